This is an optimization exercise on Yosys and OpenROAD, whose aim is small area, a short achievable clock period and few clock cycles per item, not a production implementation.
RTL that was checked went through simulation tests only; none was proved equivalent to the original.
Order is by start time. A run may have started before the one above it ended, and the first run may already hold edits.
Not every run is shown, and edits may drop behaviour that the tests do not exercise.
The RTL of runs 3, 4, 6 to 8, 11, 13, 14 and 17 was laid out without a check of its function.

--- flow/config.mk ---
export PLATFORM = sky130hd
export DESIGN_NAME = hmm_viterbi_decoder
export DESIGN_NICKNAME = hmm_viterbi_decoder
export VERILOG_FILES = /design/flow/design.v
export SDC_FILE = /design/flow/constraint.sdc
export NUM_CORES = 4
export LEC_CHECK = 0
export CAP_MARGIN = 20
export CORE_MARGIN = 2
export CORE_UTILIZATION = 40
export SLEW_MARGIN = 20
--- flow/constraint.sdc ---
create_clock -name core_clock -period 24.0 [get_ports {clk}]
set_input_delay 4.8000 -clock core_clock [delete_from_list [all_inputs] [get_ports {clk}]]
set_output_delay 4.8000 -clock core_clock [all_outputs]
set_load 0.01 [all_outputs]
--- flow/design.v ---
module hmm_viterbi_decoder #(
  parameter int DATA_PREC       = 16,
  parameter int HIDDEN_STATES   = 4,
  parameter int OBSERVED_STATES = 4,
  parameter int OBSERVED_LEN    = 16,
  localparam int SW = (HIDDEN_STATES > 1) ? $clog2(HIDDEN_STATES) : 1,
  localparam int OW = (OBSERVED_STATES > 1) ? $clog2(OBSERVED_STATES) : 1
) (
  input  logic                 clk,
  input  logic                 rst,
  input  logic [HIDDEN_STATES*HIDDEN_STATES*DATA_PREC-1:0]   trans,
  input  logic [HIDDEN_STATES*OBSERVED_STATES*DATA_PREC-1:0] emm,
  input  logic [HIDDEN_STATES*DATA_PREC-1:0]                 stationary_distribution,
  input  logic                 in_valid,
  output logic                 in_ready,
  input  logic [OW-1:0]        in_obs,
  output logic                 out_valid,
  input  logic                 out_ready,
  output logic [SW-1:0]        out_state,
  output logic                 out_last,
  output logic [DATA_PREC-1:0] out_prob
);
  localparam int TW = (OBSERVED_LEN > 1) ? $clog2(OBSERVED_LEN) : 1;
  localparam logic [SW-1:0] J_LAST = SW'(HIDDEN_STATES - 1);
  localparam logic [TW-1:0] T_LAST = TW'(OBSERVED_LEN - 1);
  typedef enum logic [1:0] {S_IN, S_CALC, S_ARGMAX, S_OUT} state_t;
  state_t               state_q, state_d;
  logic [TW-1:0]        t_q, t_d;
  logic [SW-1:0]        j_q, j_d;
  logic [OW-1:0]        obs_q, obs_d;
  logic [SW-1:0]        path_q, path_d;
  logic [DATA_PREC-1:0] prob_q, prob_d;
  logic [HIDDEN_STATES-1:0][DATA_PREC-1:0] delta_prev_q, delta_prev_d;
  logic [HIDDEN_STATES-1:0][DATA_PREC-1:0] delta_cur_q, delta_cur_d;
  logic [OBSERVED_LEN-1:0][HIDDEN_STATES-1:0][SW-1:0] bp_q, bp_d;
  logic [DATA_PREC-1:0] emit, cand, best_m, arg_v;
  logic [SW-1:0]        best_i, arg_i;
  function automatic logic [DATA_PREC-1:0] multiply(input logic [DATA_PREC-1:0] a,
                                                    input logic [DATA_PREC-1:0] b);
    logic [2*DATA_PREC-1:0] p;
    p = {{DATA_PREC{1'b0}}, a} * {{DATA_PREC{1'b0}}, b};
    multiply = p[2*DATA_PREC-1:DATA_PREC];
  endfunction
  assign in_ready  = (state_q == S_IN);
  assign out_valid = (state_q == S_OUT);
  assign out_last  = (state_q == S_OUT) && (t_q == '0);
  assign out_state = path_q;
  assign out_prob  = prob_q;
  always_comb begin
    state_d      = state_q;
    t_d          = t_q;
    j_d          = j_q;
    obs_d        = obs_q;
    path_d       = path_q;
    prob_d       = prob_q;
    delta_prev_d = delta_prev_q;
    delta_cur_d  = delta_cur_q;
    bp_d         = bp_q;
    emit = '0;
    if (int'(obs_q) < OBSERVED_STATES)
      emit = emm[(int'(j_q)*OBSERVED_STATES + int'(obs_q))*DATA_PREC +: DATA_PREC];
    best_m = '0;
    best_i = '0;
    cand   = '0;
    for (int i = 0; i < HIDDEN_STATES; i++) begin
      cand = multiply(delta_prev_q[i], trans[(i*HIDDEN_STATES + int'(j_q))*DATA_PREC +: DATA_PREC]);
      if (cand > best_m) begin
        best_m = cand;
        best_i = SW'(i);
      end
    end
    arg_v = '0;
    arg_i = '0;
    for (int k = 0; k < HIDDEN_STATES; k++) begin
      if (delta_cur_q[k] > arg_v) begin
        arg_v = delta_cur_q[k];
        arg_i = SW'(k);
      end
    end
    case (state_q)
      S_IN: begin
        if (in_valid) begin
          obs_d   = in_obs;
          j_d     = '0;
          state_d = S_CALC;
        end
      end
      S_CALC: begin
        if (t_q == '0) begin
          delta_cur_d[j_q] = multiply(stationary_distribution[int'(j_q)*DATA_PREC +: DATA_PREC], emit);
        end else begin
          delta_cur_d[j_q] = multiply(best_m, emit);
          bp_d[t_q][j_q]   = best_i;
        end
        if (j_q != J_LAST) begin
          j_d = j_q + SW'(1);
        end else if (t_q != T_LAST) begin
          delta_prev_d = delta_cur_d;
          t_d          = t_q + TW'(1);
          state_d      = S_IN;
        end else begin
          state_d = S_ARGMAX;
        end
      end
      S_ARGMAX: begin
        path_d  = arg_i;
        prob_d  = arg_v;
        state_d = S_OUT;
      end
      S_OUT: begin
        if (out_ready) begin
          if (t_q != '0) begin
            path_d = bp_q[t_q][path_q];
            t_d    = t_q - TW'(1);
          end else begin
            t_d     = '0;
            state_d = S_IN;
          end
        end
      end
      default: state_d = S_IN;
    endcase
  end
  always_ff @(posedge clk or posedge rst) begin
    if (rst) begin
      state_q      <= S_IN;
      t_q          <= '0;
      j_q          <= '0;
      obs_q        <= '0;
      path_q       <= '0;
      prob_q       <= '0;
      delta_prev_q <= '0;
      delta_cur_q  <= '0;
      bp_q         <= '0;
    end else begin
      state_q      <= state_d;
      t_q          <= t_d;
      j_q          <= j_d;
      obs_q        <= obs_d;
      path_q       <= path_d;
      prob_q       <= prob_d;
      delta_prev_q <= delta_prev_d;
      delta_cur_q  <= delta_cur_d;
      bp_q         <= bp_d;
    end
  end
endmodule
--- flow/run.sh ---
#!/bin/bash
# synth_recipe.tcl (not shown) runs the flow's synth.tcl, then flattens the netlist and writes it again
# the make line also repeats each setting of config.mk as NAME=value (left out here)
make -C /OpenROAD-flow-scripts/flow DESIGN_CONFIG=/design/flow/config.mk WORK_HOME=/design/flow/orfs CLKGATE_MAP_FILE= SYNTH_SCRIPT=/design/flow/synth_recipe.tcl finish
==> flow_metrics.env, run 1 <==
export IMPL_status="no timing/DRC/antenna violations"
export IMPL_ys_seq_elements=284
export IMPL_worstSkewPairLatency_ns=0.59
export IMPL_die_area_um2=174000
export IMPL_synth_edf_count=0
export IMPL_cts_num_sinks=284
export IMPL_gp_congestion=0.935
export IMPL_row_count=151
export IMPL_synth_xor_area_share_pct=1.32
export IMPL_worst_path_most_repeated_cell="fa_1"
export IMPL_synthFlopType="dfrtp_1"
export IMPL_avgSynthCellArea_um2=9.25
export IMPL_overflow=0
export IMPL_crit_buf_inv=17
export IMPL_max_stage_delay_ns=0.60
export IMPL_yosysMostFrequentCell="inv_1"
export IMPL_vias=54118
export IMPL_grt_pass1_wl_um=346000
export IMPL_wl_per_cell_um=22.1
export IMPL_viasPerCell=5.38
export IMPL_synthMuxAreaShare_pct=8.93
export IMPL_seq_area_frac_synth_pct=10.4
export IMPL_netlist_top_cells_area="fa_1, ha_1, dfrtp_1"
export IMPL_synth_distinct_cells=92
export IMPL_slew_headroom_pct=26.6
export IMPL_cap_violations=0
export IMPL_yosysWarnings=1
export IMPL_drcViolationCount=0
export IMPL_htreeDepth=2
export IMPL_netlist_instances=7380
export IMPL_ioPinCount=603
export IMPL_final_max_slew_viol_count=0
export IMPL_fin_cells=10064
export IMPL_fin_skew_ns=0.0408
export IMPL_fin_setup_tns_ns=0
export IMPL_crit_family="adder cells"
export IMPL_cts_max_path_buffers=3
export IMPL_drive_above_1_share_pct=7.59
export IMPL_start_kind="input pin"
export IMPL_drt_iter0_markers=3565
export IMPL_fillers=16240
export IMPL_start_util_pct=40.3
export IMPL_setup_viol=0
export IMPL_nNetsFinal=10276
export IMPL_antenna_found_initial=15
export IMPL_grt_usage_pct=25.9
export IMPL_tightestPinTransition_ns=1.09
export IMPL_dr_pass1_iters=6
export IMPL_io_buffers=602
export IMPL_core_um2=169000
export IMPL_crit_fanout=20
export IMPL_drt_wl_total_um=223000
export IMPL_synth_comb_area_leader="adder cells"
export IMPL_ant_nets=0
export IMPL_synth_simple_area_share_pct=15.3
export IMPL_critPathKind="in -> reg"
export IMPL_grt_pass1_vias=58804
export IMPL_synthTopCellsByCount="inv_1, nand2_1, fa_1"
export IMPL_place_hpwl_um=178000
export IMPL_path_clk_slew_ns=0.06
export IMPL_synth_compound_area_share_pct=7.14
export IMPL_clock_root_buffer="clkbuf_16"
export IMPL_ctsHoldBuffers=0
export IMPL_syn_area_um2=68200
export IMPL_rsz0062_at_grt="no"
export IMPL_finalHoldViolations=0
export IMPL_fin_crit_sh_pct=96.2
export IMPL_worst_endpoint_required_ns=24.44
export IMPL_cpMaxStageDelayCell="mux4_2"
export IMPL_placed_cells=9972
export IMPL_numCtsBuffers=34
export IMPL_synth_top_cell_area_share_pct=34.0
export IMPL_fp_dieH_um=417
export IMPL_fmax_mhz=43.3
export IMPL_area_growth_syn_to_layout_pct=14.5
export IMPL_grt_max_degree=146
export IMPL_worstPathArrival_ns=23.53
export IMPL_synthArstFlopShare_pct=100
export IMPL_end_kind="flip-flop"
export IMPL_fin_util_pct=46.1
export IMPL_hp_class="reg -> reg"
export IMPL_timing_hold_ws_ns=0.479
export IMPL_synthAdderAreaFrac_pct=47.2
export IMPL_cts_tree="done"
export IMPL_r2r_slack_ns=4.12
export IMPL_synth_top_cell_by_area="fa_1"
export IMPL_die_w_um=417
export IMPL_finalCriticalPeriod_ns=23.08
[repair_timing]
action                     CTS  global route
setup buffers                0            24
gates resized for setup      0            19
setup endpoints to repair    0           128
[final cells by class]
| class | count | area (um2) | area share, % |
|---|---|---|---|
| Antenna cell | 7 | 17.5 | 0.0224 |
| Clock buffer | 50 | 991 | 1.27 |
| Clock inverter | 10 | 130 | 0.166 |
| Inverter | 1425 | 5360 | 6.86 |
| Multi-Input combinational cell | 5333 | 54700 | 69.9 |
| Sequential cell | 284 | 7120 | 9.11 |
| Tap cell | 2218 | 2780 | 3.55 |
| Timing Repair Buffer | 737 | 7110 | 9.09 |
[through the flow]
stage / worst slack [ns] / area (um2)
after CTS: 0.263 / 77800
after global placement: -0.0355 / 76700
after floorplan: 1.63 / 68200
after global routing: 0.00927 / 78200
final: 0.917 / 78200
after detailed placement: -0.306 / 76700
[state kept, by name, indices dropped and copies added, names as in the netlist, named ones only]
register      count
j_q               2
t_q               4
path_q            2
delta_cur_q      64
bp_q            128
obs_q             2
delta_prev_q     64
state_q           1
prob_q           16
[logic make-up after synthesis]
kind of cell	after synthesis
AOI/OAI and AO/OA	731
muxes	350
and+or+nand+nor	2270
buffers and inverters	1763
xor gates and xnor gates	103
DFF	284
adders and majority gates	1879
[path summary, 6_finish.rpt]
| path | start | to | cells after the start |
|---|---|---|---|
| setup / recovery | trans[52] | delta_cur_q[29] | 72 |
| hold / removal | delta_cur_q[1] | delta_cur_q[1] | 2 |
| setup reg to reg | j_q[0] | delta_cur_q[29] | 72 |
| hold reg to reg | delta_cur_q[1] | delta_cur_q[1] | 2 |
| max in group asynchronous | rst | obs_q[0] | 3 |
| min in group asynchronous | rst | delta_prev_q[10] | 2 |
[metal layers]
layer / vias up / global-route usage [%] / wire, um
li1: 24117 / - / -
met1: 27825 / 33.2 / 90700
met3: 338 / 3.58 / 13800
met2: 1838 / 44.9 / 109000
met4: 0 / 8.80 / 9100
met5: - / 0 / 0
[cells in the final DEF (no fill, tap or decap), types with 16 or more instances in the layout]
cell	count
nand2b_1	27
o21bai_1	27
and2_1	474
clkdlybuf4s50_1	602
inv_1	1416
a21oi_1	169
nand4_1	45
a31oi_1	33
nor2_1	307
and3_1	21
a211oi_1	18
nor2b_1	50
xnor2_1	65
clkbuf_16	34
ha_1	721
mux2i_1	23
a22o_1	24
dfrtp_1	279
nor3_1	42
mux2_2	130
nor3b_1	16
o211ai_1	25
nand3_1	42
fa_1	1158
xor2_1	38
mux4_2	194
o21a_1	62
buf_4	129
o21ai_0	147
a21o_1	72
o21ai_1	19
nand2_1	1191
[worst reg2reg max path: cells and delay by family, from the launching register on]
kind | cells | cell delay, ns
AOI/OAI and AO/OA | 23 | 5.20
muxes | 3 | 1.64
DFF | 1 | 0.74
xor gates and xnor gates | 1 | 0.20
and+or+nand+nor | 11 | 2.01
buffers and inverters | 17 | 2.51
adders and majority gates | 17 | 7.42
Testbench counts, summed over its fixed seeds: cycles 24,832, sequences 256.
Power of run 1 is left out: the tool's default activity adds up to more than one toggle a clock period on the data nets, which glitch-free logic cannot reach.
==> run 2, diff against run 1 <==
==> flow/design.v (replaced) <==
module hmm_viterbi_decoder #(
  parameter int DATA_PREC       = 16,
  parameter int HIDDEN_STATES   = 4,
  parameter int OBSERVED_STATES = 4,
  parameter int OBSERVED_LEN    = 16,
  localparam int SW = (HIDDEN_STATES > 1) ? $clog2(HIDDEN_STATES) : 1,
  localparam int OW = (OBSERVED_STATES > 1) ? $clog2(OBSERVED_STATES) : 1
) (
  input  logic                 clk,
  input  logic                 rst,
  input  logic [HIDDEN_STATES*HIDDEN_STATES*DATA_PREC-1:0]   trans,
  input  logic [HIDDEN_STATES*OBSERVED_STATES*DATA_PREC-1:0] emm,
  input  logic [HIDDEN_STATES*DATA_PREC-1:0]                 stationary_distribution,
  input  logic                 in_valid,
  output logic                 in_ready,
  input  logic [OW-1:0]        in_obs,
  output logic                 out_valid,
  input  logic                 out_ready,
  output logic [SW-1:0]        out_state,
  output logic                 out_last,
  output logic [DATA_PREC-1:0] out_prob
);
  localparam int DP = DATA_PREC;
  function automatic logic [DP-1:0] multiply(input logic [DP-1:0] a, input logic [DP-1:0] b);
    logic [2*DP-1:0] p;
    p = {{DP{1'b0}}, a} * {{DP{1'b0}}, b};
    multiply = p[2*DP-1:DP];
  endfunction
  typedef enum logic [1:0] {S_WAIT, S_RUN, S_OUT} state_t;
  state_t     state_q;
  logic [2:0] ph_q;
  logic [3:0] t_q;
  logic       full_q;        
  logic [1:0] obs_q;
  logic       in_ready_q, out_valid_q, out_last_q;
  wire run    = (state_q == S_RUN);
  wire last_f = (t_q == 4'd15);
  wire accept = in_valid & in_ready_q;
  wire out_hs = out_valid_q & out_ready;
  logic [DP-1:0] a_q, b_q, d_q;
  logic [3:0][DP-1:0] tr_q, p_q, m_q;
  logic [3:0][1:0]    bpc_q;
  logic [DP-1:0] prob_q;
  logic [1:0]    st_q;
  logic [14:1][3:0][1:0] bp_q;
  wire fold_en    = run & ~last_f & (ph_q >= 3'd2);
  wire fold_first = run & ~last_f & (ph_q == 3'd2);
  wire [1:0] src  = ph_q[1:0] - 2'd2;    
  logic [3:0][DP-1:0] fold_res;
  logic [3:0][1:0]    fold_bp;
  always_comb begin
    for (int k = 0; k < 4; k++) begin
      fold_res[k] = m_q[k];
      fold_bp[k]  = bpc_q[k];
      if (fold_first) begin
        fold_res[k] = p_q[k];
        fold_bp[k]  = 2'd0;
      end else if (fold_en && (p_q[k] > m_q[k])) begin
        fold_res[k] = p_q[k];
        fold_bp[k]  = src;
      end
    end
  end
  logic [1:0] jn;       
  always_comb begin
    case (ph_q)
      3'd0: jn = 2'd1;
      3'd1: jn = 2'd2;
      3'd2: jn = 2'd3;
      default: jn = 2'd0;
    endcase
    if (!run) jn = 2'd0;
  end
  logic [DP-1:0] a_n;
  always_comb begin
    a_n = fold_res[0];
    if (run) begin
      case (ph_q)
        3'd0: a_n = m_q[1];
        3'd1: a_n = m_q[2];
        3'd2: a_n = m_q[3];
        default: a_n = fold_res[0];
      endcase
    end
  end
  always_ff @(posedge clk) begin
    a_q <= a_n;
    b_q <= emm[({jn, obs_q})*DP +: DP];
    d_q <= multiply(a_q, b_q);
    for (int k = 0; k < 4; k++) begin
      tr_q[k] <= trans[({ph_q[1:0], 2'(k)})*DP +: DP];
      p_q[k]  <= multiply(d_q, tr_q[k]);
      m_q[k]  <= (state_q == S_WAIT && t_q == 4'd0) ? stationary_distribution[k*DP +: DP] : fold_res[k];
      bpc_q[k] <= fold_bp[k];
    end
    if (run && last_f && ph_q >= 3'd1 && ph_q <= 3'd4) begin
      if (ph_q == 3'd1 || d_q > prob_q) begin
        prob_q <= d_q;
        st_q   <= ph_q[1:0] - 2'd1;
      end
    end else if (out_hs) begin
      if (t_q == 4'd15) st_q <= bpc_q[st_q];
      else if (t_q != 4'd0) st_q <= bp_q[t_q][st_q];
    end
    if (run && ph_q == 3'd0 && t_q != 4'd0 && !last_f)
      bp_q[t_q] <= bpc_q;
  end
  assign out_state = st_q;
  assign out_prob  = prob_q;
  assign out_valid = out_valid_q;
  assign out_last  = out_last_q;
  assign in_ready  = in_ready_q;
  state_t     state_d;
  logic [2:0] ph_d;
  logic [3:0] t_d;
  logic       full_d;
  always_comb begin
    state_d = state_q;
    ph_d    = ph_q;
    t_d     = t_q;
    full_d  = full_q;
    if (run && ph_q == 3'd2) full_d = 1'b0;    
    if (accept) full_d = 1'b1;
    case (state_q)
      S_WAIT: begin
        if (full_q) begin
          state_d = S_RUN;
          ph_d    = 3'd0;
        end
      end
      S_RUN: begin
        ph_d = ph_q + 3'd1;
        if (last_f && ph_q == 3'd4) begin
          state_d = S_OUT;
        end else if (ph_q == 3'd5) begin
          t_d  = t_q + 4'd1;
          ph_d = 3'd0;
          if (!full_q) state_d = S_WAIT;
        end
      end
      S_OUT: begin
        if (out_hs) begin
          if (t_q == 4'd0) state_d = S_WAIT;
          else t_d = t_q - 4'd1;
        end
      end
      default: state_d = S_WAIT;
    endcase
  end
  always_ff @(posedge clk or posedge rst) begin
    if (rst) begin
      state_q     <= S_WAIT;
      ph_q        <= 3'd0;
      t_q         <= 4'd0;
      full_q      <= 1'b0;
      in_ready_q  <= 1'b1;
      out_valid_q <= 1'b0;
      out_last_q  <= 1'b0;
    end else begin
      state_q     <= state_d;
      ph_q        <= ph_d;
      t_q         <= t_d;
      full_q      <= full_d;
      in_ready_q  <= ~full_d & ~(state_d == S_OUT) & ~(state_d == S_RUN && t_d == 4'd15);
      out_valid_q <= (state_d == S_OUT);
      out_last_q  <= (state_d == S_OUT) && (t_d == 4'd0);
    end
  end
  always_ff @(posedge clk) begin
    if (accept) obs_q <= in_obs;
  end
endmodule
==> run 2 against run 1 <==
Critical path type is now reg -> reg; highest routed layer is now met5; clock skew is 0.0026 ns higher; via count is 19% lower; critical path depth is 48 lower; register-to-register slack better by 12 ns; worst setup slack better by 16 ns; still clean; largest cell class unchanged; core utilization is 0.60 points higher.
==> flow_metrics.env, run 2 <==
export IMPL_nNetsFinal=8577
export IMPL_numCtsBuffers=51
export IMPL_cts_tree="done"
export IMPL_grt_usage_pct=23.8
export IMPL_overflow=0
export IMPL_final_max_slew_viol_count=0
export IMPL_avgSynthCellArea_um2=9.91
export IMPL_ctsHoldBuffers=0
export IMPL_synth_edf_count=180
export IMPL_start_util_pct=40.3
export IMPL_row_count=141
export IMPL_place_hpwl_um=139000
export IMPL_crit_start="d_q[10]"
export IMPL_cap_violations=0
export IMPL_core_um2=148000
export IMPL_drt_wl_total_um=179000
export IMPL_largest_register_ffs=112
export IMPL_synthFlopType="dfxtp_1"
export IMPL_die_w_um=390
export IMPL_drcViolationCount=0
export IMPL_netlist_top_cells_area="fa_1, ha_1, edfxtp_1"
export IMPL_synth_compound_area_share_pct=4.63
export IMPL_setup_viol=0
export IMPL_antenna_found_initial=17
export IMPL_netlist_instances=6020
export IMPL_seq_area_frac_synth_pct=16.3
export IMPL_finalInstanceArea_um2=69200
export IMPL_syn_area_um2=59700
export IMPL_final_common_cell="inv_1"
export IMPL_critPathKind="reg -> reg"
export IMPL_drt_iter0_markers=2685
export IMPL_wl_per_cell_um=21.3
export IMPL_dr_pass1_iters=5
export IMPL_worstSkewPairLatency_ns=0.68
export IMPL_grt_pass1_wl_um=279000
export IMPL_slew_headroom_pct=29.1
export IMPL_synthTopCellsByCount="inv_1, fa_1, nand2_1"
export IMPL_synth_top_cell_area_share_pct=32.4
export IMPL_grt_pass1_vias=47392
export IMPL_finalCriticalPeriod_ns=7.43
export IMPL_cts_max_path_buffers=3
export IMPL_start_kind="flip-flop"
export IMPL_viasPerCell=5.24
export IMPL_grt_max_degree=89
export IMPL_rsz0062_at_grt="no"
export IMPL_drive_above_1_share_pct=7.93
export IMPL_ioPinCount=603
export IMPL_synth_xor_area_share_pct=1.33
export IMPL_fin_skew_ns=0.0435
export IMPL_die_area_um2=152000
export IMPL_max_flop_register="bp_q"
export IMPL_fp_dieH_um=390
export IMPL_post_cts_buffers=0
export IMPL_end_kind="flip-flop"
export IMPL_crit_fanout=34
export IMPL_yosysWarnings=1
export IMPL_path_clk_slew_ns=0.07
export IMPL_vias=44053
export IMPL_status="no timing/DRC/antenna violations"
export IMPL_clock_root_buffer="clkbuf_16"
export IMPL_fmax_mhz=135
export IMPL_dpl_cell_area_um2=67400
export IMPL_cts_resized=0
export IMPL_finalHoldViolations=0
export IMPL_fin_crit_sh_pct=31.0
export IMPL_fin_setup_tns_ns=0
export IMPL_tightestPinTransition_ns=1.06
export IMPL_min_delay_start="m_q[5]"
export IMPL_ys_seq_elements=393
export IMPL_synthAdderAreaFrac_pct=45.0
export IMPL_r2r_start="d_q[10]"
export IMPL_synth_distinct_cells=82
export IMPL_io_buffers=602
export IMPL_area_growth_syn_to_layout_pct=15.9
export IMPL_worst_endpoint_required_ns=24.57
export IMPL_synthArstFlopShare_pct=3.31
export IMPL_layout_common_cells="inv_1, fa_1, nand2_1"
export IMPL_worstPathArrival_ns=8.00
export IMPL_cts_num_sinks=393
export IMPL_synthMuxAreaShare_pct=9.58
export IMPL_htreeDepth=2
export IMPL_hp_class="reg -> reg"
export IMPL_synth_simple_area_share_pct=13.5
export IMPL_synth_comb_area_leader="adder cells"
export IMPL_ant_nets=0
export IMPL_yosysMostFrequentCell="inv_1"
export IMPL_gp_congestion=0.908
export IMPL_synth_top_cell_by_area="fa_1"
[run 2: changes by cell type after synthesis, moves of 41 or more]
cell	before	now
buf_1	68	13
dfrtp_1	284	12
nand2_1	1192	920
dfxtp_1	0	200
a21oi_1	170	97
inv_1	1418	1224
fa_1	1158	965
nor2_1	309	73
ha_1	721	603
o21a_1	62	21
o21ai_0	149	88
edfxtp_1	0	180
[run 2: worst paths after layout]
check                      slack [ns]  depth (start not counted)       to
hold / removal                   0.54                          2   m_q[5]
max in group asynchronous       18.88                          2  ph_q[0]
hold reg to reg                  0.54                          2   m_q[5]
setup reg to reg                16.57                         24  p_q[15]
setup / recovery                16.57                         24  p_q[15]
min in group asynchronous        4.72                          2   t_q[3]
[run 2: cells by family after synthesis]
kind of cell    Yosys count
flops                   393
compound gates          421
xor+xnor                 90
mux                     346
buf+inv                1521
simple gates           1681
fa+ha+maj              1568
[run 2: through the flow]
step	util, %	hold WS, ns	cells	setup WS, ns
floorplan	-	0.429	6020	17.57
global placement	45.5	0.522	8304	16.65
detailed placement	45.5	0.537	8304	16.60
CTS	46.7	0.548	8399	16.55
global route	46.7	0.576	8403	16.21
finish	46.7	0.542	8406	16.57
[run 2: routing by layer]
metal	wire, um	GRT usage, %	part of all wire (%)
met1	78200	32.6	44
met2	85000	39.5	48
met3	10100	3.01	5.6
met4	5470	7.03	3.1
met5	13	0	0.0073
[run 2: worst max-delay path, stage by stage, from the launching register on]
cell,delay [ns]
dfxtp_2,0.31
buf_4,0.41
buf_4,0.53
nand2_1,0.16
fa_1,0.57
inv_1,0.06
fa_1,0.53
inv_1,0.05
fa_1,0.48
fa_1,0.54
inv_1,0.05
fa_1,0.48
inv_1,0.05
fa_1,0.48
inv_1,0.05
ha_1,0.28
a21oi_1,0.15
nor3b_1,0.07
o41ai_2,0.35
o211ai_1,0.31
a221o_1,0.46
a211o_1,0.33
a211o_1,0.31
a21oi_2,0.15
xnor2_1,0.13
[run 2: area by class of cell]
type | count | area [um2]
inverters | 1224 | 4590
fillers | 13880 | 78900
flip-flops and latches | 393 | 9760
repair buffers | 651 | 6400
well taps | 1930 | 2410
clock buffers | 65 | 1360
diodes | 7 | 17.5
clock inverters | 30 | 379
multi-input cells | 4106 | 44200
Testbench counts for the RTL of run 2, summed over its fixed seeds: cycles 28,928, sequences 256.
Power of run 2 is left out for the same reason.
==> run 3, diff against run 2 <==
--- a/flow/design.v
+++ b/flow/design.v
@@ -21,11 +21,6 @@
   output logic [DATA_PREC-1:0] out_prob
 );
   localparam int DP = DATA_PREC;
-  function automatic logic [DP-1:0] multiply(input logic [DP-1:0] a, input logic [DP-1:0] b);
-    logic [2*DP-1:0] p;
-    p = {{DP{1'b0}}, a} * {{DP{1'b0}}, b};
-    multiply = p[2*DP-1:DP];
-  endfunction
   typedef enum logic [1:0] {S_WAIT, S_RUN, S_OUT} state_t;
   state_t     state_q;
   logic [2:0] ph_q;
@@ -83,13 +78,19 @@
       endcase
     end
   end
+  logic [DP-1:0] em_y;
+  logic [3:0][DP-1:0] tr_y;
+  mul16hi u_em (.a(a_q), .b(b_q), .y(em_y));
+  for (genvar k = 0; k < 4; k++) begin : g_tr
+    mul16hi u_tr (.a(d_q), .b(tr_q[k]), .y(tr_y[k]));
+  end
   always_ff @(posedge clk) begin
     a_q <= a_n;
     b_q <= emm[({jn, obs_q})*DP +: DP];
-    d_q <= multiply(a_q, b_q);
+    d_q <= em_y;
     for (int k = 0; k < 4; k++) begin
       tr_q[k] <= trans[({ph_q[1:0], 2'(k)})*DP +: DP];
-      p_q[k]  <= multiply(d_q, tr_q[k]);
+      p_q[k]  <= tr_y[k];
       m_q[k]  <= (state_q == S_WAIT && t_q == 4'd0) ? stationary_distribution[k*DP +: DP] : fold_res[k];
       bpc_q[k] <= fold_bp[k];
     end
@@ -170,3 +171,1155 @@
     if (accept) obs_q <= in_obs;
   end
 endmodule
+module mul16hi (input [15:0] a, input [15:0] b, output [15:0] y);
+  wire pp1;
+  wire pp2;
+  wire pp3;
+  wire pp4;
+  wire pp5;
+  wire pp6;
+  wire pp7;
+  wire pp8;
+  wire pp9;
+  wire pp10;
+  wire pp11;
+  wire pp12;
+  wire pp13;
+  wire pp14;
+  wire pp15;
+  wire pp16;
+  wire pp17;
+  wire pp18;
+  wire pp19;
+  wire pp20;
+  wire pp21;
+  wire pp22;
+  wire pp23;
+  wire pp24;
+  wire pp25;
+  wire pp26;
+  wire pp27;
+  wire pp28;
+  wire pp29;
+  wire pp30;
+  wire pp31;
+  wire pp32;
+  wire pp33;
+  wire pp34;
+  wire pp35;
+  wire pp36;
+  wire pp37;
+  wire pp38;
+  wire pp39;
+  wire pp40;
+  wire pp41;
+  wire pp42;
+  wire pp43;
+  wire pp44;
+  wire pp45;
+  wire pp46;
+  wire pp47;
+  wire pp48;
+  wire pp49;
+  wire pp50;
+  wire pp51;
+  wire pp52;
+  wire pp53;
+  wire pp54;
+  wire pp55;
+  wire pp56;
+  wire pp57;
+  wire pp58;
+  wire pp59;
+  wire pp60;
+  wire pp61;
+  wire pp62;
+  wire pp63;
+  wire pp64;
+  wire pp65;
+  wire pp66;
+  wire pp67;
+  wire pp68;
+  wire pp69;
+  wire pp70;
+  wire pp71;
+  wire pp72;
+  wire pp73;
+  wire pp74;
+  wire pp75;
+  wire pp76;
+  wire pp77;
+  wire pp78;
+  wire pp79;
+  wire pp80;
+  wire pp81;
+  wire pp82;
+  wire pp83;
+  wire pp84;
+  wire pp85;
+  wire pp86;
+  wire pp87;
+  wire pp88;
+  wire pp89;
+  wire pp90;
+  wire pp91;
+  wire pp92;
+  wire pp93;
+  wire pp94;
+  wire pp95;
+  wire pp96;
+  wire pp97;
+  wire pp98;
+  wire pp99;
+  wire pp100;
+  wire pp101;
+  wire pp102;
+  wire pp103;
+  wire pp104;
+  wire pp105;
+  wire pp106;
+  wire pp107;
+  wire pp108;
+  wire pp109;
+  wire pp110;
+  wire pp111;
+  wire pp112;
+  wire pp113;
+  wire pp114;
+  wire pp115;
+  wire pp116;
+  wire pp117;
+  wire pp118;
+  wire pp119;
+  wire pp120;
+  wire pp121;
+  wire pp122;
+  wire pp123;
+  wire pp124;
+  wire pp125;
+  wire pp126;
+  wire pp127;
+  wire pp128;
+  wire pp129;
+  wire pp130;
+  wire pp131;
+  wire pp132;
+  wire pp133;
+  wire pp134;
+  wire pp135;
+  wire pp136;
+  wire pp137;
+  wire pp138;
+  wire pp139;
+  wire pp140;
+  wire pp141;
+  wire pp142;
+  wire pp143;
+  wire pp144;
+  wire pp145;
+  wire pp146;
+  wire pp147;
+  wire pp148;
+  wire pp149;
+  wire pp150;
+  wire pp151;
+  wire pp152;
+  wire pp153;
+  wire pp154;
+  wire pp155;
+  wire pp156;
+  wire pp157;
+  wire pp158;
+  wire pp159;
+  wire pp160;
+  wire pp161;
+  wire pp162;
+  wire pp163;
+  wire pp164;
+  wire pp165;
+  wire pp166;
+  wire pp167;
+  wire pp168;
+  wire pp169;
+  wire pp170;
+  wire pp171;
+  wire pp172;
+  wire pp173;
+  wire pp174;
+  wire pp175;
+  wire pp176;
+  wire pp177;
+  wire pp178;
+  wire pp179;
+  wire pp180;
+  wire pp181;
+  wire pp182;
+  wire pp183;
+  wire pp184;
+  wire pp185;
+  wire pp186;
+  wire pp187;
+  wire pp188;
+  wire pp189;
+  wire pp190;
+  wire pp191;
+  wire pp192;
+  wire pp193;
+  wire pp194;
+  wire pp195;
+  wire pp196;
+  wire pp197;
+  wire pp198;
+  wire pp199;
+  wire pp200;
+  wire pp201;
+  wire pp202;
+  wire pp203;
+  wire pp204;
+  wire pp205;
+  wire pp206;
+  wire pp207;
+  wire pp208;
+  wire pp209;
+  wire pp210;
+  wire pp211;
+  wire pp212;
+  wire pp213;
+  wire pp214;
+  wire pp215;
+  wire pp216;
+  wire pp217;
+  wire pp218;
+  wire pp219;
+  wire pp220;
+  wire pp221;
+  wire pp222;
+  wire pp223;
+  wire pp224;
+  wire pp225;
+  wire pp226;
+  wire pp227;
+  wire pp228;
+  wire pp229;
+  wire pp230;
+  wire pp231;
+  wire pp232;
+  wire pp233;
+  wire pp234;
+  wire pp235;
+  wire pp236;
+  wire pp237;
+  wire pp238;
+  wire pp239;
+  wire pp240;
+  wire pp241;
+  wire pp242;
+  wire pp243;
+  wire pp244;
+  wire pp245;
+  wire pp246;
+  wire pp247;
+  wire pp248;
+  wire pp249;
+  wire pp250;
+  wire pp251;
+  wire pp252;
+  wire pp253;
+  wire pp254;
+  wire pp255;
+  wire pp256;
+  wire s257;
+  wire c258;
+  wire s259;
+  wire c260;
+  wire s261;
+  wire c262;
+  wire s263;
+  wire c264;
+  wire s265;
+  wire c266;
+  wire s267;
+  wire c268;
+  wire s269;
+  wire c270;
+  wire s271;
+  wire c272;
+  wire s273;
+  wire c274;
+  wire s275;
+  wire c276;
+  wire s277;
+  wire c278;
+  wire s279;
+  wire c280;
+  wire s281;
+  wire c282;
+  wire s283;
+  wire c284;
+  wire s285;
+  wire c286;
+  wire s287;
+  wire c288;
+  wire s289;
+  wire c290;
+  wire s291;
+  wire c292;
+  wire s293;
+  wire c294;
+  wire s295;
+  wire c296;
+  wire s297;
+  wire c298;
+  wire s299;
+  wire c300;
+  wire s301;
+  wire c302;
+  wire s303;
+  wire c304;
+  wire s305;
+  wire c306;
+  wire s307;
+  wire c308;
+  wire s309;
+  wire c310;
+  wire s311;
+  wire c312;
+  wire s313;
+  wire c314;
+  wire s315;
+  wire c316;
+  wire s317;
+  wire c318;
+  wire s319;
+  wire c320;
+  wire s321;
+  wire c322;
+  wire s323;
+  wire c324;
+  wire s325;
+  wire c326;
+  wire s327;
+  wire c328;
+  wire s329;
+  wire c330;
+  wire s331;
+  wire c332;
+  wire s333;
+  wire c334;
+  wire s335;
+  wire c336;
+  wire s337;
+  wire c338;
+  wire s339;
+  wire c340;
+  wire s341;
+  wire c342;
+  wire s343;
+  wire c344;
+  wire s345;
+  wire c346;
+  wire s347;
+  wire c348;
+  wire s349;
+  wire c350;
+  wire s351;
+  wire c352;
+  wire s353;
+  wire c354;
+  wire s355;
+  wire c356;
+  wire s357;
+  wire c358;
+  wire s359;
+  wire c360;
+  wire s361;
+  wire c362;
+  wire s363;
+  wire c364;
+  wire s365;
+  wire c366;
+  wire s367;
+  wire c368;
+  wire s369;
+  wire c370;
+  wire s371;
+  wire c372;
+  wire s373;
+  wire c374;
+  wire s375;
+  wire c376;
+  wire s377;
+  wire c378;
+  wire s379;
+  wire c380;
+  wire s381;
+  wire c382;
+  wire s383;
+  wire c384;
+  wire s385;
+  wire c386;
+  wire s387;
+  wire c388;
+  wire s389;
+  wire c390;
+  wire s391;
+  wire c392;
+  wire s393;
+  wire c394;
+  wire s395;
+  wire c396;
+  wire s397;
+  wire c398;
+  wire s399;
+  wire c400;
+  wire s401;
+  wire c402;
+  wire s403;
+  wire c404;
+  wire s405;
+  wire c406;
+  wire s407;
+  wire c408;
+  wire s409;
+  wire c410;
+  wire s411;
+  wire c412;
+  wire s413;
+  wire c414;
+  wire s415;
+  wire c416;
+  wire s417;
+  wire c418;
+  wire s419;
+  wire c420;
+  wire s421;
+  wire c422;
+  wire s423;
+  wire c424;
+  wire s425;
+  wire c426;
+  wire s427;
+  wire c428;
+  wire s429;
+  wire c430;
+  wire s431;
+  wire c432;
+  wire s433;
+  wire c434;
+  wire s435;
+  wire c436;
+  wire s437;
+  wire c438;
+  wire s439;
+  wire c440;
+  wire s441;
+  wire c442;
+  wire s443;
+  wire c444;
+  wire s445;
+  wire c446;
+  wire s447;
+  wire c448;
+  wire s449;
+  wire c450;
+  wire s451;
+  wire c452;
+  wire s453;
+  wire c454;
+  wire s455;
+  wire c456;
+  wire s457;
+  wire c458;
+  wire s459;
+  wire c460;
+  wire s461;
+  wire c462;
+  wire s463;
+  wire c464;
+  wire s465;
+  wire c466;
+  wire s467;
+  wire c468;
+  wire s469;
+  wire c470;
+  wire s471;
+  wire c472;
+  wire s473;
+  wire c474;
+  wire s475;
+  wire c476;
+  wire s477;
+  wire c478;
+  wire s479;
+  wire c480;
+  wire s481;
+  wire c482;
+  wire s483;
+  wire c484;
+  wire s485;
+  wire c486;
+  wire s487;
+  wire c488;
+  wire s489;
+  wire c490;
+  wire s491;
+  wire c492;
+  wire s493;
+  wire c494;
+  wire s495;
+  wire c496;
+  wire s497;
+  wire c498;
+  wire s499;
+  wire c500;
+  wire s501;
+  wire c502;
+  wire s503;
+  wire c504;
+  wire s505;
+  wire c506;
+  wire s507;
+  wire c508;
+  wire s509;
+  wire c510;
+  wire s511;
+  wire c512;
+  wire s513;
+  wire c514;
+  wire s515;
+  wire c516;
+  wire s517;
+  wire c518;
+  wire s519;
+  wire c520;
+  wire s521;
+  wire c522;
+  wire s523;
+  wire c524;
+  wire s525;
+  wire c526;
+  wire s527;
+  wire c528;
+  wire s529;
+  wire c530;
+  wire s531;
+  wire c532;
+  wire s533;
+  wire c534;
+  wire s535;
+  wire c536;
+  wire s537;
+  wire c538;
+  wire s539;
+  wire c540;
+  wire s541;
+  wire c542;
+  wire s543;
+  wire c544;
+  wire s545;
+  wire c546;
+  wire s547;
+  wire c548;
+  wire s549;
+  wire c550;
+  wire s551;
+  wire c552;
+  wire s553;
+  wire c554;
+  wire s555;
+  wire c556;
+  wire s557;
+  wire c558;
+  wire s559;
+  wire c560;
+  wire s561;
+  wire c562;
+  wire s563;
+  wire c564;
+  wire s565;
+  wire c566;
+  wire s567;
+  wire c568;
+  wire s569;
+  wire c570;
+  wire s571;
+  wire c572;
+  wire s573;
+  wire c574;
+  wire s575;
+  wire c576;
+  wire s577;
+  wire c578;
+  wire s579;
+  wire c580;
+  wire s581;
+  wire c582;
+  wire s583;
+  wire c584;
+  wire s585;
+  wire c586;
+  wire s587;
+  wire c588;
+  wire s589;
+  wire c590;
+  wire s591;
+  wire c592;
+  wire s593;
+  wire c594;
+  wire s595;
+  wire c596;
+  wire s597;
+  wire c598;
+  wire s599;
+  wire c600;
+  wire s601;
+  wire c602;
+  wire s603;
+  wire c604;
+  wire s605;
+  wire c606;
+  wire s607;
+  wire c608;
+  wire s609;
+  wire c610;
+  wire s611;
+  wire c612;
+  wire s613;
+  wire c614;
+  wire s615;
+  wire c616;
+  wire s617;
+  wire c618;
+  wire s619;
+  wire c620;
+  wire s621;
+  wire c622;
+  wire s623;
+  wire c624;
+  wire s625;
+  wire c626;
+  wire s627;
+  wire c628;
+  wire s629;
+  wire c630;
+  wire s631;
+  wire c632;
+  wire s633;
+  wire c634;
+  wire s635;
+  wire c636;
+  wire s637;
+  wire c638;
+  wire s639;
+  wire c640;
+  wire s641;
+  wire c642;
+  wire s643;
+  wire c644;
+  wire s645;
+  wire c646;
+  wire s647;
+  wire c648;
+  wire s649;
+  wire c650;
+  wire s651;
+  wire c652;
+  wire s653;
+  wire c654;
+  wire s655;
+  wire c656;
+  wire s657;
+  wire c658;
+  wire s659;
+  wire c660;
+  wire s661;
+  wire c662;
+  wire s663;
+  wire c664;
+  wire s665;
+  wire c666;
+  wire s667;
+  wire c668;
+  wire s669;
+  wire c670;
+  wire s671;
+  wire c672;
+  wire s673;
+  wire c674;
+  wire s675;
+  wire c676;
+  assign pp1 = ~(a[0] & b[0]);
+  assign pp2 = ~(a[0] & b[1]);
+  assign pp3 = ~(a[0] & b[2]);
+  assign pp4 = ~(a[0] & b[3]);
+  assign pp5 = ~(a[0] & b[4]);
+  assign pp6 = ~(a[0] & b[5]);
+  assign pp7 = ~(a[0] & b[6]);
+  assign pp8 = ~(a[0] & b[7]);
+  assign pp9 = ~(a[0] & b[8]);
+  assign pp10 = ~(a[0] & b[9]);
+  assign pp11 = ~(a[0] & b[10]);
+  assign pp12 = ~(a[0] & b[11]);
+  assign pp13 = ~(a[0] & b[12]);
+  assign pp14 = ~(a[0] & b[13]);
+  assign pp15 = ~(a[0] & b[14]);
+  assign pp16 = ~(a[0] & b[15]);
+  assign pp17 = ~(a[1] & b[0]);
+  assign pp18 = ~(a[1] & b[1]);
+  assign pp19 = ~(a[1] & b[2]);
+  assign pp20 = ~(a[1] & b[3]);
+  assign pp21 = ~(a[1] & b[4]);
+  assign pp22 = ~(a[1] & b[5]);
+  assign pp23 = ~(a[1] & b[6]);
+  assign pp24 = ~(a[1] & b[7]);
+  assign pp25 = ~(a[1] & b[8]);
+  assign pp26 = ~(a[1] & b[9]);
+  assign pp27 = ~(a[1] & b[10]);
+  assign pp28 = ~(a[1] & b[11]);
+  assign pp29 = ~(a[1] & b[12]);
+  assign pp30 = ~(a[1] & b[13]);
+  assign pp31 = ~(a[1] & b[14]);
+  assign pp32 = ~(a[1] & b[15]);
+  assign pp33 = ~(a[2] & b[0]);
+  assign pp34 = ~(a[2] & b[1]);
+  assign pp35 = ~(a[2] & b[2]);
+  assign pp36 = ~(a[2] & b[3]);
+  assign pp37 = ~(a[2] & b[4]);
+  assign pp38 = ~(a[2] & b[5]);
+  assign pp39 = ~(a[2] & b[6]);
+  assign pp40 = ~(a[2] & b[7]);
+  assign pp41 = ~(a[2] & b[8]);
+  assign pp42 = ~(a[2] & b[9]);
+  assign pp43 = ~(a[2] & b[10]);
+  assign pp44 = ~(a[2] & b[11]);
+  assign pp45 = ~(a[2] & b[12]);
+  assign pp46 = ~(a[2] & b[13]);
+  assign pp47 = ~(a[2] & b[14]);
+  assign pp48 = ~(a[2] & b[15]);
+  assign pp49 = ~(a[3] & b[0]);
+  assign pp50 = ~(a[3] & b[1]);
+  assign pp51 = ~(a[3] & b[2]);
+  assign pp52 = ~(a[3] & b[3]);
+  assign pp53 = ~(a[3] & b[4]);
+  assign pp54 = ~(a[3] & b[5]);
+  assign pp55 = ~(a[3] & b[6]);
+  assign pp56 = ~(a[3] & b[7]);
+  assign pp57 = ~(a[3] & b[8]);
+  assign pp58 = ~(a[3] & b[9]);
+  assign pp59 = ~(a[3] & b[10]);
+  assign pp60 = ~(a[3] & b[11]);
+  assign pp61 = ~(a[3] & b[12]);
+  assign pp62 = ~(a[3] & b[13]);
+  assign pp63 = ~(a[3] & b[14]);
+  assign pp64 = ~(a[3] & b[15]);
+  assign pp65 = ~(a[4] & b[0]);
+  assign pp66 = ~(a[4] & b[1]);
+  assign pp67 = ~(a[4] & b[2]);
+  assign pp68 = ~(a[4] & b[3]);
+  assign pp69 = ~(a[4] & b[4]);
+  assign pp70 = ~(a[4] & b[5]);
+  assign pp71 = ~(a[4] & b[6]);
+  assign pp72 = ~(a[4] & b[7]);
+  assign pp73 = ~(a[4] & b[8]);
+  assign pp74 = ~(a[4] & b[9]);
+  assign pp75 = ~(a[4] & b[10]);
+  assign pp76 = ~(a[4] & b[11]);
+  assign pp77 = ~(a[4] & b[12]);
+  assign pp78 = ~(a[4] & b[13]);
+  assign pp79 = ~(a[4] & b[14]);
+  assign pp80 = ~(a[4] & b[15]);
+  assign pp81 = ~(a[5] & b[0]);
+  assign pp82 = ~(a[5] & b[1]);
+  assign pp83 = ~(a[5] & b[2]);
+  assign pp84 = ~(a[5] & b[3]);
+  assign pp85 = ~(a[5] & b[4]);
+  assign pp86 = ~(a[5] & b[5]);
+  assign pp87 = ~(a[5] & b[6]);
+  assign pp88 = ~(a[5] & b[7]);
+  assign pp89 = ~(a[5] & b[8]);
+  assign pp90 = ~(a[5] & b[9]);
+  assign pp91 = ~(a[5] & b[10]);
+  assign pp92 = ~(a[5] & b[11]);
+  assign pp93 = ~(a[5] & b[12]);
+  assign pp94 = ~(a[5] & b[13]);
+  assign pp95 = ~(a[5] & b[14]);
+  assign pp96 = ~(a[5] & b[15]);
+  assign pp97 = ~(a[6] & b[0]);
+  assign pp98 = ~(a[6] & b[1]);
+  assign pp99 = ~(a[6] & b[2]);
+  assign pp100 = ~(a[6] & b[3]);
+  assign pp101 = ~(a[6] & b[4]);
+  assign pp102 = ~(a[6] & b[5]);
+  assign pp103 = ~(a[6] & b[6]);
+  assign pp104 = ~(a[6] & b[7]);
+  assign pp105 = ~(a[6] & b[8]);
+  assign pp106 = ~(a[6] & b[9]);
+  assign pp107 = ~(a[6] & b[10]);
+  assign pp108 = ~(a[6] & b[11]);
+  assign pp109 = ~(a[6] & b[12]);
+  assign pp110 = ~(a[6] & b[13]);
+  assign pp111 = ~(a[6] & b[14]);
+  assign pp112 = ~(a[6] & b[15]);
+  assign pp113 = ~(a[7] & b[0]);
+  assign pp114 = ~(a[7] & b[1]);
+  assign pp115 = ~(a[7] & b[2]);
+  assign pp116 = ~(a[7] & b[3]);
+  assign pp117 = ~(a[7] & b[4]);
+  assign pp118 = ~(a[7] & b[5]);
+  assign pp119 = ~(a[7] & b[6]);
+  assign pp120 = ~(a[7] & b[7]);
+  assign pp121 = ~(a[7] & b[8]);
+  assign pp122 = ~(a[7] & b[9]);
+  assign pp123 = ~(a[7] & b[10]);
+  assign pp124 = ~(a[7] & b[11]);
+  assign pp125 = ~(a[7] & b[12]);
+  assign pp126 = ~(a[7] & b[13]);
+  assign pp127 = ~(a[7] & b[14]);
+  assign pp128 = ~(a[7] & b[15]);
+  assign pp129 = ~(a[8] & b[0]);
+  assign pp130 = ~(a[8] & b[1]);
+  assign pp131 = ~(a[8] & b[2]);
+  assign pp132 = ~(a[8] & b[3]);
+  assign pp133 = ~(a[8] & b[4]);
+  assign pp134 = ~(a[8] & b[5]);
+  assign pp135 = ~(a[8] & b[6]);
+  assign pp136 = ~(a[8] & b[7]);
+  assign pp137 = ~(a[8] & b[8]);
+  assign pp138 = ~(a[8] & b[9]);
+  assign pp139 = ~(a[8] & b[10]);
+  assign pp140 = ~(a[8] & b[11]);
+  assign pp141 = ~(a[8] & b[12]);
+  assign pp142 = ~(a[8] & b[13]);
+  assign pp143 = ~(a[8] & b[14]);
+  assign pp144 = ~(a[8] & b[15]);
+  assign pp145 = ~(a[9] & b[0]);
+  assign pp146 = ~(a[9] & b[1]);
+  assign pp147 = ~(a[9] & b[2]);
+  assign pp148 = ~(a[9] & b[3]);
+  assign pp149 = ~(a[9] & b[4]);
+  assign pp150 = ~(a[9] & b[5]);
+  assign pp151 = ~(a[9] & b[6]);
+  assign pp152 = ~(a[9] & b[7]);
+  assign pp153 = ~(a[9] & b[8]);
+  assign pp154 = ~(a[9] & b[9]);
+  assign pp155 = ~(a[9] & b[10]);
+  assign pp156 = ~(a[9] & b[11]);
+  assign pp157 = ~(a[9] & b[12]);
+  assign pp158 = ~(a[9] & b[13]);
+  assign pp159 = ~(a[9] & b[14]);
+  assign pp160 = ~(a[9] & b[15]);
+  assign pp161 = ~(a[10] & b[0]);
+  assign pp162 = ~(a[10] & b[1]);
+  assign pp163 = ~(a[10] & b[2]);
+  assign pp164 = ~(a[10] & b[3]);
+  assign pp165 = ~(a[10] & b[4]);
+  assign pp166 = ~(a[10] & b[5]);
+  assign pp167 = ~(a[10] & b[6]);
+  assign pp168 = ~(a[10] & b[7]);
+  assign pp169 = ~(a[10] & b[8]);
+  assign pp170 = ~(a[10] & b[9]);
+  assign pp171 = ~(a[10] & b[10]);
+  assign pp172 = ~(a[10] & b[11]);
+  assign pp173 = ~(a[10] & b[12]);
+  assign pp174 = ~(a[10] & b[13]);
+  assign pp175 = ~(a[10] & b[14]);
+  assign pp176 = ~(a[10] & b[15]);
+  assign pp177 = ~(a[11] & b[0]);
+  assign pp178 = ~(a[11] & b[1]);
+  assign pp179 = ~(a[11] & b[2]);
+  assign pp180 = ~(a[11] & b[3]);
+  assign pp181 = ~(a[11] & b[4]);
+  assign pp182 = ~(a[11] & b[5]);
+  assign pp183 = ~(a[11] & b[6]);
+  assign pp184 = ~(a[11] & b[7]);
+  assign pp185 = ~(a[11] & b[8]);
+  assign pp186 = ~(a[11] & b[9]);
+  assign pp187 = ~(a[11] & b[10]);
+  assign pp188 = ~(a[11] & b[11]);
+  assign pp189 = ~(a[11] & b[12]);
+  assign pp190 = ~(a[11] & b[13]);
+  assign pp191 = ~(a[11] & b[14]);
+  assign pp192 = ~(a[11] & b[15]);
+  assign pp193 = ~(a[12] & b[0]);
+  assign pp194 = ~(a[12] & b[1]);
+  assign pp195 = ~(a[12] & b[2]);
+  assign pp196 = ~(a[12] & b[3]);
+  assign pp197 = ~(a[12] & b[4]);
+  assign pp198 = ~(a[12] & b[5]);
+  assign pp199 = ~(a[12] & b[6]);
+  assign pp200 = ~(a[12] & b[7]);
+  assign pp201 = ~(a[12] & b[8]);
+  assign pp202 = ~(a[12] & b[9]);
+  assign pp203 = ~(a[12] & b[10]);
+  assign pp204 = ~(a[12] & b[11]);
+  assign pp205 = ~(a[12] & b[12]);
+  assign pp206 = ~(a[12] & b[13]);
+  assign pp207 = ~(a[12] & b[14]);
+  assign pp208 = ~(a[12] & b[15]);
+  assign pp209 = ~(a[13] & b[0]);
+  assign pp210 = ~(a[13] & b[1]);
+  assign pp211 = ~(a[13] & b[2]);
+  assign pp212 = ~(a[13] & b[3]);
+  assign pp213 = ~(a[13] & b[4]);
+  assign pp214 = ~(a[13] & b[5]);
+  assign pp215 = ~(a[13] & b[6]);
+  assign pp216 = ~(a[13] & b[7]);
+  assign pp217 = ~(a[13] & b[8]);
+  assign pp218 = ~(a[13] & b[9]);
+  assign pp219 = ~(a[13] & b[10]);
+  assign pp220 = ~(a[13] & b[11]);
+  assign pp221 = ~(a[13] & b[12]);
+  assign pp222 = ~(a[13] & b[13]);
+  assign pp223 = ~(a[13] & b[14]);
+  assign pp224 = ~(a[13] & b[15]);
+  assign pp225 = ~(a[14] & b[0]);
+  assign pp226 = ~(a[14] & b[1]);
+  assign pp227 = ~(a[14] & b[2]);
+  assign pp228 = ~(a[14] & b[3]);
+  assign pp229 = ~(a[14] & b[4]);
+  assign pp230 = ~(a[14] & b[5]);
+  assign pp231 = ~(a[14] & b[6]);
+  assign pp232 = ~(a[14] & b[7]);
+  assign pp233 = ~(a[14] & b[8]);
+  assign pp234 = ~(a[14] & b[9]);
+  assign pp235 = ~(a[14] & b[10]);
+  assign pp236 = ~(a[14] & b[11]);
+  assign pp237 = ~(a[14] & b[12]);
+  assign pp238 = ~(a[14] & b[13]);
+  assign pp239 = ~(a[14] & b[14]);
+  assign pp240 = ~(a[14] & b[15]);
+  assign pp241 = ~(a[15] & b[0]);
+  assign pp242 = ~(a[15] & b[1]);
+  assign pp243 = ~(a[15] & b[2]);
+  assign pp244 = ~(a[15] & b[3]);
+  assign pp245 = ~(a[15] & b[4]);
+  assign pp246 = ~(a[15] & b[5]);
+  assign pp247 = ~(a[15] & b[6]);
+  assign pp248 = ~(a[15] & b[7]);
+  assign pp249 = ~(a[15] & b[8]);
+  assign pp250 = ~(a[15] & b[9]);
+  assign pp251 = ~(a[15] & b[10]);
+  assign pp252 = ~(a[15] & b[11]);
+  assign pp253 = ~(a[15] & b[12]);
+  assign pp254 = ~(a[15] & b[13]);
+  assign pp255 = ~(a[15] & b[14]);
+  assign pp256 = ~(a[15] & b[15]);
+  vfa u_s257 (.a(pp14), .b(pp29), .c(1'b1), .s(s257), .co(c258));
+  vfa u_s259 (.a(pp15), .b(pp30), .c(pp45), .s(s259), .co(c260));
+  vfa u_s261 (.a(pp60), .b(pp75), .c(1'b1), .s(s261), .co(c262));
+  vfa u_s263 (.a(pp16), .b(pp31), .c(pp46), .s(s263), .co(c264));
+  vfa u_s265 (.a(pp61), .b(pp76), .c(pp91), .s(s265), .co(c266));
+  vfa u_s267 (.a(pp106), .b(pp121), .c(1'b1), .s(s267), .co(c268));
+  vfa u_s269 (.a(pp32), .b(pp47), .c(pp62), .s(s269), .co(c270));
+  vfa u_s271 (.a(pp77), .b(pp92), .c(pp107), .s(s271), .co(c272));
+  vfa u_s273 (.a(pp122), .b(pp137), .c(1'b1), .s(s273), .co(c274));
+  vfa u_s275 (.a(pp48), .b(pp63), .c(pp78), .s(s275), .co(c276));
+  vfa u_s277 (.a(pp93), .b(pp108), .c(pp123), .s(s277), .co(c278));
+  vfa u_s279 (.a(pp64), .b(pp79), .c(pp94), .s(s279), .co(c280));
+  vfa u_s281 (.a(pp10), .b(pp25), .c(1'b1), .s(s281), .co(c282));
+  vfa u_s283 (.a(pp11), .b(pp26), .c(pp41), .s(s283), .co(c284));
+  vfa u_s285 (.a(pp56), .b(pp71), .c(1'b1), .s(s285), .co(c286));
+  vfa u_s287 (.a(pp12), .b(pp27), .c(pp42), .s(s287), .co(c288));
+  vfa u_s289 (.a(pp57), .b(pp72), .c(pp87), .s(s289), .co(c290));
+  vfa u_s291 (.a(pp102), .b(pp117), .c(1'b1), .s(s291), .co(c292));
+  vfa u_s293 (.a(pp13), .b(pp28), .c(pp43), .s(s293), .co(c294));
+  vfa u_s295 (.a(pp58), .b(pp73), .c(pp88), .s(s295), .co(c296));
+  vfa u_s297 (.a(pp103), .b(pp118), .c(pp133), .s(s297), .co(c298));
+  vfa u_s299 (.a(pp148), .b(pp163), .c(1'b1), .s(s299), .co(c300));
+  vfa u_s301 (.a(pp44), .b(pp59), .c(pp74), .s(s301), .co(c302));
+  vfa u_s303 (.a(pp89), .b(pp104), .c(pp119), .s(s303), .co(c304));
+  vfa u_s305 (.a(pp134), .b(pp149), .c(pp164), .s(s305), .co(c306));
+  vfa u_s307 (.a(pp179), .b(pp194), .c(pp209), .s(s307), .co(c308));
+  vfa u_s309 (.a(pp90), .b(pp105), .c(pp120), .s(s309), .co(c310));
+  vfa u_s311 (.a(pp135), .b(pp150), .c(pp165), .s(s311), .co(c312));
+  vfa u_s313 (.a(pp180), .b(pp195), .c(pp210), .s(s313), .co(c314));
+  vfa u_s315 (.a(pp225), .b(s259), .c(s261), .s(s315), .co(c316));
+  vfa u_s317 (.a(pp136), .b(pp151), .c(pp166), .s(s317), .co(c318));
+  vfa u_s319 (.a(pp181), .b(pp196), .c(pp211), .s(s319), .co(c320));
+  vfa u_s321 (.a(pp226), .b(pp241), .c(s263), .s(s321), .co(c322));
+  vfa u_s323 (.a(s265), .b(s267), .c(c260), .s(s323), .co(c324));
+  vfa u_s325 (.a(pp152), .b(pp167), .c(pp182), .s(s325), .co(c326));
+  vfa u_s327 (.a(pp197), .b(pp212), .c(pp227), .s(s327), .co(c328));
+  vfa u_s329 (.a(pp242), .b(s269), .c(s271), .s(s329), .co(c330));
+  vfa u_s331 (.a(s273), .b(c264), .c(c266), .s(s331), .co(c332));
+  vfa u_s333 (.a(pp138), .b(pp153), .c(pp168), .s(s333), .co(c334));
+  vfa u_s335 (.a(pp183), .b(pp198), .c(pp213), .s(s335), .co(c336));
+  vfa u_s337 (.a(pp228), .b(pp243), .c(s275), .s(s337), .co(c338));
+  vfa u_s339 (.a(s277), .b(c270), .c(c272), .s(s339), .co(c340));
+  vfa u_s341 (.a(pp109), .b(pp124), .c(pp139), .s(s341), .co(c342));
+  vfa u_s343 (.a(pp154), .b(pp169), .c(pp184), .s(s343), .co(c344));
+  vfa u_s345 (.a(pp199), .b(pp214), .c(pp229), .s(s345), .co(c346));
+  vfa u_s347 (.a(pp244), .b(s279), .c(c276), .s(s347), .co(c348));
+  vfa u_s349 (.a(pp80), .b(pp95), .c(pp110), .s(s349), .co(c350));
+  vfa u_s351 (.a(pp125), .b(pp140), .c(pp155), .s(s351), .co(c352));
+  vfa u_s353 (.a(pp170), .b(pp185), .c(pp200), .s(s353), .co(c354));
+  vfa u_s355 (.a(pp215), .b(pp230), .c(pp245), .s(s355), .co(c356));
+  vfa u_s357 (.a(pp96), .b(pp111), .c(pp126), .s(s357), .co(c358));
+  vfa u_s359 (.a(pp141), .b(pp156), .c(pp171), .s(s359), .co(c360));
+  vfa u_s361 (.a(pp186), .b(pp201), .c(pp216), .s(s361), .co(c362));
+  vfa u_s363 (.a(pp112), .b(pp127), .c(pp142), .s(s363), .co(c364));
+  vfa u_s365 (.a(pp157), .b(pp172), .c(pp187), .s(s365), .co(c366));
+  vfa u_s367 (.a(pp128), .b(pp143), .c(pp158), .s(s367), .co(c368));
+  vfa u_s369 (.a(pp7), .b(pp22), .c(1'b1), .s(s369), .co(c370));
+  vfa u_s371 (.a(pp8), .b(pp23), .c(pp38), .s(s371), .co(c372));
+  vfa u_s373 (.a(pp53), .b(pp68), .c(1'b1), .s(s373), .co(c374));
+  vfa u_s375 (.a(pp9), .b(pp24), .c(pp39), .s(s375), .co(c376));
+  vfa u_s377 (.a(pp54), .b(pp69), .c(pp84), .s(s377), .co(c378));
+  vfa u_s379 (.a(pp99), .b(pp114), .c(1'b1), .s(s379), .co(c380));
+  vfa u_s381 (.a(pp40), .b(pp55), .c(pp70), .s(s381), .co(c382));
+  vfa u_s383 (.a(pp85), .b(pp100), .c(pp115), .s(s383), .co(c384));
+  vfa u_s385 (.a(pp130), .b(pp145), .c(s281), .s(s385), .co(c386));
+  vfa u_s387 (.a(pp86), .b(pp101), .c(pp116), .s(s387), .co(c388));
+  vfa u_s389 (.a(pp131), .b(pp146), .c(pp161), .s(s389), .co(c390));
+  vfa u_s391 (.a(s283), .b(s285), .c(c282), .s(s391), .co(c392));
+  vfa u_s393 (.a(pp132), .b(pp147), .c(pp162), .s(s393), .co(c394));
+  vfa u_s395 (.a(pp177), .b(s287), .c(s289), .s(s395), .co(c396));
+  vfa u_s397 (.a(s291), .b(c284), .c(c286), .s(s397), .co(c398));
+  vfa u_s399 (.a(pp178), .b(pp193), .c(s293), .s(s399), .co(c400));
+  vfa u_s401 (.a(s295), .b(s297), .c(s299), .s(s401), .co(c402));
+  vfa u_s403 (.a(c288), .b(c290), .c(c292), .s(s403), .co(c404));
+  vfa u_s405 (.a(s257), .b(s301), .c(s303), .s(s405), .co(c406));
+  vfa u_s407 (.a(s305), .b(s307), .c(c294), .s(s407), .co(c408));
+  vfa u_s409 (.a(c296), .b(c298), .c(c300), .s(s409), .co(c410));
+  vfa u_s411 (.a(c258), .b(s309), .c(s311), .s(s411), .co(c412));
+  vfa u_s413 (.a(s313), .b(s315), .c(c302), .s(s413), .co(c414));
+  vfa u_s415 (.a(c304), .b(c306), .c(c308), .s(s415), .co(c416));
+  vfa u_s417 (.a(c262), .b(s317), .c(s319), .s(s417), .co(c418));
+  vfa u_s419 (.a(s321), .b(s323), .c(c310), .s(s419), .co(c420));
+  vfa u_s421 (.a(c312), .b(c314), .c(c316), .s(s421), .co(c422));
+  vfa u_s423 (.a(c268), .b(s325), .c(s327), .s(s423), .co(c424));
+  vfa u_s425 (.a(s329), .b(s331), .c(c318), .s(s425), .co(c426));
+  vfa u_s427 (.a(c320), .b(c322), .c(c324), .s(s427), .co(c428));
+  vfa u_s429 (.a(c274), .b(s333), .c(s335), .s(s429), .co(c430));
+  vfa u_s431 (.a(s337), .b(s339), .c(c326), .s(s431), .co(c432));
+  vfa u_s433 (.a(c328), .b(c330), .c(c332), .s(s433), .co(c434));
+  vfa u_s435 (.a(c278), .b(s341), .c(s343), .s(s435), .co(c436));
+  vfa u_s437 (.a(s345), .b(s347), .c(c334), .s(s437), .co(c438));
+  vfa u_s439 (.a(c336), .b(c338), .c(c340), .s(s439), .co(c440));
+  vfa u_s441 (.a(c280), .b(s349), .c(s351), .s(s441), .co(c442));
+  vfa u_s443 (.a(s353), .b(s355), .c(c342), .s(s443), .co(c444));
+  vfa u_s445 (.a(c344), .b(c346), .c(c348), .s(s445), .co(c446));
+  vfa u_s447 (.a(pp231), .b(pp246), .c(s357), .s(s447), .co(c448));
+  vfa u_s449 (.a(s359), .b(s361), .c(c350), .s(s449), .co(c450));
+  vfa u_s451 (.a(c352), .b(c354), .c(c356), .s(s451), .co(c452));
+  vfa u_s453 (.a(pp202), .b(pp217), .c(pp232), .s(s453), .co(c454));
+  vfa u_s455 (.a(pp247), .b(s363), .c(s365), .s(s455), .co(c456));
+  vfa u_s457 (.a(c358), .b(c360), .c(c362), .s(s457), .co(c458));
+  vfa u_s459 (.a(pp173), .b(pp188), .c(pp203), .s(s459), .co(c460));
+  vfa u_s461 (.a(pp218), .b(pp233), .c(pp248), .s(s461), .co(c462));
+  vfa u_s463 (.a(s367), .b(c364), .c(c366), .s(s463), .co(c464));
+  vfa u_s465 (.a(pp144), .b(pp159), .c(pp174), .s(s465), .co(c466));
+  vfa u_s467 (.a(pp189), .b(pp204), .c(pp219), .s(s467), .co(c468));
+  vfa u_s469 (.a(pp234), .b(pp249), .c(c368), .s(s469), .co(c470));
+  vfa u_s471 (.a(pp160), .b(pp175), .c(pp190), .s(s471), .co(c472));
+  vfa u_s473 (.a(pp205), .b(pp220), .c(pp235), .s(s473), .co(c474));
+  vfa u_s475 (.a(pp176), .b(pp191), .c(pp206), .s(s475), .co(c476));
+  vfa u_s477 (.a(pp5), .b(pp20), .c(1'b1), .s(s477), .co(c478));
+  vfa u_s479 (.a(pp6), .b(pp21), .c(pp36), .s(s479), .co(c480));
+  vfa u_s481 (.a(pp51), .b(pp66), .c(1'b1), .s(s481), .co(c482));
+  vfa u_s483 (.a(pp37), .b(pp52), .c(pp67), .s(s483), .co(c484));
+  vfa u_s485 (.a(pp82), .b(pp97), .c(s369), .s(s485), .co(c486));
+  vfa u_s487 (.a(pp83), .b(pp98), .c(pp113), .s(s487), .co(c488));
+  vfa u_s489 (.a(s371), .b(s373), .c(c370), .s(s489), .co(c490));
+  vfa u_s491 (.a(pp129), .b(s375), .c(s377), .s(s491), .co(c492));
+  vfa u_s493 (.a(s379), .b(c372), .c(c374), .s(s493), .co(c494));
+  vfa u_s495 (.a(s381), .b(s383), .c(s385), .s(s495), .co(c496));
+  vfa u_s497 (.a(c376), .b(c378), .c(c380), .s(s497), .co(c498));
+  vfa u_s499 (.a(s387), .b(s389), .c(s391), .s(s499), .co(c500));
+  vfa u_s501 (.a(c382), .b(c384), .c(c386), .s(s501), .co(c502));
+  vfa u_s503 (.a(s393), .b(s395), .c(s397), .s(s503), .co(c504));
+  vfa u_s505 (.a(c388), .b(c390), .c(c392), .s(s505), .co(c506));
+  vfa u_s507 (.a(s399), .b(s401), .c(s403), .s(s507), .co(c508));
+  vfa u_s509 (.a(c394), .b(c396), .c(c398), .s(s509), .co(c510));
+  vfa u_s511 (.a(s405), .b(s407), .c(s409), .s(s511), .co(c512));
+  vfa u_s513 (.a(c400), .b(c402), .c(c404), .s(s513), .co(c514));
+  vfa u_s515 (.a(s411), .b(s413), .c(s415), .s(s515), .co(c516));
+  vfa u_s517 (.a(c406), .b(c408), .c(c410), .s(s517), .co(c518));
+  vfa u_s519 (.a(s417), .b(s419), .c(s421), .s(s519), .co(c520));
+  vfa u_s521 (.a(c412), .b(c414), .c(c416), .s(s521), .co(c522));
+  vfa u_s523 (.a(s423), .b(s425), .c(s427), .s(s523), .co(c524));
+  vfa u_s525 (.a(c418), .b(c420), .c(c422), .s(s525), .co(c526));
+  vfa u_s527 (.a(s429), .b(s431), .c(s433), .s(s527), .co(c528));
+  vfa u_s529 (.a(c424), .b(c426), .c(c428), .s(s529), .co(c530));
+  vfa u_s531 (.a(s435), .b(s437), .c(s439), .s(s531), .co(c532));
+  vfa u_s533 (.a(c430), .b(c432), .c(c434), .s(s533), .co(c534));
+  vfa u_s535 (.a(s441), .b(s443), .c(s445), .s(s535), .co(c536));
+  vfa u_s537 (.a(c436), .b(c438), .c(c440), .s(s537), .co(c538));
+  vfa u_s539 (.a(s447), .b(s449), .c(s451), .s(s539), .co(c540));
+  vfa u_s541 (.a(c442), .b(c444), .c(c446), .s(s541), .co(c542));
+  vfa u_s543 (.a(s453), .b(s455), .c(s457), .s(s543), .co(c544));
+  vfa u_s545 (.a(c448), .b(c450), .c(c452), .s(s545), .co(c546));
+  vfa u_s547 (.a(s459), .b(s461), .c(s463), .s(s547), .co(c548));
+  vfa u_s549 (.a(c454), .b(c456), .c(c458), .s(s549), .co(c550));
+  vfa u_s551 (.a(s465), .b(s467), .c(s469), .s(s551), .co(c552));
+  vfa u_s553 (.a(c460), .b(c462), .c(c464), .s(s553), .co(c554));
+  vfa u_s555 (.a(pp250), .b(s471), .c(s473), .s(s555), .co(c556));
+  vfa u_s557 (.a(c466), .b(c468), .c(c470), .s(s557), .co(c558));
+  vfa u_s559 (.a(pp221), .b(pp236), .c(pp251), .s(s559), .co(c560));
+  vfa u_s561 (.a(s475), .b(c472), .c(c474), .s(s561), .co(c562));
+  vfa u_s563 (.a(pp192), .b(pp207), .c(pp222), .s(s563), .co(c564));
+  vfa u_s565 (.a(pp237), .b(pp252), .c(c476), .s(s565), .co(c566));
+  vfa u_s567 (.a(pp208), .b(pp223), .c(pp238), .s(s567), .co(c568));
+  vfa u_s569 (.a(pp4), .b(pp19), .c(1'b1), .s(s569), .co(c570));
+  vfa u_s571 (.a(pp35), .b(pp50), .c(pp65), .s(s571), .co(c572));
+  vfa u_s573 (.a(pp81), .b(s479), .c(s481), .s(s573), .co(c574));
+  vfa u_s575 (.a(s483), .b(s485), .c(c480), .s(s575), .co(c576));
+  vfa u_s577 (.a(s487), .b(s489), .c(c484), .s(s577), .co(c578));
+  vfa u_s579 (.a(s491), .b(s493), .c(c488), .s(s579), .co(c580));
+  vfa u_s581 (.a(s495), .b(s497), .c(c492), .s(s581), .co(c582));
+  vfa u_s583 (.a(s499), .b(s501), .c(c496), .s(s583), .co(c584));
+  vfa u_s585 (.a(s503), .b(s505), .c(c500), .s(s585), .co(c586));
+  vfa u_s587 (.a(s507), .b(s509), .c(c504), .s(s587), .co(c588));
+  vfa u_s589 (.a(s511), .b(s513), .c(c508), .s(s589), .co(c590));
+  vfa u_s591 (.a(s515), .b(s517), .c(c512), .s(s591), .co(c592));
+  vfa u_s593 (.a(s519), .b(s521), .c(c516), .s(s593), .co(c594));
+  vfa u_s595 (.a(s523), .b(s525), .c(c520), .s(s595), .co(c596));
+  vfa u_s597 (.a(s527), .b(s529), .c(c524), .s(s597), .co(c598));
+  vfa u_s599 (.a(s531), .b(s533), .c(c528), .s(s599), .co(c600));
+  vfa u_s601 (.a(s535), .b(s537), .c(c532), .s(s601), .co(c602));
+  vfa u_s603 (.a(s539), .b(s541), .c(c536), .s(s603), .co(c604));
+  vfa u_s605 (.a(s543), .b(s545), .c(c540), .s(s605), .co(c606));
+  vfa u_s607 (.a(s547), .b(s549), .c(c544), .s(s607), .co(c608));
+  vfa u_s609 (.a(s551), .b(s553), .c(c548), .s(s609), .co(c610));
+  vfa u_s611 (.a(s555), .b(s557), .c(c552), .s(s611), .co(c612));
+  vfa u_s613 (.a(s559), .b(s561), .c(c556), .s(s613), .co(c614));
+  vfa u_s615 (.a(s563), .b(s565), .c(c560), .s(s615), .co(c616));
+  vfa u_s617 (.a(pp253), .b(s567), .c(c564), .s(s617), .co(c618));
+  vfa u_s619 (.a(pp224), .b(pp239), .c(pp254), .s(s619), .co(c620));
+  vfa u_s621 (.a(pp3), .b(pp18), .c(1'b1), .s(s621), .co(c622));
+  vfa u_s623 (.a(pp34), .b(pp49), .c(s569), .s(s623), .co(c624));
+  vfa u_s625 (.a(s477), .b(s571), .c(c570), .s(s625), .co(c626));
+  vfa u_s627 (.a(c478), .b(s573), .c(c572), .s(s627), .co(c628));
+  vfa u_s629 (.a(c482), .b(s575), .c(c574), .s(s629), .co(c630));
+  vfa u_s631 (.a(c486), .b(s577), .c(c576), .s(s631), .co(c632));
+  vfa u_s633 (.a(c490), .b(s579), .c(c578), .s(s633), .co(c634));
+  vfa u_s635 (.a(c494), .b(s581), .c(c580), .s(s635), .co(c636));
+  vfa u_s637 (.a(c498), .b(s583), .c(c582), .s(s637), .co(c638));
+  vfa u_s639 (.a(c502), .b(s585), .c(c584), .s(s639), .co(c640));
+  vfa u_s641 (.a(c506), .b(s587), .c(c586), .s(s641), .co(c642));
+  vfa u_s643 (.a(c510), .b(s589), .c(c588), .s(s643), .co(c644));
+  vfa u_s645 (.a(c514), .b(s591), .c(c590), .s(s645), .co(c646));
+  vfa u_s647 (.a(c518), .b(s593), .c(c592), .s(s647), .co(c648));
+  vfa u_s649 (.a(c522), .b(s595), .c(c594), .s(s649), .co(c650));
+  vfa u_s651 (.a(c526), .b(s597), .c(c596), .s(s651), .co(c652));
+  vfa u_s653 (.a(c530), .b(s599), .c(c598), .s(s653), .co(c654));
+  vfa u_s655 (.a(c534), .b(s601), .c(c600), .s(s655), .co(c656));
+  vfa u_s657 (.a(c538), .b(s603), .c(c602), .s(s657), .co(c658));
+  vfa u_s659 (.a(c542), .b(s605), .c(c604), .s(s659), .co(c660));
+  vfa u_s661 (.a(c546), .b(s607), .c(c606), .s(s661), .co(c662));
+  vfa u_s663 (.a(c550), .b(s609), .c(c608), .s(s663), .co(c664));
+  vfa u_s665 (.a(c554), .b(s611), .c(c610), .s(s665), .co(c666));
+  vfa u_s667 (.a(c558), .b(s613), .c(c612), .s(s667), .co(c668));
+  vfa u_s669 (.a(c562), .b(s615), .c(c614), .s(s669), .co(c670));
+  vfa u_s671 (.a(c566), .b(s617), .c(c616), .s(s671), .co(c672));
+  vfa u_s673 (.a(c568), .b(s619), .c(c618), .s(s673), .co(c674));
+  vfa u_s675 (.a(pp240), .b(pp255), .c(c620), .s(s675), .co(c676));
+  wire [31:0] r0 = {1'b1, pp256, s675, s673, s671, s669, s667, s665, s663, s661, s659, s657, s655, s653, s651, s649, s647, s645, s643, s641, s639, s637, s635, s633, s631, s629, s627, s625, s623, pp33, pp2, pp1};
+  wire [31:0] r1 = {1'b1, c676, c674, c672, c670, c668, c666, c664, c662, c660, c658, c656, c654, c652, c650, c648, c646, c644, c642, c640, c638, c636, c634, c632, c630, c628, c626, c624, c622, s621, pp17, 1'b1};
+  wire [31:0] sum = r0 + r1 + 32'd1;
+  assign y = ~sum[31:16];
+endmodule
+module vfa (input a, input b, input c, output s, output co);
+  assign s = a ^ b ^ c;
+  assign co = (a & b) | (a & c) | (b & c);
+endmodule
==> flow/flow/run.sh (new file) <==
#!/bin/bash
# Layout flow: the standard ORFS flow (standard.sh), with
#  - port buffers of the smallest plain buffer instead of the default delay buffer,
#  - repair_timing asked for extra setup slack so that the layout is sized for speed
#    (the clock and constraints are the design's; only the repair target changes).
set -euo pipefail
source flow/params.sh
bash standard.sh \
  "BUFFER_PORTS_ARGS=-buffer_cell sky130_fd_sc_hd__buf_1" \
  "SETUP_SLACK_MARGIN=${MARGIN}" \
  finish > flow_make.log 2>&1
==> flow/flow/params.sh (new file) <==
MARGIN=17.5
==> flow/standard.sh (new file) <==
#!/bin/bash
# synth_recipe.tcl (not shown) runs the flow's synth.tcl, then flattens the netlist and writes it again
# the make line also repeats each setting of config.mk as NAME=value (left out here)
make -C /OpenROAD-flow-scripts/flow DESIGN_CONFIG=/design/flow/config.mk WORK_HOME=/design/flow/orfs CLKGATE_MAP_FILE= SYNTH_SCRIPT=/design/flow/synth_recipe.tcl "${@:-finish}"
--- a/flow/config.mk
+++ b/flow/config.mk
@@ -5,7 +5,9 @@
 export SDC_FILE = /design/flow/constraint.sdc
 export NUM_CORES = 4
 export LEC_CHECK = 0
+export ABC_CLOCK_PERIOD_IN_PS = 5500
 export CAP_MARGIN = 20
 export CORE_MARGIN = 2
 export CORE_UTILIZATION = 40
 export SLEW_MARGIN = 20
+export SYNTH_HIERARCHICAL = 1
removed: flow/run.sh
==> run 3 against run 2 <==
Core utilization down 2.3 points; die area fell by 9.7%; wire length grew 1.8%; global-route usage up 2.8 points; maximum frequency up 16%; register-to-register slack better by 1.2 ns; via count shrank 4.8%; synthesized area is 9.8% lower; hold slack worse by 0.052 ns; clock skew grew 0.0034 ns; critical path type is now reg -> out; largest cell class unchanged.
==> flow_metrics.env, run 3 <==
export IMPL_fillers=12665
export IMPL_r2r_start="d_q[10]"
export IMPL_post_cts_buffers=0
export IMPL_largest_register_ffs=112
export IMPL_fin_setup_tns_ns=0
export IMPL_r2r_end="p_q[60]"
export IMPL_synth_xor_area_share_pct=1.28
export IMPL_wl_per_cell_um=25.2
export IMPL_clock_root_buffer="clkbuf_16"
export IMPL_drcViolationCount=0
export IMPL_syn_area_um2=53900
export IMPL_die_w_um=371
export IMPL_io_buffers=602
export IMPL_crit_path_end="out_state[0]"
export IMPL_synthFlopType="dfxtp_1"
export IMPL_synthMuxAreaShare_pct=10.1
export IMPL_htreeDepth=2
export IMPL_area_growth_syn_to_layout_pct=10.2
export IMPL_vias=41918
export IMPL_synthArstFlopShare_pct=3.31
export IMPL_place_hpwl_um=136000
export IMPL_netlist_top_cells_area="fa_1, edfxtp_1, nand2_1"
export IMPL_slew_headroom_pct=22.1
export IMPL_dpl_cell_area_um2=57500
export IMPL_dp_slack_ns=17.43
export IMPL_crit_cells=2
export IMPL_rr_worst_depth=15
export IMPL_worstPathArrival_ns=1.58
export IMPL_drive_above_1_share_pct=10.3
export IMPL_numCtsBuffers=50
export IMPL_multiInputGateArea_um2=42400
export IMPL_crit_start="st_q[0]"
export IMPL_cts_tree="done"
export IMPL_cap_violations=0
export IMPL_synth_distinct_cells=84
export IMPL_tightestPinTransition_ns=1.16
export IMPL_grt_max_degree=70
export IMPL_drt_iter0_markers=3165
export IMPL_worstSkewPairLatency_ns=0.70
export IMPL_grt_usage_pct=26.6
export IMPL_synth_top_cell_area_share_pct=39.0
export IMPL_synthAdderAreaFrac_pct=44.7
export IMPL_row_count=134
export IMPL_synth_edf_count=180
export IMPL_gp_congestion=0.954
export IMPL_cpMaxStageDelayCell="clkbuf_8"
export IMPL_synth_simple_area_share_pct=13.9
export IMPL_seqCellArea_um2=9780
export IMPL_start_util_pct=40.3
export IMPL_hp_class="reg -> reg"
export IMPL_overflow=0
export IMPL_cts_num_sinks=393
export IMPL_max_stage_delay_ns=0.36
export IMPL_synth_top_cell_by_area="fa_1"
export IMPL_setup_viol=0
export IMPL_fin_skew_ns=0.0468
export IMPL_crit_fanout=31
export IMPL_ioPinCount=603
export IMPL_ant_nets=0
export IMPL_avgSynthCellArea_um2=10.7
export IMPL_layout_common_cells="nand2_1, fa_1, buf_1"
export IMPL_grt_pass1_wl_um=276000
export IMPL_finalInstanceArea_um2=59300
export IMPL_ys_seq_elements=393
export IMPL_finalCriticalPeriod_ns=6.38
export IMPL_nNetsFinal=7273
export IMPL_dr_pass1_iters=7
export IMPL_status="no timing/DRC/antenna violations"
export IMPL_fin_ws_ns=17.62
export IMPL_timing_hold_ws_ns=0.490
export IMPL_yosysWarnings=7
export IMPL_finalHoldViolations=0
export IMPL_worst_endpoint_required_ns=19.20
export IMPL_synth_compound_area_share_pct=8.26
export IMPL_path_clk_slew_ns=0.06
export IMPL_synthTopCellsByCount="nand2_1, fa_1, clkbuf_1"
export IMPL_fmax_mhz=157
export IMPL_max_flop_register="bp_q"
export IMPL_rsz0062_at_grt="yes"
export IMPL_drt_wl_total_um=182000
export IMPL_crit_chain="clkbuf_8 > buf_1"
export IMPL_fp_dieH_um=371
export IMPL_crit_buf_inv=2
export IMPL_seq_area_frac_synth_pct=18.1
export IMPL_r2r_slack_ns=17.76
export IMPL_critPathKind="reg -> out"
export IMPL_crit_family="buffers and inverters"
export IMPL_synth_comb_area_leader="adder cells"
export IMPL_die_area_um2=138000
export IMPL_core_um2=134000
export IMPL_final_max_slew_viol_count=0
export IMPL_antenna_found_initial=19
export IMPL_cts_max_path_buffers=3
export IMPL_fin_crit_sh_pct=26.6
export IMPL_end_kind="primary output"
export IMPL_start_kind="flip-flop"
export IMPL_netlist_instances=5044
export IMPL_grt_pass1_vias=44913
export IMPL_viasPerCell=5.81
export IMPL_yosysMostFrequentCell="nand2_1"
export IMPL_final_common_cell="nand2_1"
## run 3: worst min-delay path by stage
stage | cells after the start | startpoint | end
after floorplan | 1 | full_q | full_q
after global placement | 0 | d_q[9] | prob_q[9]
after detailed placement | 0 | d_q[9] | prob_q[9]
after CTS | 0 | d_q[9] | prob_q[9]
after global routing | 0 | d_q[9] | prob_q[9]
final | 0 | d_q[9] | prob_q[9]
## run 3: area by class of cell
type | instances | share of cell area [%]
multi-input cells | 4193 | 71.5
well taps | 1768 | 3.73
clock inverters | 27 | 0.590
repair buffers | 657 | 4.62
inverters | 103 | 0.652
clock buffers | 67 | 2.39
flip-flops and latches | 393 | 16.5
diodes | 10 | 0.0422
## run 3: kinds of logic after synthesis
logic type / after synthesis
xor+xnor: 79
simple gates: 1774
other cells: 5
flops: 393
compound gates: 643
fa+ha+maj: 1293
buf+inv: 528
mux: 329
## run 3: repair_timing
| item | in CTS | in global routing |
|---|---|---|
| setup endpoints to repair | 12 | 49 |
| hold buffers | 0 | 0 |
| resized for setup | 5 | 29 |
| gates cloned | 0 | 0 |
## run 3: worst register-to-register path, stage by stage (launching register included)
cell      delay [ns]
dfxtp_2         0.75
buf_4           0.77
nand2_1         0.20
fa_1            0.59
fa_1            0.44
fa_1            0.51
fa_1            0.61
fa_1            0.47
ha_1            0.40
a211oi_1        0.27
o21bai_1        0.17
a21o_1          0.20
a21o_1          0.19
a221o_1         0.32
a31oi_1         0.17
xor2_1          0.15
## run 3: per-stage QoR
| stage | utilization, % | std cells |
|---|---|---|
| 6_report | 44.4 | 7218 |
| 5_1_grt | 44.4 | 7216 |
| 2_1_floorplan | - | 5114 |
| 4_1_cts | 44.3 | 7208 |
| 3_3_place_gp | 43.0 | 7114 |
| 3_5_place_dp | 43.0 | 7114 |
## run 3: metal layers
| metal | vias up | GRT usage, % | routed length, um |
|---|---|---|---|
| met5 | - | 0 | 52 |
| met4 | 6 | 11.2 | 8180 |
| met3 | 344 | 5.73 | 16300 |
| met2 | 2130 | 43.8 | 85800 |
| met1 | 21765 | 34.0 | 71500 |
| li1 | 17673 | - | - |
## run 3: Yosys stat by module (local to each module, per instance)
| module | times used | cells | flip-flops and latches |
|---|---|---|---|
| hmm_viterbi_decoder | 1 | 1544 | 393 |
| vfa | 1050 | 1 | 0 |
| mul16hi | 5 | 490 | 0 |
Power of run 3 is left out for the same reason.
==> run 4, diff against run 3 <==
==> flow/flow/params.sh (replaced) <==
MARGIN=18.5
==> run 4 against run 3 <==
Non-clock buffer count increased by 194; cell count increased by 2.7%; final area increased by 7.1%; via count increased by 4.0%; hold slack improved by 0.066 ns; global-route usage increased by 1.9 points; largest cell class unchanged; critical path depth unchanged.
==> flow_metrics.env, run 4 <==
export IMPL_antenna_found_initial=14
export IMPL_syn_area_um2=53900
export IMPL_overflow=0
export IMPL_dr_pass1_iters=9
export IMPL_wl_per_cell_um=26.6
export IMPL_cpMaxStageDelayCell="edfxtp_1"
export IMPL_drt_iter0_markers=3753
export IMPL_r2r_slack_ns=18.39
export IMPL_largest_register_ffs=112
export IMPL_grt_pass1_vias=45889
export IMPL_netlist_top_cells_area="fa_1, edfxtp_1, nand2_1"
export IMPL_core_um2=134000
export IMPL_synth_distinct_cells=84
export IMPL_synth_edf_count=180
export IMPL_cts_num_sinks=393
export IMPL_synthArstFlopShare_pct=3.31
export IMPL_worstSkewPairLatency_ns=0.67
export IMPL_avgSynthCellArea_um2=10.7
export IMPL_vias=43590
export IMPL_end_kind="primary output"
export IMPL_netlist_instances=5044
export IMPL_final_max_slew_viol_count=0
export IMPL_fin_skew_ns=0.0710
export IMPL_path_clk_slew_ns=0.06
export IMPL_gp_congestion=0.901
export IMPL_start_util_pct=40.3
export IMPL_synthTopCellsByCount="nand2_1, fa_1, clkbuf_1"
export IMPL_r2r_end="p_q[47]"
export IMPL_row_count=134
export IMPL_grt_usage_pct=28.5
export IMPL_r2r_start="d_q[4]"
export IMPL_status="no timing/DRC/antenna violations"
export IMPL_crit_family="flip-flops"
export IMPL_numCtsBuffers=50
export IMPL_cts_tree="done"
export IMPL_ys_seq_elements=393
export IMPL_layout_common_cells="nand2_1, fa_1, buf_1"
export IMPL_yosysMostFrequentCell="nand2_1"
export IMPL_max_stage_delay_ns=0.43
export IMPL_synthFlopType="dfxtp_1"
export IMPL_cts_max_path_buffers=3
export IMPL_fin_ws_ns=17.81
export IMPL_clock_root_buffer="clkbuf_16"
export IMPL_seq_area_frac_synth_pct=18.1
export IMPL_placed_cells=7112
export IMPL_drive_above_1_share_pct=18.5
export IMPL_ctsHoldBuffers=0
export IMPL_crit_cells=2
export IMPL_rr_worst_depth=18
export IMPL_grt_pass1_wl_um=292000
export IMPL_crit_path_end="out_prob[12]"
export IMPL_final_common_cell="nand2_1"
export IMPL_crit_fanout=2
export IMPL_drcViolationCount=0
export IMPL_area_growth_syn_to_layout_pct=18.0
export IMPL_yosysWarnings=7
export IMPL_worst_endpoint_required_ns=19.20
export IMPL_viasPerCell=5.88
export IMPL_die_w_um=371
export IMPL_synth_top_cell_by_area="fa_1"
export IMPL_setup_viol=0
export IMPL_critPathKind="reg -> out"
export IMPL_slew_headroom_pct=23.4
export IMPL_synth_top_cell_area_share_pct=39.0
export IMPL_ioPinCount=603
export IMPL_crit_chain="buf_12 > buf_6"
export IMPL_fin_crit_sh_pct=25.8
export IMPL_htreeDepth=2
export IMPL_io_buffers=602
export IMPL_worstPathArrival_ns=1.39
export IMPL_fin_setup_tns_ns=0
export IMPL_finalHoldViolations=0
export IMPL_tightestPinTransition_ns=1.14
export IMPL_fp_dieH_um=371
export IMPL_timing_hold_ws_ns=0.556
export IMPL_start_kind="flip-flop"
export IMPL_rsz0062_at_grt="yes"
export IMPL_finalCriticalPeriod_ns=6.19
export IMPL_crit_start="prob_q[12]"
export IMPL_die_area_um2=138000
export IMPL_ant_nets=0
export IMPL_hp_class="reg -> reg"
export IMPL_fmax_mhz=162
export IMPL_nNetsFinal=7467
export IMPL_fin_cells=7410
export IMPL_drt_wl_total_um=197000
export IMPL_cap_violations=0
export IMPL_max_flop_register="bp_q"
export IMPL_crit_buf_inv=2
export IMPL_dp_slack_ns=17.38
export IMPL_place_hpwl_um=138000
export IMPL_grt_max_degree=78
run 4: Yosys stat by module, one instance, submodules excluded:
module	flops+latches	cells	copies in the design	cell area, um2
hmm_viterbi_decoder	393	1544	1	20400
mul16hi	0	490	5	2480
vfa	0	1	1050	20.0
run 4: cell families (layout without fill, tap and decap cells):
kind of cell,after synthesis,count (layout),synth area share [%]
compound gates,643,643,8.26
mux,329,329,10.1
buf+inv,528,1046,3.70
flops,393,393,18.1
other cells,5,85,0.0349
xor+xnor,79,79,1.28
fa+ha+maj,1293,1293,44.7
simple gates,1774,1774,13.9
run 4: worst min path at each step:
stage	cells past startpoint	startpoint	endpoint	slack, ns
floorplan	1	full_q	full_q	0.49
global placement	2	m_q[11]	m_q[11]	0.54
detailed placement	2	p_q[6]	m_q[6]	0.54
CTS	2	p_q[6]	m_q[6]	0.55
global route	2	m_q[2]	m_q[2]	0.58
finish	2	m_q[3]	m_q[3]	0.56
run 4: through the flow:
step	area, um2	utilization (%)
after global placement	57500	43.0
after detailed placement	57500	43.0
after floorplan	54200	-
after CTS	61700	46.2
after global routing	63500	47.6
final	63500	47.6
run 4: layout make-up:
cell class              count  area [um2]
diodes                     10        25.0
clock buffers              64        1350
well taps                1768        2210
flip-flops and latches    393       10000
clock inverters            28         314
fillers                 12250       70100
inverters                 103         387
repair buffers            851        5430
multi-input cells        4193       43800
run 4: worst min-delay path: stages, from the launching register on:
cell and delay [ns]:
dfxtp_1 0.31, o211ai_1 0.11, a31oi_1 0.09
run 4: repair_timing:
action                     in CTS  in global routing
setup endpoints to repair     141                104
setup buffers                 102                 74
cloned                         17                  3
pin swaps                      62                176
gates resized for setup       296                247
run 4: layer usage:
metal	GRT usage, %	vias up	wire length [um]
li1	-	18082	-
met1	36.2	22581	75000
met2	45.6	2436	91600
met3	6.04	487	18400
met4	15.7	4	12400
met5	0	-	27
Power of run 4 is left out for the same reason.
==> run 5, diff against run 4 <==
--- a/flow/design.v
+++ b/flow/design.v
@@ -21,38 +21,90 @@
   output logic [DATA_PREC-1:0] out_prob
 );
   localparam int DP = DATA_PREC;
+  function automatic logic [DP-1:0] tr_at(input int i, input int k);
+    tr_at = trans[(i*4 + k)*DP +: DP];
+  endfunction
   typedef enum logic [1:0] {S_WAIT, S_RUN, S_OUT} state_t;
   state_t     state_q;
   logic [2:0] ph_q;
   logic [3:0] t_q;
   logic       full_q;        
+  logic       cont_q;        
+  logic       abort_q;       
   logic [1:0] obs_q;
   logic       in_ready_q, out_valid_q, out_last_q;
   wire run    = (state_q == S_RUN);
   wire last_f = (t_q == 4'd15);
   wire accept = in_valid & in_ready_q;
   wire out_hs = out_valid_q & out_ready;
-  logic [DP-1:0] a_q, b_q, d_q;
-  logic [3:0][DP-1:0] tr_q, p_q, m_q;
+  logic [DP-1:0] a_q, b_q, d_q, x1_q, x2_q;
+  logic [2:0][DP-1:0] tr_q, p_q;
+  logic [3:0][DP-1:0] m_q;
   logic [3:0][1:0]    bpc_q;
-  logic [DP-1:0] prob_q;
   logic [1:0]    st_q;
   logic [14:1][3:0][1:0] bp_q;
-  wire fold_en    = run & ~last_f & (ph_q >= 3'd2);
-  wire fold_first = run & ~last_f & (ph_q == 3'd2);
-  wire [1:0] src  = ph_q[1:0] - 2'd2;    
+  logic [DP-1:0] em_y;
+  logic [2:0][DP-1:0] tr_y;
+  mul16hi u_em (.a(a_q), .b(b_q), .y(em_y));
+  mul16hi u_m0 (.a(d_q), .b(tr_q[0]), .y(tr_y[0]));
+  mul16hi u_m1 (.a(x1_q), .b(tr_q[1]), .y(tr_y[1]));
+  mul16hi u_m2 (.a(x2_q), .b(tr_q[2]), .y(tr_y[2]));
+  wire cur  = run & ~last_f;    
+  wire prev = run & cont_q;     
+  wire amax = run & last_f & ~abort_q & (ph_q >= 3'd1) & (ph_q <= 3'd4);   
+  logic [3:0]         f_en, f_first;
+  logic [3:0][1:0]    f_idx;
+  logic [3:0][DP-1:0] f_p;
+  always_comb begin
+    f_en = '0; f_first = '0; f_idx = '0;
+    f_p[0] = p_q[0];
+    f_p[1] = p_q[1];
+    f_p[2] = p_q[2];
+    f_p[3] = p_q[2];
+    case (ph_q)
+      3'd0: begin
+        f_en[1] = prev; f_idx[1] = 2'd3; f_p[1] = p_q[0];
+        f_en[2] = prev; f_idx[2] = 2'd3; f_p[2] = p_q[1];
+        f_en[3] = prev; f_idx[3] = 2'd2;
+      end
+      3'd1: begin
+        f_en[3] = prev; f_idx[3] = 2'd3; f_p[3] = p_q[0];
+        f_first[0] = amax;
+      end
+      3'd2: begin
+        f_en[2:0] = {3{cur}}; f_first[2:0] = {3{cur}};
+      end
+      3'd3: begin
+        f_en[0] = cur; f_idx[0] = 2'd1;
+        f_en[1] = cur; f_idx[1] = 2'd1;
+        f_en[3] = cur; f_first[3] = cur;
+      end
+      3'd4: begin
+        f_en[0] = cur; f_idx[0] = 2'd2;
+        f_en[2] = cur; f_idx[2] = 2'd1; f_p[2] = p_q[1];
+        f_en[3] = cur; f_idx[3] = 2'd1;
+      end
+      3'd5: begin
+        f_en[0] = cur; f_idx[0] = 2'd3;
+        f_en[1] = cur; f_idx[1] = 2'd2;
+        f_en[2] = cur; f_idx[2] = 2'd2;
+      end
+      default: ;
+    endcase
+    if (amax) begin
+      f_en[0] = 1'b1;
+      f_p[0]  = d_q;
+    end
+  end
   logic [3:0][DP-1:0] fold_res;
   logic [3:0][1:0]    fold_bp;
   always_comb begin
     for (int k = 0; k < 4; k++) begin
       fold_res[k] = m_q[k];
       fold_bp[k]  = bpc_q[k];
-      if (fold_first) begin
-        fold_res[k] = p_q[k];
-        fold_bp[k]  = 2'd0;
-      end else if (fold_en && (p_q[k] > m_q[k])) begin
-        fold_res[k] = p_q[k];
-        fold_bp[k]  = src;
+      if (f_first[k] || (f_en[k] && (f_p[k] > m_q[k]))) begin
+        fold_res[k] = f_p[k];
+        fold_bp[k]  = f_idx[k];
       end
     end
   end
@@ -68,58 +120,71 @@
   end
   logic [DP-1:0] a_n;
   always_comb begin
-    a_n = fold_res[0];
-    if (run) begin
-      case (ph_q)
-        3'd0: a_n = m_q[1];
-        3'd1: a_n = m_q[2];
-        3'd2: a_n = m_q[3];
-        default: a_n = fold_res[0];
-      endcase
-    end
+    case (ph_q)
+      3'd0: a_n = fold_res[1];
+      3'd1: a_n = m_q[2];
+      3'd2: a_n = m_q[3];
+      default: a_n = fold_res[0];
+    endcase
+    if (!run) a_n = fold_res[0];
   end
-  logic [DP-1:0] em_y;
-  logic [3:0][DP-1:0] tr_y;
-  mul16hi u_em (.a(a_q), .b(b_q), .y(em_y));
-  for (genvar k = 0; k < 4; k++) begin : g_tr
-    mul16hi u_tr (.a(d_q), .b(tr_q[k]), .y(tr_y[k]));
+  logic [2:0][DP-1:0] tr_n;
+  always_comb begin
+    case (ph_q)
+      3'd0: tr_n = {tr_at(0, 2), tr_at(0, 1), tr_at(0, 0)};    
+      3'd1: tr_n = {tr_at(0, 3), tr_at(1, 1), tr_at(1, 0)};    
+      3'd2: tr_n = {tr_at(1, 3), tr_at(1, 2), tr_at(2, 0)};    
+      3'd3: tr_n = {tr_at(2, 2), tr_at(2, 1), tr_at(3, 0)};    
+      3'd4: tr_n = {tr_at(2, 3), tr_at(3, 2), tr_at(3, 1)};    
+      default: tr_n = {tr_at(2, 3), tr_at(3, 2), tr_at(3, 3)};  
+    endcase
   end
+  wire amax_take = f_first[0] | (f_p[0] > m_q[0]);
   always_ff @(posedge clk) begin
     a_q <= a_n;
     b_q <= emm[({jn, obs_q})*DP +: DP];
-    d_q <= em_y;
+    if (run && ph_q <= 3'd3) d_q <= em_y;
+    if (run) begin
+      case (ph_q)
+        3'd0: begin x1_q <= em_y; x2_q <= em_y; end
+        3'd1: x1_q <= em_y;
+        3'd2: x2_q <= d_q;
+        3'd3: begin x1_q <= d_q; x2_q <= d_q; end
+        3'd4: x1_q <= d_q;
+        default: ;
+      endcase
+    end
+    tr_q <= tr_n;
+    p_q  <= tr_y;
     for (int k = 0; k < 4; k++) begin
-      tr_q[k] <= trans[({ph_q[1:0], 2'(k)})*DP +: DP];
-      p_q[k]  <= tr_y[k];
-      m_q[k]  <= (state_q == S_WAIT && t_q == 4'd0) ? stationary_distribution[k*DP +: DP] : fold_res[k];
-      bpc_q[k] <= fold_bp[k];
+      m_q[k]   <= (state_q == S_WAIT && t_q == 4'd0) ? stationary_distribution[k*DP +: DP] : fold_res[k];
+      if (k != 0 || !amax) bpc_q[k] <= fold_bp[k];
     end
-    if (run && last_f && ph_q >= 3'd1 && ph_q <= 3'd4) begin
-      if (ph_q == 3'd1 || d_q > prob_q) begin
-        prob_q <= d_q;
-        st_q   <= ph_q[1:0] - 2'd1;
-      end
+    if (amax) begin
+      if (amax_take) st_q <= ph_q[1:0] - 2'd1;
     end else if (out_hs) begin
       if (t_q == 4'd15) st_q <= bpc_q[st_q];
       else if (t_q != 4'd0) st_q <= bp_q[t_q][st_q];
     end
-    if (run && ph_q == 3'd0 && t_q != 4'd0 && !last_f)
+    if (run && ph_q == 3'd2 && t_q != 4'd0 && !last_f)
       bp_q[t_q] <= bpc_q;
   end
   assign out_state = st_q;
-  assign out_prob  = prob_q;
+  assign out_prob  = m_q[0];
   assign out_valid = out_valid_q;
   assign out_last  = out_last_q;
   assign in_ready  = in_ready_q;
   state_t     state_d;
   logic [2:0] ph_d;
   logic [3:0] t_d;
-  logic       full_d;
+  logic       full_d, cont_d, abort_d;
   always_comb begin
     state_d = state_q;
     ph_d    = ph_q;
     t_d     = t_q;
     full_d  = full_q;
+    cont_d  = cont_q;
+    abort_d = abort_q;
     if (run && ph_q == 3'd2) full_d = 1'b0;    
     if (accept) full_d = 1'b1;
     case (state_q)
@@ -127,16 +192,21 @@
         if (full_q) begin
           state_d = S_RUN;
           ph_d    = 3'd0;
+          cont_d  = 1'b0;
+          abort_d = 1'b0;
         end
       end
       S_RUN: begin
         ph_d = ph_q + 3'd1;
-        if (last_f && ph_q == 3'd4) begin
+        if (ph_q == 3'd1 && abort_q) begin
+          state_d = S_WAIT;
+        end else if (last_f && ph_q == 3'd4) begin
           state_d = S_OUT;
         end else if (ph_q == 3'd5) begin
-          t_d  = t_q + 4'd1;
-          ph_d = 3'd0;
-          if (!full_q) state_d = S_WAIT;
+          t_d     = t_q + 4'd1;
+          ph_d    = 3'd0;
+          cont_d  = 1'b1;
+          abort_d = ~full_q;
         end
       end
       S_OUT: begin
@@ -154,6 +224,8 @@
       ph_q        <= 3'd0;
       t_q         <= 4'd0;
       full_q      <= 1'b0;
+      cont_q      <= 1'b0;
+      abort_q     <= 1'b0;
       in_ready_q  <= 1'b1;
       out_valid_q <= 1'b0;
       out_last_q  <= 1'b0;
@@ -162,6 +234,8 @@
       ph_q        <= ph_d;
       t_q         <= t_d;
       full_q      <= full_d;
+      cont_q      <= cont_d;
+      abort_q     <= abort_d;
       in_ready_q  <= ~full_d & ~(state_d == S_OUT) & ~(state_d == S_RUN && t_d == 4'd15);
       out_valid_q <= (state_d == S_OUT);
       out_last_q  <= (state_d == S_OUT) && (t_d == 4'd0);
==> flow/flow/params.sh (replaced) <==
MARGIN=17.5
==> run 5 against run 4 <==
Die area is 9.3% lower; synthesized cell count fell by 6.9%; wire length fell by 13%; sequential cell count fell by 14; maximum frequency is 2.2% lower; critical path depth rose by 12; via count shrank 9.1%; final area fell by 15%; worst setup slack got worse by 0.14 ns; critical path type is now reg -> reg.
==> flow_metrics.env, run 5 <==
export IMPL_fmax_mhz=158
export IMPL_reg_largest_list="bp_q (112), m_q (64)"
export IMPL_crit_start="ph_q[1]"
export IMPL_start_kind="flip-flop"
export IMPL_fin_setup_tns_ns=0
export IMPL_die_area_um2=125000
export IMPL_cap_violations=0
export IMPL_grt_pass1_vias=40880
export IMPL_row_count=128
export IMPL_io_buffers=602
export IMPL_numCtsBuffers=48
export IMPL_place_hpwl_um=129000
export IMPL_finalHoldViolations=0
export IMPL_status="no timing/DRC/antenna violations"
export IMPL_path_clk_slew_ns=0.06
export IMPL_clock_root_buffer="clkbuf_16"
export IMPL_synth_top_cell_by_area="fa_1"
export IMPL_gp_congestion=0.941
export IMPL_yosysWarnings=7
export IMPL_fp_dieH_um=353
export IMPL_netlist_instances=4694
export IMPL_setup_viol=0
export IMPL_dpl_cell_area_um2=52100
export IMPL_drcViolationCount=0
export IMPL_seq_area_frac_synth_pct=19.9
export IMPL_hp_class="reg -> reg"
export IMPL_core_um2=121000
export IMPL_crit_fanout=39
export IMPL_slew_headroom_pct=23.8
export IMPL_tightestPinTransition_ns=1.14
export IMPL_grt_pass1_wl_um=257000
export IMPL_finalInstanceArea_um2=53900
export IMPL_end_kind="flip-flop"
export IMPL_syn_area_um2=48800
export IMPL_synthFlopType="edfxtp_1"
export IMPL_antenna_found_initial=20
export IMPL_min_delay_start="bp_q[34]"
export IMPL_cts_tree="done"
export IMPL_finalCriticalPeriod_ns=6.32
export IMPL_overflow=0
export IMPL_drt_iter0_markers=3547
export IMPL_cts_max_path_buffers=3
export IMPL_nNetsFinal=6683
export IMPL_dr_pass1_iters=7
export IMPL_r2r_slack_ns=17.68
export IMPL_final_max_slew_viol_count=0
export IMPL_worstPathArrival_ns=6.83
export IMPL_worstSkewPairLatency_ns=0.64
export IMPL_synth_distinct_cells=86
export IMPL_rsz0062_at_grt="no"
export IMPL_netlist_top_cells_area="fa_1, edfxtp_1, nand2_1"
export IMPL_htreeDepth=2
export IMPL_fin_skew_ns=0.0424
export IMPL_layout_common_cells="nand2_1, fa_1, buf_1"
export IMPL_final_common_cell="nand2_1"
export IMPL_worst_endpoint_required_ns=24.50
export IMPL_start_util_pct=40.2
export IMPL_vias=39638
export IMPL_area_growth_syn_to_layout_pct=10.6
export IMPL_fin_crit_sh_pct=26.4
export IMPL_synth_edf_count=204
export IMPL_drt_wl_total_um=171000
export IMPL_ys_seq_elements=379
export IMPL_r2r_start="ph_q[1]"
export IMPL_max_flop_register="bp_q"
export IMPL_crit_path_end="a_q[3]"
export IMPL_rr_worst_depth=14
export IMPL_avgSynthCellArea_um2=10.4
export IMPL_cts_num_sinks=379
export IMPL_die_w_um=353
export IMPL_ctsHoldBuffers=0
export IMPL_largest_register_ffs=112
export IMPL_synthTopCellsByCount="nand2_1, fa_1, clkbuf_1"
export IMPL_ant_nets=0
export IMPL_synth_top_cell_area_share_pct=34.5
export IMPL_grt_usage_pct=27.0
export IMPL_viasPerCell=5.90
export IMPL_synthArstFlopShare_pct=3.96
export IMPL_yosysMostFrequentCell="nand2_1"
export IMPL_ioPinCount=603
export IMPL_r2r_end="a_q[3]"
export IMPL_critPathKind="reg -> reg"
export IMPL_drive_above_1_share_pct=10.3
export IMPL_grt_max_degree=79
export IMPL_wl_per_cell_um=25.4
## run 5: changes by cell type after synthesis, moves of 37 or more
| cell | before | now |
|---|---|---|
| ha_1 | 243 | 206 |
| a22o_1 | 17 | 92 |
| a31oi_1 | 74 | 35 |
| dfxtp_1 | 200 | 160 |
| mux4_2 | 155 | 100 |
| fa_1 | 1050 | 840 |
| nand2_1 | 1416 | 1227 |
| clkbuf_1 | 396 | 353 |
| a22oi_1 | 4 | 87 |
## run 5: what timing repair did
item / in CTS / in global routing
gates resized for setup: 0 / 18
setup buffers: 0 / 17
endpoints found under the setup margin: 0 / 42
## run 5: worst min path at each step
stage	end	slack [ns]	cells after the start
floorplan	full_q	0.52	1
global placement	bp_q[38]	0.54	1
detailed placement	bp_q[65]	0.55	1
CTS	bp_q[34]	0.57	1
global route	bp_q[65]	0.58	1
finish	bp_q[34]	0.56	1
## run 5: routing by layer
| layer | share of wire [%] | GRT usage [%] | up-vias | wire, um |
|---|---|---|---|---|
| met5 | 0.048 | 0 | - | 82 |
| met4 | 2.4 | 6.44 | 14 | 4020 |
| met3 | 10 | 6.80 | 229 | 17600 |
| met2 | 45 | 41.6 | 2017 | 77200 |
| met1 | 42 | 38.2 | 20591 | 71900 |
| li1 | - | - | 16787 | - |
## run 5: critical path: stages (launching register included)
cell,delay (ns)
dfrtp_1,0.46
inv_1,0.18
ha_2,0.91
nor2b_4,1.07
buf_4,0.57
mux2_2,0.42
ha_1,0.32
a21oi_1,0.17
o21a_1,0.14
o211ai_1,0.08
a211oi_1,0.28
o31a_2,0.81
mux2_2,0.30
a21oi_1,0.07
a21oi_1,0.36
## run 5: per-stage QoR
step | setup WS [ns] | hold slack (ns) | cells | util [%]
global placement | 17.68 | 0.542 | 6613 | 42.9
CTS | 17.55 | 0.567 | 6703 | 44.3
detailed placement | 17.58 | 0.550 | 6613 | 42.9
finish | 17.68 | 0.562 | 6724 | 44.4
global route | 17.51 | 0.581 | 6722 | 44.4
floorplan | 18.08 | 0.520 | 4750 | -
## run 5: kinds of logic after synthesis
family | Yosys count | synth area share [%]
compound gates | 745 | 11.0
xor+xnor | 72 | 1.32
fa+ha+maj | 1046 | 39.7
buf+inv | 538 | 4.41
flops | 379 | 19.9
mux | 336 | 9.96
other cells | 4 | 0.0308
simple gates | 1574 | 13.7
## run 5: area by class of cell
type	count	area, um2
Fill cell	11603	67400
Multi-Input combinational cell	3833	37200
Sequential cell	379	9730
Timing Repair Buffer	673	2860
Tap cell	1625	2030
Clock buffer	65	1380
Inverter	120	450
Clock inverter	25	267
Antenna cell	4	10.0
## run 5: Yosys stat by module (local to each module, per instance)
module	times used	flops+latches
hmm_viterbi_decoder	1	379
vfa	840	0
mul16hi	4	0
Testbench counts for the RTL of run 5, summed over its fixed seeds: cycles 28,928, sequences 256.
Power of run 5 is left out for the same reason.
==> run 6, diff against run 5 <==
--- a/flow/design.v
+++ b/flow/design.v
@@ -33,6 +33,7 @@
   logic       abort_q;       
   logic [1:0] obs_q;
   logic       in_ready_q, out_valid_q, out_last_q;
+  logic       bpw_q;         
   wire run    = (state_q == S_RUN);
   wire last_f = (t_q == 4'd15);
   wire accept = in_valid & in_ready_q;
@@ -49,52 +50,25 @@
   mul16hi u_m0 (.a(d_q), .b(tr_q[0]), .y(tr_y[0]));
   mul16hi u_m1 (.a(x1_q), .b(tr_q[1]), .y(tr_y[1]));
   mul16hi u_m2 (.a(x2_q), .b(tr_q[2]), .y(tr_y[2]));
-  wire cur  = run & ~last_f;    
-  wire prev = run & cont_q;     
   wire amax = run & last_f & ~abort_q & (ph_q >= 3'd1) & (ph_q <= 3'd4);   
-  logic [3:0]         f_en, f_first;
+  logic [3:0] fen_q, ffirst_q;
+  logic       s0d_q, s1p0_q, s2p1_q, s3p0_q;    
   logic [3:0][1:0]    f_idx;
   logic [3:0][DP-1:0] f_p;
   always_comb begin
-    f_en = '0; f_first = '0; f_idx = '0;
-    f_p[0] = p_q[0];
-    f_p[1] = p_q[1];
-    f_p[2] = p_q[2];
-    f_p[3] = p_q[2];
+    f_idx = '0;
     case (ph_q)
-      3'd0: begin
-        f_en[1] = prev; f_idx[1] = 2'd3; f_p[1] = p_q[0];
-        f_en[2] = prev; f_idx[2] = 2'd3; f_p[2] = p_q[1];
-        f_en[3] = prev; f_idx[3] = 2'd2;
-      end
-      3'd1: begin
-        f_en[3] = prev; f_idx[3] = 2'd3; f_p[3] = p_q[0];
-        f_first[0] = amax;
-      end
-      3'd2: begin
-        f_en[2:0] = {3{cur}}; f_first[2:0] = {3{cur}};
-      end
-      3'd3: begin
-        f_en[0] = cur; f_idx[0] = 2'd1;
-        f_en[1] = cur; f_idx[1] = 2'd1;
-        f_en[3] = cur; f_first[3] = cur;
-      end
-      3'd4: begin
-        f_en[0] = cur; f_idx[0] = 2'd2;
-        f_en[2] = cur; f_idx[2] = 2'd1; f_p[2] = p_q[1];
-        f_en[3] = cur; f_idx[3] = 2'd1;
-      end
-      3'd5: begin
-        f_en[0] = cur; f_idx[0] = 2'd3;
-        f_en[1] = cur; f_idx[1] = 2'd2;
-        f_en[2] = cur; f_idx[2] = 2'd2;
-      end
+      3'd0: begin f_idx[1] = 2'd3; f_idx[2] = 2'd3; f_idx[3] = 2'd2; end
+      3'd1: begin f_idx[3] = 2'd3; end
+      3'd3: begin f_idx[0] = 2'd1; f_idx[1] = 2'd1; end
+      3'd4: begin f_idx[0] = 2'd2; f_idx[2] = 2'd1; f_idx[3] = 2'd1; end
+      3'd5: begin f_idx[0] = 2'd3; f_idx[1] = 2'd2; f_idx[2] = 2'd2; end
       default: ;
     endcase
-    if (amax) begin
-      f_en[0] = 1'b1;
-      f_p[0]  = d_q;
-    end
+    f_p[0] = s0d_q  ? d_q    : p_q[0];
+    f_p[1] = s1p0_q ? p_q[0] : p_q[1];
+    f_p[2] = s2p1_q ? p_q[1] : p_q[2];
+    f_p[3] = s3p0_q ? p_q[0] : p_q[2];
   end
   logic [3:0][DP-1:0] fold_res;
   logic [3:0][1:0]    fold_bp;
@@ -102,7 +76,7 @@
     for (int k = 0; k < 4; k++) begin
       fold_res[k] = m_q[k];
       fold_bp[k]  = bpc_q[k];
-      if (f_first[k] || (f_en[k] && (f_p[k] > m_q[k]))) begin
+      if (ffirst_q[k] || (fen_q[k] && (f_p[k] > m_q[k]))) begin
         fold_res[k] = f_p[k];
         fold_bp[k]  = f_idx[k];
       end
@@ -126,7 +100,7 @@
       3'd2: a_n = m_q[3];
       default: a_n = fold_res[0];
     endcase
-    if (!run) a_n = fold_res[0];
+    if (!run) a_n = (t_q == 4'd0) ? stationary_distribution[0 +: DP] : fold_res[0];
   end
   logic [2:0][DP-1:0] tr_n;
   always_comb begin
@@ -139,18 +113,16 @@
       default: tr_n = {tr_at(2, 3), tr_at(3, 2), tr_at(3, 3)};  
     endcase
   end
-  wire amax_take = f_first[0] | (f_p[0] > m_q[0]);
+  wire amax_take = ffirst_q[0] | (f_p[0] > m_q[0]);
   always_ff @(posedge clk) begin
     a_q <= a_n;
-    b_q <= emm[({jn, obs_q})*DP +: DP];
+    b_q <= emm[({jn, (jn == 2'd0 && !full_q) ? in_obs : obs_q})*DP +: DP];
     if (run && ph_q <= 3'd3) d_q <= em_y;
+    x1_q <= (ph_q <= 3'd1) ? em_y : d_q;
     if (run) begin
       case (ph_q)
-        3'd0: begin x1_q <= em_y; x2_q <= em_y; end
-        3'd1: x1_q <= em_y;
-        3'd2: x2_q <= d_q;
-        3'd3: begin x1_q <= d_q; x2_q <= d_q; end
-        3'd4: x1_q <= d_q;
+        3'd0: x2_q <= em_y;
+        3'd1, 3'd2, 3'd3: x2_q <= d_q;
         default: ;
       endcase
     end
@@ -166,7 +138,7 @@
       if (t_q == 4'd15) st_q <= bpc_q[st_q];
       else if (t_q != 4'd0) st_q <= bp_q[t_q][st_q];
     end
-    if (run && ph_q == 3'd2 && t_q != 4'd0 && !last_f)
+    if (bpw_q)
       bp_q[t_q] <= bpc_q;
   end
   assign out_state = st_q;
@@ -189,7 +161,7 @@
     if (accept) full_d = 1'b1;
     case (state_q)
       S_WAIT: begin
-        if (full_q) begin
+        if (full_q || accept) begin
           state_d = S_RUN;
           ph_d    = 3'd0;
           cont_d  = 1'b0;
@@ -206,7 +178,7 @@
           t_d     = t_q + 4'd1;
           ph_d    = 3'd0;
           cont_d  = 1'b1;
-          abort_d = ~full_q;
+          abort_d = ~(full_q | accept);
         end
       end
       S_OUT: begin
@@ -218,8 +190,53 @@
       default: state_d = S_WAIT;
     endcase
   end
+  logic [3:0] fen_d, ffirst_d;
+  logic       s0d_d, s1p0_d, s2p1_d, s3p0_d;
+  always_comb begin
+    logic run_n, cur_n, prev_n, amax_n;
+    run_n  = (state_d == S_RUN);
+    cur_n  = run_n & (t_d != 4'd15);
+    prev_n = run_n & cont_d;
+    amax_n = run_n & (t_d == 4'd15) & ~abort_d & (ph_d >= 3'd1) & (ph_d <= 3'd4);
+    fen_d = '0; ffirst_d = '0;
+    s1p0_d = 1'b0; s2p1_d = 1'b0; s3p0_d = 1'b0;
+    case (ph_d)
+      3'd0: begin
+        fen_d[1] = prev_n; s1p0_d = 1'b1;
+        fen_d[2] = prev_n; s2p1_d = 1'b1;
+        fen_d[3] = prev_n;
+      end
+      3'd1: begin
+        fen_d[3] = prev_n; s3p0_d = 1'b1;
+      end
+      3'd2: begin
+        fen_d[2:0] = {3{cur_n}}; ffirst_d[2:0] = {3{cur_n}};
+      end
+      3'd3: begin
+        fen_d[0] = cur_n; fen_d[1] = cur_n;
+        fen_d[3] = cur_n; ffirst_d[3] = cur_n;
+      end
+      3'd4: begin
+        fen_d[0] = cur_n; fen_d[2] = cur_n; s2p1_d = 1'b1;
+        fen_d[3] = cur_n;
+      end
+      3'd5: begin
+        fen_d[0] = cur_n; fen_d[1] = cur_n; fen_d[2] = cur_n;
+      end
+      default: ;
+    endcase
+    s0d_d = amax_n;
+    if (amax_n) begin
+      fen_d[0]    = 1'b1;
+      ffirst_d[0] = (ph_d == 3'd1);
+    end
+  end
   always_ff @(posedge clk or posedge rst) begin
     if (rst) begin
+      fen_q       <= '0;
+      ffirst_q    <= '0;
+      {s0d_q, s1p0_q, s2p1_q, s3p0_q} <= '0;
+      bpw_q       <= 1'b0;
       state_q     <= S_WAIT;
       ph_q        <= 3'd0;
       t_q         <= 4'd0;
@@ -230,6 +247,10 @@
       out_valid_q <= 1'b0;
       out_last_q  <= 1'b0;
     end else begin
+      fen_q       <= fen_d;
+      ffirst_q    <= ffirst_d;
+      {s0d_q, s1p0_q, s2p1_q, s3p0_q} <= {s0d_d, s1p0_d, s2p1_d, s3p0_d};
+      bpw_q       <= (state_d == S_RUN) && (ph_d == 3'd2) && (t_d != 4'd0) && (t_d != 4'd15);
       state_q     <= state_d;
       ph_q        <= ph_d;
       t_q         <= t_d;
--- a/flow/config.mk
+++ b/flow/config.mk
@@ -9,5 +9,6 @@
 export CAP_MARGIN = 20
 export CORE_MARGIN = 2
 export CORE_UTILIZATION = 40
+export CTS_BUF_LIST = sky130_fd_sc_hd__clkbuf_4
 export SLEW_MARGIN = 20
 export SYNTH_HIERARCHICAL = 1
==> run 6 against run 5 <==
Cell count rose by 2.5%; final area is 0.56% higher; register-to-register slack hardly changed; synthesized cell count increased by 0.53%; synthesized area is 0.11% higher; via count is 1.6% higher; hold slack got worse by 0.0032 ns; critical path type is now reg -> out.
==> flow_metrics.env, run 6 <==
export IMPL_path_clk_slew_ns=0.07
export IMPL_critPathKind="reg -> out"
export IMPL_htreeDepth=3
export IMPL_hp_class="reg -> reg"
export IMPL_overflow=0
export IMPL_synth_edf_count=188
export IMPL_crit_chain="buf_12 > buf_6"
export IMPL_drt_wl_total_um=173000
export IMPL_grt_usage_pct=27.4
export IMPL_start_util_pct=40.2
export IMPL_finalCriticalPeriod_ns=6.54
export IMPL_synthFlopType="edfxtp_1"
export IMPL_io_buffers=602
export IMPL_gp_congestion=0.988
export IMPL_fin_setup_tns_ns=0
export IMPL_rr_worst_depth=14
export IMPL_die_w_um=353
export IMPL_numCtsBuffers=115
export IMPL_finalHoldViolations=0
export IMPL_synth_distinct_cells=93
export IMPL_max_stage_delay_ns=0.44
export IMPL_place_hpwl_um=132000
export IMPL_max_flop_register="bp_q"
export IMPL_drcViolationCount=0
export IMPL_die_area_um2=125000
export IMPL_setup_viol=0
export IMPL_final_max_slew_viol_count=0
export IMPL_worst_endpoint_required_ns=19.20
export IMPL_wl_per_cell_um=25.1
export IMPL_cpMaxStageDelayCell="edfxtp_1"
export IMPL_synthTopCellsByCount="nand2_1, fa_1, clkbuf_1"
export IMPL_rsz0062_at_grt="yes"
export IMPL_clock_root_buffer="clkbuf_4"
export IMPL_fin_skew_ns=0.128
export IMPL_hold_depth=1
export IMPL_slew_headroom_pct=33.2
export IMPL_cts_max_path_buffers=3
export IMPL_dr_pass1_iters=8
export IMPL_crit_cells=2
export IMPL_netlist_instances=4719
export IMPL_antenna_found_initial=24
export IMPL_largest_register_ffs=112
export IMPL_grt_pass1_vias=41886
export IMPL_fmax_mhz=153
export IMPL_worstPathArrival_ns=1.74
export IMPL_row_count=128
export IMPL_yosysMostFrequentCell="nand2_1"
export IMPL_fp_dieH_um=353
export IMPL_drt_iter0_markers=3810
export IMPL_yosysWarnings=7
export IMPL_worstSkewPairLatency_ns=1.04
export IMPL_status="no timing/DRC/antenna violations"
export IMPL_vias=40254
export IMPL_reg_largest_list="bp_q (112), m_q (64)"
export IMPL_syn_area_um2=48900
export IMPL_ys_seq_elements=391
export IMPL_netlist_top_cells_area="fa_1, edfxtp_1, nand2_1"
export IMPL_crit_buf_inv=2
export IMPL_ctsHoldBuffers=0
export IMPL_start_kind="flip-flop"
export IMPL_crit_family="flip-flops"
export IMPL_synth_top_cell_by_area="fa_1"
export IMPL_grt_max_degree=76
export IMPL_final_common_cell="nand2_1"
export IMPL_ioPinCount=603
export IMPL_end_kind="primary output"
export IMPL_cap_violations=0
export IMPL_ant_nets=0
export IMPL_core_um2=122000
export IMPL_seq_area_frac_synth_pct=20.2
export IMPL_drive_above_1_share_pct=13.7
export IMPL_cts_num_sinks=391
export IMPL_synth_top_cell_area_share_pct=34.4
export IMPL_nNetsFinal=6777
export IMPL_area_growth_syn_to_layout_pct=11.0
export IMPL_grt_pass1_wl_um=260000
export IMPL_tightestPinTransition_ns=0.977
export IMPL_crit_fanout=2
export IMPL_cts_tree="done"
export IMPL_synthArstFlopShare_pct=6.91
export IMPL_avgSynthCellArea_um2=10.4
export IMPL_viasPerCell=5.84
export IMPL_fin_crit_sh_pct=27.3
export IMPL_layout_common_cells="nand2_1, fa_1, buf_1"
==> run 6: cell count changes after synthesis, moves of 20 or more <==
cell,before,now
o21ai_0,68,88
mux2_2,179,223
a22o_1,92,34
mux2i_1,41,9
o21bai_1,3,28
buf_1,9,38
a31oi_1,35,14
a22oi_1,87,130
==> run 6: cell type report <==
class,instances,area [um2]
diodes,14,35.0
clock buffers,172,1290
clock inverters,44,273
fillers,11673,67300
inverters,105,394
multi-input cells,3857,37300
flip-flops and latches,391,9900
well taps,1625,2030
repair buffers,685,3040
==> run 6: metrics by stage <==
stage / cell area (um2) / utilization, % / std cells / hold slack (ns) / worst slack (ns)
after floorplan: 49100 / - / 4775 / 0.500 / 17.56
after global placement: 52400 / 43.1 / 6654 / 0.542 / 16.40
after detailed placement: 52400 / 43.1 / 6654 / 0.547 / 16.34
after CTS: 54200 / 44.6 / 6879 / 0.563 / 17.37
after global routing: 54200 / 44.6 / 6885 / 0.590 / 17.33
final: 54200 / 44.6 / 6893 / 0.559 / 17.46
==> run 6: kinds of logic (layout without fill, tap and decap cells) <==
group           after synthesis  in the layout  synth area share (%)
compound gates              809            809                  11.6
xor+xnor                     61             61                  1.09
fa+ha+maj                  1040           1040                  39.5
buf+inv                     527           1006                  4.22
flops                       391            391                  20.2
mux                         345            345                  10.3
other cells                   4             74                0.0307
simple gates               1542           1542                  13.1
==> run 6: layer usage <==
| layer | vias to the layer above | share of wire (%) | global-route usage, % |
|---|---|---|---|
| met4 | 12 | 2.7 | 7.81 |
| met1 | 20665 | 43 | 38.6 |
| li1 | 17193 | - | - |
| met3 | 296 | 10 | 7.74 |
| met5 | - | 0.046 | 0 |
| met2 | 2088 | 44 | 41.4 |
==> run 6: Yosys stat by module, one instance, submodules excluded <==
| module | area (um2) | flip-flops and latches | times used | cells inside |
|---|---|---|---|---|
| hmm_viterbi_decoder | 21900 | 391 | 1 | 1855 |
| mul16hi | 2520 | 0 | 4 | 506 |
| vfa | 20.0 | 0 | 840 | 1 |
==> run 6: repair_timing <==
item | CTS | global route
gates cloned | 2 | 0
endpoints found under the setup margin | 26 | 29
resized for setup | 54 | 24
setup buffers | 7 | 0
==> run 6: final timing paths <==
kind / start / end / slack (ns)
max reg2reg: x2_q[1] / p_q[43] / 17.69
max: st_q[0] / out_state[0] / 17.46
max in group asynchronous: rst / s2p1_q / 19.86
min in group asynchronous: rst / t_q[0] / 3.78
min: full_q / full_q / 0.56
min reg2reg: full_q / full_q / 0.56
Power of run 6 is left out for the same reason.
==> run 7, diff against run 6 <==
==> flow/flow/params.sh (replaced) <==
MARGIN=18.0
--- a/flow/config.mk
+++ b/flow/config.mk
@@ -9,6 +9,7 @@
 export CAP_MARGIN = 20
 export CORE_MARGIN = 2
 export CORE_UTILIZATION = 40
-export CTS_BUF_LIST = sky130_fd_sc_hd__clkbuf_4
+export CTS_CLUSTER_DIAMETER = 60
+export CTS_CLUSTER_SIZE = 30
 export SLEW_MARGIN = 20
 export SYNTH_HIERARCHICAL = 1
==> run 7 against run 6 <==
First-iteration DRC count up 2.5%; via count is 0.50% lower; non-clock buffer count increased by 50; die area is the same; clock skew down 0.058 ns; still clean; critical endpoint is now in_ready; global-route usage shrank 0.076 points; maximum frequency grew 6.3%; final area up 1.7%; hold slack gained 0.0093 ns; sequential cell count is the same; critical path depth down 1.
==> flow_metrics.env, run 7 <==
export IMPL_cpMaxStageDelayCell="dfstp_2"
export IMPL_synth_top_cell_by_area="fa_1"
export IMPL_largest_register_ffs=112
export IMPL_start_kind="flip-flop"
export IMPL_placed_cells=6653
export IMPL_finalHoldViolations=0
export IMPL_htreeDepth=2
export IMPL_fmax_mhz=163
export IMPL_seq_area_frac_synth_pct=20.2
export IMPL_cts_num_sinks=391
export IMPL_gp_congestion=0.962
export IMPL_slew_headroom_pct=28.3
export IMPL_overflow=0
export IMPL_max_stage_delay_ns=0.56
export IMPL_fin_skew_ns=0.0700
export IMPL_row_count=128
export IMPL_synthArstFlopShare_pct=6.91
export IMPL_max_flop_register="bp_q"
export IMPL_synth_edf_count=188
export IMPL_final_common_cell="nand2_1"
export IMPL_synthTopCellsByCount="nand2_1, fa_1, clkbuf_1"
export IMPL_rsz0062_at_grt="yes"
export IMPL_nNetsFinal=6756
export IMPL_ant_nets=0
export IMPL_synth_top_cell_area_share_pct=34.4
export IMPL_syn_area_um2=48900
export IMPL_clock_root_buffer="clkbuf_16"
export IMPL_dr_pass1_iters=5
export IMPL_final_max_slew_viol_count=0
export IMPL_avgSynthCellArea_um2=10.4
export IMPL_vias=40054
export IMPL_antenna_found_initial=27
export IMPL_fin_util_pct=45.4
export IMPL_yosysMostFrequentCell="nand2_1"
export IMPL_place_hpwl_um=132000
export IMPL_fin_crit_sh_pct=25.6
export IMPL_worst_endpoint_required_ns=19.20
export IMPL_fin_setup_tns_ns=0
export IMPL_drive_above_1_share_pct=14.2
export IMPL_grt_usage_pct=27.4
export IMPL_end_kind="primary output"
export IMPL_path_clk_slew_ns=0.08
export IMPL_finalInstanceArea_um2=55200
export IMPL_grt_max_degree=91
export IMPL_setup_viol=0
export IMPL_die_area_um2=125000
export IMPL_tightestPinTransition_ns=1.05
export IMPL_grt_pass1_wl_um=259000
export IMPL_yosysWarnings=7
export IMPL_io_buffers=602
export IMPL_layout_common_cells="nand2_1, fa_1, buf_1"
export IMPL_crit_family="flip-flops"
export IMPL_cts_tree="done"
export IMPL_area_growth_syn_to_layout_pct=12.9
export IMPL_die_w_um=353
export IMPL_synth_distinct_cells=93
export IMPL_hp_class="reg -> reg"
export IMPL_ioPinCount=603
export IMPL_numCtsBuffers=44
export IMPL_start_util_pct=40.2
export IMPL_fp_dieH_um=353
export IMPL_drt_wl_total_um=173000
export IMPL_finalCriticalPeriod_ns=6.15
export IMPL_core_um2=122000
export IMPL_worstPathArrival_ns=1.35
export IMPL_critPathKind="reg -> out"
export IMPL_dpl_cell_area_um2=52400
export IMPL_netlist_instances=4719
export IMPL_fin_cells=6803
export IMPL_reg_largest_list="bp_q (112), m_q (64)"
export IMPL_crit_buf_inv=1
export IMPL_drt_iter0_markers=3907
export IMPL_status="no timing/DRC/antenna violations"
export IMPL_synthFlopType="edfxtp_1"
export IMPL_grt_pass1_vias=41357
export IMPL_cap_violations=0
export IMPL_viasPerCell=5.89
export IMPL_ys_seq_elements=391
export IMPL_cts_max_path_buffers=3
export IMPL_drcViolationCount=0
export IMPL_crit_chain="buf_6"
export IMPL_netlist_top_cells_area="fa_1, edfxtp_1, nand2_1"
export IMPL_worstSkewPairLatency_ns=0.68
export IMPL_crit_fanout=2
export IMPL_wl_per_cell_um=25.5
run 7: cell counts after synthesis:
No cell type changed its count.
run 7: cells by family after synthesis:
family | Yosys count | synth area share, %
buf+inv | 527 | 4.22
simple gates | 1542 | 13.1
xor+xnor | 61 | 1.09
flops | 391 | 20.2
mux | 345 | 10.3
compound gates | 809 | 11.6
other cells | 4 | 0.0307
fa+ha+maj | 1040 | 39.5
run 7: modules after synthesis, one instance, submodules excluded:
module	flip-flops and latches	area, um2
mul16hi	0	2520
vfa	0	20.0
hmm_viterbi_decoder	391	21900
run 7: area by class of cell:
cell class | instances | area (um2)
Timing Repair Buffer | 735 | 3560
Antenna cell | 8 | 20.0
Inverter | 105 | 398
Clock inverter | 37 | 576
Tap cell | 1625 | 2030
Sequential cell | 391 | 10000
Clock buffer | 45 | 1100
Multi-Input combinational cell | 3857 | 37500
Fill cell | 11420 | 66400
run 7: per-stage QoR:
step,setup slack [ns],hold WS [ns]
4_1_cts,17.81,0.570
6_report,17.85,0.569
5_1_grt,17.82,0.588
3_3_place_gp,16.49,0.542
3_5_place_dp,16.49,0.550
2_1_floorplan,17.79,0.500
run 7: what timing repair did:
item	4_1_cts	5_1_grt
resized for setup	146	66
setup endpoints to repair	87	53
hold buffers	0	0
endpoints found under the hold margin	0	0
pin swaps	1	5
setup buffers	34	26
run 7: metal layers:
layer	GRT usage (%)	part of all wire [%]	up-vias
met2	40.7	44	2022
met4	8.27	3.1	14
li1	-	-	17058
met1	39.0	42	20656
met3	7.35	11	304
met5	0	0.053	-
run 7: worst paths after layout:
kind / from / endpoint / slack, ns / cells past startpoint
setup / recovery: in_ready_q / in_ready / 17.85 / 1
hold / removal: full_q / full_q / 0.57 / 1
setup reg to reg: b_q[11] / x2_q[15] / 18.11 / 17
hold reg to reg: full_q / full_q / 0.57 / 1
max in group asynchronous: rst / bpw_q / 19.39 / 2
min in group asynchronous: rst / out_valid_q / 4.16 / 2
Power of run 7 is left out for the same reason.
==> run 8, diff against run 7 <==
--- a/flow/config.mk
+++ b/flow/config.mk
@@ -9,7 +9,5 @@
 export CAP_MARGIN = 20
 export CORE_MARGIN = 2
 export CORE_UTILIZATION = 40
-export CTS_CLUSTER_DIAMETER = 60
-export CTS_CLUSTER_SIZE = 30
 export SLEW_MARGIN = 20
 export SYNTH_HIERARCHICAL = 1
==> run 8 against run 7 <==
Still clean; via count about the same; non-clock buffer count decreased by 6; wire length grew 0.42%; clock-buffer cell count grew 17; worst setup slack improved by 0.029 ns; clock skew fell by 0.026 ns; sequential cell count unchanged; maximum frequency up 0.48%; synthesized cell count stayed put; first-iteration DRC count is 0.18% lower; cell count is essentially flat; global-route usage up 0.073 points; critical endpoint unchanged; largest cell class unchanged; highest routed layer unchanged.
==> flow_metrics.env, run 8 <==
export IMPL_start_util_pct=40.2
export IMPL_final_common_cell="nand2_1"
export IMPL_core_um2=122000
export IMPL_reg_largest_list="bp_q (112), m_q (64)"
export IMPL_syn_area_um2=48900
export IMPL_synth_distinct_cells=93
export IMPL_setup_viol=0
export IMPL_cts_num_sinks=391
export IMPL_cts_max_path_buffers=3
export IMPL_critPathKind="reg -> out"
export IMPL_yosysWarnings=7
export IMPL_ant_nets=0
export IMPL_worstSkewPairLatency_ns=0.67
export IMPL_grt_pass1_wl_um=260000
export IMPL_netlist_top_cells_area="fa_1, edfxtp_1, nand2_1"
export IMPL_dr_pass1_iters=5
export IMPL_clock_root_buffer="clkbuf_16"
export IMPL_max_flop_register="bp_q"
export IMPL_grt_pass1_vias=41425
export IMPL_max_stage_delay_ns=0.55
export IMPL_place_hpwl_um=132000
export IMPL_final_max_slew_viol_count=0
export IMPL_synth_edf_count=188
export IMPL_hp_class="reg -> reg"
export IMPL_yosysMostFrequentCell="nand2_1"
export IMPL_synthTopCellsByCount="nand2_1, fa_1, clkbuf_1"
export IMPL_ys_seq_elements=391
export IMPL_tightestPinTransition_ns=1.05
export IMPL_end_kind="primary output"
export IMPL_nNetsFinal=6755
export IMPL_hold_depth=1
export IMPL_cap_violations=0
export IMPL_die_area_um2=125000
export IMPL_finalHoldViolations=0
export IMPL_rsz0062_at_grt="yes"
export IMPL_antenna_found_initial=28
export IMPL_viasPerCell=5.88
export IMPL_crit_fanout=2
export IMPL_status="no timing/DRC/antenna violations"
export IMPL_vias=40038
export IMPL_wl_met1_um=73900
export IMPL_fin_skew_ns=0.0445
export IMPL_routed_top_layer="met5"
export IMPL_min_delay_start="full_q"
export IMPL_drt_wl_total_um=174000
export IMPL_fp_dieH_um=353
export IMPL_finalCriticalPeriod_ns=6.12
export IMPL_drt_iter0_markers=3900
export IMPL_htreeDepth=2
export IMPL_path_clk_slew_ns=0.06
export IMPL_fin_crit_sh_pct=25.5
export IMPL_fmax_mhz=163
export IMPL_crit_buf_inv=1
export IMPL_drive_above_1_share_pct=14.2
export IMPL_wl_met3_um=18600
export IMPL_area_growth_syn_to_layout_pct=12.9
export IMPL_ioPinCount=603
export IMPL_drcViolationCount=0
export IMPL_crit_start="in_ready_q"
export IMPL_io_buffers=602
export IMPL_crit_chain="buf_6"
export IMPL_row_count=128
export IMPL_synthArstFlopShare_pct=6.91
export IMPL_ctsHoldBuffers=0
export IMPL_wl_per_cell_um=25.6
export IMPL_die_w_um=353
export IMPL_worst_endpoint_required_ns=19.20
export IMPL_synth_top_cell_by_area="fa_1"
export IMPL_crit_cells=1
export IMPL_layout_common_cells="nand2_1, fa_1, buf_1"
export IMPL_worstPathArrival_ns=1.32
export IMPL_cts_tree="done"
export IMPL_netlist_instances=4719
export IMPL_slew_headroom_pct=28.4
export IMPL_rr_worst_depth=17
export IMPL_grt_usage_pct=27.4
export IMPL_cpMaxStageDelayCell="dfstp_2"
export IMPL_overflow=0
export IMPL_met2_length_um=76800
export IMPL_gp_congestion=0.962
export IMPL_avgSynthCellArea_um2=10.4
export IMPL_crit_family="flip-flops"
export IMPL_numCtsBuffers=49
export IMPL_start_kind="flip-flop"
export IMPL_grt_max_degree=91
export IMPL_r2r_start="b_q[10]"
export IMPL_fin_setup_tns_ns=0
export IMPL_synth_top_cell_area_share_pct=34.4
export IMPL_largest_register_ffs=112
export IMPL_seq_area_frac_synth_pct=20.2
export IMPL_synthFlopType="edfxtp_1"
-- run 8: logic make-up after synthesis --
family          count (synthesis)  share of synthesized area, %
flops                         391                          20.2
xor+xnor                       61                          1.09
compound gates                809                          11.6
fa+ha+maj                    1040                          39.5
buf+inv                       527                          4.22
other cells                     4                        0.0307
simple gates                 1542                          13.1
mux                           345                          10.3
-- run 8: through the flow --
step	cell area, um2	cells	hold slack [ns]	setup slack, ns	utilization [%]
after floorplan	49200	4775	0.500	17.79	-
after global placement	52400	6653	0.542	16.49	43.1
after detailed placement	52400	6653	0.550	16.49	43.1
after CTS	54600	6771	0.564	17.83	44.9
after global routing	55200	6800	0.570	17.83	45.4
final	55200	6808	0.562	17.88	45.4
-- run 8: routing by layer --
layer  vias up  global-route usage (%)
li1      17055                       -
met1     20740                    38.9
met2      1950                    41.0
met3       273                    7.78
met4        20                    7.64
met5         -                       0
-- run 8: layout make-up --
cell class | count | area (um2)
diodes | 9 | 22.5
inverters | 105 | 398
clock inverters | 30 | 365
fillers | 11420 | 66400
flip-flops and latches | 391 | 10000
repair buffers | 729 | 3470
multi-input cells | 3857 | 37500
clock buffers | 62 | 1370
well taps | 1625 | 2030
-- run 8: per-module statistics from Yosys, one instance, submodules excluded --
module	copies in the design	cell area [um2]	flip-flops and latches
hmm_viterbi_decoder	1	21900	391
mul16hi	4	2520	0
vfa	840	20.0	0
-- run 8: repair_timing --
action / in CTS / in global routing
pin swaps: 1 / 7
setup buffers: 26 / 28
setup endpoints to repair: 91 / 56
gates resized for setup: 138 / 80
-- run 8: worst paths after layout --
kind / to / slack, ns
worst max-delay path: in_ready / 17.88
worst min-delay path: full_q / 0.56
worst max register to register: x2_q[15] / 18.15
worst min register to register: full_q / 0.56
max in group asynchronous: bpw_q / 19.37
min in group asynchronous: t_q[0] / 4.18
Power of run 8 is left out for the same reason.
==> run 9, diff against run 8 <==
--- a/flow/design.v
+++ b/flow/design.v
@@ -92,6 +92,7 @@
     endcase
     if (!run) jn = 2'd0;
   end
+  wire b_byp = (jn == 2'd0) & ~full_q;
   logic [DP-1:0] a_n;
   always_comb begin
     case (ph_q)
@@ -116,7 +117,7 @@
   wire amax_take = ffirst_q[0] | (f_p[0] > m_q[0]);
   always_ff @(posedge clk) begin
     a_q <= a_n;
-    b_q <= emm[({jn, (jn == 2'd0 && !full_q) ? in_obs : obs_q})*DP +: DP];
+    b_q <= b_byp ? emm[({2'd0, in_obs})*DP +: DP] : emm[({jn, obs_q})*DP +: DP];
     if (run && ph_q <= 3'd3) d_q <= em_y;
     x1_q <= (ph_q <= 3'd1) ? em_y : d_q;
     if (run) begin
@@ -1411,8 +1412,170 @@
   vfa u_s675 (.a(pp240), .b(pp255), .c(c620), .s(s675), .co(c676));
   wire [31:0] r0 = {1'b1, pp256, s675, s673, s671, s669, s667, s665, s663, s661, s659, s657, s655, s653, s651, s649, s647, s645, s643, s641, s639, s637, s635, s633, s631, s629, s627, s625, s623, pp33, pp2, pp1};
   wire [31:0] r1 = {1'b1, c676, c674, c672, c670, c668, c666, c664, c662, c660, c658, c656, c654, c652, c650, c648, c646, c644, c642, c640, c638, c636, c634, c632, c630, c628, c626, c624, c622, s621, pp17, 1'b1};
-  wire [31:0] sum = r0 + r1 + 32'd1;
-  assign y = ~sum[31:16];
+  wire [31:0] g = r0 & r1;
+  wire [31:0] p = r0 ^ r1;
+  wire gg0_0 = g[0] | p[0];
+  wire G1_1 = g[1] | (p[1] & gg0_0);
+  wire P1_1 = p[1] & p[0];
+  wire G1_3 = g[3] | (p[3] & g[2]);
+  wire P1_3 = p[3] & p[2];
+  wire G1_5 = g[5] | (p[5] & g[4]);
+  wire P1_5 = p[5] & p[4];
+  wire G1_7 = g[7] | (p[7] & g[6]);
+  wire P1_7 = p[7] & p[6];
+  wire G1_9 = g[9] | (p[9] & g[8]);
+  wire P1_9 = p[9] & p[8];
+  wire G1_11 = g[11] | (p[11] & g[10]);
+  wire P1_11 = p[11] & p[10];
+  wire G1_13 = g[13] | (p[13] & g[12]);
+  wire P1_13 = p[13] & p[12];
+  wire G1_15 = g[15] | (p[15] & g[14]);
+  wire P1_15 = p[15] & p[14];
+  wire G1_17 = g[17] | (p[17] & g[16]);
+  wire P1_17 = p[17] & p[16];
+  wire G1_19 = g[19] | (p[19] & g[18]);
+  wire P1_19 = p[19] & p[18];
+  wire G1_21 = g[21] | (p[21] & g[20]);
+  wire P1_21 = p[21] & p[20];
+  wire G1_23 = g[23] | (p[23] & g[22]);
+  wire P1_23 = p[23] & p[22];
+  wire G1_25 = g[25] | (p[25] & g[24]);
+  wire P1_25 = p[25] & p[24];
+  wire G1_27 = g[27] | (p[27] & g[26]);
+  wire P1_27 = p[27] & p[26];
+  wire G1_29 = g[29] | (p[29] & g[28]);
+  wire P1_29 = p[29] & p[28];
+  wire G1_31 = g[31] | (p[31] & g[30]);
+  wire P1_31 = p[31] & p[30];
+  wire G2_2 = g[2] | (p[2] & G1_1);
+  wire P2_2 = p[2] & P1_1;
+  wire G2_3 = G1_3 | (P1_3 & G1_1);
+  wire P2_3 = P1_3 & P1_1;
+  wire G2_6 = g[6] | (p[6] & G1_5);
+  wire P2_6 = p[6] & P1_5;
+  wire G2_7 = G1_7 | (P1_7 & G1_5);
+  wire P2_7 = P1_7 & P1_5;
+  wire G2_10 = g[10] | (p[10] & G1_9);
+  wire P2_10 = p[10] & P1_9;
+  wire G2_11 = G1_11 | (P1_11 & G1_9);
+  wire P2_11 = P1_11 & P1_9;
+  wire G2_14 = g[14] | (p[14] & G1_13);
+  wire P2_14 = p[14] & P1_13;
+  wire G2_15 = G1_15 | (P1_15 & G1_13);
+  wire P2_15 = P1_15 & P1_13;
+  wire G2_18 = g[18] | (p[18] & G1_17);
+  wire P2_18 = p[18] & P1_17;
+  wire G2_19 = G1_19 | (P1_19 & G1_17);
+  wire P2_19 = P1_19 & P1_17;
+  wire G2_22 = g[22] | (p[22] & G1_21);
+  wire P2_22 = p[22] & P1_21;
+  wire G2_23 = G1_23 | (P1_23 & G1_21);
+  wire P2_23 = P1_23 & P1_21;
+  wire G2_26 = g[26] | (p[26] & G1_25);
+  wire P2_26 = p[26] & P1_25;
+  wire G2_27 = G1_27 | (P1_27 & G1_25);
+  wire P2_27 = P1_27 & P1_25;
+  wire G2_30 = g[30] | (p[30] & G1_29);
+  wire P2_30 = p[30] & P1_29;
+  wire G2_31 = G1_31 | (P1_31 & G1_29);
+  wire P2_31 = P1_31 & P1_29;
+  wire G3_4 = g[4] | (p[4] & G2_3);
+  wire P3_4 = p[4] & P2_3;
+  wire G3_5 = G1_5 | (P1_5 & G2_3);
+  wire P3_5 = P1_5 & P2_3;
+  wire G3_6 = G2_6 | (P2_6 & G2_3);
+  wire P3_6 = P2_6 & P2_3;
+  wire G3_7 = G2_7 | (P2_7 & G2_3);
+  wire P3_7 = P2_7 & P2_3;
+  wire G3_12 = g[12] | (p[12] & G2_11);
+  wire P3_12 = p[12] & P2_11;
+  wire G3_13 = G1_13 | (P1_13 & G2_11);
+  wire P3_13 = P1_13 & P2_11;
+  wire G3_14 = G2_14 | (P2_14 & G2_11);
+  wire P3_14 = P2_14 & P2_11;
+  wire G3_15 = G2_15 | (P2_15 & G2_11);
+  wire P3_15 = P2_15 & P2_11;
+  wire G3_20 = g[20] | (p[20] & G2_19);
+  wire P3_20 = p[20] & P2_19;
+  wire G3_21 = G1_21 | (P1_21 & G2_19);
+  wire P3_21 = P1_21 & P2_19;
+  wire G3_22 = G2_22 | (P2_22 & G2_19);
+  wire P3_22 = P2_22 & P2_19;
+  wire G3_23 = G2_23 | (P2_23 & G2_19);
+  wire P3_23 = P2_23 & P2_19;
+  wire G3_28 = g[28] | (p[28] & G2_27);
+  wire P3_28 = p[28] & P2_27;
+  wire G3_29 = G1_29 | (P1_29 & G2_27);
+  wire P3_29 = P1_29 & P2_27;
+  wire G3_30 = G2_30 | (P2_30 & G2_27);
+  wire P3_30 = P2_30 & P2_27;
+  wire G3_31 = G2_31 | (P2_31 & G2_27);
+  wire P3_31 = P2_31 & P2_27;
+  wire G4_8 = g[8] | (p[8] & G3_7);
+  wire P4_8 = p[8] & P3_7;
+  wire G4_9 = G1_9 | (P1_9 & G3_7);
+  wire P4_9 = P1_9 & P3_7;
+  wire G4_10 = G2_10 | (P2_10 & G3_7);
+  wire P4_10 = P2_10 & P3_7;
+  wire G4_11 = G2_11 | (P2_11 & G3_7);
+  wire P4_11 = P2_11 & P3_7;
+  wire G4_12 = G3_12 | (P3_12 & G3_7);
+  wire P4_12 = P3_12 & P3_7;
+  wire G4_13 = G3_13 | (P3_13 & G3_7);
+  wire P4_13 = P3_13 & P3_7;
+  wire G4_14 = G3_14 | (P3_14 & G3_7);
+  wire P4_14 = P3_14 & P3_7;
+  wire G4_15 = G3_15 | (P3_15 & G3_7);
+  wire P4_15 = P3_15 & P3_7;
+  wire G4_24 = g[24] | (p[24] & G3_23);
+  wire P4_24 = p[24] & P3_23;
+  wire G4_25 = G1_25 | (P1_25 & G3_23);
+  wire P4_25 = P1_25 & P3_23;
+  wire G4_26 = G2_26 | (P2_26 & G3_23);
+  wire P4_26 = P2_26 & P3_23;
+  wire G4_27 = G2_27 | (P2_27 & G3_23);
+  wire P4_27 = P2_27 & P3_23;
+  wire G4_28 = G3_28 | (P3_28 & G3_23);
+  wire P4_28 = P3_28 & P3_23;
+  wire G4_29 = G3_29 | (P3_29 & G3_23);
+  wire P4_29 = P3_29 & P3_23;
+  wire G4_30 = G3_30 | (P3_30 & G3_23);
+  wire P4_30 = P3_30 & P3_23;
+  wire G4_31 = G3_31 | (P3_31 & G3_23);
+  wire P4_31 = P3_31 & P3_23;
+  wire G5_16 = g[16] | (p[16] & G4_15);
+  wire P5_16 = p[16] & P4_15;
+  wire G5_17 = G1_17 | (P1_17 & G4_15);
+  wire P5_17 = P1_17 & P4_15;
+  wire G5_18 = G2_18 | (P2_18 & G4_15);
+  wire P5_18 = P2_18 & P4_15;
+  wire G5_19 = G2_19 | (P2_19 & G4_15);
+  wire P5_19 = P2_19 & P4_15;
+  wire G5_20 = G3_20 | (P3_20 & G4_15);
+  wire P5_20 = P3_20 & P4_15;
+  wire G5_21 = G3_21 | (P3_21 & G4_15);
+  wire P5_21 = P3_21 & P4_15;
+  wire G5_22 = G3_22 | (P3_22 & G4_15);
+  wire P5_22 = P3_22 & P4_15;
+  wire G5_23 = G3_23 | (P3_23 & G4_15);
+  wire P5_23 = P3_23 & P4_15;
+  wire G5_24 = G4_24 | (P4_24 & G4_15);
+  wire P5_24 = P4_24 & P4_15;
+  wire G5_25 = G4_25 | (P4_25 & G4_15);
+  wire P5_25 = P4_25 & P4_15;
+  wire G5_26 = G4_26 | (P4_26 & G4_15);
+  wire P5_26 = P4_26 & P4_15;
+  wire G5_27 = G4_27 | (P4_27 & G4_15);
+  wire P5_27 = P4_27 & P4_15;
+  wire G5_28 = G4_28 | (P4_28 & G4_15);
+  wire P5_28 = P4_28 & P4_15;
+  wire G5_29 = G4_29 | (P4_29 & G4_15);
+  wire P5_29 = P4_29 & P4_15;
+  wire G5_30 = G4_30 | (P4_30 & G4_15);
+  wire P5_30 = P4_30 & P4_15;
+  wire G5_31 = G4_31 | (P4_31 & G4_15);
+  wire P5_31 = P4_31 & P4_15;
+  assign y = {~(p[31] ^ G5_30), ~(p[30] ^ G5_29), ~(p[29] ^ G5_28), ~(p[28] ^ G5_27), ~(p[27] ^ G5_26), ~(p[26] ^ G5_25), ~(p[25] ^ G5_24), ~(p[24] ^ G5_23), ~(p[23] ^ G5_22), ~(p[22] ^ G5_21), ~(p[21] ^ G5_20), ~(p[20] ^ G5_19), ~(p[19] ^ G5_18), ~(p[18] ^ G5_17), ~(p[17] ^ G5_16), ~(p[16] ^ G4_15)};
 endmodule
 module vfa (input a, input b, input c, output s, output co);
   assign s = a ^ b ^ c;
==> flow/flow/params.sh (replaced) <==
MARGIN=18.5
==> run 9 against run 8 <==
Still clean; non-clock buffer count is 239 higher; synthesized area is 3.7% lower; sequential share of layout area is 0.40 points lower; sequential cell count stayed put; core utilization is 3.6 points higher; clock skew is 0.029 ns higher; clock-buffer cell count is 1 lower; cell count is 1.7% lower.
==> flow_metrics.env, run 9 <==
export IMPL_status="no timing/DRC/antenna violations"
export IMPL_synth_comb_area_leader="adder cells"
export IMPL_io_buffers=602
export IMPL_cap_violations=0
export IMPL_die_area_um2=120000
export IMPL_crit_family="flip-flops"
export IMPL_drt_wl_total_um=173000
export IMPL_clock_root_buffer="clkbuf_16"
export IMPL_multiInputGateArea_um2=37000
export IMPL_tightestPinTransition_ns=1.15
export IMPL_critPathKind="reg -> out"
export IMPL_rsz0062_at_grt="yes"
export IMPL_cts_max_path_buffers=3
export IMPL_finalHoldViolations=0
export IMPL_yosysWarnings=7
export IMPL_cts_num_sinks=391
export IMPL_worst_endpoint_required_ns=19.20
export IMPL_yosysMostFrequentCell="nand2_1"
export IMPL_drt_iter0_markers=3684
export IMPL_dp_slack_ns=16.60
export IMPL_overflow=0
export IMPL_grt_pass1_wl_um=258000
export IMPL_drive_above_1_share_pct=21.1
export IMPL_worstSkewPairLatency_ns=0.67
export IMPL_final_max_slew_viol_count=0
export IMPL_vias=39084
export IMPL_synth_simple_area_share_pct=13.3
export IMPL_grt_pass1_vias=40984
export IMPL_start_util_pct=40.4
export IMPL_hp_class="reg -> reg"
export IMPL_fin_setup_tns_ns=0
export IMPL_crit_buf_inv=1
export IMPL_cts_tree="done"
export IMPL_ys_seq_elements=391
export IMPL_end_kind="primary output"
export IMPL_layout_common_cells="nand2_1, fa_1, buf_1"
export IMPL_htreeDepth=2
export IMPL_max_stage_delay_ns=0.58
export IMPL_antenna_found_initial=22
export IMPL_area_growth_syn_to_layout_pct=21.3
export IMPL_fin_ws_ns=17.83
export IMPL_fin_util_pct=49.0
export IMPL_ctsHoldBuffers=0
export IMPL_max_flop_register="bp_q"
export IMPL_fin_crit_sh_pct=25.7
export IMPL_netlist_instances=4439
export IMPL_gp_congestion=0.963
export IMPL_viasPerCell=5.84
export IMPL_worstPathArrival_ns=1.37
export IMPL_cpMaxStageDelayCell="dfstp_2"
export IMPL_seqCellArea_um2=10100
export IMPL_crit_fanout=3
export IMPL_setup_viol=0
export IMPL_drcViolationCount=0
export IMPL_path_clk_slew_ns=0.07
export IMPL_fmax_mhz=162
export IMPL_core_um2=116000
export IMPL_grt_max_degree=80
export IMPL_synthAdderAreaFrac_pct=41.3
export IMPL_synthTopCellsByCount="nand2_1, fa_1, clkbuf_1"
export IMPL_fin_skew_ns=0.0736
export IMPL_seq_area_frac_synth_pct=20.9
export IMPL_wl_per_cell_um=25.9
export IMPL_largest_register_ffs=112
export IMPL_final_common_cell="nand2_1"
export IMPL_slew_headroom_pct=21.4
export IMPL_row_count=125
export IMPL_ant_nets=0
export IMPL_syn_area_um2=47000
export IMPL_finalCriticalPeriod_ns=6.17
export IMPL_synth_top_cell_by_area="fa_1"
export IMPL_crit_chain="buf_6"
export IMPL_die_w_um=347
export IMPL_synthFlopType="edfxtp_1"
export IMPL_numCtsBuffers=48
export IMPL_synth_compound_area_share_pct=9.24
export IMPL_synth_xor_area_share_pct=1.19
export IMPL_synthArstFlopShare_pct=6.91
export IMPL_synthMuxAreaShare_pct=10.0
export IMPL_synth_top_cell_area_share_pct=35.9
export IMPL_netlist_top_cells_area="fa_1, edfxtp_1, nand2_1"
export IMPL_grt_usage_pct=28.5
export IMPL_synth_distinct_cells=81
export IMPL_nNetsFinal=6757
export IMPL_synth_edf_count=188
export IMPL_fillers=10584
export IMPL_avgSynthCellArea_um2=10.6
export IMPL_reg_largest_list="bp_q (112), m_q (64)"
export IMPL_dr_pass1_iters=14
export IMPL_ioPinCount=603
export IMPL_fp_dieH_um=347
export IMPL_place_hpwl_um=124000
export IMPL_start_kind="flip-flop"
run 9: changes by cell type after synthesis, moves of 24 or more:
cell / change
mux2i_1: +30
nand3_1: +35
a21oi_1: -97
o21bai_1: -28
o211ai_1: -38
buf_1: -26
a22o_1: +24
nand2_1: -44
mux2_2: -40
run 9: Yosys stat by module (local to each module, per instance):
module / area (um2) / times used / cells inside
hmm_viterbi_decoder: 22000 / 1 / 1927
mul16hi: 2060 / 4 / 418
vfa: 20.0 / 840 / 1
run 9: metal layers:
layer | wire [um] | GRT usage, % | vias up
met2 | 77600 | 42.9 | 2005
met3 | 17100 | 8.13 | 371
met5 | 171 | 0 | -
met1 | 71200 | 39.0 | 20217
met4 | 7080 | 11.0 | 28
li1 | - | - | 16463
run 9: worst reg2reg max path: stages, from the launching register on:
cell and delay [ns]:
dfxtp_4 0.38, buf_12 0.12, nand2_1 0.08, fa_1 0.57
fa_1 0.44, fa_1 0.56, fa_1 0.48, fa_1 0.59
fa_1 0.49, ha_4 0.36, nand3_1 0.16, nor2_2 0.26
nand2_1 0.10, o21a_4 0.25, o21ai_4 0.23, a21bo_4 0.23
xnor2_4 0.10, mux2_2 0.28
run 9: cell families after synthesis:
kind of cell,Yosys count
simple gates,1516
fa+ha+maj,1046
compound gates,610
buf+inv,488
flops,391
mux,322
xor+xnor,62
other cells,4
run 9: final timing paths:
| check | end | cells past startpoint | from | slack [ns] |
|---|---|---|---|---|
| max | in_ready | 1 | in_ready_q | 17.83 |
| min | bp_q[93] | 1 | bp_q[93] | 0.57 |
| max reg2reg | x2_q[14] | 17 | a_q[3] | 17.99 |
| min reg2reg | bp_q[93] | 1 | bp_q[93] | 0.57 |
| max in group asynchronous | bpw_q | 2 | rst | 19.32 |
| min in group asynchronous | fen_q[3] | 2 | rst | 4.23 |
run 9: what timing repair did:
item | 4_1_cts | 5_1_grt
setup buffers | 235 | 52
gates cloned | 7 | 1
endpoints found under the setup margin | 144 | 140
resized for setup | 436 | 145
pin swaps | 108 | 118
run 9: cell type report:
class / instances / area share [%]
clock buffer: 61 / 2.31
antenna: 1 / 0.00439
sequential: 391 / 17.8
clock inverter: 29 / 0.610
tap: 1524 / 3.34
timing repair buffer: 968 / 10.3
inverter: 103 / 0.709
multi-input combinational: 3617 / 64.9
run 9: per-stage QoR:
step                      hold WS (ns)  cell area, um2  instances
after floorplan                  0.513           47700       4495
final                            0.572           57000       6694
after global routing             0.577           57000       6694
after CTS                        0.555           55900       6639
after global placement           0.525           50700       6307
after detailed placement         0.537           50700       6307
Testbench counts for the RTL of run 9, summed over its fixed seeds: cycles 28,672, sequences 256.
Power of run 9 is left out for the same reason.
==> run 10, diff against run 9 <==
==> flow/flow/params.sh (replaced) <==
MARGIN=18.0
==> run 10 against run 9 <==
Clock skew is 0.013 ns lower; core utilization decreased by 2.8 points; die area did not move; hold slack improved by 0.0054 ns; via count fell by 2.5%; cell count fell by 3.1%; sequential share of layout area is 0.97 points higher; still clean on timing, DRC and antenna; wire length down 2.3%; clock-buffer cell count is 1 lower.
==> flow_metrics.env, run 10 <==
export IMPL_row_count=125
export IMPL_fin_ws_ns=17.80
export IMPL_largest_register_ffs=112
export IMPL_grt_pass1_wl_um=253000
export IMPL_fmax_mhz=161
export IMPL_ant_nets=0
export IMPL_worstPathArrival_ns=1.40
export IMPL_netlist_top_cells_area="fa_1, edfxtp_1, nand2_1"
export IMPL_finalHoldViolations=0
export IMPL_drcViolationCount=0
export IMPL_synthArstFlopShare_pct=6.91
export IMPL_final_max_slew_viol_count=0
export IMPL_crit_buf_inv=1
export IMPL_synth_distinct_cells=81
export IMPL_cts_num_sinks=391
export IMPL_end_kind="primary output"
export IMPL_synth_simple_area_share_pct=13.3
export IMPL_antenna_found_initial=16
export IMPL_finalCriticalPeriod_ns=6.20
export IMPL_fin_setup_tns_ns=0
export IMPL_seq_area_frac_synth_pct=20.9
export IMPL_drt_iter0_markers=4052
export IMPL_crit_fanout=2
export IMPL_status="no timing/DRC/antenna violations"
export IMPL_layout_common_cells="nand2_1, fa_1, buf_1"
export IMPL_die_area_um2=120000
export IMPL_hp_class="reg -> reg"
export IMPL_reg_largest_list="bp_q (112), m_q (64)"
export IMPL_synth_edf_count=188
export IMPL_start_util_pct=40.4
export IMPL_clock_root_buffer="clkbuf_16"
export IMPL_synth_top_cell_area_share_pct=35.9
export IMPL_path_clk_slew_ns=0.06
export IMPL_wl_per_cell_um=26.1
export IMPL_synth_top_cell_by_area="fa_1"
export IMPL_dr_pass1_iters=9
export IMPL_seqCellArea_um2=10100
export IMPL_viasPerCell=5.87
export IMPL_crit_family="flip-flops"
export IMPL_fin_skew_ns=0.0602
export IMPL_synthTopCellsByCount="nand2_1, fa_1, clkbuf_1"
export IMPL_ioPinCount=603
export IMPL_synth_xor_area_share_pct=1.19
export IMPL_numCtsBuffers=47
export IMPL_drt_wl_total_um=169000
export IMPL_max_flop_register="bp_q"
export IMPL_cts_tree="done"
export IMPL_dpl_cell_area_um2=50500
export IMPL_synthFlopType="edfxtp_1"
export IMPL_synth_comb_area_leader="adder cells"
export IMPL_crit_chain="buf_6"
export IMPL_syn_area_um2=47000
export IMPL_cts_max_path_buffers=3
export IMPL_netlist_instances=4439
export IMPL_fin_crit_sh_pct=25.8
export IMPL_start_kind="flip-flop"
export IMPL_dp_slack_ns=16.50
export IMPL_yosysWarnings=7
export IMPL_ys_seq_elements=391
export IMPL_rsz0062_at_grt="yes"
export IMPL_core_um2=116000
export IMPL_setup_viol=0
export IMPL_tightestPinTransition_ns=1.05
export IMPL_synthMuxAreaShare_pct=10.0
export IMPL_die_w_um=347
export IMPL_nNetsFinal=6544
export IMPL_overflow=0
export IMPL_fillers=10904
export IMPL_grt_pass1_vias=39398
export IMPL_fp_dieH_um=347
export IMPL_synth_compound_area_share_pct=9.24
export IMPL_yosysMostFrequentCell="nand2_1"
export IMPL_worst_endpoint_required_ns=19.20
export IMPL_io_buffers=602
export IMPL_slew_headroom_pct=29.6
export IMPL_avgSynthCellArea_um2=10.6
export IMPL_vias=38111
export IMPL_cap_violations=0
export IMPL_worstSkewPairLatency_ns=0.66
export IMPL_area_growth_syn_to_layout_pct=14.4
export IMPL_cpMaxStageDelayCell="dfstp_2"
export IMPL_gp_congestion=0.979
export IMPL_synthAdderAreaFrac_pct=41.3
export IMPL_grt_usage_pct=27.9
export IMPL_ctsHoldBuffers=0
export IMPL_multiInputGateArea_um2=36000
export IMPL_drive_above_1_share_pct=14.9
export IMPL_finalInstanceArea_um2=53800
export IMPL_max_stage_delay_ns=0.62
export IMPL_final_common_cell="nand2_1"
export IMPL_grt_max_degree=66
export IMPL_critPathKind="reg -> out"
export IMPL_place_hpwl_um=127000
export IMPL_htreeDepth=2
run 10: layer usage:
| metal | up-vias | GRT usage (%) | share of wire [%] |
|---|---|---|---|
| li1 | 16043 | - | - |
| met1 | 19840 | 39.8 | 42 |
| met2 | 1957 | 43.0 | 45 |
| met3 | 269 | 5.78 | 9.3 |
| met4 | 2 | 7.83 | 3.0 |
| met5 | - | 0 | 0.010 |
run 10: kinds of logic after synthesis:
family          after synthesis
simple gates               1516
buf+inv                     488
flops                       391
mux                         322
xor+xnor                     62
fa+ha+maj                  1046
other cells                   4
compound gates              610
run 10: layout make-up:
class                      instances  share of cell area, %
multi-input combinational       3616                   66.8
sequential                       391                   18.7
timing repair buffer             757                   6.85
tap                             1524                   3.54
clock buffer                      60                   2.51
clock inverter                    27                  0.744
inverter                         103                  0.730
antenna                           11                 0.0511
run 10: stage by stage:
step / cells / hold slack [ns] / util, %
2_1_floorplan: 4495 / 0.513 / -
3_3_place_gp: 6295 / 0.555 / 43.4
3_5_place_dp: 6296 / 0.564 / 43.4
4_1_cts: 6463 / 0.578 / 45.8
5_1_grt: 6482 / 0.595 / 46.2
6_report: 6489 / 0.578 / 46.3
run 10: worst register-to-register path, stage by stage, from the launching register on:
cell       delay (ns)
dfxtp_4          0.42
nand2_2          0.08
fa_1             0.55
fa_1             0.45
fa_1             0.57
fa_1             0.43
fa_1             0.51
fa_1             0.46
ha_4             0.30
nand4_1          0.15
nor4_2           0.34
o2bb2ai_2        0.18
o21ai_2          0.11
o21a_2           0.25
o21ai_4          0.30
a31oi_2          0.16
xor2_1           0.19
mux2_2           0.27
run 10: worst paths after layout:
path	end	cells past startpoint	from	slack (ns)
min in group asynchronous	t_q[3]	2	rst	4.12
max in group asynchronous	bpw_q	3	rst	19.40
setup / recovery	in_ready	1	in_ready_q	17.80
setup reg to reg	x2_q[13]	17	b_q[12]	17.98
hold / removal	bp_q[92]	1	bp_q[92]	0.58
hold reg to reg	bp_q[92]	1	bp_q[92]	0.58
run 10: Yosys stat by module, one instance, submodules excluded:
module               area, um2  times used
hmm_viterbi_decoder      22000           1
mul16hi                   2060           4
vfa                       20.0         840
run 10: what timing repair did:
item                                    CTS  global route
pin swaps                                 5            58
setup buffers                            79            14
endpoints found under the setup margin  134            90
gates cloned                              1             1
resized for setup                       159           114
Power of run 10 is left out for the same reason.
==> run 11, diff against run 10 <==
--- a/flow/design.v
+++ b/flow/design.v
@@ -115,8 +115,19 @@
     endcase
   end
   wire amax_take = ffirst_q[0] | (f_p[0] > m_q[0]);
+  logic [1:0] st_n;
+  always_comb begin
+    st_n = st_q;
+    if (amax) begin
+      if (amax_take) st_n = ph_q[1:0] - 2'd1;
+    end else if (out_hs) begin
+      if (t_q == 4'd15) st_n = bpc_q[st_q];
+      else if (t_q != 4'd0) st_n = bp_q[t_q][st_q];
+    end
+  end
   always_ff @(posedge clk) begin
     a_q <= a_n;
+    st_q <= st_n;
     b_q <= b_byp ? emm[({2'd0, in_obs})*DP +: DP] : emm[({jn, obs_q})*DP +: DP];
     if (run && ph_q <= 3'd3) d_q <= em_y;
     x1_q <= (ph_q <= 3'd1) ? em_y : d_q;
@@ -130,15 +141,9 @@
     tr_q <= tr_n;
     p_q  <= tr_y;
     for (int k = 0; k < 4; k++) begin
-      m_q[k]   <= (state_q == S_WAIT && t_q == 4'd0) ? stationary_distribution[k*DP +: DP] : fold_res[k];
+      m_q[k]   <= (k != 0 && state_q == S_WAIT && t_q == 4'd0) ? stationary_distribution[k*DP +: DP] : fold_res[k];
       if (k != 0 || !amax) bpc_q[k] <= fold_bp[k];
     end
-    if (amax) begin
-      if (amax_take) st_q <= ph_q[1:0] - 2'd1;
-    end else if (out_hs) begin
-      if (t_q == 4'd15) st_q <= bpc_q[st_q];
-      else if (t_q != 4'd0) st_q <= bp_q[t_q][st_q];
-    end
     if (bpw_q)
       bp_q[t_q] <= bpc_q;
   end
@@ -244,7 +249,7 @@
       full_q      <= 1'b0;
       cont_q      <= 1'b0;
       abort_q     <= 1'b0;
-      in_ready_q  <= 1'b1;
+      in_ready_q  <= 1'b0;
       out_valid_q <= 1'b0;
       out_last_q  <= 1'b0;
     end else begin
==> run 11 against run 10 <==
Still clean on timing, DRC and antenna; first-iteration DRC count is 13% lower; synthesized area is 0.82% lower; clock-buffer cell count is 10 higher; register-to-register slack better by 0.08 ns; non-clock buffer count is 45 higher; critical path depth is 7 higher; final area is 0.13% lower; worst setup slack worse by 0.069 ns; cell count is 0.17% lower; clock skew is 0.0072 ns lower; core utilization is 0.13 points higher.
==> flow_metrics.env, run 11 <==
export IMPL_status="no timing/DRC/antenna violations"
export IMPL_area_growth_syn_to_layout_pct=15.2
export IMPL_max_stage_delay_ns=0.53
export IMPL_start_util_pct=40.3
export IMPL_reg_largest_list="bp_q (112), m_q (64)"
export IMPL_htreeDepth=2
export IMPL_numCtsBuffers=49
export IMPL_vias=37306
export IMPL_synth_edf_count=188
export IMPL_wl_per_cell_um=25.6
export IMPL_yosysWarnings=7
export IMPL_synthArstFlopShare_pct=6.91
export IMPL_largest_register_ffs=112
export IMPL_max_flop_register="bp_q"
export IMPL_worstSkewPairLatency_ns=0.67
export IMPL_ctsHoldBuffers=0
export IMPL_r2r_start="b_q[13]"
export IMPL_rr_worst_depth=18
export IMPL_ys_seq_elements=391
export IMPL_path_clk_slew_ns=0.06
export IMPL_drt_wl_total_um=166000
export IMPL_viasPerCell=5.76
export IMPL_holdPathEnd="m_q[0]"
export IMPL_overflow=0
export IMPL_fmax_mhz=160
export IMPL_cts_max_path_buffers=3
export IMPL_drcViolationCount=0
export IMPL_grt_pass1_vias=39105
export IMPL_grt_pass1_wl_um=246000
export IMPL_netlist_top_cells_area="fa_1, edfxtp_1, nand2_1"
export IMPL_gp_congestion=0.956
export IMPL_worst_endpoint_required_ns=24.55
export IMPL_slew_headroom_pct=20.6
export IMPL_netlist_instances=4385
export IMPL_ant_nets=0
export IMPL_worst_path_most_repeated_cell="or4_4"
export IMPL_die_area_um2=119000
export IMPL_fin_skew_ns=0.0531
export IMPL_crit_chain="buf_12 > nand2_8 > or4_4 > a41oi_2 > o21ai_2 > or4_4 > or4_4 > o21ai_2"
export IMPL_r2r_end="x2_q[13]"
export IMPL_rsz0062_at_grt="yes"
export IMPL_grt_max_degree=80
export IMPL_drt_iter0_markers=3539
export IMPL_setup_viol=0
export IMPL_final_max_slew_viol_count=0
export IMPL_fin_util_pct=46.4
export IMPL_finalInstanceArea_um2=53800
export IMPL_yosysMostFrequentCell="nand2_1"
export IMPL_synthFlopType="edfxtp_1"
export IMPL_synth_top_cell_area_share_pct=36.2
export IMPL_row_count=125
export IMPL_synth_distinct_cells=83
export IMPL_r2r_slack_ns=18.06
export IMPL_dr_pass1_iters=6
export IMPL_dpl_cell_area_um2=50100
export IMPL_tightestPinTransition_ns=1.19
export IMPL_min_delay_start="m_q[0]"
export IMPL_avgSynthCellArea_um2=10.6
export IMPL_antenna_found_initial=6
export IMPL_start_kind="input pin"
export IMPL_cts_num_sinks=391
export IMPL_fin_crit_sh_pct=26.1
export IMPL_dp_slack_ns=16.78
export IMPL_drive_above_1_share_pct=15.9
export IMPL_cap_violations=0
export IMPL_crit_fanout=3
export IMPL_fin_ws_ns=17.73
export IMPL_finalHoldViolations=0
export IMPL_layout_common_cells="nand2_1, fa_1, buf_1"
export IMPL_hp_class="reg -> reg"
export IMPL_synth_top_cell_by_area="fa_1"
export IMPL_fin_setup_tns_ns=0
export IMPL_finalCriticalPeriod_ns=6.27
export IMPL_place_hpwl_um=123000
export IMPL_ioPinCount=603
export IMPL_nNetsFinal=6537
export IMPL_fp_dieH_um=346
export IMPL_final_common_cell="nand2_1"
export IMPL_end_kind="flip-flop"
export IMPL_io_buffers=602
export IMPL_core_um2=116000
export IMPL_die_w_um=346
export IMPL_seq_area_frac_synth_pct=21.1
export IMPL_synthTopCellsByCount="nand2_1, fa_1, clkbuf_1"
export IMPL_cts_tree="done"
export IMPL_hold_depth=2
export IMPL_clock_root_buffer="clkbuf_16"
export IMPL_critPathKind="in -> reg"
export IMPL_worstPathArrival_ns=6.81
export IMPL_grt_usage_pct=27.3
export IMPL_cpMaxStageDelayCell="or4_4"
export IMPL_syn_area_um2=46700
[run 11: cell types whose count changed in the layout (fill, tap and decap cells not counted), sizes merged, moves of 34 or more]
cell	change
mux2i	+102
o22ai	+68
nor2	-47
a22oi	-35
nand2	-34
mux2	+100
buf	+42
o21ai	-53
a22o	-58
mux4	-66
[run 11: what timing repair did]
item,4_1_cts,5_1_grt
setup endpoints to repair,230,132
pin swaps,8,27
gates cloned,3,3
setup buffers,79,47
gates resized for setup,176,103
[run 11: cell type report]
cell class / instances / area, um2
fillers: 10799 / 62100
repair buffers: 802 / 4210
clock buffers: 70 / 1460
clock inverters: 22 / 284
well taps: 1524 / 1910
inverters: 101 / 383
flip-flops and latches: 391 / 10100
multi-input cells: 3566 / 35400
diodes: 1 / 2.50
repair inverters: 1 / 5.00
[run 11: kinds of logic after synthesis]
family,after synthesis,share of synthesized area (%)
flops,391,21.1
simple gates,1423,12.7
compound gates,520,7.86
other cells,4,0.0322
xor+xnor,62,1.16
mux,458,11.5
buf+inv,484,4.09
fa+ha+maj,1043,41.6
[run 11: per-module statistics from Yosys, one instance, submodules excluded]
module,copies in the design,flip-flops and latches
mul16hi,4,0
hmm_viterbi_decoder,1,391
vfa,840,0
[run 11: metal layers]
metal	vias to the layer above	track usage (%)	share of wire [%]
li1	15871	-	-
met1	19437	39.0	43
met2	1710	42.9	46
met3	286	4.37	7.7
met4	2	7.81	2.9
met5	-	0	0.0078
[run 11: per-stage QoR]
stage	std cells	hold WS, ns
6_report	6478	0.532
5_1_grt	6477	0.572
4_1_cts	6426	0.526
3_5_place_dp	6252	0.543
3_3_place_gp	6252	0.535
2_1_floorplan	4441	0.488
[run 11: critical path: cells and delay by family]
kind,cells,cell delay (ns)
AO/OA/AOI/OAI,3,0.40
buffers and inverters,1,0.09
AND/OR/NAND/NOR,4,1.52
[run 11: worst max path at each step]
stage,from,endpoint,slack [ns]
2_1_floorplan,out_ready,ffirst_q[0],17.24
3_3_place_gp,out_ready,ffirst_q[0],16.80
3_5_place_dp,out_ready,ffirst_q[0],16.78
4_1_cts,out_ready,ffirst_q[0],17.75
5_1_grt,out_ready,ffirst_q[0],17.70
6_report,out_ready,ffirst_q[0],17.73
Power of run 11 is left out for the same reason.
==> run 12, diff against run 11 <==
--- a/flow/design.v
+++ b/flow/design.v
@@ -127,7 +127,6 @@
   end
   always_ff @(posedge clk) begin
     a_q <= a_n;
-    st_q <= st_n;
     b_q <= b_byp ? emm[({2'd0, in_obs})*DP +: DP] : emm[({jn, obs_q})*DP +: DP];
     if (run && ph_q <= 3'd3) d_q <= em_y;
     x1_q <= (ph_q <= 3'd1) ? em_y : d_q;
@@ -197,16 +196,21 @@
     endcase
   end
   logic [3:0] fen_d, ffirst_d;
-  logic       s0d_d, s1p0_d, s2p1_d, s3p0_d;
+  logic       s0d_d, s1p0_d, s2p1_d, s3p0_d, bpw_d;
+  logic [2:0] ph_n;
   always_comb begin
     logic run_n, cur_n, prev_n, amax_n;
-    run_n  = (state_d == S_RUN);
-    cur_n  = run_n & (t_d != 4'd15);
-    prev_n = run_n & cont_d;
-    amax_n = run_n & (t_d == 4'd15) & ~abort_d & (ph_d >= 3'd1) & (ph_d <= 3'd4);
+    logic [3:0] t_n;
+    run_n  = run & ~(ph_q == 3'd1 && abort_q) & ~(last_f && ph_q == 3'd4);
+    ph_n   = (ph_q == 3'd5) ? 3'd0 : ph_q + 3'd1;
+    t_n    = (ph_q == 3'd5) ? t_q + 4'd1 : t_q;
+    cur_n  = run_n & (t_n != 4'd15);
+    prev_n = run_n & ((ph_q == 3'd5) | cont_q);
+    amax_n = run_n & (t_n == 4'd15) & ~abort_q & (ph_n >= 3'd1) & (ph_n <= 3'd4);
+    bpw_d  = run_n & (ph_n == 3'd2) & (t_n != 4'd0) & (t_n != 4'd15);
     fen_d = '0; ffirst_d = '0;
     s1p0_d = 1'b0; s2p1_d = 1'b0; s3p0_d = 1'b0;
-    case (ph_d)
+    case (ph_n)
       3'd0: begin
         fen_d[1] = prev_n; s1p0_d = 1'b1;
         fen_d[2] = prev_n; s2p1_d = 1'b1;
@@ -234,7 +238,7 @@
     s0d_d = amax_n;
     if (amax_n) begin
       fen_d[0]    = 1'b1;
-      ffirst_d[0] = (ph_d == 3'd1);
+      ffirst_d[0] = (ph_n == 3'd1);
     end
   end
   always_ff @(posedge clk or posedge rst) begin
@@ -250,19 +254,21 @@
       cont_q      <= 1'b0;
       abort_q     <= 1'b0;
       in_ready_q  <= 1'b0;
+      st_q        <= 2'd0;
       out_valid_q <= 1'b0;
       out_last_q  <= 1'b0;
     end else begin
       fen_q       <= fen_d;
       ffirst_q    <= ffirst_d;
       {s0d_q, s1p0_q, s2p1_q, s3p0_q} <= {s0d_d, s1p0_d, s2p1_d, s3p0_d};
-      bpw_q       <= (state_d == S_RUN) && (ph_d == 3'd2) && (t_d != 4'd0) && (t_d != 4'd15);
+      bpw_q       <= bpw_d;
       state_q     <= state_d;
       ph_q        <= ph_d;
       t_q         <= t_d;
       full_q      <= full_d;
       cont_q      <= cont_d;
       abort_q     <= abort_d;
+      st_q        <= st_n;
       in_ready_q  <= ~full_d & ~(state_d == S_OUT) & ~(state_d == S_RUN && t_d == 4'd15);
       out_valid_q <= (state_d == S_OUT);
       out_last_q  <= (state_d == S_OUT) && (t_d == 4'd0);
==> run 12 against run 11 <==
Maximum frequency is 4.0% higher; worst setup slack improved by 0.24 ns; first-iteration DRC count grew 8.9%; sequential share of layout area is 0.22 points lower; critical path depth down 7; register-to-register slack got worse by 0.07 ns; final area rose by 0.97%; critical endpoint is now in_ready.
==> flow_metrics.env, run 12 <==
export IMPL_synth_top_cell_by_area="fa_1"
export IMPL_grt_pass1_wl_um=251000
export IMPL_cts_tree="done"
export IMPL_dr_pass1_iters=6
export IMPL_cap_violations=0
export IMPL_start_util_pct=40.2
export IMPL_final_max_slew_viol_count=0
export IMPL_cts_num_sinks=391
export IMPL_rsz0062_at_grt="yes"
export IMPL_cpMaxStageDelayCell="dfrtp_2"
export IMPL_synth_edf_count=186
export IMPL_netlist_instances=4425
export IMPL_die_w_um=348
export IMPL_slew_headroom_pct=25.6
export IMPL_area_growth_syn_to_layout_pct=14.6
export IMPL_crit_family="flip-flops"
export IMPL_grt_pass1_vias=38827
export IMPL_hp_class="reg -> reg"
export IMPL_worstSkewPairLatency_ns=0.67
export IMPL_fillers=10871
export IMPL_die_area_um2=121000
export IMPL_fmax_mhz=166
export IMPL_crit_fanout=2
export IMPL_avgSynthCellArea_um2=10.7
export IMPL_grt_max_degree=88
export IMPL_synth_distinct_cells=84
export IMPL_core_um2=118000
export IMPL_crit_chain="buf_6"
export IMPL_clock_root_buffer="clkbuf_16"
export IMPL_antenna_found_initial=17
export IMPL_ant_nets=0
export IMPL_synth_top_cell_area_share_pct=35.7
export IMPL_ioPinCount=603
export IMPL_ys_seq_elements=391
export IMPL_seq_area_frac_synth_pct=20.8
export IMPL_finalCriticalPeriod_ns=6.03
export IMPL_crit_buf_inv=1
export IMPL_min_delay_start="cont_q"
export IMPL_max_stage_delay_ns=0.44
export IMPL_netlist_top_cells_area="fa_1, edfxtp_1, nand2_1"
export IMPL_worstPathArrival_ns=1.23
export IMPL_grt_usage_pct=27.7
export IMPL_reg_largest_list="bp_q (112), m_q (64)"
export IMPL_yosysMostFrequentCell="nand2_1"
export IMPL_fp_dieH_um=348
export IMPL_yosysWarnings=7
export IMPL_crit_start="in_ready_q"
export IMPL_synthTopCellsByCount="nand2_1, fa_1, clkbuf_1"
export IMPL_drive_above_1_share_pct=16.6
export IMPL_nNetsFinal=6547
export IMPL_row_count=126
export IMPL_io_buffers=602
export IMPL_viasPerCell=5.85
export IMPL_vias=38049
export IMPL_synthArstFlopShare_pct=7.42
export IMPL_critPathKind="reg -> out"
export IMPL_end_kind="primary output"
export IMPL_setup_viol=0
export IMPL_wl_per_cell_um=26.1
export IMPL_syn_area_um2=47400
export IMPL_numCtsBuffers=49
export IMPL_overflow=0
export IMPL_finalHoldViolations=0
export IMPL_drt_iter0_markers=3853
export IMPL_worst_endpoint_required_ns=19.20
export IMPL_cts_max_path_buffers=3
export IMPL_layout_common_cells="nand2_1, fa_1, buf_1"
export IMPL_tightestPinTransition_ns=1.12
export IMPL_synthFlopType="edfxtp_1"
export IMPL_fin_skew_ns=0.0527
export IMPL_fin_setup_tns_ns=0
export IMPL_htreeDepth=2
export IMPL_final_common_cell="nand2_1"
export IMPL_gp_congestion=1.00
export IMPL_start_kind="flip-flop"
export IMPL_path_clk_slew_ns=0.06
export IMPL_fin_crit_sh_pct=25.1
export IMPL_drt_wl_total_um=170000
export IMPL_status="no timing/DRC/antenna violations"
export IMPL_max_flop_register="bp_q"
export IMPL_place_hpwl_um=127000
export IMPL_r2r_start="b_q[11]"
export IMPL_drcViolationCount=0
export IMPL_largest_register_ffs=112
-- run 12: cells by family (layout without fill, tap and decap cells) --
family                     after synthesis  in the layout  share of synthesized area [%]
and+or+nand+nor                       1440           1440                           12.7
adders and majority gates             1044           1044                           41.0
AOI/OAI and AO/OA                      600            600                           8.75
buffers and inverters                  498            978                           4.15
muxes                                  392            392                           11.6
DFF                                    391            391                           20.8
xor gates and xnor gates                56             56                           1.04
other                                    4             67                         0.0317
-- run 12: area by class of cell --
class | count | area (um2) | share of cell area [%]
multi-input combinational | 3592 | 36200 | 66.8
clock inverter | 23 | 220 | 0.406
inverter | 102 | 383 | 0.705
clock buffer | 68 | 1370 | 2.52
timing repair buffer | 785 | 4090 | 7.53
tap | 1536 | 1920 | 3.54
antenna | 7 | 17.5 | 0.0323
sequential | 391 | 10000 | 18.5
-- run 12: path summary, 6_finish.rpt --
check,to,cells past startpoint,slack (ns)
setup / recovery,in_ready,1,17.97
hold reg to reg,cont_q,1,0.50
setup reg to reg,x2_q[13],16,17.99
max in group asynchronous,ffirst_q[0],3,19.47
min in group asynchronous,out_last_q,3,4.19
hold / removal,cont_q,1,0.50
-- run 12: through the flow --
stage	setup slack (ns)	instances	util (%)	instance area, um2	hold slack [ns]
5_1_grt	17.81	6497	46.1	54300	0.528
3_5_place_dp	16.41	6288	43.1	50800	0.494
6_report	17.97	6504	46.1	54300	0.505
4_1_cts	17.93	6438	45.2	53200	0.507
3_3_place_gp	16.51	6288	43.1	50800	0.483
2_1_floorplan	17.84	4481	-	47700	0.460
-- run 12: what timing repair did --
action / in CTS / in global routing
setup endpoints to repair: 131 / 92
setup buffers: 59 / 56
gates cloned: 0 / 2
hold buffers: 0 / 0
hold endpoints to repair: 0 / 0
gates resized for setup: 158 / 125
pin swaps: 13 / 22
-- run 12: modules after synthesis, one instance, submodules excluded --
| module | cell area, um2 | flops+latches | times used |
|---|---|---|---|
| mul16hi | 2130 | 0 | 4 |
| vfa | 20.0 | 0 | 840 |
| hmm_viterbi_decoder | 22000 | 391 | 1 |
-- run 12: worst register-to-register path: cells and delay by family, from the launching register on --
family | cells | cell delay [ns]
AO/OA/AOI/OAI | 3 | 0.69
multiplexers | 1 | 0.27
XOR/XNOR | 1 | 0.18
adder cells (fa/ha/maj) | 7 | 3.34
AND/OR/NAND/NOR | 4 | 0.86
flip-flops | 1 | 0.42
-- run 12: per-layer routing --
metal | global-route usage [%] | part of all wire, %
met1 | 40.0 | 43
met4 | 8.03 | 2.8
met5 | 0 | 0.035
met3 | 6.35 | 9.9
met2 | 41.6 | 45
Testbench counts for the RTL of run 12, summed over its fixed seeds: cycles 28,672, sequences 256.
Power of run 12 is left out for the same reason.
==> run 13, diff against run 12 <==
--- a/flow/design.v
+++ b/flow/design.v
@@ -32,6 +32,8 @@
   logic       cont_q;        
   logic       abort_q;       
   logic [1:0] obs_q;
+  logic [5:0] oh_q;          
+  logic [3:0] oo_q;          
   logic       in_ready_q, out_valid_q, out_last_q;
   logic       bpw_q;         
   wire run    = (state_q == S_RUN);
@@ -93,26 +95,48 @@
     if (!run) jn = 2'd0;
   end
   wire b_byp = (jn == 2'd0) & ~full_q;
+  logic [DP-1:0] b_in;      
+  logic [DP-1:0] b_main;    
+  always_comb begin
+    logic [3:0] jo;
+    jo[0] = ~run | oh_q[3] | oh_q[4] | oh_q[5];
+    jo[1] = run & oh_q[0];
+    jo[2] = run & oh_q[1];
+    jo[3] = run & oh_q[2];
+    b_main = '0;
+    for (int j = 0; j < 4; j++)
+      for (int o = 0; o < 4; o++)
+        b_main = b_main | ({DP{jo[j] & oo_q[o]}} & emm[(j*4 + o)*DP +: DP]);
+  end
+  always_comb begin
+    b_in = '0;
+    for (int o = 0; o < 4; o++)
+      b_in = b_in | ({DP{in_obs == 2'(o)}} & emm[o*DP +: DP]);
+  end
+  wire [DP-1:0] pi_at [4];
+  for (genvar j = 0; j < 4; j++) begin : g_pi
+    assign pi_at[j] = stationary_distribution[j*DP +: DP];
+  end
   logic [DP-1:0] a_n;
   always_comb begin
-    case (ph_q)
-      3'd0: a_n = fold_res[1];
-      3'd1: a_n = m_q[2];
-      3'd2: a_n = m_q[3];
-      default: a_n = fold_res[0];
-    endcase
-    if (!run) a_n = (t_q == 4'd0) ? stationary_distribution[0 +: DP] : fold_res[0];
+    logic t0;
+    t0 = (t_q == 4'd0);
+    if (run && oh_q[0])      a_n = t0 ? pi_at[1] : fold_res[1];
+    else if (run && oh_q[1]) a_n = t0 ? pi_at[2] : m_q[2];
+    else if (run && oh_q[2]) a_n = t0 ? pi_at[3] : m_q[3];
+    else if (!run && t0)     a_n = pi_at[0];
+    else                     a_n = fold_res[0];
   end
   logic [2:0][DP-1:0] tr_n;
   always_comb begin
-    case (ph_q)
-      3'd0: tr_n = {tr_at(0, 2), tr_at(0, 1), tr_at(0, 0)};    
-      3'd1: tr_n = {tr_at(0, 3), tr_at(1, 1), tr_at(1, 0)};    
-      3'd2: tr_n = {tr_at(1, 3), tr_at(1, 2), tr_at(2, 0)};    
-      3'd3: tr_n = {tr_at(2, 2), tr_at(2, 1), tr_at(3, 0)};    
-      3'd4: tr_n = {tr_at(2, 3), tr_at(3, 2), tr_at(3, 1)};    
-      default: tr_n = {tr_at(2, 3), tr_at(3, 2), tr_at(3, 3)};  
-    endcase
+    logic [5:0] s;
+    s = oh_q;
+    tr_n[0] = ({DP{s[0]}} & tr_at(0, 0)) | ({DP{s[1]}} & tr_at(1, 0)) | ({DP{s[2]}} & tr_at(2, 0))
+            | ({DP{s[3]}} & tr_at(3, 0)) | ({DP{s[4]}} & tr_at(3, 1)) | ({DP{s[5]}} & tr_at(3, 3));
+    tr_n[1] = ({DP{s[0]}} & tr_at(0, 1)) | ({DP{s[1]}} & tr_at(1, 1)) | ({DP{s[2]}} & tr_at(1, 2))
+            | ({DP{s[3]}} & tr_at(2, 1)) | ({DP{s[4] | s[5]}} & tr_at(3, 2));
+    tr_n[2] = ({DP{s[0]}} & tr_at(0, 2)) | ({DP{s[1]}} & tr_at(0, 3)) | ({DP{s[2]}} & tr_at(1, 3))
+            | ({DP{s[3]}} & tr_at(2, 2)) | ({DP{s[4] | s[5]}} & tr_at(2, 3));
   end
   wire amax_take = ffirst_q[0] | (f_p[0] > m_q[0]);
   logic [1:0] st_n;
@@ -127,7 +151,7 @@
   end
   always_ff @(posedge clk) begin
     a_q <= a_n;
-    b_q <= b_byp ? emm[({2'd0, in_obs})*DP +: DP] : emm[({jn, obs_q})*DP +: DP];
+    b_q <= b_byp ? b_in : b_main;
     if (run && ph_q <= 3'd3) d_q <= em_y;
     x1_q <= (ph_q <= 3'd1) ? em_y : d_q;
     if (run) begin
@@ -140,7 +164,7 @@
     tr_q <= tr_n;
     p_q  <= tr_y;
     for (int k = 0; k < 4; k++) begin
-      m_q[k]   <= (k != 0 && state_q == S_WAIT && t_q == 4'd0) ? stationary_distribution[k*DP +: DP] : fold_res[k];
+      m_q[k]   <= fold_res[k];
       if (k != 0 || !amax) bpc_q[k] <= fold_bp[k];
     end
     if (bpw_q)
@@ -241,6 +265,12 @@
       ffirst_d[0] = (ph_n == 3'd1);
     end
   end
+  logic ir_base;
+  always_comb begin
+    if (state_q == S_WAIT) ir_base = ~full_q;
+    else if (ph_q == 3'd1 && abort_q) ir_base = ~full_q;
+    else ir_base = ~(full_q & (ph_q != 3'd2)) & ~last_f & ~(ph_q == 3'd5 && t_q == 4'd14);
+  end
   always_ff @(posedge clk or posedge rst) begin
     if (rst) begin
       fen_q       <= '0;
@@ -269,13 +299,17 @@
       cont_q      <= cont_d;
       abort_q     <= abort_d;
       st_q        <= st_n;
-      in_ready_q  <= ~full_d & ~(state_d == S_OUT) & ~(state_d == S_RUN && t_d == 4'd15);
+      in_ready_q  <= (state_q == S_OUT) ? (out_ready & (t_q == 4'd0)) : (ir_base & ~accept);
       out_valid_q <= (state_d == S_OUT);
       out_last_q  <= (state_d == S_OUT) && (t_d == 4'd0);
     end
   end
   always_ff @(posedge clk) begin
-    if (accept) obs_q <= in_obs;
+    if (accept) begin
+      obs_q <= in_obs;
+      for (int o = 0; o < 4; o++) oo_q[o] <= (in_obs == 2'(o));
+    end
+    for (int p = 0; p < 6; p++) oh_q[p] <= (ph_d == 3'(p));
   end
 endmodule
 module mul16hi (input [15:0] a, input [15:0] b, output [15:0] y);
==> run 13 against run 12 <==
Die area increased by 1.2%; sequential share of layout area up 0.22 points; critical path depth increased by 1; clock-buffer cell count is 3 higher; register-to-register slack improved by 0.12 ns; synthesized area up 1.2%; sequential cell count rose by 8; maximum frequency down 1.8%.
==> flow_metrics.env, run 13 <==
export IMPL_worst_endpoint_required_ns=19.20
export IMPL_grt_max_degree=88
export IMPL_multiInputGateArea_um2=36200
export IMPL_seqCellArea_um2=10200
export IMPL_rsz0062_at_grt="yes"
export IMPL_ctsHoldBuffers=0
export IMPL_cts_max_path_buffers=3
export IMPL_finalHoldViolations=0
export IMPL_yosysMostFrequentCell="nand2_1"
export IMPL_io_buffers=602
export IMPL_nNetsFinal=6787
export IMPL_htreeDepth=2
export IMPL_synthArstFlopShare_pct=7.27
export IMPL_syn_area_um2=48000
export IMPL_final_max_slew_viol_count=0
export IMPL_drt_wl_total_um=179000
export IMPL_setup_viol=0
export IMPL_end_kind="primary output"
export IMPL_worstPathArrival_ns=1.34
export IMPL_synthTopCellsByCount="nand2_1, fa_1, clkbuf_1"
export IMPL_place_hpwl_um=135000
export IMPL_fin_util_pct=45.8
export IMPL_r2r_start="a_q[6]"
export IMPL_crit_fanout=2
export IMPL_path_clk_slew_ns=0.06
export IMPL_synth_top_cell_by_area="fa_1"
export IMPL_synthFlopType="edfxtp_1"
export IMPL_synth_edf_count=188
export IMPL_ioPinCount=603
export IMPL_drcViolationCount=0
export IMPL_cts_num_sinks=399
export IMPL_yosysWarnings=7
export IMPL_cap_violations=0
export IMPL_slew_headroom_pct=31.5
export IMPL_fmax_mhz=163
export IMPL_max_flop_register="bp_q"
export IMPL_fp_dieH_um=350
export IMPL_clock_root_buffer="clkbuf_16"
export IMPL_min_delay_start="m_q[18]"
export IMPL_drt_iter0_markers=3796
export IMPL_gp_congestion=0.977
export IMPL_viasPerCell=5.86
export IMPL_wl_per_cell_um=26.3
export IMPL_r2r_slack_ns=18.11
export IMPL_holdPathEnd="m_q[18]"
export IMPL_numCtsBuffers=50
export IMPL_area_growth_syn_to_layout_pct=14.2
export IMPL_dp_slack_ns=17.42
export IMPL_cts_tree="done"
export IMPL_fin_setup_tns_ns=0
export IMPL_hp_class="reg -> reg"
export IMPL_reg_largest_list="bp_q (112), m_q (64)"
export IMPL_netlist_instances=4694
export IMPL_row_count=127
export IMPL_r2r_end="x2_q[6]"
export IMPL_ys_seq_elements=399
export IMPL_hold_depth=2
export IMPL_layout_common_cells="nand2_1, fa_1, buf_1"
export IMPL_largest_register_ffs=112
export IMPL_synth_top_cell_area_share_pct=35.2
export IMPL_start_kind="flip-flop"
export IMPL_seq_area_frac_synth_pct=20.9
export IMPL_fillers=11482
export IMPL_antenna_found_initial=12
export IMPL_status="no timing/DRC/antenna violations"
export IMPL_synth_distinct_cells=86
export IMPL_core_um2=119000
export IMPL_netlist_top_cells_area="fa_1, edfxtp_1, nand2_1"
export IMPL_die_area_um2=123000
export IMPL_avgSynthCellArea_um2=10.2
export IMPL_tightestPinTransition_ns=1.03
export IMPL_fin_skew_ns=0.0709
export IMPL_fin_crit_sh_pct=25.6
export IMPL_drive_above_1_share_pct=13.3
export IMPL_grt_pass1_vias=40803
export IMPL_grt_pass1_wl_um=264000
export IMPL_dr_pass1_iters=9
export IMPL_final_common_cell="nand2_1"
export IMPL_ant_nets=0
export IMPL_rr_worst_depth=15
export IMPL_vias=39914
export IMPL_fin_ws_ns=17.86
export IMPL_critPathKind="reg -> out"
export IMPL_worstSkewPairLatency_ns=0.68
export IMPL_start_util_pct=40.1
export IMPL_die_w_um=350
export IMPL_finalCriticalPeriod_ns=6.14
export IMPL_grt_usage_pct=28.9
export IMPL_overflow=0
run 13: worst max-delay path, cell delays in order (launching register included):
cell,delay (ns)
dfrtp_2,0.42
buf_12,0.14
buf_6,0.11
run 13: per-layer routing:
layer  up-vias  share of wire (%)  track usage [%]
met2      1832                 46             45.4
met1     20830                 41             39.2
met5         -              0.014                0
met4         4                4.1             11.0
li1      16900                  -                -
met3       348                8.5             6.18
run 13: modules after synthesis (local to each module, per instance):
module	times used	cells
vfa	840	1
mul16hi	4	434
hmm_viterbi_decoder	1	2118
run 13: timing repair:
item,in CTS,in global routing
setup buffers,61,37
pin swaps,5,45
gates cloned,2,0
resized for setup,159,109
endpoints found under the setup margin,115,83
run 13: per-stage QoR:
| step | cell area [um2] | hold slack, ns | std cells |
|---|---|---|---|
| detailed placement | 51400 | 0.472 | 6618 |
| finish | 54800 | 0.481 | 6816 |
| floorplan | 48200 | 0.447 | 4750 |
| global placement | 51400 | 0.461 | 6618 |
| CTS | 54000 | 0.482 | 6775 |
| global route | 54700 | 0.509 | 6812 |
run 13: area by class of cell:
class | instances | share of cell area [%]
Multi-Input combinational cell | 3795 | 66.2
Inverter | 135 | 0.926
Antenna cell | 4 | 0.0183
Timing Repair Buffer | 777 | 7.36
Clock buffer | 71 | 2.69
Sequential cell | 399 | 18.7
Tap cell | 1612 | 3.68
Clock inverter | 23 | 0.402
run 13: worst max path at each step:
stage,startpoint,end,slack (ns),depth (start not counted)
after global placement,a_q[6],x2_q[6],17.50,16
final,st_q[1],out_state[1],17.86,2
after CTS,st_q[1],out_state[1],17.83,2
after detailed placement,a_q[6],x2_q[6],17.42,16
after global routing,st_q[0],out_state[0],17.83,2
after floorplan,b_q[14],x2_q[13],17.98,18
run 13: logic make-up (layout without fill, tap and decap cells):
logic type / after synthesis / in the layout / share of synthesized area, %
xor gates and xnor gates: 54 / 54 / 0.986
buffers and inverters: 556 / 1006 / 4.54
other: 4 / 64 / 0.0313
AOI/OAI and AO/OA: 720 / 720 / 10.8
muxes: 284 / 284 / 7.80
and+or+nand+nor: 1630 / 1630 / 14.4
adders and majority gates: 1047 / 1047 / 40.5
DFF: 399 / 399 / 20.9
Power of run 13 is left out for the same reason.
==> run 14, diff against run 13 <==
==> flow/flow/params.sh (replaced) <==
MARGIN=18.25
==> run 14 against run 13 <==
Still clean on timing, DRC and antenna; clock skew rose by 0.00083 ns; sequential share of layout area shrank 0.46 points; hold slack worse by 0.010 ns; wire length grew 3.3%; global-route usage rose by 0.69 points; worst setup slack got worse by 0.020 ns; register-to-register slack about the same; synthesized cell count is the same; core utilization grew 1.3 points.
==> flow_metrics.env, run 14 <==
export IMPL_seq_area_frac_synth_pct=20.9
export IMPL_crit_fanout=2
export IMPL_worstSkewPairLatency_ns=0.68
export IMPL_finalCriticalPeriod_ns=6.16
export IMPL_clock_root_buffer="clkbuf_16"
export IMPL_layout_common_cells="nand2_1, fa_1, buf_1"
export IMPL_path_clk_slew_ns=0.07
export IMPL_max_flop_register="bp_q"
export IMPL_final_common_cell="nand2_1"
export IMPL_row_count=127
export IMPL_fin_ws_ns=17.84
export IMPL_fin_skew_ns=0.0718
export IMPL_end_kind="primary output"
export IMPL_io_buffers=602
export IMPL_ys_seq_elements=399
export IMPL_synth_edf_count=188
export IMPL_cts_tree="done"
export IMPL_numCtsBuffers=50
export IMPL_drcViolationCount=0
export IMPL_synth_top_cell_by_area="fa_1"
export IMPL_synth_top_cell_area_share_pct=35.2
export IMPL_status="no timing/DRC/antenna violations"
export IMPL_dp_slack_ns=17.44
export IMPL_reg_largest_list="bp_q (112), m_q (64)"
export IMPL_wl_per_cell_um=26.8
export IMPL_fmax_mhz=162
export IMPL_gp_congestion=1.02
export IMPL_synth_compound_area_share_pct=10.8
export IMPL_finalHoldViolations=0
export IMPL_syn_area_um2=48000
export IMPL_antenna_found_initial=13
export IMPL_grt_pass1_vias=40824
export IMPL_rsz0062_at_grt="yes"
export IMPL_yosysWarnings=7
export IMPL_worstPathArrival_ns=1.36
export IMPL_viasPerCell=5.85
export IMPL_drt_wl_total_um=185000
export IMPL_fp_dieH_um=350
export IMPL_dr_pass1_iters=6
export IMPL_start_kind="flip-flop"
export IMPL_final_max_slew_viol_count=0
export IMPL_ant_nets=0
export IMPL_critPathKind="reg -> out"
export IMPL_start_util_pct=40.1
export IMPL_vias=40461
export IMPL_ctsHoldBuffers=0
export IMPL_cts_max_path_buffers=3
export IMPL_largest_register_ffs=112
export IMPL_netlist_instances=4694
export IMPL_die_w_um=350
export IMPL_ioPinCount=603
export IMPL_fillers=11284
export IMPL_fin_cells=6917
export IMPL_drive_above_1_share_pct=16.5
export IMPL_tightestPinTransition_ns=1.19
export IMPL_place_hpwl_um=137000
export IMPL_yosysMostFrequentCell="nand2_1"
export IMPL_synthTopCellsByCount="nand2_1, fa_1, clkbuf_1"
export IMPL_synth_simple_area_share_pct=14.4
export IMPL_synthAdderAreaFrac_pct=40.5
export IMPL_worst_endpoint_required_ns=19.20
export IMPL_synth_xor_area_share_pct=0.986
export IMPL_synth_comb_area_leader="adder cells"
export IMPL_fin_setup_tns_ns=0
export IMPL_nNetsFinal=6884
export IMPL_die_area_um2=123000
export IMPL_core_um2=119000
export IMPL_avgSynthCellArea_um2=10.2
export IMPL_grt_pass1_wl_um=268000
export IMPL_netlist_top_cells_area="fa_1, edfxtp_1, nand2_1"
export IMPL_fin_crit_sh_pct=25.6
export IMPL_setup_viol=0
export IMPL_hp_class="reg -> reg"
export IMPL_synthMuxAreaShare_pct=7.80
export IMPL_grt_max_degree=88
export IMPL_htreeDepth=2
export IMPL_grt_usage_pct=29.6
export IMPL_r2r_slack_ns=18.11
export IMPL_cts_num_sinks=399
export IMPL_placed_cells=6607
export IMPL_overflow=0
export IMPL_synthArstFlopShare_pct=7.27
export IMPL_synthFlopType="edfxtp_1"
export IMPL_synth_distinct_cells=86
export IMPL_cap_violations=0
export IMPL_drt_iter0_markers=4213
export IMPL_slew_headroom_pct=20.8
export IMPL_area_growth_syn_to_layout_pct=17.4
run 14: cell counts after synthesis:
Identical to the previous run, type by type.
run 14: what timing repair did:
item	CTS	global route
setup endpoints to repair	166	141
resized for setup	265	155
pin swaps	30	86
endpoints found under the hold margin	0	0
cloned	1	0
setup buffers	125	81
run 14: area by class of cell:
class	instances	area, um2	area share [%]
diodes	8	20.0	0.0356
clock inverters	25	283	0.502
repair buffers	874	4940	8.77
inverters	135	507	0.900
well taps	1612	2020	3.58
flip-flops and latches	399	10300	18.3
multi-input cells	3795	36800	65.4
clock buffers	69	1410	2.51
run 14: worst paths after layout:
path	start	end	cells after the start
min in group asynchronous	rst	t_q[0]	3
max	st_q[0]	out_state[0]	2
max reg2reg	b_q[13]	x2_q[13]	16
min reg2reg	m_q[31]	a_q[15]	2
min	m_q[31]	a_q[15]	2
max in group asynchronous	rst	fen_q[2]	3
run 14: logic make-up (layout without fill, tap and decap cells):
family / after synthesis / in the layout
flip-flops: 399 / 399
buffers and inverters: 556 / 1103
multiplexers: 284 / 284
adder cells (fa/ha/maj): 1047 / 1047
XOR/XNOR: 54 / 54
AND/OR/NAND/NOR: 1630 / 1630
AO/OA/AOI/OAI: 720 / 720
other: 4 / 68
run 14: Yosys stat by module (local to each module, per instance):
module	flip-flops and latches	cells inside	area, um2	copies in the design
hmm_viterbi_decoder	399	2118	22600	1
vfa	0	1	20.0	840
mul16hi	0	434	2130	4
run 14: stage by stage:
stage | cell area (um2) | util, % | hold WS, ns
global placement | 51400 | 43.0 | 0.461
floorplan | 48400 | - | 0.447
detailed placement | 51400 | 43.0 | 0.469
global route | 56300 | 47.1 | 0.496
CTS | 54900 | 46.0 | 0.473
finish | 56300 | 47.1 | 0.471
run 14: worst max-delay path: stages, from the launching register on:
cell     delay (ns)
dfrtp_2        0.43
buf_12         0.14
buf_6          0.11
run 14: routing by layer:
metal	GRT usage, %	wire length (um)	up-vias
met3	6.26	17100	332
met4	9.36	6700	2
met5	0	17	-
met1	41.1	76300	21029
li1	-	-	17071
met2	46.3	85200	2027
Power of run 14 is left out for the same reason.
==> run 15, diff against run 14 <==
--- a/flow/design.v
+++ b/flow/design.v
@@ -32,8 +32,6 @@
   logic       cont_q;        
   logic       abort_q;       
   logic [1:0] obs_q;
-  logic [5:0] oh_q;          
-  logic [3:0] oo_q;          
   logic       in_ready_q, out_valid_q, out_last_q;
   logic       bpw_q;         
   wire run    = (state_q == S_RUN);
@@ -96,47 +94,31 @@
   end
   wire b_byp = (jn == 2'd0) & ~full_q;
   logic [DP-1:0] b_in;      
-  logic [DP-1:0] b_main;    
-  always_comb begin
-    logic [3:0] jo;
-    jo[0] = ~run | oh_q[3] | oh_q[4] | oh_q[5];
-    jo[1] = run & oh_q[0];
-    jo[2] = run & oh_q[1];
-    jo[3] = run & oh_q[2];
-    b_main = '0;
-    for (int j = 0; j < 4; j++)
-      for (int o = 0; o < 4; o++)
-        b_main = b_main | ({DP{jo[j] & oo_q[o]}} & emm[(j*4 + o)*DP +: DP]);
-  end
   always_comb begin
     b_in = '0;
     for (int o = 0; o < 4; o++)
       b_in = b_in | ({DP{in_obs == 2'(o)}} & emm[o*DP +: DP]);
   end
-  wire [DP-1:0] pi_at [4];
-  for (genvar j = 0; j < 4; j++) begin : g_pi
-    assign pi_at[j] = stationary_distribution[j*DP +: DP];
-  end
   logic [DP-1:0] a_n;
   always_comb begin
-    logic t0;
-    t0 = (t_q == 4'd0);
-    if (run && oh_q[0])      a_n = t0 ? pi_at[1] : fold_res[1];
-    else if (run && oh_q[1]) a_n = t0 ? pi_at[2] : m_q[2];
-    else if (run && oh_q[2]) a_n = t0 ? pi_at[3] : m_q[3];
-    else if (!run && t0)     a_n = pi_at[0];
-    else                     a_n = fold_res[0];
+    case (ph_q)
+      3'd0: a_n = fold_res[1];
+      3'd1: a_n = m_q[2];
+      3'd2: a_n = m_q[3];
+      default: a_n = fold_res[0];
+    endcase
+    if (!run) a_n = (t_q == 4'd0) ? stationary_distribution[0 +: DP] : fold_res[0];
   end
   logic [2:0][DP-1:0] tr_n;
   always_comb begin
-    logic [5:0] s;
-    s = oh_q;
-    tr_n[0] = ({DP{s[0]}} & tr_at(0, 0)) | ({DP{s[1]}} & tr_at(1, 0)) | ({DP{s[2]}} & tr_at(2, 0))
-            | ({DP{s[3]}} & tr_at(3, 0)) | ({DP{s[4]}} & tr_at(3, 1)) | ({DP{s[5]}} & tr_at(3, 3));
-    tr_n[1] = ({DP{s[0]}} & tr_at(0, 1)) | ({DP{s[1]}} & tr_at(1, 1)) | ({DP{s[2]}} & tr_at(1, 2))
-            | ({DP{s[3]}} & tr_at(2, 1)) | ({DP{s[4] | s[5]}} & tr_at(3, 2));
-    tr_n[2] = ({DP{s[0]}} & tr_at(0, 2)) | ({DP{s[1]}} & tr_at(0, 3)) | ({DP{s[2]}} & tr_at(1, 3))
-            | ({DP{s[3]}} & tr_at(2, 2)) | ({DP{s[4] | s[5]}} & tr_at(2, 3));
+    case (ph_q)
+      3'd0: tr_n = {tr_at(0, 2), tr_at(0, 1), tr_at(0, 0)};    
+      3'd1: tr_n = {tr_at(0, 3), tr_at(1, 1), tr_at(1, 0)};    
+      3'd2: tr_n = {tr_at(1, 3), tr_at(1, 2), tr_at(2, 0)};    
+      3'd3: tr_n = {tr_at(2, 2), tr_at(2, 1), tr_at(3, 0)};    
+      3'd4: tr_n = {tr_at(2, 3), tr_at(3, 2), tr_at(3, 1)};    
+      default: tr_n = {tr_at(2, 3), tr_at(3, 2), tr_at(3, 3)};  
+    endcase
   end
   wire amax_take = ffirst_q[0] | (f_p[0] > m_q[0]);
   logic [1:0] st_n;
@@ -151,7 +133,7 @@
   end
   always_ff @(posedge clk) begin
     a_q <= a_n;
-    b_q <= b_byp ? b_in : b_main;
+    b_q <= b_byp ? b_in : emm[({jn, obs_q})*DP +: DP];
     if (run && ph_q <= 3'd3) d_q <= em_y;
     x1_q <= (ph_q <= 3'd1) ? em_y : d_q;
     if (run) begin
@@ -164,7 +146,7 @@
     tr_q <= tr_n;
     p_q  <= tr_y;
     for (int k = 0; k < 4; k++) begin
-      m_q[k]   <= fold_res[k];
+      m_q[k]   <= (k != 0 && state_q == S_WAIT && t_q == 4'd0) ? stationary_distribution[k*DP +: DP] : fold_res[k];
       if (k != 0 || !amax) bpc_q[k] <= fold_bp[k];
     end
     if (bpw_q)
@@ -305,11 +287,7 @@
     end
   end
   always_ff @(posedge clk) begin
-    if (accept) begin
-      obs_q <= in_obs;
-      for (int o = 0; o < 4; o++) oo_q[o] <= (in_obs == 2'(o));
-    end
-    for (int p = 0; p < 6; p++) oh_q[p] <= (ph_d == 3'(p));
+    if (accept) obs_q <= in_obs;
   end
 endmodule
 module mul16hi (input [15:0] a, input [15:0] b, output [15:0] y);
==> flow/flow/params.sh (replaced) <==
MARGIN=18.0
==> run 15 against run 14 <==
Still clean on timing, DRC and antenna; cell count shrank 6.7%; critical path depth decreased by 1; sequential share of layout area is 0.27 points higher; clock skew fell by 0.022 ns; global-route usage is 1.6 points lower; critical endpoint unchanged.
==> flow_metrics.env, run 15 <==
export IMPL_grt_usage_pct=28.0
export IMPL_viasPerCell=5.81
export IMPL_dpl_cell_area_um2=50800
export IMPL_drcViolationCount=0
export IMPL_max_stage_delay_ns=0.47
export IMPL_drt_iter0_markers=3322
export IMPL_crit_chain="buf_6"
export IMPL_final_max_slew_viol_count=0
export IMPL_yosysWarnings=7
export IMPL_fillers=10980
export IMPL_row_count=126
export IMPL_seq_area_frac_synth_pct=20.7
export IMPL_start_kind="flip-flop"
export IMPL_drt_wl_total_um=172000
export IMPL_gp_congestion=0.988
export IMPL_synthTopCellsByCount="nand2_1, fa_1, clkbuf_1"
export IMPL_tightestPinTransition_ns=1.03
export IMPL_ys_seq_elements=391
export IMPL_crit_buf_inv=1
export IMPL_setup_viol=0
export IMPL_ant_nets=0
export IMPL_overflow=0
export IMPL_crit_fanout=2
export IMPL_netlist_top_cells_area="fa_1, edfxtp_1, nand2_1"
export IMPL_synth_edf_count=186
export IMPL_area_growth_syn_to_layout_pct=13.9
export IMPL_synth_top_cell_area_share_pct=35.6
export IMPL_cap_violations=0
export IMPL_fin_setup_tns_ns=0
export IMPL_finalHoldViolations=0
export IMPL_crit_family="flip-flops"
export IMPL_path_clk_slew_ns=0.06
export IMPL_io_buffers=602
export IMPL_wl_per_cell_um=26.6
export IMPL_grt_pass1_vias=38908
export IMPL_dp_slack_ns=17.34
export IMPL_yosysMostFrequentCell="nand2_1"
export IMPL_finalInstanceArea_um2=54100
export IMPL_nNetsFinal=6501
export IMPL_fin_util_pct=45.9
export IMPL_worstPathArrival_ns=1.25
export IMPL_worstSkewPairLatency_ns=0.64
export IMPL_reg_largest_list="bp_q (112), m_q (64)"
export IMPL_max_flop_register="bp_q"
export IMPL_avgSynthCellArea_um2=10.8
export IMPL_cpMaxStageDelayCell="dfrtp_2"
export IMPL_start_util_pct=40.3
export IMPL_cts_tree="done"
export IMPL_cts_num_sinks=391
export IMPL_antenna_found_initial=37
export IMPL_numCtsBuffers=48
export IMPL_htreeDepth=2
export IMPL_critPathKind="reg -> out"
export IMPL_slew_headroom_pct=31.0
export IMPL_final_common_cell="nand2_1"
export IMPL_vias=37497
export IMPL_netlist_instances=4394
export IMPL_fin_crit_sh_pct=25.2
export IMPL_status="no timing/DRC/antenna violations"
export IMPL_place_hpwl_um=130000
export IMPL_layout_common_cells="nand2_1, fa_1, buf_1"
export IMPL_finalCriticalPeriod_ns=6.05
export IMPL_grt_pass1_wl_um=254000
export IMPL_end_kind="primary output"
export IMPL_grt_max_degree=89
export IMPL_drive_above_1_share_pct=16.9
export IMPL_ioPinCount=603
export IMPL_dr_pass1_iters=8
export IMPL_fin_ws_ns=17.95
export IMPL_core_um2=118000
export IMPL_syn_area_um2=47500
export IMPL_fin_skew_ns=0.0495
export IMPL_die_area_um2=122000
export IMPL_die_w_um=349
export IMPL_fmax_mhz=165
export IMPL_clock_root_buffer="clkbuf_16"
export IMPL_rsz0062_at_grt="yes"
export IMPL_ctsHoldBuffers=0
export IMPL_cts_max_path_buffers=3
export IMPL_synth_distinct_cells=80
export IMPL_hp_class="reg -> reg"
export IMPL_largest_register_ffs=112
export IMPL_worst_endpoint_required_ns=19.20
export IMPL_synthFlopType="edfxtp_1"
export IMPL_synth_top_cell_by_area="fa_1"
export IMPL_synthArstFlopShare_pct=7.42
export IMPL_fp_dieH_um=349
-- run 15: cell types whose count changed after synthesis, moves of 30 or more --
cell      before   now
mux4_2        46   125
nand2_1     1185  1142
a22oi_1      169    71
mux2_2       160   268
nand3_1      101    71
clkbuf_1     375   343
inv_1        132    95
a21oi_1      161   124
-- run 15: layout make-up --
| type | count | area [um2] | share of cell area [%] |
|---|---|---|---|
| repair buffers | 764 | 3850 | 7.11 |
| multi-input cells | 3573 | 36200 | 66.9 |
| clock inverters | 29 | 400 | 0.740 |
| clock buffers | 61 | 1360 | 2.52 |
| flip-flops and latches | 391 | 10000 | 18.5 |
| well taps | 1536 | 1920 | 3.55 |
| diodes | 7 | 17.5 | 0.0324 |
| inverters | 96 | 360 | 0.666 |
-- run 15: cell families after synthesis --
| group | after synthesis | share of synthesized area (%) |
|---|---|---|
| buffers and inverters | 486 | 4.02 |
| xor gates and xnor gates | 55 | 1.01 |
| AOI/OAI and AO/OA | 494 | 7.40 |
| DFF | 391 | 20.7 |
| muxes | 422 | 12.9 |
| adders and majority gates | 1045 | 40.9 |
| and+or+nand+nor | 1497 | 13.1 |
| other | 4 | 0.0316 |
-- run 15: timing repair --
item | 4_1_cts | 5_1_grt
resized for setup | 102 | 108
setup buffers | 64 | 34
cloned | 0 | 3
setup endpoints to repair | 123 | 86
pin swaps | 1 | 24
-- run 15: tightest hold or removal path, delay by kind of cell, from the launching register on --
kind                   cells  cell delay, ns
buffers and inverters      1            0.05
flip-flops                 1            0.33
multiplexers               1            0.07
-- run 15: worst paths after layout --
check	startpoint	to	slack (ns)	depth (start not counted)
worst min-delay path	m_q[0]	m_q[0]	0.50	2
worst max register to register	b_q[13]	x2_q[14]	18.14	17
worst max-delay path	st_q[0]	out_state[0]	17.95	1
min in group asynchronous	rst	out_last_q	4.20	3
worst min register to register	m_q[0]	m_q[0]	0.50	2
max in group asynchronous	rst	bpw_q	19.46	3
-- run 15: layer usage --
| layer | vias to the layer above | wire, um | part of all wire, % | global-route usage [%] |
|---|---|---|---|---|
| li1 | 15863 | - | - | - |
| met2 | 1710 | 78800 | 46 | 43.6 |
| met3 | 310 | 16400 | 9.5 | 6.74 |
| met1 | 19582 | 71900 | 42 | 39.4 |
| met4 | 32 | 4680 | 2.7 | 6.64 |
| met5 | - | 215 | 0.12 | 0 |
-- run 15: stage by stage --
| stage | hold WS [ns] | instances |
|---|---|---|
| 2_1_floorplan | 0.467 | 4450 |
| 3_3_place_gp | 0.493 | 6258 |
| 3_5_place_dp | 0.498 | 6258 |
| 4_1_cts | 0.504 | 6412 |
| 5_1_grt | 0.518 | 6450 |
| 6_report | 0.504 | 6457 |
-- run 15: per-module statistics from Yosys, one instance, submodules excluded --
module | flops+latches | copies in the design | cell area [um2] | cells inside
hmm_viterbi_decoder | 391 | 1 | 22100 | 1818
mul16hi | 0 | 4 | 2130 | 434
vfa | 0 | 840 | 20.0 | 1
Testbench counts for the RTL of run 15, summed over its fixed seeds: cycles 28,672, sequences 256.
Power of run 15 is left out for the same reason.
==> run 16, diff against run 15 <==
--- a/flow/config.mk
+++ b/flow/config.mk
@@ -5,6 +5,7 @@
 export SDC_FILE = /design/flow/constraint.sdc
 export NUM_CORES = 4
 export LEC_CHECK = 0
+export ABC_AREA = 1
 export ABC_CLOCK_PERIOD_IN_PS = 5500
 export CAP_MARGIN = 20
 export CORE_MARGIN = 2
==> run 16 against run 15 <==
Register-to-register slack barely moved; worst setup slack better by 0.045 ns; core utilization shrank 1.2 points; die area is 3.5% higher; cell count is 24% higher; sequential share of layout area shrank 0.27 points; maximum frequency up 0.74%; global-route usage down 2.0 points; non-clock buffer count is 74 lower.
==> flow_metrics.env, run 16 <==
export IMPL_max_flop_register="bp_q"
export IMPL_path_clk_slew_ns=0.06
export IMPL_ant_nets=0
export IMPL_place_hpwl_um=123000
export IMPL_status="no timing/DRC/antenna violations"
export IMPL_r2r_end="x2_q[0]"
export IMPL_finalHoldViolations=0
export IMPL_yosysMostFrequentCell="nand2_1"
export IMPL_worst_endpoint_required_ns=19.20
export IMPL_grtUsageMet2_pct=41.9
export IMPL_fin_crit_sh_pct=25.0
export IMPL_setup_viol=0
export IMPL_grt_pass1_vias=44319
export IMPL_finalCriticalPeriod_ns=6.00
export IMPL_fin_skew_ns=0.0200
export IMPL_final_max_slew_viol_count=0
export IMPL_die_area_um2=126000
export IMPL_fin_setup_tns_ns=0
export IMPL_synth_edf_count=186
export IMPL_cap_violations=0
export IMPL_cts_tree="done"
export IMPL_syn_area_um2=49200
export IMPL_r2r_start="b_q[12]"
export IMPL_slew_headroom_pct=17.6
export IMPL_worstPathArrival_ns=1.20
export IMPL_hp_class="reg -> reg"
export IMPL_vias=43632
export IMPL_r2r_slack_ns=18.14
export IMPL_end_kind="primary output"
export IMPL_tightestPinTransition_ns=1.24
export IMPL_layout_common_cells="nand2_1, fa_1, buf_1"
export IMPL_ys_seq_elements=391
export IMPL_fmax_mhz=167
export IMPL_synth_top_cell_area_share_pct=34.4
export IMPL_synthTopCellsByCount="nand2_1, fa_1, o21ai_0"
export IMPL_ctsHoldBuffers=0
export IMPL_netlist_top_cells_area="fa_1, nand2_1, edfxtp_1"
export IMPL_grt_max_degree=76
export IMPL_netlist_instances=6000
export IMPL_crit_cells=1
export IMPL_synth_distinct_cells=57
export IMPL_row_count=128
export IMPL_start_kind="flip-flop"
export IMPL_dr_pass1_iters=8
export IMPL_synthFlopType="edfxtp_1"
export IMPL_final_common_cell="nand2_1"
export IMPL_yosysWarnings=7
export IMPL_core_um2=122000
export IMPL_drive_above_1_share_pct=5.19
export IMPL_largest_register_ffs=112
export IMPL_grt_usage_pct=26.0
export IMPL_gp_congestion=0.956
export IMPL_seq_area_frac_synth_pct=20.0
export IMPL_use_met3_pct=3.80
export IMPL_viasPerCell=5.44
export IMPL_hold_depth=2
export IMPL_rsz0062_at_grt="yes"
export IMPL_crit_fanout=2
export IMPL_die_w_um=355
export IMPL_nNetsFinal=7985
export IMPL_crit_buf_inv=1
export IMPL_cpMaxStageDelayCell="dfrtp_1"
export IMPL_area_growth_syn_to_layout_pct=10.7
export IMPL_max_stage_delay_ns=0.43
export IMPL_reg_largest_list="bp_q (112), m_q (64)"
export IMPL_avgSynthCellArea_um2=8.19
export IMPL_cts_num_sinks=391
export IMPL_overflow=0
export IMPL_fp_dieH_um=355
export IMPL_numCtsBuffers=48
export IMPL_cts_max_path_buffers=3
export IMPL_io_buffers=602
export IMPL_holdPathEnd="m_q[2]"
export IMPL_crit_chain="buf_2"
export IMPL_synth_top_cell_by_area="fa_1"
export IMPL_min_delay_start="m_q[2]"
export IMPL_crit_start="st_q[1]"
export IMPL_synthArstFlopShare_pct=7.42
export IMPL_drcViolationCount=0
export IMPL_drt_wl_total_um=165000
export IMPL_ioPinCount=603
export IMPL_grt_pass1_wl_um=256000
export IMPL_wl_per_cell_um=20.5
export IMPL_start_util_pct=40.3
export IMPL_antenna_found_initial=2
export IMPL_critPathKind="reg -> out"
export IMPL_rr_worst_depth=16
export IMPL_crit_family="flip-flops"
export IMPL_top_usage_layer="met2"
export IMPL_met1_usage_pct=36.2
export IMPL_htreeDepth=2
export IMPL_worstSkewPairLatency_ns=0.62
export IMPL_clock_root_buffer="clkbuf_16"
export IMPL_drt_iter0_markers=3634
[run 16: cell types whose count changed in the layout (fill, tap and decap cells not counted), sizes merged, moves of 27 or more]
cell   change
buf       -75
a22oi     -70
nand3    +159
inv      +298
nand2   +1013
mux2     -268
or3       -28
o22ai     +54
o21ai    +436
mux4     -125
nor2     +228
a21oi     +36
xnor2     -27
mux2i     -28
[run 16: area by class of cell]
class,count,area [um2]
Inverter,397,1500
Sequential cell,391,9940
Antenna cell,2,5.00
Clock buffer,60,1330
Timing Repair Buffer,690,3000
Multi-Input combinational cell,4830,36300
Fill cell,12052,67400
Clock inverter,29,348
Tap cell,1625,2030
[run 16: kinds of logic after synthesis]
logic type / synth area share [%]
flip-flops: 20.0
XOR/XNOR: 0.219
AO/OA/AOI/OAI: 10.3
adder cells (fa/ha/maj): 39.5
other: 0.0305
buffers and inverters: 6.82
multiplexers: 0.0204
AND/OR/NAND/NOR: 23.1
[run 16: per-module statistics from Yosys (local to each module, per instance)]
module               cells inside  times used
hmm_viterbi_decoder          3056           1
vfa                             1         840
mul16hi                       526           4
[run 16: metrics by stage]
stage | hold slack, ns | cell area (um2) | utilization [%] | cells | worst slack [ns]
after detailed placement | 0.529 | 52300 | 42.9 | 7896 | 17.52
after global routing | 0.575 | 54400 | 44.7 | 8023 | 17.93
after CTS | 0.539 | 54100 | 44.4 | 7990 | 17.95
after floorplan | 0.504 | 49400 | - | 6056 | 18.24
final | 0.543 | 54400 | 44.7 | 8024 | 18.00
after global placement | 0.531 | 52300 | 42.9 | 7896 | 17.52
[run 16: what timing repair did]
| item | CTS | global route |
|---|---|---|
| resized for setup | 40 | 41 |
| setup buffers | 5 | 31 |
| endpoints found under the setup margin | 26 | 57 |
| gates cloned | 0 | 0 |
[run 16: worst max-delay path by stage]
stage / slack (ns) / endpoint
final: 18.00 / out_state[1]
after global routing: 17.93 / x2_q[0]
after CTS: 17.95 / out_state[1]
after detailed placement: 17.52 / x2_q[1]
after global placement: 17.52 / b_q[10]
after floorplan: 18.24 / out_last_q
[run 16: routing by layer]
layer | vias to the layer above | part of all wire (%)
met5 | - | 0
met4 | 0 | 3.0
met3 | 250 | 7.7
met2 | 1826 | 47
met1 | 21746 | 43
li1 | 19810 | -
Power of run 16 is left out for the same reason.
==> run 17, diff against run 16 <==
--- a/flow/design.v
+++ b/flow/design.v
@@ -42,7 +42,7 @@
   logic [2:0][DP-1:0] tr_q, p_q;
   logic [3:0][DP-1:0] m_q;
   logic [3:0][1:0]    bpc_q;
-  logic [1:0]    st_q;
+  logic [1:0]    st_q, os_q;    
   logic [14:1][3:0][1:0] bp_q;
   logic [DP-1:0] em_y;
   logic [2:0][DP-1:0] tr_y;
@@ -133,6 +133,7 @@
   end
   always_ff @(posedge clk) begin
     a_q <= a_n;
+    st_q <= st_n;
     b_q <= b_byp ? b_in : emm[({jn, obs_q})*DP +: DP];
     if (run && ph_q <= 3'd3) d_q <= em_y;
     x1_q <= (ph_q <= 3'd1) ? em_y : d_q;
@@ -152,7 +153,7 @@
     if (bpw_q)
       bp_q[t_q] <= bpc_q;
   end
-  assign out_state = st_q;
+  assign out_state = os_q;
   assign out_prob  = m_q[0];
   assign out_valid = out_valid_q;
   assign out_last  = out_last_q;
@@ -266,7 +267,7 @@
       cont_q      <= 1'b0;
       abort_q     <= 1'b0;
       in_ready_q  <= 1'b0;
-      st_q        <= 2'd0;
+      os_q        <= 2'd0;
       out_valid_q <= 1'b0;
       out_last_q  <= 1'b0;
     end else begin
@@ -280,7 +281,7 @@
       full_q      <= full_d;
       cont_q      <= cont_d;
       abort_q     <= abort_d;
-      st_q        <= st_n;
+      os_q        <= st_n;
       in_ready_q  <= (state_q == S_OUT) ? (out_ready & (t_q == 4'd0)) : (ir_base & ~accept);
       out_valid_q <= (state_d == S_OUT);
       out_last_q  <= (state_d == S_OUT) && (t_d == 4'd0);
--- a/flow/config.mk
+++ b/flow/config.mk
@@ -5,7 +5,6 @@
 export SDC_FILE = /design/flow/constraint.sdc
 export NUM_CORES = 4
 export LEC_CHECK = 0
-export ABC_AREA = 1
 export ABC_CLOCK_PERIOD_IN_PS = 5500
 export CAP_MARGIN = 20
 export CORE_MARGIN = 2
==> run 17 against run 16 <==
Critical path depth did not move; first-iteration DRC count rose by 0.66%; die area fell by 2.7%; synthesized cell count down 26%; maximum frequency is 0.21% higher; worst setup slack improved by 0.013 ns; sequential share of layout area up 0.21 points; clock skew increased by 0.038 ns; wire length rose by 0.91%; core utilization increased by 1.4 points; critical endpoint is now out_prob[15]; largest cell class unchanged.
==> flow_metrics.env, run 17 <==
export IMPL_status="no timing/DRC/antenna violations"
export IMPL_fp_dieH_um=350
export IMPL_start_kind="flip-flop"
export IMPL_layout_common_cells="nand2_1, fa_1, buf_1"
export IMPL_placed_cells=6364
export IMPL_place_hpwl_um=126000
export IMPL_numCtsBuffers=48
export IMPL_drt_wl_total_um=166000
export IMPL_hp_class="reg -> reg"
export IMPL_vias=37668
export IMPL_end_kind="primary output"
export IMPL_rr_worst_depth=16
export IMPL_start_util_pct=40.4
export IMPL_crit_chain="buf_8"
export IMPL_clock_root_buffer="clkbuf_16"
export IMPL_max_flop_register="bp_q"
export IMPL_synthArstFlopShare_pct=7.38
export IMPL_yosysWarnings=7
export IMPL_worstSkewPairLatency_ns=0.68
export IMPL_tightestPinTransition_ns=1.05
export IMPL_antenna_found_initial=21
export IMPL_crit_family="flip-flops"
export IMPL_critPathKind="reg -> out"
export IMPL_die_area_um2=122000
export IMPL_synth_distinct_cells=83
export IMPL_grt_pass1_vias=39008
export IMPL_area_growth_syn_to_layout_pct=14.1
export IMPL_row_count=126
export IMPL_crit_fanout=3
export IMPL_grt_pass1_wl_um=249000
export IMPL_worst_endpoint_required_ns=19.20
export IMPL_drive_above_1_share_pct=16.8
export IMPL_cts_tree="done"
export IMPL_r2r_slack_ns=18.02
export IMPL_hold_depth=2
export IMPL_cts_num_sinks=393
export IMPL_grt_usage_pct=27.2
export IMPL_ant_nets=0
export IMPL_fin_skew_ns=0.0582
export IMPL_slew_headroom_pct=30.2
export IMPL_cpMaxStageDelayCell="dfxtp_2"
export IMPL_cap_violations=0
export IMPL_r2r_start="b_q[10]"
export IMPL_netlist_instances=4433
export IMPL_grt_max_degree=70
export IMPL_yosysMostFrequentCell="nand2_1"
export IMPL_fin_setup_tns_ns=0
export IMPL_drcViolationCount=0
export IMPL_worstPathArrival_ns=1.19
export IMPL_fillers=11079
export IMPL_synthFlopType="edfxtp_1"
export IMPL_min_delay_start="m_q[15]"
export IMPL_synth_top_cell_area_share_pct=35.3
export IMPL_core_um2=118000
export IMPL_drt_iter0_markers=3658
export IMPL_htreeDepth=2
export IMPL_ioPinCount=603
export IMPL_wl_per_cell_um=25.4
export IMPL_seq_area_frac_synth_pct=20.6
export IMPL_synthTopCellsByCount="nand2_1, fa_1, clkbuf_1"
export IMPL_die_w_um=350
export IMPL_rsz0062_at_grt="yes"
export IMPL_dr_pass1_iters=6
export IMPL_final_max_slew_viol_count=0
export IMPL_max_stage_delay_ns=0.36
export IMPL_fin_cells=6556
export IMPL_netlist_top_cells_area="fa_1, edfxtp_1, nand2_1"
export IMPL_fin_crit_sh_pct=25.0
export IMPL_nNetsFinal=6542
export IMPL_syn_area_um2=47800
export IMPL_cts_max_path_buffers=3
export IMPL_avgSynthCellArea_um2=10.8
export IMPL_overflow=0
export IMPL_final_common_cell="nand2_1"
export IMPL_fmax_mhz=167
export IMPL_gp_congestion=0.966
export IMPL_synth_top_cell_by_area="fa_1"
export IMPL_io_buffers=602
export IMPL_reg_largest_list="bp_q (112), m_q (64)"
export IMPL_synth_edf_count=186
export IMPL_ctsHoldBuffers=0
export IMPL_path_clk_slew_ns=0.07
export IMPL_setup_viol=0
export IMPL_largest_register_ffs=112
export IMPL_ys_seq_elements=393
export IMPL_viasPerCell=5.75
export IMPL_r2r_end="x2_q[13]"
export IMPL_crit_buf_inv=1
export IMPL_holdPathEnd="m_q[15]"
export IMPL_finalCriticalPeriod_ns=5.99
export IMPL_finalHoldViolations=0
-- run 17: cell types whose count changed after synthesis, moves of 50 or more --
| cell | change |
|---|---|
| a22oi_1 | +68 |
| nand2_1 | -952 |
| inv_1 | -268 |
| nand3_1 | -156 |
| mux2_2 | +275 |
| mux4_2 | +129 |
| o21ai_1 | -73 |
| o21ai_0 | -377 |
| o22ai_1 | -50 |
| nor2_1 | -229 |
| mux2i_1 | +55 |
-- run 17: per-stage QoR --
stage / hold WS (ns) / instance area, um2 / setup WS, ns / utilization [%]
2_1_floorplan: 0.472 / 48100 / 17.61 / -
3_5_place_dp: 0.518 / 51300 / 17.09 / 43.3
4_1_cts: 0.531 / 53900 / 17.96 / 45.5
6_report: 0.538 / 54600 / 18.01 / 46.1
3_3_place_gp: 0.496 / 51300 / 17.16 / 43.3
5_1_grt: 0.559 / 54500 / 17.89 / 46.1
-- run 17: kinds of logic (layout without fill, tap and decap cells) --
kind of cell    count (synthesis)  count (layout)  share of synthesized area [%]
simple gates                 1507            1507                           13.0
fa+ha+maj                    1048            1048                           40.7
buf+inv                       509             972                           4.20
mux                           460             460                           13.7
compound gates                456             456                           6.66
flops                         393             393                           20.6
xor+xnor                       56              56                           1.03
other cells                     4              64                         0.0314
-- run 17: worst reg2reg max path, cell delays in order (launching register included) --
cell,delay [ns]
dfxtp_4,0.44
nand2_4,0.07
fa_1,0.56
fa_1,0.46
fa_1,0.52
fa_1,0.54
fa_1,0.44
fa_1,0.51
ha_4,0.30
nand4_1,0.16
or4_4,0.45
o22a_4,0.24
a211o_1,0.30
nand3_4,0.13
a31oi_1,0.12
xor2_1,0.18
mux2_2,0.27
-- run 17: per-layer routing --
layer  vias up  share of wire [%]  GRT usage [%]
li1      15915                  -              -
met1     19746                 43           38.9
met2      1772                 45           41.1
met3       219                 10           7.42
met4        16                2.2           6.25
met5         -               0.14              0
-- run 17: worst max path at each step --
stage	from	cells after the start	end
2_1_floorplan	in_obs[0]	5	b_q[10]
3_3_place_gp	in_obs[0]	5	b_q[8]
3_5_place_dp	in_obs[0]	5	b_q[1]
4_1_cts	os_q[1]	1	out_state[1]
5_1_grt	b_q[10]	16	x2_q[13]
6_report	m_q[15]	1	out_prob[15]
-- run 17: cell type report --
type | count | area (um2) | share of cell area [%]
Multi-Input combinational cell | 3587 | 36400 | 66.7
Tap cell | 1600 | 2000 | 3.67
Sequential cell | 393 | 10100 | 18.5
Clock buffer | 61 | 1340 | 2.46
Timing Repair Buffer | 768 | 3910 | 7.16
Clock inverter | 29 | 393 | 0.720
Inverter | 114 | 428 | 0.784
Antenna cell | 4 | 10.0 | 0.0183
-- run 17: timing repair --
action / CTS / global route
endpoints found under the setup margin: 129 / 74
setup buffers: 72 / 22
pin swaps: 6 / 35
gates resized for setup: 145 / 107
endpoints found under the hold margin: 0 / 0
-- run 17: per-module statistics from Yosys (local to each module, per instance) --
module / flip-flops and latches / cells inside
hmm_viterbi_decoder: 393 / 1857
mul16hi: 0 / 434
vfa: 0 / 1
Power of run 17 is left out for the same reason.
==> run 18, diff against run 17 <==
--- a/flow/design.v
+++ b/flow/design.v
@@ -42,7 +42,7 @@
   logic [2:0][DP-1:0] tr_q, p_q;
   logic [3:0][DP-1:0] m_q;
   logic [3:0][1:0]    bpc_q;
-  logic [1:0]    st_q, os_q;    
+  logic [1:0]    st_q;
   logic [14:1][3:0][1:0] bp_q;
   logic [DP-1:0] em_y;
   logic [2:0][DP-1:0] tr_y;
@@ -133,7 +133,6 @@
   end
   always_ff @(posedge clk) begin
     a_q <= a_n;
-    st_q <= st_n;
     b_q <= b_byp ? b_in : emm[({jn, obs_q})*DP +: DP];
     if (run && ph_q <= 3'd3) d_q <= em_y;
     x1_q <= (ph_q <= 3'd1) ? em_y : d_q;
@@ -153,7 +152,7 @@
     if (bpw_q)
       bp_q[t_q] <= bpc_q;
   end
-  assign out_state = os_q;
+  assign out_state = st_q;
   assign out_prob  = m_q[0];
   assign out_valid = out_valid_q;
   assign out_last  = out_last_q;
@@ -267,7 +266,7 @@
       cont_q      <= 1'b0;
       abort_q     <= 1'b0;
       in_ready_q  <= 1'b0;
-      os_q        <= 2'd0;
+      st_q        <= 2'd0;
       out_valid_q <= 1'b0;
       out_last_q  <= 1'b0;
     end else begin
@@ -281,7 +280,7 @@
       full_q      <= full_d;
       cont_q      <= cont_d;
       abort_q     <= abort_d;
-      os_q        <= st_n;
+      st_q        <= st_n;
       in_ready_q  <= (state_q == S_OUT) ? (out_ready & (t_q == 4'd0)) : (ir_base & ~accept);
       out_valid_q <= (state_d == S_OUT);
       out_last_q  <= (state_d == S_OUT) && (t_d == 4'd0);
--- a/flow/config.mk
+++ b/flow/config.mk
@@ -6,8 +6,8 @@
 export NUM_CORES = 4
 export LEC_CHECK = 0
 export ABC_CLOCK_PERIOD_IN_PS = 5500
-export CAP_MARGIN = 20
+export CAP_MARGIN = 5
 export CORE_MARGIN = 2
 export CORE_UTILIZATION = 40
-export SLEW_MARGIN = 20
+export SLEW_MARGIN = 5
 export SYNTH_HIERARCHICAL = 1
==> run 18 against run 17 <==
Critical endpoint is now out_state[0]; register-to-register slack improved by 0.06 ns; synthesized area fell by 0.70%; critical path depth did not move; non-clock buffer count fell by 2; synthesized cell count fell by 0.88%; wire length rose by 3.4%; largest cell class unchanged; hold slack got worse by 0.033 ns; die area fell by 0.69%; sequential share of layout area barely moved; first-iteration DRC count fell by 6.7%; core utilization fell by 0.11 points; clock skew fell by 0.021 ns.
==> flow_metrics.env, run 18 <==
export IMPL_status="no timing/DRC/antenna violations"
export IMPL_synth_edf_count=186
export IMPL_critPathKind="reg -> out"
export IMPL_drt_wl_total_um=172000
export IMPL_worstSkewPairLatency_ns=0.64
export IMPL_min_delay_start="m_q[0]"
export IMPL_viasPerCell=5.83
export IMPL_synthArstFlopShare_pct=7.42
export IMPL_layout_common_cells="nand2_1, fa_1, buf_1"
export IMPL_crit_cells=1
export IMPL_cts_num_sinks=391
export IMPL_largest_register_ffs=112
export IMPL_htreeDepth=2
export IMPL_grt_pass1_vias=38813
export IMPL_overflow=0
export IMPL_fin_crit_sh_pct=25.2
export IMPL_drcViolationCount=0
export IMPL_worst_endpoint_required_ns=19.20
export IMPL_die_w_um=349
export IMPL_start_kind="flip-flop"
export IMPL_place_hpwl_um=130000
export IMPL_cts_max_path_buffers=3
export IMPL_synthTopCellsByCount="nand2_1, fa_1, clkbuf_1"
export IMPL_fin_cells=6460
export IMPL_ioPinCount=603
export IMPL_cts_tree="done"
export IMPL_setup_viol=0
export IMPL_r2r_end="x2_q[13]"
export IMPL_clock_root_buffer="clkbuf_16"
export IMPL_grt_max_degree=89
export IMPL_cpMaxStageDelayCell="dfrtp_2"
export IMPL_row_count=126
export IMPL_timing_hold_ws_ns=0.504
export IMPL_finalHoldViolations=0
export IMPL_netlist_top_cells_area="fa_1, edfxtp_1, nand2_1"
export IMPL_yosysWarnings=7
export IMPL_max_stage_delay_ns=0.46
export IMPL_fin_skew_ns=0.0372
export IMPL_grt_usage_pct=27.9
export IMPL_antenna_found_initial=41
export IMPL_synth_top_cell_area_share_pct=35.6
export IMPL_crit_start="st_q[0]"
export IMPL_cap_violations=0
export IMPL_worstPathArrival_ns=1.24
export IMPL_synth_top_cell_by_area="fa_1"
export IMPL_crit_path_end="out_state[0]"
export IMPL_hp_class="reg -> reg"
export IMPL_avgSynthCellArea_um2=10.8
export IMPL_yosysMostFrequentCell="nand2_1"
export IMPL_dr_pass1_iters=9
export IMPL_crit_family="flip-flops"
export IMPL_max_flop_register="bp_q"
export IMPL_final_common_cell="nand2_1"
export IMPL_finalCriticalPeriod_ns=6.04
export IMPL_grt_pass1_wl_um=253000
export IMPL_fmax_mhz=165
export IMPL_fin_setup_tns_ns=0
export IMPL_ant_nets=0
export IMPL_placed_cells=6258
export IMPL_crit_buf_inv=1
export IMPL_die_area_um2=122000
export IMPL_gp_congestion=0.988
export IMPL_seq_area_frac_synth_pct=20.7
export IMPL_netlist_instances=4394
export IMPL_io_buffers=602
export IMPL_fp_dieH_um=349
export IMPL_area_growth_syn_to_layout_pct=14.1
export IMPL_end_kind="primary output"
export IMPL_path_clk_slew_ns=0.06
export IMPL_synthFlopType="edfxtp_1"
export IMPL_reg_largest_list="bp_q (112), m_q (64)"
export IMPL_slew_headroom_pct=21.2
export IMPL_final_max_slew_viol_count=0
export IMPL_crit_chain="buf_6"
export IMPL_r2r_slack_ns=18.08
export IMPL_drt_iter0_markers=3413
export IMPL_r2r_start="b_q[8]"
export IMPL_syn_area_um2=47500
export IMPL_numCtsBuffers=48
export IMPL_nNetsFinal=6503
export IMPL_drive_above_1_share_pct=17.1
export IMPL_vias=37645
export IMPL_ys_seq_elements=391
export IMPL_rsz0062_at_grt="yes"
export IMPL_tightestPinTransition_ns=1.18
export IMPL_rr_worst_depth=16
export IMPL_start_util_pct=40.3
export IMPL_wl_per_cell_um=26.6
export IMPL_synth_distinct_cells=80
export IMPL_crit_fanout=2
export IMPL_core_um2=118000
-- run 18: cells by family after synthesis --
kind of cell	count (synthesis)	share of synthesized area, %
adders and majority gates	1045	40.9
muxes	422	12.9
xor gates and xnor gates	55	1.01
buffers and inverters	486	4.02
AOI/OAI and AO/OA	494	7.40
and+or+nand+nor	1497	13.1
other	4	0.0316
DFF	391	20.7
-- run 18: worst register-to-register path, delay by kind of cell (launching register included) --
| family | cells | cell delay [ns] |
|---|---|---|
| mux | 1 | 0.27 |
| xor+xnor | 1 | 0.20 |
| fa+ha+maj | 7 | 3.32 |
| compound gates | 3 | 0.67 |
| flops | 1 | 0.41 |
| simple gates | 4 | 0.80 |
-- run 18: worst min path at each step --
stage | to | cells after the start | slack (ns)
4_1_cts | m_q[0] | 2 | 0.50
6_report | m_q[0] | 2 | 0.50
3_5_place_dp | m_q[0] | 2 | 0.50
2_1_floorplan | m_q[0] | 2 | 0.47
5_1_grt | m_q[0] | 2 | 0.52
3_3_place_gp | m_q[0] | 2 | 0.49
-- run 18: area by class of cell --
cell class,instances,area [um2]
timing repair buffer,766,3830
inverter,96,360
clock buffer,62,1390
tap,1536,1920
fill,10960,63700
sequential,391,10000
antenna,8,20.0
clock inverter,28,438
multi-input combinational,3573,36200
-- run 18: per-stage QoR --
stage / util [%] / worst slack, ns / instance area (um2)
2_1_floorplan: - / 17.61 / 47800
3_3_place_gp: 43.1 / 17.03 / 50800
3_5_place_dp: 43.1 / 17.03 / 50800
4_1_cts: 45.3 / 17.91 / 53400
5_1_grt: 46.0 / 17.91 / 54200
6_report: 46.0 / 17.96 / 54200
-- run 18: what timing repair did --
| item | CTS | global route |
|---|---|---|
| setup endpoints to repair | 132 | 83 |
| hold buffers | 0 | 0 |
| setup buffers | 64 | 38 |
| gates resized for setup | 106 | 123 |
| hold endpoints to repair | 0 | 0 |
| gates cloned | 0 | 2 |
| pin swaps | 4 | 48 |
-- run 18: Yosys stat by module, one instance, submodules excluded --
module	flops+latches	times used	cell area (um2)	cells inside
vfa	0	840	20.0	1
mul16hi	0	4	2130	434
hmm_viterbi_decoder	391	1	22100	1818
-- run 18: layer usage --
metal | wire length (um) | share of wire (%) | track usage [%]
met1 | 71800 | 42 | 39.1
met2 | 78800 | 46 | 43.3
met3 | 16500 | 9.6 | 7.10
met4 | 4620 | 2.7 | 7.09
met5 | 246 | 0.14 | 0
Testbench counts for the RTL of run 18, summed over its fixed seeds: cycles 28,672, sequences 256.
Power of run 18 is left out for the same reason.
==> run 19, diff against run 18 <==
--- a/flow/design.v
+++ b/flow/design.v
@@ -42,7 +42,7 @@
   logic [2:0][DP-1:0] tr_q, p_q;
   logic [3:0][DP-1:0] m_q;
   logic [3:0][1:0]    bpc_q;
-  logic [1:0]    st_q;
+  logic [1:0]    st_q, os_q;    
   logic [14:1][3:0][1:0] bp_q;
   logic [DP-1:0] em_y;
   logic [2:0][DP-1:0] tr_y;
@@ -133,16 +133,11 @@
   end
   always_ff @(posedge clk) begin
     a_q <= a_n;
+    st_q <= st_n;
     b_q <= b_byp ? b_in : emm[({jn, obs_q})*DP +: DP];
     if (run && ph_q <= 3'd3) d_q <= em_y;
     x1_q <= (ph_q <= 3'd1) ? em_y : d_q;
-    if (run) begin
-      case (ph_q)
-        3'd0: x2_q <= em_y;
-        3'd1, 3'd2, 3'd3: x2_q <= d_q;
-        default: ;
-      endcase
-    end
+    x2_q <= (ph_q == 3'd0) ? em_y : (ph_q == 3'd4) ? x1_q : d_q;
     tr_q <= tr_n;
     p_q  <= tr_y;
     for (int k = 0; k < 4; k++) begin
@@ -152,7 +147,7 @@
     if (bpw_q)
       bp_q[t_q] <= bpc_q;
   end
-  assign out_state = st_q;
+  assign out_state = os_q;
   assign out_prob  = m_q[0];
   assign out_valid = out_valid_q;
   assign out_last  = out_last_q;
@@ -266,7 +261,7 @@
       cont_q      <= 1'b0;
       abort_q     <= 1'b0;
       in_ready_q  <= 1'b0;
-      st_q        <= 2'd0;
+      os_q        <= 2'd0;
       out_valid_q <= 1'b0;
       out_last_q  <= 1'b0;
     end else begin
@@ -280,7 +275,7 @@
       full_q      <= full_d;
       cont_q      <= cont_d;
       abort_q     <= abort_d;
-      st_q        <= st_n;
+      os_q        <= st_n;
       in_ready_q  <= (state_q == S_OUT) ? (out_ready & (t_q == 4'd0)) : (ir_base & ~accept);
       out_valid_q <= (state_d == S_OUT);
       out_last_q  <= (state_d == S_OUT) && (t_d == 4'd0);
--- a/flow/config.mk
+++ b/flow/config.mk
@@ -6,8 +6,8 @@
 export NUM_CORES = 4
 export LEC_CHECK = 0
 export ABC_CLOCK_PERIOD_IN_PS = 5500
-export CAP_MARGIN = 5
+export CAP_MARGIN = 20
 export CORE_MARGIN = 2
 export CORE_UTILIZATION = 40
-export SLEW_MARGIN = 5
+export SLEW_MARGIN = 20
 export SYNTH_HIERARCHICAL = 1
==> run 19 against run 18 <==
Still clean on timing, DRC and antenna; cell count up 0.62%; global-route usage decreased by 0.67 points; critical path depth unchanged; clock-buffer cell count increased by 2; final area barely moved; hold slack improved by 0.055 ns; synthesized area is 0.11% higher; worst setup slack worse by 0.0090 ns; via count rose by 1.6%.
==> flow_metrics.env, run 19 <==
export IMPL_viasPerCell=5.88
export IMPL_netlist_instances=4451
export IMPL_final_max_slew_viol_count=0
export IMPL_fp_dieH_um=349
export IMPL_largest_register_ffs=112
export IMPL_ys_seq_elements=393
export IMPL_finalHoldViolations=0
export IMPL_fin_crit_sh_pct=25.2
export IMPL_io_buffers=602
export IMPL_start_kind="flip-flop"
export IMPL_hp_class="reg -> reg"
export IMPL_yosysWarnings=7
export IMPL_row_count=126
export IMPL_worstSkewPairLatency_ns=0.69
export IMPL_htreeDepth=2
export IMPL_grt_pass1_vias=39618
export IMPL_cts_num_sinks=393
export IMPL_grt_usage_pct=27.3
export IMPL_critPathKind="reg -> out"
export IMPL_tightestPinTransition_ns=1.15
export IMPL_die_area_um2=122000
export IMPL_overflow=0
export IMPL_path_clk_slew_ns=0.06
export IMPL_netlist_top_cells_area="fa_1, edfxtp_1, nand2_1"
export IMPL_avgSynthCellArea_um2=10.7
export IMPL_max_flop_register="bp_q"
export IMPL_gp_congestion=0.963
export IMPL_die_w_um=349
export IMPL_final_common_cell="nand2_1"
export IMPL_placed_cells=6312
export IMPL_numCtsBuffers=48
export IMPL_end_kind="primary output"
export IMPL_grt_max_degree=68
export IMPL_yosysMostFrequentCell="nand2_1"
export IMPL_grt_pass1_wl_um=249000
export IMPL_crit_buf_inv=1
export IMPL_rsz0062_at_grt="yes"
export IMPL_synth_top_cell_by_area="fa_1"
export IMPL_ant_nets=0
export IMPL_cpMaxStageDelayCell="dfxtp_4"
export IMPL_finalCriticalPeriod_ns=6.05
export IMPL_crit_family="flip-flops"
export IMPL_area_growth_syn_to_layout_pct=14.1
export IMPL_dr_pass1_iters=8
export IMPL_cts_max_path_buffers=3
export IMPL_clock_root_buffer="clkbuf_16"
export IMPL_synth_distinct_cells=87
export IMPL_status="no timing/DRC/antenna violations"
export IMPL_crit_fanout=2
export IMPL_cap_violations=0
export IMPL_worst_endpoint_required_ns=19.20
export IMPL_core_um2=118000
export IMPL_max_stage_delay_ns=0.44
export IMPL_wl_per_cell_um=25.7
export IMPL_syn_area_um2=47500
export IMPL_place_hpwl_um=125000
export IMPL_synthTopCellsByCount="nand2_1, fa_1, clkbuf_1"
export IMPL_synth_edf_count=170
export IMPL_fin_cells=6500
export IMPL_seq_area_frac_synth_pct=20.4
export IMPL_ctsHoldBuffers=0
export IMPL_fin_skew_ns=0.107
export IMPL_reg_largest_list="bp_q (112), m_q (64)"
export IMPL_antenna_found_initial=15
export IMPL_setup_viol=0
export IMPL_worstPathArrival_ns=1.25
export IMPL_drt_wl_total_um=167000
export IMPL_vias=38237
export IMPL_drcViolationCount=0
export IMPL_drive_above_1_share_pct=16.9
export IMPL_start_util_pct=40.3
export IMPL_drt_iter0_markers=4360
export IMPL_layout_common_cells="nand2_1, fa_1, buf_1"
export IMPL_crit_chain="buf_6"
export IMPL_synthArstFlopShare_pct=7.38
export IMPL_ioPinCount=603
export IMPL_nNetsFinal=6543
export IMPL_synth_top_cell_area_share_pct=35.5
export IMPL_synthFlopType="dfxtp_1"
export IMPL_slew_headroom_pct=23.5
export IMPL_cts_tree="done"
export IMPL_fin_setup_tns_ns=0
export IMPL_fmax_mhz=165
==> run 19: metrics by stage <==
stage | cell area (um2) | worst slack [ns] | hold slack [ns] | util (%)
6_report | 54300 | 17.95 | 0.559 | 46.0
5_1_grt | 54200 | 17.91 | 0.577 | 46.0
4_1_cts | 53400 | 17.93 | 0.556 | 45.3
3_5_place_dp | 50900 | 17.02 | 0.522 | 43.2
3_3_place_gp | 50900 | 17.10 | 0.527 | 43.2
2_1_floorplan | 47800 | 17.61 | 0.487 | -
==> run 19: routing by layer <==
metal	vias to the layer above	GRT usage, %	share of wire, %	wire length, um
li1	16015	-	-	-
met4	18	9.17	3.5	5930
met2	2034	41.1	45	74700
met1	19830	37.4	40	67400
met5	-	0	0.069	115
met3	340	8.31	11	19000
==> run 19: final cells by class <==
class / count / area, um2
Fill cell: 10950 / 63700
Tap cell: 1536 / 1920
Multi-Input combinational cell: 3603 / 36400
Clock inverter: 26 / 318
Timing Repair Buffer: 757 / 3840
Sequential cell: 393 / 9950
Antenna cell: 8 / 20.0
Clock buffer: 64 / 1410
Inverter: 113 / 424
==> run 19: repair_timing <==
action / in CTS / in global routing
pin swaps: 4 / 42
setup endpoints to repair: 133 / 89
setup buffers: 48 / 40
gates resized for setup: 168 / 125
cloned: 0 / 2
==> run 19: cells by family (layout without fill, tap and decap cells) <==
family | Yosys count | after routing | synth area share (%)
flops | 393 | 393 | 20.4
buf+inv | 511 | 960 | 4.20
xor+xnor | 54 | 54 | 1.01
other cells | 4 | 68 | 0.0316
mux | 407 | 407 | 12.7
fa+ha+maj | 1045 | 1045 | 40.8
simple gates | 1487 | 1487 | 12.9
compound gates | 550 | 550 | 7.89
==> run 19: modules after synthesis, one instance, submodules excluded <==
module	copies in the design	flops+latches
mul16hi	4	0
hmm_viterbi_decoder	1	393
vfa	840	0
==> run 19: final timing paths <==
kind                            depth (start not counted)  slack [ns]      endpoint     from
worst max register to register                         16       18.05      x1_q[13]  b_q[15]
worst min register to register                          2        0.56        cont_q   cont_q
min in group asynchronous                               3        4.16        full_q      rst
worst min-delay path                                    2        0.56        cont_q   cont_q
worst max-delay path                                    1       17.95  out_prob[13]  m_q[13]
max in group asynchronous                               3       19.47         bpw_q      rst
Testbench counts for the RTL of run 19, summed over its fixed seeds: cycles 28,672, sequences 256.
Power of run 19 is left out for the same reason.
==> run 20, diff against run 19 <==
--- a/flow/config.mk
+++ b/flow/config.mk
@@ -9,5 +9,7 @@
 export CAP_MARGIN = 20
 export CORE_MARGIN = 2
 export CORE_UTILIZATION = 40
+export CTS_CLUSTER_DIAMETER = 150
+export CTS_CLUSTER_SIZE = 20
 export SLEW_MARGIN = 20
 export SYNTH_HIERARCHICAL = 1
==> run 20 against run 19 <==
First-iteration DRC count decreased by 5.8%; die area unchanged; sequential share of layout area increased by 0.40 points; wire length decreased by 1.0%; sequential cell count unchanged; final area decreased by 2.3%; non-clock buffer count decreased by 5; core utilization decreased by 1.1 points; critical path type unchanged.
==> flow_metrics.env, run 20 <==
export IMPL_yosysMostFrequentCell="nand2_1"
export IMPL_fmax_mhz=167
export IMPL_fp_dieH_um=349
export IMPL_place_hpwl_um=125000
export IMPL_vias=38005
export IMPL_crit_chain="buf_6"
export IMPL_netlist_instances=4451
export IMPL_area_growth_syn_to_layout_pct=11.5
export IMPL_numCtsBuffers=24
export IMPL_clock_root_buffer="clkbuf_16"
export IMPL_ys_seq_elements=393
export IMPL_gp_congestion=0.963
export IMPL_cts_max_path_buffers=3
export IMPL_grt_max_degree=68
export IMPL_nNetsFinal=6514
export IMPL_status="no timing/DRC/antenna violations"
export IMPL_synth_top_cell_area_share_pct=35.5
export IMPL_fin_util_pct=45.0
export IMPL_crit_fanout=2
export IMPL_setup_viol=0
export IMPL_drive_above_1_share_pct=15.3
export IMPL_start_kind="flip-flop"
export IMPL_ctsHoldBuffers=0
export IMPL_ioPinCount=603
export IMPL_synthTopCellsByCount="nand2_1, fa_1, clkbuf_1"
export IMPL_ant_nets=0
export IMPL_synth_top_cell_by_area="fa_1"
export IMPL_die_w_um=349
export IMPL_finalCriticalPeriod_ns=5.98
export IMPL_drt_wl_total_um=165000
export IMPL_reg_largest_list="bp_q (112), m_q (64)"
export IMPL_critPathKind="reg -> out"
export IMPL_yosysWarnings=7
export IMPL_grt_pass1_wl_um=247000
export IMPL_end_kind="primary output"
export IMPL_crit_buf_inv=1
export IMPL_antenna_found_initial=18
export IMPL_cpMaxStageDelayCell="dfxtp_4"
export IMPL_syn_area_um2=47500
export IMPL_rsz0062_at_grt="yes"
export IMPL_hp_class="reg -> reg"
export IMPL_start_util_pct=40.3
export IMPL_dr_pass1_iters=8
export IMPL_synthArstFlopShare_pct=7.38
export IMPL_cts_tree="done"
export IMPL_worstSkewPairLatency_ns=0.62
export IMPL_cts_num_sinks=393
export IMPL_slew_headroom_pct=23.1
export IMPL_avgSynthCellArea_um2=10.7
export IMPL_grt_usage_pct=26.9
export IMPL_fin_crit_sh_pct=24.9
export IMPL_max_flop_register="bp_q"
export IMPL_worstPathArrival_ns=1.18
export IMPL_htreeDepth=1
export IMPL_cap_violations=0
export IMPL_fin_skew_ns=0.0397
export IMPL_overflow=0
export IMPL_grt_pass1_vias=39249
export IMPL_layout_common_cells="nand2_1, fa_1, buf_1"
export IMPL_tightestPinTransition_ns=1.15
export IMPL_r2r_slack_ns=18.05
export IMPL_seq_area_frac_synth_pct=20.4
export IMPL_worst_endpoint_required_ns=19.20
export IMPL_timing_hold_ws_ns=0.530
export IMPL_drcViolationCount=0
export IMPL_viasPerCell=5.89
export IMPL_path_clk_slew_ns=0.09
export IMPL_core_um2=118000
export IMPL_drt_iter0_markers=4106
export IMPL_io_buffers=602
export IMPL_largest_register_ffs=112
export IMPL_final_common_cell="nand2_1"
export IMPL_fin_setup_tns_ns=0
export IMPL_die_area_um2=122000
export IMPL_crit_family="flip-flops"
export IMPL_final_max_slew_viol_count=0
export IMPL_max_stage_delay_ns=0.45
export IMPL_synth_edf_count=170
export IMPL_finalHoldViolations=0
export IMPL_synth_distinct_cells=87
export IMPL_netlist_top_cells_area="fa_1, edfxtp_1, nand2_1"
export IMPL_synthFlopType="dfxtp_1"
export IMPL_row_count=126
export IMPL_wl_per_cell_um=25.6
run 20: cell counts after synthesis:
Identical to the previous run, type by type.
run 20: layer usage:
| layer | up-vias | global-route usage [%] | wire length (um) |
|---|---|---|---|
| li1 | 15945 | - | - |
| met1 | 19698 | 37.3 | 67000 |
| met2 | 2034 | 40.8 | 74300 |
| met3 | 306 | 7.81 | 18500 |
| met4 | 22 | 8.48 | 5470 |
| met5 | - | 0 | 146 |
run 20: per-module statistics from Yosys (local to each module, per instance):
| module | cells | flops+latches | cell area [um2] |
|---|---|---|---|
| hmm_viterbi_decoder | 1875 | 393 | 22200 |
| mul16hi | 434 | 0 | 2130 |
| vfa | 1 | 0 | 20.0 |
run 20: layout make-up:
| class | count | area (um2) |
|---|---|---|
| fill | 11095 | 64900 |
| multi-input combinational | 3603 | 36300 |
| sequential | 393 | 9930 |
| timing repair buffer | 752 | 3680 |
| tap | 1536 | 1920 |
| clock buffer | 39 | 667 |
| inverter | 113 | 424 |
| clock inverter | 4 | 48.8 |
| antenna | 12 | 30.0 |
run 20: through the flow:
step	setup WS, ns	instance area, um2	instances
2_1_floorplan	17.61	47800	4507
3_3_place_gp	17.10	50900	6312
3_5_place_dp	17.02	50900	6312
4_1_cts	18.00	52200	6394
5_1_grt	17.97	53000	6441
6_report	18.02	53000	6452
run 20: cell families after synthesis:
family | count (synthesis) | synth area share [%]
DFF | 393 | 20.4
AOI/OAI and AO/OA | 550 | 7.89
buffers and inverters | 511 | 4.20
xor gates and xnor gates | 54 | 1.01
other | 4 | 0.0316
adders and majority gates | 1045 | 40.8
muxes | 407 | 12.7
and+or+nand+nor | 1487 | 12.9
run 20: worst paths after layout:
| path | start | endpoint | depth (start not counted) |
|---|---|---|---|
| max in group asynchronous | rst | bpw_q | 3 |
| min | m_q[3] | m_q[3] | 2 |
| min in group asynchronous | rst | full_q | 3 |
| max reg2reg | a_q[0] | x1_q[13] | 16 |
| min reg2reg | m_q[3] | m_q[3] | 2 |
| max | m_q[13] | out_prob[13] | 1 |
run 20: what timing repair did:
item,CTS,global route
cloned,0,1
resized for setup,119,121
setup endpoints to repair,128,98
pin swaps,2,46
setup buffers,39,45
Power of run 20 is left out for the same reason.
==> run 21, diff against run 20 <==
--- a/flow/config.mk
+++ b/flow/config.mk
@@ -9,7 +9,7 @@
 export CAP_MARGIN = 20
 export CORE_MARGIN = 2
 export CORE_UTILIZATION = 40
-export CTS_CLUSTER_DIAMETER = 150
-export CTS_CLUSTER_SIZE = 20
+export CTS_CLUSTER_DIAMETER = 120
+export CTS_CLUSTER_SIZE = 16
 export SLEW_MARGIN = 20
 export SYNTH_HIERARCHICAL = 1
==> run 21 against run 20 <==
Clock-buffer cell count rose by 11; largest cell class unchanged; core utilization up 0.19 points; critical endpoint unchanged; cell count about the same; still clean; die area unchanged; final area rose by 0.43%; synthesized area did not move.
==> flow_metrics.env, run 21 <==
export IMPL_overflow=0
export IMPL_synth_simple_area_share_pct=12.9
export IMPL_top_usage_layer="met2"
export IMPL_slew_headroom_pct=22.2
export IMPL_grt_usage_pct=27.1
export IMPL_final_max_slew_viol_count=0
export IMPL_syn_area_um2=47500
export IMPL_synth_top_cell_by_area="fa_1"
export IMPL_grt_max_degree=68
export IMPL_cap_violations=0
export IMPL_synthAdderAreaFrac_pct=40.8
export IMPL_critPathKind="reg -> out"
export IMPL_netlist_top_cells_area="fa_1, edfxtp_1, nand2_1"
export IMPL_die_w_um=349
export IMPL_core_um2=118000
export IMPL_area_growth_syn_to_layout_pct=12.0
export IMPL_tightestPinTransition_ns=1.17
export IMPL_synthMuxAreaShare_pct=12.7
export IMPL_path_clk_slew_ns=0.07
export IMPL_worstSkewPairLatency_ns=0.62
export IMPL_nNetsFinal=6513
export IMPL_fin_crit_sh_pct=24.9
export IMPL_yosysMostFrequentCell="nand2_1"
export IMPL_hp_class="reg -> reg"
export IMPL_grt_pass1_vias=39408
export IMPL_drive_above_1_share_pct=15.4
export IMPL_grt_pass1_wl_um=248000
export IMPL_crit_buf_inv=1
export IMPL_avgSynthCellArea_um2=10.7
export IMPL_synth_top_cell_area_share_pct=35.5
export IMPL_netlist_instances=4451
export IMPL_numCtsBuffers=34
export IMPL_max_stage_delay_ns=0.44
export IMPL_seq_area_frac_synth_pct=20.4
export IMPL_htreeDepth=2
export IMPL_gp_congestion=0.963
export IMPL_reg_largest_list="bp_q (112), m_q (64)"
export IMPL_cts_max_path_buffers=3
export IMPL_crit_family="flip-flops"
export IMPL_start_util_pct=40.3
export IMPL_antenna_found_initial=13
export IMPL_fin_skew_ns=0.0631
export IMPL_finalHoldViolations=0
export IMPL_clock_root_buffer="clkbuf_16"
export IMPL_drcViolationCount=0
export IMPL_synthFlopType="dfxtp_1"
export IMPL_ant_nets=0
export IMPL_end_kind="primary output"
export IMPL_io_buffers=602
export IMPL_ys_seq_elements=393
export IMPL_synth_compound_area_share_pct=7.89
export IMPL_vias=38166
export IMPL_yosysWarnings=7
export IMPL_drt_iter0_markers=4003
export IMPL_largest_register_ffs=112
export IMPL_cpMaxStageDelayCell="dfxtp_4"
export IMPL_die_area_um2=122000
export IMPL_synthArstFlopShare_pct=7.38
export IMPL_synth_comb_area_leader="adder cells"
export IMPL_synthTopCellsByCount="nand2_1, fa_1, clkbuf_1"
export IMPL_finalCriticalPeriod_ns=5.98
export IMPL_viasPerCell=5.91
export IMPL_status="no timing/DRC/antenna violations"
export IMPL_use_met3_pct=8.10
export IMPL_cts_tree="done"
export IMPL_row_count=126
export IMPL_place_hpwl_um=125000
export IMPL_crit_fanout=2
export IMPL_wl_per_cell_um=25.7
export IMPL_fmax_mhz=167
export IMPL_dr_pass1_iters=10
export IMPL_ioPinCount=603
export IMPL_worst_endpoint_required_ns=19.20
export IMPL_fp_dieH_um=349
export IMPL_setup_viol=0
export IMPL_crit_chain="buf_6"
export IMPL_fin_setup_tns_ns=0
export IMPL_worstPathArrival_ns=1.18
export IMPL_synth_xor_area_share_pct=1.01
export IMPL_synth_distinct_cells=87
export IMPL_max_flop_register="bp_q"
export IMPL_met1_usage_pct=37.3
export IMPL_synth_edf_count=170
export IMPL_cts_num_sinks=393
export IMPL_rsz0062_at_grt="yes"
export IMPL_final_common_cell="nand2_1"
export IMPL_layout_common_cells="nand2_1, fa_1, buf_1"
export IMPL_grtUsageMet2_pct=40.8
export IMPL_start_kind="flip-flop"
export IMPL_drt_wl_total_um=166000
-- run 21: cell types whose count changed in the layout (fill, tap and decap cells not counted), moves of 3 or more --
| cell | previous run | this run |
|---|---|---|
| dfxtp_1 | 120 | 126 |
| buf_4 | 126 | 116 |
| clkbuf_16 | 25 | 35 |
| dfxtp_2 | 25 | 20 |
| diode_2 | 12 | 9 |
| buf_8 | 3 | 6 |
-- run 21: path summary, 6_finish.rpt --
kind	startpoint	endpoint	slack, ns	cells after the start
worst max register to register	a_q[0]	x1_q[13]	18.13	16
max in group asynchronous	rst	bpw_q	19.44	3
min in group asynchronous	rst	full_q	4.23	3
worst min register to register	m_q[3]	m_q[3]	0.55	2
worst max-delay path	m_q[13]	out_prob[13]	18.02	1
worst min-delay path	m_q[3]	m_q[3]	0.55	2
-- run 21: cells by family (layout without fill, tap and decap cells) --
family | Yosys count | after routing
AO/OA/AOI/OAI | 550 | 550
XOR/XNOR | 54 | 54
adder cells (fa/ha/maj) | 1045 | 1045
buffers and inverters | 511 | 916
flip-flops | 393 | 393
multiplexers | 407 | 407
other | 4 | 69
AND/OR/NAND/NOR | 1487 | 1487
-- run 21: timing repair --
action	CTS	global route
hold buffers	0	0
setup endpoints to repair	128	89
setup buffers	41	33
pin swaps	3	42
gates cloned	0	0
hold endpoints to repair	0	0
gates resized for setup	118	112
-- run 21: per-module statistics from Yosys, one instance, submodules excluded --
module               flops+latches  cells inside
hmm_viterbi_decoder            393          1875
mul16hi                          0           434
vfa                              0             1
-- run 21: cell type report --
type | count | area (um2)
fillers | 11054 | 64700
flip-flops and latches | 393 | 9920
clock buffers | 50 | 942
well taps | 1536 | 1920
repair buffers | 741 | 3570
inverters | 113 | 424
multi-input cells | 3603 | 36300
diodes | 9 | 22.5
clock inverters | 12 | 170
-- run 21: through the flow --
step                      setup slack (ns)  area, um2  instances  util (%)  hold WS [ns]
after floorplan                      17.61      47800       4507         -         0.487
after global placement               17.10      50900       6312      43.2         0.527
after detailed placement             17.02      50900       6312      43.2         0.522
after CTS                            17.99      52600       6415      44.6         0.543
after global routing                 17.99      53200       6449      45.1         0.579
final                                18.02      53200       6457      45.2         0.545
-- run 21: layer usage --
layer / up-vias / wire length [um]
met5: - / 247
met4: 20 / 5870
met3: 351 / 19100
met2: 2077 / 74300
met1: 19764 / 66500
li1: 15954 / -
Power of run 21 is left out for the same reason.
==> run 22, diff against run 21 <==
--- a/flow/config.mk
+++ b/flow/config.mk
@@ -8,7 +8,7 @@
 export ABC_CLOCK_PERIOD_IN_PS = 5500
 export CAP_MARGIN = 20
 export CORE_MARGIN = 2
-export CORE_UTILIZATION = 40
+export CORE_UTILIZATION = 50
 export CTS_CLUSTER_DIAMETER = 120
 export CTS_CLUSTER_SIZE = 16
 export SLEW_MARGIN = 20
==> run 22 against run 21 <==
Clock-buffer cell count fell by 1; global-route usage up 6.7 points; non-clock buffer count grew 6; synthesized cell count unchanged; clock skew decreased by 0.019 ns; via count fell by 0.29%; critical endpoint is now in_ready; largest cell class unchanged.
==> flow_metrics.env, run 22 <==
export IMPL_status="no timing/DRC/antenna violations"
export IMPL_antenna_found_initial=21
export IMPL_grt_usage_pct=33.8
export IMPL_synthTopCellsByCount="nand2_1, fa_1, clkbuf_1"
export IMPL_end_kind="primary output"
export IMPL_top_usage_layer="met1"
export IMPL_max_stage_delay_ns=0.46
export IMPL_crit_buf_inv=1
export IMPL_crit_fanout=2
export IMPL_worst_endpoint_required_ns=19.20
export IMPL_grt_pass1_wl_um=247000
export IMPL_fp_dieH_um=312
export IMPL_critPathKind="reg -> out"
export IMPL_fin_crit_sh_pct=25.4
export IMPL_synth_distinct_cells=87
export IMPL_die_w_um=312
export IMPL_drcViolationCount=0
export IMPL_drt_wl_total_um=166000
export IMPL_synth_top_cell_by_area="fa_1"
export IMPL_viasPerCell=6.15
export IMPL_htreeDepth=1
export IMPL_start_kind="flip-flop"
export IMPL_crit_family="flip-flops"
export IMPL_hold_depth=1
export IMPL_cts_num_sinks=393
export IMPL_seq_area_frac_synth_pct=20.4
export IMPL_hp_class="reg -> reg"
export IMPL_place_hpwl_um=126000
export IMPL_final_max_slew_viol_count=0
export IMPL_cts_max_path_buffers=3
export IMPL_ioPinCount=603
export IMPL_r2r_end="x1_q[13]"
export IMPL_synth_top_cell_area_share_pct=35.5
export IMPL_yosysMostFrequentCell="nand2_1"
export IMPL_drt_iter0_markers=3799
export IMPL_ant_nets=0
export IMPL_ctsHoldBuffers=0
export IMPL_final_common_cell="nand2_1"
export IMPL_wl_per_cell_um=26.9
export IMPL_crit_chain="buf_6"
export IMPL_reg_largest_list="bp_q (112), m_q (64)"
export IMPL_core_um2=94600
export IMPL_netlist_top_cells_area="fa_1, edfxtp_1, nand2_1"
export IMPL_worstPathArrival_ns=1.29
export IMPL_grt_pass1_vias=38964
export IMPL_yosysWarnings=7
export IMPL_fin_skew_ns=0.0443
export IMPL_finalHoldViolations=0
export IMPL_area_growth_syn_to_layout_pct=11.3
export IMPL_netlist_instances=4451
export IMPL_fmax_mhz=164
export IMPL_drive_above_1_share_pct=15.8
export IMPL_start_util_pct=50.3
export IMPL_holdPathEnd="x1_q[10]"
export IMPL_cpMaxStageDelayCell="dfrtp_1"
export IMPL_cts_tree="done"
export IMPL_max_flop_register="bp_q"
export IMPL_gp_congestion=0.987
export IMPL_numCtsBuffers=30
export IMPL_synthArstFlopShare_pct=7.38
export IMPL_rsz0062_at_grt="yes"
export IMPL_overflow=0
export IMPL_die_area_um2=97600
export IMPL_grt_max_degree=72
export IMPL_dr_pass1_iters=8
export IMPL_syn_area_um2=47500
export IMPL_synth_edf_count=170
export IMPL_vias=38054
export IMPL_met1_usage_pct=49.4
export IMPL_worstSkewPairLatency_ns=0.66
export IMPL_grtUsageMet2_pct=49.1
export IMPL_r2r_slack_ns=17.99
export IMPL_finalCriticalPeriod_ns=6.09
export IMPL_tightestPinTransition_ns=1.13
export IMPL_avgSynthCellArea_um2=10.7
export IMPL_rr_worst_depth=16
export IMPL_row_count=113
export IMPL_cap_violations=0
export IMPL_nNetsFinal=6516
export IMPL_clock_root_buffer="clkbuf_16"
export IMPL_use_met3_pct=10.6
export IMPL_layout_common_cells="nand2_1, fa_1, buf_1"
export IMPL_ys_seq_elements=393
export IMPL_slew_headroom_pct=24.7
export IMPL_fin_setup_tns_ns=0
export IMPL_path_clk_slew_ns=0.09
export IMPL_largest_register_ffs=112
export IMPL_setup_viol=0
export IMPL_min_delay_start="d_q[10]"
export IMPL_synthFlopType="dfxtp_1"
export IMPL_io_buffers=602
export IMPL_r2r_start="b_q[11]"
## run 22: cell counts after synthesis
No cell type changed its count.
## run 22: per-layer routing
metal  wire (um)  part of all wire [%]  vias up
li1            -                     -    15950
met1       69900                    42    19751
met2       71600                    43     2051
met3       20100                    12      280
met4        4490                   2.7       22
met5         136                 0.082        -
## run 22: cell families (layout without fill, tap and decap cells)
group	count (synthesis)	count (layout)	share of synthesized area, %
buf+inv	511	917	4.20
fa+ha+maj	1045	1045	40.8
mux	407	407	12.7
compound gates	550	550	7.89
flops	393	393	20.4
other cells	4	69	0.0316
simple gates	1487	1487	12.9
xor+xnor	54	54	1.01
## run 22: repair_timing
action / in CTS / in global routing
resized for setup: 134 / 137
cloned: 0 / 1
setup buffers: 51 / 30
endpoints found under the hold margin: 0 / 0
setup endpoints to repair: 132 / 126
pin swaps: 5 / 39
## run 22: through the flow
stage / utilization, % / setup WS, ns / area, um2 / cells / hold slack [ns]
finish: 56.0 / 17.91 / 52900 / 6187 / 0.566
global route: 55.9 / 17.90 / 52900 / 6178 / 0.590
CTS: 55.1 / 17.91 / 52200 / 6147 / 0.563
detailed placement: 53.4 / 17.03 / 50600 / 6040 / 0.540
global placement: 53.4 / 17.10 / 50600 / 6040 / 0.534
floorplan: - / 17.61 / 47800 / 4507 / 0.487
## run 22: how the worst max path moves through the flow
stage	from	end	slack (ns)	cells after the start
floorplan	in_obs[0]	b_q[10]	17.61	5
global placement	in_obs[1]	b_q[8]	17.10	4
detailed placement	in_obs[1]	b_q[8]	17.03	4
CTS	in_ready_q	in_ready	17.91	1
global route	b_q[11]	x2_q[14]	17.90	17
finish	in_ready_q	in_ready	17.91	1
## run 22: Yosys stat by module (local to each module, per instance)
module,copies in the design,cells,flip-flops and latches
vfa,840,1,0
mul16hi,4,434,0
hmm_viterbi_decoder,1,1875,393
## run 22: final cells by class
type	count	area, um2
repair buffers	747	3600
clock inverters	7	105
multi-input cells	3603	36400
diodes	9	22.5
flip-flops and latches	393	9980
inverters	113	428
well taps	1265	1580
repair inverters	1	5.00
clock buffers	49	825
fillers	8326	41600
Power of run 22 is left out for the same reason.
==> run 23, diff against run 22 <==
--- a/flow/config.mk
+++ b/flow/config.mk
@@ -8,8 +8,9 @@
 export ABC_CLOCK_PERIOD_IN_PS = 5500
 export CAP_MARGIN = 20
 export CORE_MARGIN = 2
-export CORE_UTILIZATION = 50
+export CORE_UTILIZATION = 40
 export CTS_CLUSTER_DIAMETER = 120
 export CTS_CLUSTER_SIZE = 16
 export SLEW_MARGIN = 20
 export SYNTH_HIERARCHICAL = 1
+export TNS_END_PERCENT = 30
==> run 23 against run 22 <==
Sequential share of layout area shrank 0.17 points; global-route usage fell by 6.9 points; cell count rose by 4.5%; core utilization is 11 points lower; critical endpoint is now out_prob[11]; largest cell class unchanged; highest routed layer unchanged.
==> flow_metrics.env, run 23 <==
export IMPL_finalCriticalPeriod_ns=6.04
export IMPL_drcViolationCount=0
export IMPL_drt_iter0_markers=3935
export IMPL_crit_family="flip-flops"
export IMPL_viasPerCell=5.86
export IMPL_crit_chain="buf_4"
export IMPL_place_hpwl_um=124000
export IMPL_nNetsFinal=6522
export IMPL_rsz0062_at_grt="yes"
export IMPL_path_clk_slew_ns=0.09
export IMPL_dpl_cell_area_um2=50900
export IMPL_final_common_cell="nand2_1"
export IMPL_fin_skew_ns=0.0533
export IMPL_drt_wl_total_um=165000
export IMPL_fin_cells=6465
export IMPL_netlist_instances=4451
export IMPL_synthArstFlopShare_pct=7.38
export IMPL_reg_largest_list="bp_q (112), m_q (64)"
export IMPL_grt_usage_pct=27.0
export IMPL_drive_above_1_share_pct=15.4
export IMPL_vias=37894
export IMPL_cts_tree="done"
export IMPL_worstPathArrival_ns=1.24
export IMPL_final_max_slew_viol_count=0
export IMPL_ioPinCount=603
export IMPL_largest_register_ffs=112
export IMPL_overflow=0
export IMPL_fp_dieH_um=349
export IMPL_max_flop_register="bp_q"
export IMPL_area_growth_syn_to_layout_pct=11.8
export IMPL_synthFlopType="dfxtp_1"
export IMPL_critPathKind="reg -> out"
export IMPL_ant_nets=0
export IMPL_synth_top_cell_area_share_pct=35.5
export IMPL_grt_max_degree=78
export IMPL_max_stage_delay_ns=0.36
export IMPL_slew_headroom_pct=23.9
export IMPL_cts_num_sinks=393
export IMPL_fmax_mhz=166
export IMPL_synth_top_cell_by_area="fa_1"
export IMPL_start_kind="flip-flop"
export IMPL_synthTopCellsByCount="nand2_1, fa_1, clkbuf_1"
export IMPL_avgSynthCellArea_um2=10.7
export IMPL_grt_pass1_wl_um=248000
export IMPL_setup_viol=0
export IMPL_cap_violations=0
export IMPL_dr_pass1_iters=12
export IMPL_status="no timing/DRC/antenna violations"
export IMPL_htreeDepth=1
export IMPL_cts_max_path_buffers=3
export IMPL_die_area_um2=122000
export IMPL_hp_class="reg -> reg"
export IMPL_yosysMostFrequentCell="nand2_1"
export IMPL_fin_setup_tns_ns=0
export IMPL_grt_pass1_vias=39416
export IMPL_synth_edf_count=170
export IMPL_syn_area_um2=47500
export IMPL_worst_endpoint_required_ns=19.20
export IMPL_fin_crit_sh_pct=25.2
export IMPL_core_um2=118000
export IMPL_finalHoldViolations=0
export IMPL_numCtsBuffers=30
export IMPL_die_w_um=349
export IMPL_netlist_top_cells_area="fa_1, edfxtp_1, nand2_1"
export IMPL_finalInstanceArea_um2=53200
export IMPL_row_count=126
export IMPL_layout_common_cells="nand2_1, fa_1, buf_1"
export IMPL_antenna_found_initial=20
export IMPL_worstSkewPairLatency_ns=0.68
export IMPL_wl_per_cell_um=25.5
export IMPL_synth_distinct_cells=87
export IMPL_gp_congestion=0.915
export IMPL_crit_fanout=2
export IMPL_end_kind="primary output"
export IMPL_ys_seq_elements=393
export IMPL_clock_root_buffer="clkbuf_16"
export IMPL_yosysWarnings=7
export IMPL_crit_buf_inv=1
export IMPL_start_util_pct=40.3
export IMPL_tightestPinTransition_ns=1.14
export IMPL_cpMaxStageDelayCell="dfxtp_1"
export IMPL_io_buffers=602
export IMPL_seq_area_frac_synth_pct=20.4
export IMPL_placed_cells=6313
-- run 23: modules after synthesis (local to each module, per instance) --
module	area, um2	cells inside	times used	flip-flops and latches
vfa	20.0	1	840	0
hmm_viterbi_decoder	22200	1875	1	393
mul16hi	2130	434	4	0
-- run 23: path summary, 6_finish.rpt --
path	from	cells after the start	slack, ns	endpoint
max	m_q[11]	1	17.96	out_prob[11]
min	m_q[3]	2	0.52	m_q[3]
max reg2reg	b_q[5]	15	18.09	x1_q[13]
min reg2reg	m_q[3]	2	0.52	m_q[3]
max in group asynchronous	rst	3	19.49	bpw_q
min in group asynchronous	rst	3	4.17	in_ready_q
-- run 23: cells by family after synthesis --
group / share of synthesized area [%]
muxes: 12.7
buffers and inverters: 4.20
AOI/OAI and AO/OA: 7.89
other: 0.0316
DFF: 20.4
and+or+nand+nor: 12.9
xor gates and xnor gates: 1.01
adders and majority gates: 40.8
-- run 23: layout make-up --
class,instances,area (um2)
Antenna cell,11,27.5
Tap cell,1536,1920
Clock inverter,8,109
Sequential cell,393,9930
Clock buffer,47,815
Fill cell,11202,64800
Inverter,113,424
Timing Repair Buffer,754,3660
Multi-Input combinational cell,3603,36300
-- run 23: repair_timing --
item | 4_1_cts | 5_1_grt
setup buffers | 35 | 51
pin swaps | 0 | 32
resized for setup | 94 | 146
hold buffers | 0 | 0
endpoints found under the setup margin | 133 | 99
-- run 23: worst reg2reg max path: stages, from the launching register on --
cell and delay, ns:
dfxtp_4 0.52, nand2_1 0.16, fa_1 0.53, fa_1 0.57
fa_1 0.46, fa_1 0.59, fa_1 0.43, ha_1 0.33
nand4_1 0.28, or4_4 0.61, o22a_4 0.24, a211o_1 0.33
nand3_4 0.12, a31oi_2 0.13, xor2_2 0.21, mux2_2 0.27
-- run 23: per-layer routing --
metal,wire length (um),up-vias,share of wire [%],track usage [%]
met5,145,-,0.088,0
met4,5170,24,3.1,7.45
met3,17100,291,10,6.97
met2,74500,1860,45,41.5
met1,68100,19749,41,37.6
li1,-,15970,-,-
-- run 23: per-stage QoR --
stage	util, %	hold slack, ns	setup slack [ns]
5_1_grt	45.1	0.569	17.94
3_5_place_dp	43.2	0.529	17.00
6_report	45.1	0.522	17.96
4_1_cts	44.3	0.544	17.87
2_1_floorplan	-	0.487	17.61
3_3_place_gp	43.2	0.528	17.07
Power of run 23 is left out for the same reason.
==> run 24, diff against run 23 <==
--- a/flow/config.mk
+++ b/flow/config.mk
@@ -13,4 +13,4 @@
 export CTS_CLUSTER_SIZE = 16
 export SLEW_MARGIN = 20
 export SYNTH_HIERARCHICAL = 1
-export TNS_END_PERCENT = 30
+export TNS_END_PERCENT = 10
==> run 24 against run 23 <==
Still clean on timing, DRC and antenna; sequential cell count unchanged; via count about the same; worst setup slack better by 0.0096 ns; sequential share of layout area up 0.056 points; clock-buffer cell count unchanged; die area unchanged; synthesized cell count unchanged; global-route usage about the same; first-iteration DRC count up 0.81%; clock skew down 0.0033 ns; critical path depth unchanged; hold slack about the same; highest routed layer unchanged.
==> flow_metrics.env, run 24 <==
export IMPL_status="no timing/DRC/antenna violations"
export IMPL_ctsHoldBuffers=0
export IMPL_nNetsFinal=6502
export IMPL_hold_depth=2
export IMPL_min_delay_start="m_q[3]"
export IMPL_cts_num_sinks=393
export IMPL_row_count=126
export IMPL_gp_congestion=0.915
export IMPL_grt_max_degree=78
export IMPL_fmax_mhz=166
export IMPL_crit_buf_inv=1
export IMPL_grt_pass1_wl_um=248000
export IMPL_worstSkewPairLatency_ns=0.68
export IMPL_overflow=0
export IMPL_multiInputGateArea_um2=36300
export IMPL_area_growth_syn_to_layout_pct=11.4
export IMPL_numCtsBuffers=30
export IMPL_ioPinCount=603
export IMPL_max_stage_delay_ns=0.36
export IMPL_r2r_end="x1_q[13]"
export IMPL_path_clk_slew_ns=0.09
export IMPL_fp_dieH_um=349
export IMPL_critPathKind="reg -> out"
export IMPL_final_common_cell="nand2_1"
export IMPL_core_um2=118000
export IMPL_max_flop_register="bp_q"
export IMPL_finalCriticalPeriod_ns=6.03
export IMPL_fillers=11207
export IMPL_start_kind="flip-flop"
export IMPL_cap_violations=0
export IMPL_syn_area_um2=47500
export IMPL_viasPerCell=5.87
export IMPL_start_util_pct=40.3
export IMPL_place_hpwl_um=124000
export IMPL_rsz0062_at_grt="yes"
export IMPL_hp_class="reg -> reg"
export IMPL_drive_above_1_share_pct=15.0
export IMPL_worst_endpoint_required_ns=19.20
export IMPL_tightestPinTransition_ns=1.14
export IMPL_crit_family="flip-flops"
export IMPL_grt_usage_pct=26.9
export IMPL_crit_chain="buf_4"
export IMPL_synth_distinct_cells=87
export IMPL_setup_viol=0
export IMPL_drcViolationCount=0
export IMPL_yosysMostFrequentCell="nand2_1"
export IMPL_largest_register_ffs=112
export IMPL_grt_pass1_vias=39403
export IMPL_wl_per_cell_um=25.6
export IMPL_netlist_instances=4451
export IMPL_ant_nets=0
export IMPL_r2r_start="b_q[11]"
export IMPL_cpMaxStageDelayCell="dfxtp_1"
export IMPL_fin_skew_ns=0.0500
export IMPL_yosysWarnings=7
export IMPL_antenna_found_initial=20
export IMPL_synth_top_cell_by_area="fa_1"
export IMPL_final_max_slew_viol_count=0
export IMPL_drt_iter0_markers=3967
export IMPL_worstPathArrival_ns=1.23
export IMPL_synth_top_cell_area_share_pct=35.5
export IMPL_vias=37875
export IMPL_ys_seq_elements=393
export IMPL_cts_tree="done"
export IMPL_cts_max_path_buffers=3
export IMPL_seq_area_frac_synth_pct=20.4
export IMPL_r2r_slack_ns=18.07
export IMPL_slew_headroom_pct=23.8
export IMPL_synthTopCellsByCount="nand2_1, fa_1, clkbuf_1"
export IMPL_layout_common_cells="nand2_1, fa_1, buf_1"
export IMPL_htreeDepth=1
export IMPL_fin_crit_sh_pct=25.1
export IMPL_clock_root_buffer="clkbuf_16"
export IMPL_die_w_um=349
export IMPL_crit_start="m_q[11]"
export IMPL_finalHoldViolations=0
export IMPL_synth_edf_count=170
export IMPL_netlist_top_cells_area="fa_1, edfxtp_1, nand2_1"
export IMPL_seqCellArea_um2=9930
export IMPL_reg_largest_list="bp_q (112), m_q (64)"
export IMPL_synthFlopType="dfxtp_1"
export IMPL_holdPathEnd="m_q[3]"
export IMPL_end_kind="primary output"
export IMPL_avgSynthCellArea_um2=10.7
export IMPL_rr_worst_depth=16
export IMPL_fin_setup_tns_ns=0
export IMPL_drt_wl_total_um=165000
export IMPL_synthArstFlopShare_pct=7.38
export IMPL_io_buffers=602
export IMPL_crit_fanout=2
export IMPL_dr_pass1_iters=10
export IMPL_die_area_um2=122000
-- run 24: cell types whose count changed in the layout (fill, tap and decap cells not counted) --
cell / previous run / this run
buf_4: 132 / 113
dfxtp_1: 123 / 127
dfxtp_2: 22 / 18
buf_12: 12 / 9
diode_2: 11 / 13
a211oi_1: 5 / 6
a211oi_2: 8 / 7
buf_6: 16 / 17
buf_8: 0 / 1
o21bai_1: 3 / 4
o21bai_2: 5 / 4
-- run 24: worst min-delay path, cell delays in order (launching register included) --
cell      delay [ns]
dfxtp_2         0.35
inv_1           0.07
a21boi_0        0.07
-- run 24: through the flow --
stage	setup WS, ns	hold slack [ns]	cell area, um2	cells	utilization (%)
final	17.97	0.522	53000	6447	44.9
after global routing	17.94	0.569	52900	6435	44.9
after CTS	17.87	0.544	52200	6403	44.3
after detailed placement	17.00	0.529	50900	6313	43.2
after global placement	17.07	0.528	50900	6312	43.2
after floorplan	17.61	0.487	47800	4507	-
-- run 24: cells by family after synthesis --
kind of cell,count (synthesis),synth area share [%]
other,4,0.0316
muxes,407,12.7
adders and majority gates,1045,40.8
xor gates and xnor gates,54,1.01
AOI/OAI and AO/OA,550,7.89
and+or+nand+nor,1487,12.9
DFF,393,20.4
buffers and inverters,511,4.20
-- run 24: timing repair --
item | 4_1_cts | 5_1_grt
setup endpoints to repair | 133 | 104
setup buffers | 35 | 31
resized for setup | 87 | 141
pin swaps | 0 | 31
-- run 24: metal layers --
metal  up-vias  wire length (um)  global-route usage [%]  share of wire, %
met5         -               125                       0             0.076
met2      1921             74300                    41.5                45
met3       302             17100                    6.96                10
met4        22              5030                    7.45               3.1
li1      15937                 -                       -                 -
met1     19693             68300                    37.6                41
-- run 24: worst max-delay path by stage --
stage,endpoint,slack (ns),depth (start not counted)
6_report,out_prob[11],17.97,1
5_1_grt,x2_q[13],17.94,17
4_1_cts,out_prob[15],17.87,1
3_5_place_dp,b_q[12],17.00,4
3_3_place_gp,b_q[11],17.07,4
2_1_floorplan,b_q[10],17.61,5
-- run 24: area by class of cell --
cell class | count | area share, %
diodes | 13 | 0.0614
clock buffers | 47 | 1.54
clock inverters | 8 | 0.205
inverters | 113 | 0.801
multi-input cells | 3603 | 68.4
flip-flops and latches | 393 | 18.7
well taps | 1536 | 3.63
repair buffers | 734 | 6.58
-- run 24: modules after synthesis (local to each module, per instance) --
module | cells inside | cell area (um2) | copies in the design
vfa | 1 | 20.0 | 840
mul16hi | 434 | 2130 | 4
hmm_viterbi_decoder | 1875 | 22200 | 1
Power of run 24 is left out for the same reason.

## static timing again, ports no longer ideal
In the flow no input, the clock included, has a driving cell. The finished layouts below were timed again as built, in two steps. Step 1, drivers: a clkbuf_16 drives clk and a buf_2 each remaining input, both assumed. Step 2 times the ports against the registers' clock, not the clock port: input delays grow and output delays shrink by t, the midpoint of the rising clock arrivals with the driver on. Slacks: ideal ports / drivers / drivers and shift; pairs: ideal ports / drivers.
run | t, ns | setup WS [ns] | latest minus earliest clock arrival (ns) | worst slew at a driven data input, ns | pins driven straight from the clock port
run 1 | 0.639 | 0.917 / 0.956 / 0.317 | 0.040 / 0.041 | 0.23 | 1
run 2 | 0.736 | 16.567 / 16.567 / 16.567 | 0.050 / 0.051 | 0.15 | 1
run 3 | 0.748 | 17.619 / 17.543 / 17.277 | 0.048 / 0.049 | 0.17 | 1
run 4 | 0.712 | 17.813 / 17.737 / 17.859 | 0.074 / 0.074 | 0.22 | 1
run 5 | 0.690 | 17.676 / 17.676 / 17.594 | 0.046 / 0.045 | 0.19 | 1
run 6 | 1.048 | 17.458 / 17.386 / 16.736 | 0.129 / 0.129 | 0.22 | 1
run 7 | 0.715 | 17.846 / 17.776 / 17.396 | 0.076 / 0.075 | 0.23 | 1
run 8 | 0.720 | 17.876 / 17.804 / 17.339 | 0.048 / 0.048 | 0.23 | 1
run 9 | 0.696 | 17.835 / 17.768 / 17.394 | 0.074 / 0.074 | 0.16 | 1
run 10 | 0.689 | 17.801 / 17.738 / 17.387 | 0.060 / 0.060 | 0.20 | 1
run 11 | 0.714 | 17.732 / 17.739 / 17.025 | 0.053 / 0.053 | 0.11 | 1
run 12 | 0.716 | 17.974 / 17.900 / 17.354 | 0.057 / 0.058 | 0.16 | 1
run 13 | 0.713 | 17.865 / 17.792 / 17.465 | 0.071 / 0.071 | 0.12 | 1
run 14 | 0.718 | 17.844 / 17.774 / 17.555 | 0.073 / 0.073 | 0.19 | 1
run 15 | 0.683 | 17.952 / 17.886 / 17.412 | 0.053 / 0.052 | 0.22 | 1
run 16 | 0.677 | 17.997 / 17.934 / 17.738 | 0.021 / 0.020 | 0.09 | 1
run 17 | 0.716 | 18.009 / 17.942 / 17.399 | 0.058 / 0.058 | 0.19 | 1
run 18 | 0.690 | 17.956 / 17.890 / 17.378 | 0.037 / 0.038 | 0.21 | 1
run 19 | 0.707 | 17.947 / 17.882 / 17.369 | 0.107 / 0.107 | 0.17 | 1
run 20 | 0.668 | 18.017 / 17.949 / 17.425 | 0.044 / 0.043 | 0.17 | 1
run 21 | 0.648 | 18.021 / 17.958 / 17.434 | 0.064 / 0.064 | 0.18 | 1
run 22 | 0.710 | 17.911 / 17.841 / 17.272 | 0.045 / 0.045 | 0.18 | 1
run 23 | 0.716 | 17.963 / 17.900 / 17.347 | 0.054 / 0.054 | 0.19 | 1
run 24 | 0.716 | 17.972 / 17.909 / 17.339 | 0.051 / 0.051 | 0.18 | 1
After both steps every run listed still meets setup and hold. For run 6, which loses most, drivers alone change the setup slack by -0.072 ns; drivers and shift together by -0.722 ns.
